From an optimization exercise on the open Yosys and OpenROAD flow, aimed at small area, a short achievable clock period and few clock cycles per item; shortcuts taken in it are not production practice. The RTL was checked by simulation tests, not by an equivalence proof against the original design. The runs stand in the order in which they began. Some may have run side by side, so a run need not build on the results above it, and the first need not be the original design. The series may have gaps, and a smaller design here may also do less where the tests do not look.

===== flow/run.sh =====
#!/bin/bash
# synth_recipe.tcl (not shown) runs the flow's synth.tcl, then flattens the netlist and writes it again
# the make line also repeats each setting of config.mk as NAME=value (left out here)
make -C /OpenROAD-flow-scripts/flow DESIGN_CONFIG=/design/flow/config.mk WORK_HOME=/design/flow/orfs CLKGATE_MAP_FILE= SYNTH_SCRIPT=/design/flow/synth_recipe.tcl finish

===== flow/config.mk =====
export PLATFORM = sky130hd
export DESIGN_NAME = edf_sched_top
export DESIGN_NICKNAME = edf_sched_top
export VERILOG_FILES = /design/flow/design.v
export SDC_FILE = /design/flow/constraint.sdc
export NUM_CORES = 4
export LEC_CHECK = 0
export CAP_MARGIN = 20
export CORE_MARGIN = 2
export CORE_UTILIZATION = 40
export SLEW_MARGIN = 20

===== flow/constraint.sdc =====
create_clock -name core_clock -period 10.0 [get_ports {clk_i}]
set_input_delay 2.0000 -clock core_clock [delete_from_list [all_inputs] [get_ports {clk_i}]]
set_output_delay 2.0000 -clock core_clock [all_outputs]
set_load 0.01 [all_outputs]

===== flow/design.v =====
package edf_pkg;
  localparam int unsigned NUM_SLOTS = 8;
  localparam int unsigned DATA_W    = 16;
  localparam int unsigned SLACK_W   = 17;
endpackage
module edf_sched_top
(
  input  logic        clk_i,
  input  logic        rst_ni,
  input  logic        req_valid_i,
  output logic        req_ready_o,
  input  logic        req_op_i,
  input  logic [2:0]  req_task_slot_i,
  input  logic [15:0] req_exec_time_i,
  input  logic [15:0] req_period_ticks_i,
  input  logic [15:0] req_rel_deadline_i,
  output logic        rsp_valid_o,
  input  logic        rsp_ready_i,
  output logic        rsp_cpu_busy_o,
  output logic [2:0]  rsp_running_slot_o,
  input  logic        cfg_we_i,
  input  logic [3:0]  cfg_wdata_i
);
  localparam int N = 8;
  logic        ready_q;
  logic        r_valid_q;
  logic        r_op_q;
  logic [2:0]  r_slot_q;
  logic [15:0] r_exec_q, r_per_q, r_dl_q;
  logic [3:0]  tc_q;
  logic acc;
  assign acc = req_valid_i & ready_q;
  always_ff @(posedge clk_i) begin
    r_op_q   <= req_op_i;
    r_slot_q <= req_task_slot_i;
    r_exec_q <= req_exec_time_i;
    r_per_q  <= req_period_ticks_i;
    r_dl_q   <= req_rel_deadline_i;
  end
  logic tick, load;
  assign tick = r_valid_q &  r_op_q;
  assign load = r_valid_q & ~r_op_q;
  logic signed [16:0] k_new;
  assign k_new = (r_per_q == 16'd0) ? $signed({1'b0, r_dl_q})
                                    : $signed({1'b0, r_dl_q} - {1'b0, r_per_q} + 17'd1);
  logic [15:0]        e_q [N];
  logic [15:0]        d_q [N];
  logic signed [16:0] k_q [N];
  logic [15:0]        w_q [N];
  logic signed [16:0] s_q [N];
  logic [N-1:0] active, elig, win;
  for (genvar i = 0; i < N; i++) begin : g_act
    assign active[i] = tc_q[3] | (tc_q[2:0] > 3'(i));
    assign elig[i]   = active[i] & (w_q[i] != 16'd0);
  end
  logic [N-1:0] le [N];
  for (genvar i = 0; i < N; i++) begin : g_cmp_i
    for (genvar j = 0; j < N; j++) begin : g_cmp_j
      if (i < j) begin : g_lt
        assign le[i][j] = (s_q[i] <= s_q[j]);
      end else begin : g_ge
        assign le[i][j] = 1'b0;
      end
    end
  end
  for (genvar i = 0; i < N; i++) begin : g_win
    logic [N-1:0] beat;
    for (genvar j = 0; j < N; j++) begin : g_b
      if (j < i) begin : g_lo
        assign beat[j] = ~elig[j] | ~le[j][i];
      end else if (j > i) begin : g_hi
        assign beat[j] = ~elig[j] | le[i][j];
      end else begin : g_me
        assign beat[j] = elig[i];
      end
    end
    assign win[i] = &beat;
  end
  logic       busy;
  logic [2:0] slot;
  assign busy = |elig;
  assign slot = {win[4] | win[5] | win[6] | win[7],
                 win[2] | win[3] | win[6] | win[7],
                 win[1] | win[3] | win[5] | win[7]};
  for (genvar i = 0; i < N; i++) begin : g_slot
    logic ld, upd, rel;
    assign ld  = load & (r_slot_q == 3'(i));
    assign upd = tick & active[i];
    assign rel = (s_q[i] == k_q[i]);
    always_ff @(posedge clk_i) begin
      if (ld) begin
        e_q[i] <= r_exec_q;
        d_q[i] <= r_dl_q;
        k_q[i] <= k_new;
      end
      if (ld) begin
        w_q[i] <= r_exec_q;
        s_q[i] <= $signed({1'b0, r_dl_q});
      end else if (upd) begin
        if (rel) begin
          w_q[i] <= e_q[i];
          s_q[i] <= $signed({1'b0, d_q[i]});
        end else begin
          w_q[i] <= w_q[i] - 16'(win[i]);
          s_q[i] <= s_q[i] - 17'sd1;
        end
      end
    end
  end
  logic [1:0] cnt_q, cnt_d;
  logic [3:0] m_q [3];
  logic       ov_q;
  logic       pop;
  logic [3:0] res;
  assign res   = {busy, slot};
  assign pop   = ov_q & rsp_ready_i;
  assign cnt_d = cnt_q + 2'(tick) - 2'(pop);
  always_ff @(posedge clk_i) begin
    for (int k = 0; k < 3; k++) begin
      if (pop) begin
        if (tick && (2'(k) == cnt_q - 2'd1)) m_q[k] <= res;
        else if (k < 2)                      m_q[k] <= m_q[k+1];
      end else if (tick && (2'(k) == cnt_q)) begin
        m_q[k] <= res;
      end
    end
  end
  always_ff @(posedge clk_i or negedge rst_ni) begin
    if (!rst_ni) begin
      ready_q   <= 1'b1;
      r_valid_q <= 1'b0;
      cnt_q     <= 2'd0;
      ov_q      <= 1'b0;
      tc_q      <= 4'd0;
    end else begin
      r_valid_q <= acc;
      cnt_q     <= cnt_d;
      ov_q      <= (cnt_d != 2'd0);
      ready_q   <= ({1'b0, cnt_d} + {2'b0, acc & req_op_i}) < 3'd3;
      if (cfg_we_i) tc_q <= cfg_wdata_i;
    end
  end
  assign req_ready_o        = ready_q;
  assign rsp_valid_o        = ov_q;
  assign rsp_cpu_busy_o     = m_q[0][3];
  assign rsp_running_slot_o = m_q[0][2:0];
endmodule

==> results_dict.tcl, run 1 <==
set metrics [dict create \
    outcome "complete, no violations" \
    nFillCells 10475 \
    rsz0062_at_grt "no" \
    worstHoldStart "ready_q" \
    grt_pass1_wl_um 231000 \
    route.detailed.drc 0 \
    cts_hold_buf 0 \
    overflow 0 \
    seq_area_sq_mm 0.0213 \
    r2r_slack_ps 4340 \
    groute.usage.overall_pct 27.4 \
    finalCriticalPeriod_ps 5660 \
    multiInputGateArea_sq_mm 0.0223 \
    antenna_found_initial 6 \
    rows 122 \
    drtAntennaViolNets 0 \
    syn2layout_area_growth_pct 11.8 \
    vias 36002 \
    htreeDepth 3 \
    syn-instance-count 4412 \
    maxSlewHeadroom_pct 18.9 \
    gp_congestion 0.990 \
    post_cts_buffers 0 \
    ios 67 \
    setup_violations 0 \
    final_common_cell "edfxtp_1" \
    required_ps 10390 \
    cts_resized 0 \
    ys_seq_elements 729 \
    netlist_area_sq_mm 0.0450 \
    slew_violations 0 \
    syn_avg_cell_area_sq_um 10.2 \
    firstDrtPassIters 6 \
    min_delay_path_depth 1 \
    die_area_sq_mm 0.115 \
    fin_worst_skew_ps 35.6 \
    core_area_sq_mm 0.111 \
    clock_path_buffers 3 \
    setup_slack_ps 4340 \
    crit_fanout 12 \
    arrival_ps 6050 \
    tightest_slew_ps 1220 \
    floorplan.initialDensity_pct 40.5 \
    min_delay_worst_endpoint "r_valid_q" \
    clk_pin_slew_ps 60 \
    fp.dieW_um 339 \
    synth_nets 5009 \
    die_h_um 339 \
    ys.flop_type "edfxtp_1" \
    finalNetCount 5083 \
    cts_tree "built" \
    antennaDiodeCount 0 \
    routed_wl_um 161000 \
    ys_seq_area_share_pct 47.3 \
    r2r-start "s_q[0][9]" \
    grt_pass1_vias 33503 \
    ys_types 79 \
    finalCritPeriodShare_pct 56.6 \
    numClockSinks 729 \
    hpwlAfterDp_um 108000 \
    layout_common_cells "660 x edfxtp_1, 610 x nand2_1, 559 x o21ai_0" \
    worstReg2RegEnd "w_q[0][13]" \
    hp-class "reg2reg" \
    insertion_delay_ps 690 \
    drv_cap 0 \
    wl_per_cell_um 26.6 \
    portBuffers 66 \
    vias_per_cell 5.96 \
    final_layout_size_suffix_gt1_share_pct 5.82 \
    synth_edf_count 660 \
    grt_max_degree 84 \
    cts_root_buffer "clkbuf_16" \
    endpoint_kind "register" \
    dp_worst_setup_slack_ps 4440 \
    rr_worst_depth 19 \
    async_reset_ff_share_pct 1.23 \
    max_freq_mhz 177 \
    critPathKind "reg2reg" \
    tns_ps 0 \
    hold_viol_final 0 \
    cp-start-kind "register" \
    drt-initial-drc-count 4125 \
    yosys_warnings 8 \
    cts_buffers 83 \
]
## cell usage after synthesis (60+ instances only)
cell type	count	share of area [%]
nor4_1	74	1.0
xnor2_1	257	5.0
ha_1	535	15
o21ai_0	560	6.2
nand3_1	132	1.5
nand4_1	115	1.6
nor2_1	198	1.7
edfxtp_1	660	44
dfxtp_1	60	2.7
a21oi_1	197	2.2
clkbuf_1	123	1.0
xor2_1	73	1.4
nand2_1	610	5.1
inv_1	228	1.9
nor3_1	110	1.2
## routing by layer
metal	up-vias	GRT usage [%]	wire length, um
met5	-	0	25
met4	4	16.0	10600
met3	438	3.64	13600
met2	1750	42.1	70000
met1	17336	37.0	66300
li1	16474	-	-
## cells by family after synthesis
logic type	synth area share, %
mux	0.615
flops	47.3
xor+xnor	6.43
buf+inv	3.23
simple gates	14.6
fa+ha+maj	14.9
compound gates	12.9
## layout make-up
type	count	area share [%]
Clock inverter	45	0.906
Inverter	230	1.74
Tap cell	1488	3.70
Sequential cell	729	42.3
Clock buffer	109	4.53
Timing Repair Buffer	137	2.38
Multi-Input combinational cell	3305	44.4
## worst max path at each step
| stage | from | to | slack, ps | depth (start not counted) |
|---|---|---|---|---|
| floorplan | w_q[6][7] | w_q[2][11] | 5790 | 16 |
| detailed placement | s_q[0][9] | w_q[0][13] | 4440 | 19 |
| CTS | s_q[0][9] | w_q[0][13] | 4410 | 19 |
| finish | s_q[0][9] | w_q[0][13] | 4340 | 19 |
| global route | s_q[0][3] | w_q[0][13] | 4060 | 20 |
| global placement | s_q[0][9] | w_q[0][13] | 4540 | 19 |
## per-stage QoR
step	hold slack (ps)	cell area [sq um]	instances	utilization [%]
after CTS	533	50200	6042	45.2
final	532	50300	6043	45.2
after detailed placement	523	47500	5888	42.8
after global routing	543	50300	6043	45.2
after global placement	523	47500	5888	42.7
after floorplan	488	45000	4412	-
## sequential cells by signal (all words and copies together), names as in the netlist
signal	flops
cnt_q	2
d_q	128
e_q	128
k_q	136
m_q	12
ov_q	1
r_dl_q	16
r_exec_q	16
r_op_q	1
r_per_q	16
r_slot_q	3
r_valid_q	1
ready_q	1
s_q	136
tc_q	4
w_q	128
## critical path: stages (launching register included)
cell and delay [ps]:
edfxtp_1 810, ha_1 490, nand4_1 110, or3_1 410
nor3_1 210, nand3_1 110, o211ai_1 80, o21ai_0 280
a221oi_1 410, o221ai_1 180, a2111oi_0 850, ha_1 330
nand2_1 110, nor2_1 100, nand2_1 130, nor4_1 320
xnor2_1 170, nand2_1 70, o21ai_0 90, o21ai_0 100
Testbench counts, summed over its fixed seeds: cycles 9,728, ticks 8,624.
Power of run 1 is not shown: the default activity estimate is doubtful for this run.
==> inputs of run 2 (changes only) <==
--- a/flow/design.v
+++ b/flow/design.v
@@ -43,6 +43,39 @@
   logic signed [16:0] k_new;
   assign k_new = (r_per_q == 16'd0) ? $signed({1'b0, r_dl_q})
                                     : $signed({1'b0, r_dl_q} - {1'b0, r_per_q} + 17'd1);
+  function automatic logic slack_lt(input logic [16:0] a, input logic [16:0] b);
+    logic [16:0] x, y;
+    logic        lt, eq;
+    x  = {~a[16], a[15:0]};
+    y  = {~b[16], b[15:0]};
+    lt = 1'b0;
+    eq = 1'b1;
+    for (int k = 16; k >= 0; k = k - 1) begin
+      lt = lt | (eq & ~x[k] & y[k]);
+      eq = eq & ~(x[k] ^ y[k]);
+    end
+    slack_lt = lt;
+  endfunction
+  function automatic logic [15:0] dec16(input logic [15:0] a);
+    logic [15:0] y;
+    logic        z;
+    z = 1'b1;
+    for (int k = 0; k < 16; k = k + 1) begin
+      y[k] = a[k] ^ z;
+      z    = z & ~a[k];
+    end
+    dec16 = y;
+  endfunction
+  function automatic logic [16:0] dec17(input logic [16:0] a);
+    logic [16:0] y;
+    logic        z;
+    z = 1'b1;
+    for (int k = 0; k < 17; k = k + 1) begin
+      y[k] = a[k] ^ z;
+      z    = z & ~a[k];
+    end
+    dec17 = y;
+  endfunction
   logic [15:0]        e_q [N];
   logic [15:0]        d_q [N];
   logic signed [16:0] k_q [N];
@@ -57,7 +90,7 @@
   for (genvar i = 0; i < N; i++) begin : g_cmp_i
     for (genvar j = 0; j < N; j++) begin : g_cmp_j
       if (i < j) begin : g_lt
-        assign le[i][j] = (s_q[i] <= s_q[j]);
+        assign le[i][j] = ~slack_lt(s_q[j], s_q[i]);
       end else begin : g_ge
         assign le[i][j] = 1'b0;
       end
@@ -84,9 +117,13 @@
                  win[1] | win[3] | win[5] | win[7]};
   for (genvar i = 0; i < N; i++) begin : g_slot
     logic ld, upd, rel;
-    assign ld  = load & (r_slot_q == 3'(i));
-    assign upd = tick & active[i];
-    assign rel = (s_q[i] == k_q[i]);
+    logic [15:0] w_dec;
+    logic [16:0] s_dec;
+    assign ld    = load & (r_slot_q == 3'(i));
+    assign upd   = tick & active[i];
+    assign rel   = (s_q[i] == k_q[i]);
+    assign w_dec = dec16(w_q[i]);
+    assign s_dec = dec17(s_q[i]);
     always_ff @(posedge clk_i) begin
       if (ld) begin
         e_q[i] <= r_exec_q;
@@ -101,8 +138,8 @@
           w_q[i] <= e_q[i];
           s_q[i] <= $signed({1'b0, d_q[i]});
         end else begin
-          w_q[i] <= w_q[i] - 16'(win[i]);
-          s_q[i] <= s_q[i] - 17'sd1;
+          if (win[i]) w_q[i] <= w_dec;
+          s_q[i] <= $signed(s_dec);
         end
       end
     end
@@ -116,7 +153,7 @@
   assign pop   = ov_q & rsp_ready_i;
   assign cnt_d = cnt_q + 2'(tick) - 2'(pop);
   always_ff @(posedge clk_i) begin
-    for (int k = 0; k < 3; k++) begin
+    for (int k = 0; k < 3; k = k + 1) begin
       if (pop) begin
         if (tick && (2'(k) == cnt_q - 2'd1)) m_q[k] <= res;
         else if (k < 2)                      m_q[k] <= m_q[k+1];
--- a/flow/config.mk
+++ b/flow/config.mk
@@ -8,4 +8,6 @@
 export CAP_MARGIN = 20
 export CORE_MARGIN = 2
 export CORE_UTILIZATION = 40
+export SETUP_SLACK_MARGIN = 5
 export SLEW_MARGIN = 20
+export TNS_END_PERCENT = 100
==> run 2 against run 1 <==
Area after synthesis fell by 4.3%. Count of clock-buffer cells in the layout rose by 4. Fmax rose by 12%. Die area fell by 4.2%. Wire length rose by 4.6%. Highest routed layer is now met4. Non-clock buffer count rose by 31. Via count fell by 3.9%. Still clean. Synthesized cell count fell by 3.2%. Clock skew rose by 5.4 ps.
==> results_dict.tcl, run 2 <==
set metrics [dict create \
    hold_ws_ps 564 \
    clock_path_buffers 3 \
    die_area_sq_mm 0.110 \
    post_cts_buffers 0 \
    slew_violations 0 \
    synthTopCellsByArea "edfxtp_1 46%, ha_1 8.6%, a21oi_1 6.6%, nor2_1 5.2%, xnor2_1 3.2%" \
    cts_tree "built" \
    worstHoldStart "s_q[0][16]" \
    rsz0062_at_grt "no" \
    async_reset_ff_share_pct 1.23 \
    rr_worst_depth 9 \
    fin_worst_skew_ps 41.0 \
    cp_cell_sequence "clkinv_1, a22oi_1, a21boi_0, o2111ai_1, a311oi_2, o32ai_1, nor4b_4, nor2b_1, o21ai_4" \
    final_layout_size_suffix_gt1_share_pct 7.06 \
    placed_area_sq_mm 0.0451 \
    wl_per_cell_um 29.4 \
    numClockSinks 729 \
    critical_path.top_delay_family "compound AO/OA/AOI/OAI gates" \
    overflow 0 \
    finalCritPeriodShare_pct 50.7 \
    netlist.area_leader.share_pct 46.0 \
    ys_types 91 \
    ys.flop_type "edfxtp_1" \
    core_area_sq_mm 0.107 \
    maxSlewHeadroom_pct 21.1 \
    gp_congestion 1.06 \
    clk_pin_slew_ps 70 \
    ios 67 \
    design_area_sq_mm 0.0478 \
    yosysMostFrequentCell "edfxtp_1" \
    synth_commonest_cells "660 x edfxtp_1, 596 x nor2_1, 569 x a21oi_1" \
    critPathKind "reg2reg" \
    critPathMaxStageDelay_ps 840 \
    drt-initial-drc-count 5044 \
    grt_max_degree 68 \
    ys_seq_area_share_pct 49.4 \
    route.detailed.drc 0 \
    r2r_slack_ps 4930 \
    syn2layout_area_growth_pct 11.1 \
    floorplan.initialDensity_pct 40.3 \
    outcome "complete, no violations" \
    required_ps 10320 \
    synth_nets 4626 \
    routed_wl_um 168000 \
    yosys_warnings 8 \
    drv_cap 0 \
    grt_pass1_wl_um 238000 \
    cp-start-kind "register" \
    tightest_slew_ps 1180 \
    synth_edf_count 660 \
    hp-class "reg2reg" \
    cts_root_buffer "clkbuf_16" \
    portBuffers 66 \
    min_delay_path_depth 2 \
    firstDrtPassIters 8 \
    setup_violations 0 \
    final_common_cell "edfxtp_1" \
    syn-instance-count 4269 \
    drtAntennaViolNets 0 \
    crit_buf_inv 1 \
    arrival_ps 5390 \
    netlist_area_sq_mm 0.0430 \
    max_freq_mhz 197 \
    finalCriticalPeriod_ps 5070 \
    insertion_delay_ps 700 \
    setup_slack_ps 4930 \
    hpwlAfterDp_um 121000 \
    tns_ps 0 \
    htreeDepth 3 \
    reg.largest.list "k_q x136, s_q x136" \
    slowest_stage "edfxtp_1" \
    hold_viol_final 0 \
    min_delay_worst_endpoint "s_q[0][16]" \
    groute.usage.overall_pct 29.9 \
    cts_buffers 83 \
    rows 120 \
    worstReg2RegEnd "w_q[7][2]" \
    layout_common_cells "660 x edfxtp_1, 596 x nor2_1, 567 x a21oi_1" \
    fp.dieW_um 332 \
    die_h_um 332 \
    dp_worst_setup_slack_ps 4690 \
    nFillCells 10116 \
    syn_avg_cell_area_sq_um 10.1 \
    finalNetCount 4583 \
    grt_pass1_vias 32528 \
    antenna_found_initial 7 \
    ys_seq_elements 729 \
    synth_top_area_cell "edfxtp_1" \
    vias_per_cell 6.07 \
    endpoint_kind "register" \
    crit_fanout 16 \
    vias 34599 \
    r2r-start "s_q[3][9]" \
]
run 2: how the worst max path moves through the flow:
stage                     startpoint          to  slack [ps]  cells past startpoint
after floorplan           s_q[3][16]   w_q[5][0]        5980                     10
after global placement     s_q[3][9]  w_q[7][10]        4620                      9
after detailed placement   s_q[3][9]   w_q[7][9]        4690                      9
after CTS                  s_q[3][9]   w_q[7][2]        5160                      9
after global routing       s_q[3][9]   w_q[7][3]        5020                      9
final                      s_q[3][9]   w_q[7][2]        4930                      9
run 2: layout make-up:
cell class	instances	area (sq um)	share of cell area (%)
sequential	729	21200	44.4
multi-input combinational	2946	19600	40.9
inverter	298	1120	2.34
tap	1403	1760	3.67
timing repair buffer	168	1430	2.98
clock buffer	113	2280	4.77
antenna	4	10.0	0.0209
clock inverter	39	410	0.858
run 2: through the flow:
stage	utilization [%]	instances
final	44.7	5700
after global routing	44.7	5696
after CTS	44.7	5695
after detailed placement	42.2	5543
after global placement	42.2	5543
after floorplan	-	4269
run 2: timing repair:
action | 4_1_cts | 5_1_grt
hold buffers | 0 | 0
endpoints found under the setup margin | 16 | 0
resized for setup | 2 | 0
run 2: kinds of logic (layout without fill, tap and decap cells):
logic type | Yosys count | in the layout | synth area share, %
adders and majority gates | 402 | 402 | 11.1
buffers and inverters | 594 | 618 | 5.46
xor gates and xnor gates | 300 | 300 | 6.10
and+or+nand+nor | 1190 | 1190 | 13.0
AOI/OAI and AO/OA | 1049 | 1049 | 14.8
other | 0 | 4 | 0
DFF | 729 | 729 | 49.4
muxes | 5 | 5 | 0.125
run 2: routing by layer:
| layer | GRT usage [%] | part of all wire [%] |
|---|---|---|
| met1 | 42.2 | 42 |
| met2 | 44.2 | 43 |
| met3 | 5.73 | 11 |
| met4 | 14.0 | 5.1 |
| met5 | 0 | 0 |
run 2: worst min-delay path, delay by kind of cell (launching register included):
family | cells | cell delay, ps
DFF | 1 | 350
and+or+nand+nor | 1 | 40
AOI/OAI and AO/OA | 1 | 130
Testbench counts for the RTL of run 2, summed over its fixed seeds: cycles 9,728, ticks 8,624.
Power of run 2 is not shown: the default activity estimate is doubtful for this run.
==> inputs of run 3 (changes only) <==
--- a/flow/design.v
+++ b/flow/design.v
@@ -58,21 +58,17 @@
   endfunction
   function automatic logic [15:0] dec16(input logic [15:0] a);
     logic [15:0] y;
-    logic        z;
-    z = 1'b1;
-    for (int k = 0; k < 16; k = k + 1) begin
-      y[k] = a[k] ^ z;
-      z    = z & ~a[k];
+    y[0] = ~a[0];
+    for (int k = 1; k < 16; k = k + 1) begin
+      y[k] = a[k] ^ ~|(a & ((1 << k) - 1));
     end
     dec16 = y;
   endfunction
   function automatic logic [16:0] dec17(input logic [16:0] a);
     logic [16:0] y;
-    logic        z;
-    z = 1'b1;
-    for (int k = 0; k < 17; k = k + 1) begin
-      y[k] = a[k] ^ z;
-      z    = z & ~a[k];
+    y[0] = ~a[0];
+    for (int k = 1; k < 17; k = k + 1) begin
+      y[k] = a[k] ^ ~|(a & ((1 << k) - 1));
     end
     dec17 = y;
   endfunction
@@ -82,17 +78,19 @@
   logic [15:0]        w_q [N];
   logic signed [16:0] s_q [N];
   logic [N-1:0] active, elig, win;
+  logic [N-1:0] nz_q;    
   for (genvar i = 0; i < N; i++) begin : g_act
     assign active[i] = tc_q[3] | (tc_q[2:0] > 3'(i));
-    assign elig[i]   = active[i] & (w_q[i] != 16'd0);
+    assign elig[i]   = active[i] & nz_q[i];
   end
-  logic [N-1:0] le [N];
+  logic signed [16:0] s_d [N];
+  logic [N-1:0] le_q [N];
   for (genvar i = 0; i < N; i++) begin : g_cmp_i
     for (genvar j = 0; j < N; j++) begin : g_cmp_j
       if (i < j) begin : g_lt
-        assign le[i][j] = ~slack_lt(s_q[j], s_q[i]);
+        always_ff @(posedge clk_i) le_q[i][j] <= ~slack_lt(s_d[j], s_d[i]);
       end else begin : g_ge
-        assign le[i][j] = 1'b0;
+        assign le_q[i][j] = 1'b0;
       end
     end
   end
@@ -100,9 +98,9 @@
     logic [N-1:0] beat;
     for (genvar j = 0; j < N; j++) begin : g_b
       if (j < i) begin : g_lo
-        assign beat[j] = ~elig[j] | ~le[j][i];
+        assign beat[j] = ~elig[j] | ~le_q[j][i];
       end else if (j > i) begin : g_hi
-        assign beat[j] = ~elig[j] | le[i][j];
+        assign beat[j] = ~elig[j] | le_q[i][j];
       end else begin : g_me
         assign beat[j] = elig[i];
       end
@@ -124,22 +122,29 @@
     assign rel   = (s_q[i] == k_q[i]);
     assign w_dec = dec16(w_q[i]);
     assign s_dec = dec17(s_q[i]);
+    always_comb begin
+      if (ld)                s_d[i] = $signed({1'b0, r_dl_q});
+      else if (upd && rel)   s_d[i] = $signed({1'b0, d_q[i]});
+      else if (upd)          s_d[i] = $signed(s_dec);
+      else                   s_d[i] = s_q[i];
+    end
     always_ff @(posedge clk_i) begin
       if (ld) begin
         e_q[i] <= r_exec_q;
         d_q[i] <= r_dl_q;
         k_q[i] <= k_new;
       end
+      s_q[i] <= s_d[i];
       if (ld) begin
-        w_q[i] <= r_exec_q;
-        s_q[i] <= $signed({1'b0, r_dl_q});
+        w_q[i]  <= r_exec_q;
+        nz_q[i] <= (r_exec_q != 16'd0);
       end else if (upd) begin
         if (rel) begin
-          w_q[i] <= e_q[i];
-          s_q[i] <= $signed({1'b0, d_q[i]});
-        end else begin
-          if (win[i]) w_q[i] <= w_dec;
-          s_q[i] <= $signed(s_dec);
+          w_q[i]  <= e_q[i];
+          nz_q[i] <= (e_q[i] != 16'd0);
+        end else if (win[i]) begin
+          w_q[i]  <= w_dec;
+          nz_q[i] <= (w_q[i] != 16'd1);
         end
       end
     end
==> flow/flow/run.sh (new file) <==
#!/bin/bash
# Standard ORFS layout, with timing repair aiming for 6.5 ns of setup slack.
set -euo pipefail
bash standard.sh SETUP_SLACK_MARGIN=6.5 finish > standard_flow.log 2>&1
==> flow/standard.sh (new file) <==
#!/bin/bash
# synth_recipe.tcl (not shown) runs the flow's synth.tcl, then flattens the netlist and writes it again
# the make line also repeats each setting of config.mk as NAME=value (left out here)
make -C /OpenROAD-flow-scripts/flow DESIGN_CONFIG=/design/flow/config.mk WORK_HOME=/design/flow/orfs CLKGATE_MAP_FILE= SYNTH_SCRIPT=/design/flow/synth_recipe.tcl "${@:-finish}"
--- a/flow/config.mk
+++ b/flow/config.mk
@@ -7,7 +7,6 @@
 export LEC_CHECK = 0
 export CAP_MARGIN = 20
 export CORE_MARGIN = 2
-export CORE_UTILIZATION = 40
-export SETUP_SLACK_MARGIN = 5
+export CORE_UTILIZATION = 50
 export SLEW_MARGIN = 20
 export TNS_END_PERCENT = 100
removed: flow/run.sh
==> run 3 against run 2 <==
Still clean. Via count is 24% higher. Global-route usage rose by 14 points. Register-to-register slack better by 1100 ps. Area after synthesis grew 3.3%. Critical path type unchanged. Largest cell class is now multi-input gates.
==> results_dict.tcl, run 3 <==
set metrics [dict create \
    synth_edf_count 540 \
    top_layer "met4" \
    portBuffers 66 \
    floorplan.initialDensity_pct 50.4 \
    cts_tree "built" \
    synth_compound_area_share_pct 17.3 \
    antenna_found_initial 15 \
    fin_util_pct 68.6 \
    drtAntennaViolNets 0 \
    arrival_ps 4550 \
    yosys.area_share.xor_xnor_pct 8.15 \
    firstDrtPassIters 12 \
    final-instance-count-excl-fill 6549 \
    grt_max_degree 56 \
    layout_common_cells "587 x buf_4, 540 x edfxtp_1, 435 x nand2_1" \
    yosys_warnings 44 \
    die_h_um 302 \
    rows 109 \
    drv_cap 0 \
    gp_congestion 1.06 \
    clk_pin_slew_ps 60 \
    drt-initial-drc-count 5561 \
    hpwlAfterDp_um 124000 \
    ys_seq_area_share_pct 46.7 \
    setup_violations 0 \
    grt_pass1_wl_um 284000 \
    yosysMostFrequentCell "edfxtp_1" \
    ys_types 116 \
    wl_met3_um 23800 \
    routed_wl_um 203000 \
    outcome "complete, no violations" \
    synthSimpleGateAreaFrac_pct 14.7 \
    r2r-start "s_q[5][1]" \
    rsz0062_at_grt "yes" \
    hp-class "reg2reg" \
    endpoint_kind "register" \
    synthAdderAreaFrac_pct 6.63 \
    finalCritPeriodShare_pct 39.7 \
    die_area_sq_mm 0.0914 \
    vias_per_cell 6.54 \
    core_area_sq_mm 0.0882 \
    synthTopCellsByArea "edfxtp_1 36%, dfxtp_1 9.7%, xnor2_1 4.8%, o21ai_0 4.6%, nand2_1 3.9%" \
    crit_fanout 3 \
    wl_met2_um 86900 \
    slowest_stage "maj3_2" \
    cp-start-kind "register" \
    synth_top_area_cell "edfxtp_1" \
    finalNetCount 5494 \
    cp-startpoint "s_q[5][1]" \
    cp_cell_sequence "inv_2, ha_4, nor3b_4, nand2_2, nor3_2, ha_2, nand2_2, a21oi_2, o21a_1, o31a_1, buf_12, clkinvlp_4, maj3_2, maj3_2, maj3_2, maj3_2, a21oi_2, a21oi_2, o21a_1" \
    groute.usage.overall_pct 43.6 \
    r2r_slack_ps 6030 \
    critPathMaxStageDelay_ps 340 \
    fin_worst_skew_ps 49.3 \
    slew_violations 0 \
    grt_pass1_vias 40159 \
    yosys-mux-area-fraction_pct 1.78 \
    netlist_area_sq_mm 0.0445 \
    critPathKind "reg2reg" \
    reg.largest.list "k_q x136, s_q x136" \
    cts_root_buffer "clkbuf_16" \
    cts_buffers 85 \
    maxSlewHeadroom_pct 18.0 \
    htreeDepth 3 \
    numClockSinks 765 \
    syn_avg_cell_area_sq_um 9.65 \
    syn2layout_area_growth_pct 36.2 \
    synth_commonest_cells "540 x edfxtp_1, 461 x nand2_1, 410 x o21ai_0" \
    ys_seq_elements 765 \
    seq_area_sq_mm 0.0209 \
    synth_comb_area_leader "compound AO/OA/AOI/OAI gates" \
    cts_hold_buf 0 \
    met1_length_um 72100 \
    nFillCells 6582 \
    final_layout_size_suffix_gt1_share_pct 32.8 \
    required_ps 10570 \
    ys.flop_type "edfxtp_1" \
    tns_ps 0 \
    rr_worst_depth 19 \
    finalCriticalPeriod_ps 3970 \
    overflow 0 \
    setup.worst_path.end "le_q[2][5]" \
    synth_nets 4805 \
    syn-instance-count 4608 \
    cpMostUsedCell "maj3_2" \
    final_common_cell "buf_4" \
    fp.dieW_um 302 \
    tightest_slew_ps 1230 \
    wl_per_cell_um 31.0 \
    hold_viol_final 0 \
    ios 67 \
    max_freq_mhz 252 \
    worstReg2RegEnd "le_q[2][5]" \
    insertion_delay_ps 720 \
    async_reset_ff_share_pct 1.18 \
    clock_path_buffers 3 \
    dp.cells 5716 \
    vias 42828 \
    netlist.area_leader.share_pct 36.5 \
    route.detailed.drc 0 \
    multiInputGateArea_sq_mm 0.0255 \
]
run 3: changes by cell type after synthesis, moves of 77 or more:
cell      previous run  this run
a21oi_1            569       255
nor2_1             596       348
xnor2_1            157       242
edfxtp_1           660       540
o21ai_0            126       410
dfxtp_1             60       216
nor2b_1             88        11
nand2_1            153       461
ha_1               295       135
run 3: per-stage QoR:
step	cell area, sq um	setup WS, ps	hold slack (ps)
6_report	60600	6030	467
5_1_grt	60600	5910	497
4_1_cts	58000	6220	468
3_5_place_dp	46900	4290	454
3_3_place_gp	46900	4390	457
2_1_floorplan	44700	6340	479
run 3: what timing repair did:
| action | CTS | global route |
|---|---|---|
| cloned | 30 | 5 |
| pin swaps | 287 | 196 |
| setup endpoints to repair | 284 | 187 |
| gates resized for setup | 894 | 326 |
| setup buffers | 498 | 126 |
run 3: cell families after synthesis:
| group | count (synthesis) |
|---|---|
| compound gates | 1202 |
| xor+xnor | 414 |
| fa+ha+maj | 257 |
| buf+inv | 529 |
| flops | 765 |
| mux | 75 |
| simple gates | 1366 |
run 3: cell type report:
type                    instances  area share, %
repair inverters                8          0.165
multi-input cells            3322           42.1
clock buffers                 115           3.93
diodes                         15         0.0620
clock inverters                44          0.826
inverters                     264           2.41
well taps                    1165           2.41
flip-flops and latches        765           34.4
repair buffers                851           13.6
run 3: worst max-delay path, delay by kind of cell, from the launching register on:
| kind | cells | cell delay, ps |
|---|---|---|
| adders and majority gates | 6 | 1680 |
| AOI/OAI and AO/OA | 6 | 850 |
| and+or+nand+nor | 4 | 620 |
| buffers and inverters | 3 | 340 |
| DFF | 1 | 330 |
run 3: metal layers:
layer / global-route usage, % / vias to the layer above
li1: - / 18322
met1: 52.8 / 20603
met2: 65.2 / 2948
met3: 12.1 / 955
met4: 35.2 / 0
met5: 0 / -
run 3: worst min path at each step:
stage / from / endpoint / cells after the start
2_1_floorplan: r_dl_q[1] / d_q[0][1] / 0
3_3_place_gp: r_dl_q[11] / d_q[6][11] / 0
3_5_place_dp: r_dl_q[11] / d_q[6][11] / 0
4_1_cts: r_dl_q[11] / d_q[6][11] / 0
5_1_grt: r_dl_q[11] / d_q[6][11] / 0
6_report: r_dl_q[11] / d_q[6][11] / 0
Testbench counts for the RTL of run 3, summed over its fixed seeds: cycles 9,728, ticks 8,624.
Power of run 3 is not shown: the default activity estimate is doubtful for this run.
==> inputs of run 4 (changes only) <==
==> flow/flow/run.sh (replaced) <==
#!/bin/bash
# Standard ORFS layout, with timing repair aiming for 7.5 ns of setup slack.
set -euo pipefail
bash standard.sh SETUP_SLACK_MARGIN=7.5 finish > standard_flow.log 2>&1
==> run 4 against run 3 <==
First-iteration DRC count rose by 5.0%. Hold slack improved by 4.0 ps. Final area is 4.5% higher. Via count up 1.4%. Non-clock buffer count is 105 higher. Sequential share of layout area down 1.4 points.
==> results_dict.tcl, run 4 <==
set metrics [dict create \
    tns_ps 0 \
    slew_violations 0 \
    syn-instance-count 4608 \
    floorplan.initialDensity_pct 50.4 \
    finalNetCount 5617 \
    slowest_stage "dfxtp_1" \
    core_area_sq_mm 0.0882 \
    cp_cell_sequence "xor2_1, nor4_2, nand3_2, buf_6, or3_4, a31oi_4, inv_4, a32oi_4, o41ai_1, or3_4, o41ai_4, buf_4, nor2_1, o2111a_1, a211oi_2" \
    ios 67 \
    rr_worst_depth 15 \
    route.detailed.drc 0 \
    r2r_slack_ps 5960 \
    critPathMaxStageDelay_ps 460 \
    clk_pin_slew_ps 60 \
    synthTopCellsByArea "edfxtp_1 36%, dfxtp_1 9.7%, xnor2_1 4.8%, o21ai_0 4.6%, nand2_1 3.9%" \
    yosys_warnings 44 \
    antenna_found_initial 13 \
    top_layer "met5" \
    htreeDepth 3 \
    crit_cells 15 \
    setup_violations 0 \
    syn_avg_cell_area_sq_um 9.65 \
    ys_seq_elements 765 \
    cp-startpoint "s_q[1][5]" \
    cpMostUsedCell "or3_4" \
    cts_buffers 87 \
    critical_path.top_delay_family "simple AND/OR/NAND/NOR gates" \
    cts_root_buffer "clkbuf_16" \
    cts_tree "built" \
    critPathKind "reg2reg" \
    reg.largest.list "k_q x136, s_q x136" \
    async_reset_ff_share_pct 1.18 \
    wl_met2_um 89000 \
    drtAntennaViolNets 0 \
    vias 43443 \
    final_layout_size_suffix_gt1_share_pct 36.9 \
    setup.worst_path.end "le_q[1][2]" \
    final_common_cell "buf_4" \
    ys.flop_type "edfxtp_1" \
    outcome "complete, no violations" \
    max_freq_mhz 248 \
    groute.usage.overall_pct 44.1 \
    tightest_slew_ps 1070 \
    cp-start-kind "register" \
    clock_path_buffers 3 \
    grt_pass1_vias 40438 \
    nFillCells 6333 \
    portBuffers 66 \
    drt-initial-drc-count 5840 \
    wl_met3_um 24500 \
    die_h_um 302 \
    crit_fanout 6 \
    die_area_sq_mm 0.0914 \
    rows 109 \
    rsz0062_at_grt "yes" \
    worstReg2RegEnd "le_q[1][2]" \
    vias_per_cell 6.52 \
    routed_wl_um 209000 \
    arrival_ps 4650 \
    grt_pass1_wl_um 286000 \
    r2r-start "s_q[1][5]" \
    synth_nets 4805 \
    finalCritPeriodShare_pct 40.4 \
    netlist.area_leader.share_pct 36.5 \
    overflow 0 \
    finalCriticalPeriod_ps 4040 \
    endpoint_kind "register" \
    fin_worst_skew_ps 38.9 \
    ys_seq_area_share_pct 46.7 \
    hold_viol_final 0 \
    synth_edf_count 540 \
    netlist_area_sq_mm 0.0445 \
    layout_common_cells "600 x buf_4, 540 x edfxtp_1, 426 x nand2_1" \
    min_delay_path_depth 0 \
    firstDrtPassIters 9 \
    final-instance-count-excl-fill 6662 \
    hold_ws_ps 471 \
    required_ps 10620 \
    maxSlewHeadroom_pct 27.7 \
    wl_per_cell_um 31.4 \
    syn2layout_area_growth_pct 42.3 \
    fin_util_pct 71.8 \
    insertion_delay_ps 720 \
    met1_length_um 73900 \
    hpwlAfterDp_um 127000 \
    dp.cells 5699 \
    synth_commonest_cells "540 x edfxtp_1, 461 x nand2_1, 410 x o21ai_0" \
    hp-class "reg2reg" \
    numClockSinks 765 \
    drv_cap 0 \
    fp.dieW_um 302 \
    crit_buf_inv 3 \
    synth_top_area_cell "edfxtp_1" \
    gp_congestion 1.04 \
    yosysMostFrequentCell "edfxtp_1" \
    grt_max_degree 60 \
    ys_types 116 \
]
run 4: cell count changes in the layout (fill, tap and decap cells not counted), sizes merged, moves of 4 or more:
cell / change
buf: +111
diode: -8
inv: +11
nand2: +17
dlygate4sd2: -5
bufbuf: -5
clkinvlp: -11
clkbuf: +4
run 4: cell type report:
cell class | instances | area (sq um) | share of cell area (%)
Clock inverter | 45 | 553 | 0.873
Timing Repair inverter | 7 | 88.8 | 0.140
Sequential cell | 765 | 20900 | 33.0
Inverter | 264 | 1560 | 2.47
Timing Repair Buffer | 956 | 9540 | 15.1
Clock buffer | 114 | 2370 | 3.74
Tap cell | 1165 | 1460 | 2.30
Multi-Input combinational cell | 3339 | 26800 | 42.4
Antenna cell | 7 | 17.5 | 0.0277
run 4: worst register-to-register path, delay by kind of cell, from the launching register on:
kind,cells,cell delay [ps]
flops,1,460
xor+xnor,1,140
buf+inv,3,510
compound gates,6,1410
simple gates,5,1430
run 4: stage by stage:
| stage | setup slack [ps] | instance area [sq um] |
|---|---|---|
| finish | 5960 | 63300 |
| global route | 5870 | 63300 |
| CTS | 6130 | 59700 |
| detailed placement | 4170 | 47600 |
| global placement | 4100 | 47600 |
| floorplan | 6410 | 45900 |
run 4: timing repair:
action / in CTS / in global routing
gates cloned: 43 / 10
hold buffers: 0 / 0
setup endpoints to repair: 748 / 416
pin swaps: 307 / 224
setup buffers: 513 / 231
gates resized for setup: 1003 / 387
run 4: worst min-delay path by stage:
| stage | startpoint | end | slack [ps] |
|---|---|---|---|
| 2_1_floorplan | r_dl_q[1] | d_q[0][1] | 470 |
| 3_3_place_gp | r_exec_q[1] | e_q[5][1] | 460 |
| 3_5_place_dp | r_exec_q[1] | e_q[5][1] | 450 |
| 4_1_cts | r_exec_q[1] | e_q[5][1] | 470 |
| 5_1_grt | r_exec_q[1] | e_q[5][1] | 490 |
| 6_report | r_exec_q[1] | e_q[5][1] | 470 |
run 4: cell families (layout without fill, tap and decap cells):
kind of cell / count (synthesis) / count (layout) / synth area share, %
and+or+nand+nor: 1366 / 1390 / 14.7
adders and majority gates: 257 / 257 / 6.63
AOI/OAI and AO/OA: 1202 / 1203 / 17.3
xor gates and xnor gates: 414 / 414 / 8.15
muxes: 75 / 75 / 1.78
DFF: 765 / 765 / 46.7
other: 0 / 7 / 0
buffers and inverters: 529 / 1386 / 4.77
run 4: metal layers:
layer | vias to the layer above | track usage, %
met5 | - | 0
met4 | 2 | 35.5
met3 | 901 | 11.0
met2 | 2988 | 66.3
met1 | 20967 | 53.9
li1 | 18585 | -
Power of run 4 is not shown: the default activity estimate is doubtful for this run.
==> inputs of run 5 (changes only) <==
--- a/flow/design.v
+++ b/flow/design.v
@@ -22,27 +22,6 @@
   input  logic [3:0]  cfg_wdata_i
 );
   localparam int N = 8;
-  logic        ready_q;
-  logic        r_valid_q;
-  logic        r_op_q;
-  logic [2:0]  r_slot_q;
-  logic [15:0] r_exec_q, r_per_q, r_dl_q;
-  logic [3:0]  tc_q;
-  logic acc;
-  assign acc = req_valid_i & ready_q;
-  always_ff @(posedge clk_i) begin
-    r_op_q   <= req_op_i;
-    r_slot_q <= req_task_slot_i;
-    r_exec_q <= req_exec_time_i;
-    r_per_q  <= req_period_ticks_i;
-    r_dl_q   <= req_rel_deadline_i;
-  end
-  logic tick, load;
-  assign tick = r_valid_q &  r_op_q;
-  assign load = r_valid_q & ~r_op_q;
-  logic signed [16:0] k_new;
-  assign k_new = (r_per_q == 16'd0) ? $signed({1'b0, r_dl_q})
-                                    : $signed({1'b0, r_dl_q} - {1'b0, r_per_q} + 17'd1);
   function automatic logic slack_lt(input logic [16:0] a, input logic [16:0] b);
     logic [16:0] x, y;
     logic        lt, eq;
@@ -72,18 +51,34 @@
     end
     dec17 = y;
   endfunction
+  logic        ready_q;
+  logic        tick_q;        
+  logic [7:0]  upd_q;         
+  logic [7:0]  ld_q;          
+  logic [3:0]  tc_q;
+  logic acc, acc_load, acc_tick;
+  assign acc      = req_valid_i & ready_q;
+  assign acc_load = acc & ~req_op_i;
+  assign acc_tick = acc &  req_op_i;
+  logic tick;
+  assign tick = tick_q;
+  logic signed [16:0] k_new;
+  assign k_new = (req_period_ticks_i == 16'd0)
+               ? $signed({1'b0, req_rel_deadline_i})
+               : $signed({1'b0, req_rel_deadline_i} - {1'b0, req_period_ticks_i} + 17'd1);
   logic [15:0]        e_q [N];
   logic [15:0]        d_q [N];
   logic signed [16:0] k_q [N];
   logic [15:0]        w_q [N];
   logic signed [16:0] s_q [N];
+  logic signed [16:0] s_d [N];
+  logic [N-1:0]       nz_q;    
+  logic [N-1:0]       rel_q;   
   logic [N-1:0] active, elig, win;
-  logic [N-1:0] nz_q;    
   for (genvar i = 0; i < N; i++) begin : g_act
     assign active[i] = tc_q[3] | (tc_q[2:0] > 3'(i));
     assign elig[i]   = active[i] & nz_q[i];
   end
-  logic signed [16:0] s_d [N];
   logic [N-1:0] le_q [N];
   for (genvar i = 0; i < N; i++) begin : g_cmp_i
     for (genvar j = 0; j < N; j++) begin : g_cmp_j
@@ -114,38 +109,37 @@
                  win[2] | win[3] | win[6] | win[7],
                  win[1] | win[3] | win[5] | win[7]};
   for (genvar i = 0; i < N; i++) begin : g_slot
-    logic ld, upd, rel;
+    logic wr, ld, upd, rel, rst;
     logic [15:0] w_dec;
     logic [16:0] s_dec;
-    assign ld    = load & (r_slot_q == 3'(i));
-    assign upd   = tick & active[i];
-    assign rel   = (s_q[i] == k_q[i]);
+    assign wr    = acc_load & (req_task_slot_i == 3'(i));
+    assign ld    = ld_q[i];
+    assign upd   = upd_q[i];
+    assign rel   = rel_q[i];
+    assign rst   = ld | (upd & rel);
     assign w_dec = dec16(w_q[i]);
     assign s_dec = dec17(s_q[i]);
     always_comb begin
-      if (ld)                s_d[i] = $signed({1'b0, r_dl_q});
-      else if (upd && rel)   s_d[i] = $signed({1'b0, d_q[i]});
-      else if (upd)          s_d[i] = $signed(s_dec);
-      else                   s_d[i] = s_q[i];
+      if (rst)      s_d[i] = $signed({1'b0, d_q[i]});
+      else if (upd) s_d[i] = $signed(s_dec);
+      else          s_d[i] = s_q[i];
     end
     always_ff @(posedge clk_i) begin
-      if (ld) begin
-        e_q[i] <= r_exec_q;
-        d_q[i] <= r_dl_q;
+      if (wr) begin
+        e_q[i] <= req_exec_time_i;
+        d_q[i] <= req_rel_deadline_i;
         k_q[i] <= k_new;
       end
-      s_q[i] <= s_d[i];
-      if (ld) begin
-        w_q[i]  <= r_exec_q;
-        nz_q[i] <= (r_exec_q != 16'd0);
-      end else if (upd) begin
-        if (rel) begin
-          w_q[i]  <= e_q[i];
-          nz_q[i] <= (e_q[i] != 16'd0);
-        end else if (win[i]) begin
-          w_q[i]  <= w_dec;
-          nz_q[i] <= (w_q[i] != 16'd1);
-        end
+      s_q[i]   <= s_d[i];
+      rel_q[i] <= (s_d[i] == k_q[i]);
+      ld_q[i]  <= wr;
+      upd_q[i] <= acc_tick & active[i];
+      if (rst) begin
+        w_q[i]  <= e_q[i];
+        nz_q[i] <= (e_q[i] != 16'd0);
+      end else if (upd && win[i]) begin
+        w_q[i]  <= w_dec;
+        nz_q[i] <= (w_q[i] != 16'd1);
       end
     end
   end
@@ -158,7 +152,7 @@
   assign pop   = ov_q & rsp_ready_i;
   assign cnt_d = cnt_q + 2'(tick) - 2'(pop);
   always_ff @(posedge clk_i) begin
-    for (int k = 0; k < 3; k = k + 1) begin
+    for (int k = 0; k < 3; k++) begin
       if (pop) begin
         if (tick && (2'(k) == cnt_q - 2'd1)) m_q[k] <= res;
         else if (k < 2)                      m_q[k] <= m_q[k+1];
@@ -170,12 +164,12 @@
   always_ff @(posedge clk_i or negedge rst_ni) begin
     if (!rst_ni) begin
       ready_q   <= 1'b1;
-      r_valid_q <= 1'b0;
+      tick_q    <= 1'b0;
       cnt_q     <= 2'd0;
       ov_q      <= 1'b0;
       tc_q      <= 4'd0;
     end else begin
-      r_valid_q <= acc;
+      tick_q    <= acc_tick;
       cnt_q     <= cnt_d;
       ov_q      <= (cnt_d != 2'd0);
       ready_q   <= ({1'b0, cnt_d} + {2'b0, acc & req_op_i}) < 3'd3;
==> flow/run.sh (new file) <==
#!/bin/bash
# synth_recipe.tcl (not shown) runs the flow's synth.tcl, then flattens the netlist and writes it again
# the make line also repeats each setting of config.mk as NAME=value (left out here)
make -C /OpenROAD-flow-scripts/flow DESIGN_CONFIG=/design/flow/config.mk WORK_HOME=/design/flow/orfs CLKGATE_MAP_FILE= SYNTH_SCRIPT=/design/flow/synth_recipe.tcl finish
--- a/flow/config.mk
+++ b/flow/config.mk
@@ -8,5 +8,6 @@
 export CAP_MARGIN = 20
 export CORE_MARGIN = 2
 export CORE_UTILIZATION = 50
+export SETUP_SLACK_MARGIN = 5
 export SLEW_MARGIN = 20
 export TNS_END_PERCENT = 100
removed: flow/flow/run.sh
removed: flow/standard.sh
==> run 5 against run 4 <==
Sequential share of layout area grew 12 points. Global-route usage decreased by 11 points. Critical path depth shrank 3. Register-to-register slack worse by 940 ps. Fmax shrank 19%. Worst setup slack lost 940 ps. Wire length is 34% lower. Area after synthesis fell by 11%. Die area fell by 11%. Synthesized cell count fell by 16%. Hold slack better by 80 ps. Still clean on timing, DRC and antenna. Utilization is 15 points lower.
==> results_dict.tcl, run 5 <==
set metrics [dict create \
    vias 31437 \
    grt_pass1_wl_um 199000 \
    endpoint_kind "register" \
    yosysMostFrequentCell "edfxtp_1" \
    synth_edf_count 540 \
    hpwlAfterDp_um 98700 \
    drt-initial-drc-count 3521 \
    syn-instance-count 3856 \
    cts_tree "built" \
    required_ps 10510 \
    gp_congestion 1.02 \
    rr_worst_depth 12 \
    layout_common_cells "540 x edfxtp_1, 343 x nand2_1, 305 x nor2_1" \
    vias_per_cell 6.25 \
    netlist.area_leader.share_pct 40.9 \
    arrival_ps 5490 \
    outcome "complete, no violations" \
    hp-class "reg2reg" \
    clk_pin_slew_ps 60 \
    ys_seq_elements 737 \
    overflow 0 \
    synth_nets 4053 \
    ys_seq_area_share_pct 50.9 \
    design_area_sq_mm 0.0447 \
    insertion_delay_ps 660 \
    rows 103 \
    htreeDepth 3 \
    grt_pass1_vias 30237 \
    groute.usage.overall_pct 33.3 \
    ys_types 101 \
    worstReg2RegEnd "le_q[0][5]" \
    crit_fanout 19 \
    core_area_sq_mm 0.0787 \
    wl_per_cell_um 27.4 \
    fin_worst_skew_ps 29.2 \
    die_h_um 286 \
    yosys_warnings 44 \
    syn_avg_cell_area_sq_um 10.3 \
    slew_violations 0 \
    r2r_slack_ps 5030 \
    final_layout_size_suffix_gt1_share_pct 9.74 \
    numClockSinks 737 \
    finalNetCount 4112 \
    finalCriticalPeriod_ps 4970 \
    die_area_sq_mm 0.0816 \
    hold_viol_final 0 \
    setup_slack_ps 5030 \
    drtAntennaViolNets 0 \
    reg.largest.list "k_q x136, s_q x136" \
    firstDrtPassIters 6 \
    finalCritPeriodShare_pct 49.7 \
    cp-startpoint "rel_q[5]" \
    ios 67 \
    portBuffers 66 \
    dp_worst_setup_slack_ps 3590 \
    placed_area_sq_mm 0.0417 \
    netlist_area_sq_mm 0.0397 \
    synth_commonest_cells "540 x edfxtp_1, 343 x nand2_1, 313 x nor2_1" \
    drv_cap 0 \
    routed_wl_um 138000 \
    grt_max_degree 51 \
    max_freq_mhz 201 \
    critPathKind "reg2reg" \
    syn2layout_area_growth_pct 12.5 \
    cts_root_buffer "clkbuf_16" \
    antenna_found_initial 3 \
    setup.worst_path.end "le_q[0][5]" \
    cts_buffers 80 \
    tightest_slew_ps 1130 \
    r2r-start "rel_q[5]" \
    maxSlewHeadroom_pct 22.5 \
    rsz0062_at_grt "yes" \
    setup_violations 0 \
    ys.flop_type "edfxtp_1" \
    floorplan.initialDensity_pct 50.4 \
    clock_path_buffers 3 \
    async_reset_ff_share_pct 1.22 \
    synthTopCellsByArea "edfxtp_1 41%, dfxtp_1 9.5%, xnor2_1 6.1%, ha_1 4.3%, o21ai_0 3.5%" \
    tns_ps 0 \
    synth_top_area_cell "edfxtp_1" \
    nFillCells 6929 \
    fp.dieW_um 286 \
    final_common_cell "edfxtp_1" \
    route.detailed.drc 0 \
    cp-start-kind "register" \
]
-- run 5: worst min-delay path by stage --
stage,from,to,slack [ps],cells after the start
after global placement,e_q[1][8],w_q[1][8],530,2
final,e_q[0][3],w_q[0][3],550,2
after global routing,m_q[2][0],m_q[1][0],570,1
after floorplan,k_q[1][16],rel_q[1],510,2
after detailed placement,m_q[2][3],m_q[1][3],540,1
after CTS,e_q[1][8],w_q[1][8],550,2
-- run 5: cells by family (layout without fill, tap and decap cells) --
family | count (synthesis) | count (layout) | share of synthesized area, %
other cells | 0 | 1 | 0
flops | 737 | 737 | 50.9
mux | 12 | 12 | 0.334
xor+xnor | 357 | 357 | 7.90
compound gates | 948 | 948 | 15.6
fa+ha+maj | 282 | 282 | 8.05
buf+inv | 456 | 582 | 4.52
simple gates | 1064 | 1064 | 12.6
-- run 5: area by class of cell --
cell class	count	area, sq um	area share [%]
Multi-Input combinational cell	2663	18000	40.4
Clock buffer	103	2210	4.95
Sequential cell	737	20200	45.3
Tap cell	1050	1310	2.94
Inverter	271	1030	2.31
Timing Repair Buffer	162	1370	3.08
Antenna cell	1	2.50	0.00560
Clock inverter	46	482	1.08
-- run 5: repair_timing --
action,CTS,global route
pin swaps,15,13
hold buffers,0,0
endpoints found under the setup margin,62,65
setup buffers,11,3
resized for setup,27,40
-- run 5: worst max-delay path: stages (launching register included) --
cell	delay [ps]
dfxtp_1	780
o21ai_0	190
a21oi_1	230
a2bb2oi_2	490
a21oi_1	100
maj3_1	380
maj3_1	400
maj3_1	370
maj3_1	380
maj3_1	400
o21ai_0	420
a31oi_1	260
a21oi_1	430
-- run 5: metal layers --
layer | vias to the layer above | global-route usage, % | part of all wire (%)
met5 | - | 0 | 0.0065
met4 | 2 | 19.7 | 6.7
met3 | 376 | 5.26 | 8.0
met2 | 1494 | 53.1 | 45
met1 | 15304 | 43.0 | 40
li1 | 14261 | - | -
-- run 5: through the flow --
step           std cells  util [%]  hold slack (ps)
4_1_cts             5028      56.5              554
5_1_grt             5032      56.7              570
3_5_place_dp        4868      52.9              537
2_1_floorplan       3856         -              512
3_3_place_gp        4868      52.9              530
6_report            5033      56.7              550
Testbench counts for the RTL of run 5, summed over its fixed seeds: cycles 9,728, ticks 8,624.
Power of run 5 is not shown: the default activity estimate is doubtful for this run.
==> inputs of run 6 (changes only) <==
==> flow/flow/run.sh (new file) <==
#!/bin/bash
# Standard ORFS layout, with timing repair aiming for 6 ns of setup slack.
set -euo pipefail
bash standard.sh SETUP_SLACK_MARGIN=6 finish > standard_flow.log 2>&1
==> flow/standard.sh (new file) <==
#!/bin/bash
# synth_recipe.tcl (not shown) runs the flow's synth.tcl, then flattens the netlist and writes it again
# the make line also repeats each setting of config.mk as NAME=value (left out here)
make -C /OpenROAD-flow-scripts/flow DESIGN_CONFIG=/design/flow/config.mk WORK_HOME=/design/flow/orfs CLKGATE_MAP_FILE= SYNTH_SCRIPT=/design/flow/synth_recipe.tcl "${@:-finish}"
--- a/flow/config.mk
+++ b/flow/config.mk
@@ -8,6 +8,5 @@
 export CAP_MARGIN = 20
 export CORE_MARGIN = 2
 export CORE_UTILIZATION = 50
-export SETUP_SLACK_MARGIN = 5
 export SLEW_MARGIN = 20
 export TNS_END_PERCENT = 100
removed: flow/run.sh
==> run 6 against run 5 <==
Area after synthesis unchanged. Cell count up 2.8%. Final area up 6.8%. Critical endpoint is now k_q[5][15].
==> results_dict.tcl, run 6 <==
set metrics [dict create \
    outcome "complete, no violations" \
    finalNetCount 4254 \
    vias_per_cell 6.26 \
    cts_buffers 79 \
    layout_common_cells "540 x edfxtp_1, 335 x nand2_1, 295 x nor2_1" \
    crit_fanout 8 \
    die_area_sq_mm 0.0816 \
    met1_length_um 55200 \
    r2r_slack_ps 5940 \
    ios 67 \
    wl_per_cell_um 27.4 \
    netlist_area_sq_mm 0.0397 \
    syn-instance-count 3856 \
    worstHoldStart "d_q[2][9]" \
    finalCriticalPeriod_ps 4460 \
    hp-class "reg2reg" \
    r2r-start "s_q[2][0]" \
    synth_top_area_cell "edfxtp_1" \
    wl_met2_um 65000 \
    grt_pass1_wl_um 202000 \
    cp-start-kind "primary input" \
    final_layout_size_suffix_gt1_share_pct 20.6 \
    placed_area_sq_mm 0.0418 \
    tns_ps 0 \
    cts_hold_buf 0 \
    worstReg2RegEnd "le_q[2][5]" \
    syn_avg_cell_area_sq_um 10.3 \
    gp_congestion 1.04 \
    ys_types 101 \
    top_layer "met4" \
    grt_pass1_vias 30700 \
    synth_nets 4053 \
    ys_seq_elements 737 \
    min_delay_worst_endpoint "s_q[2][9]" \
    overflow 0 \
    hpwlAfterDp_um 98500 \
    arrival_ps 4850 \
    numClockSinks 737 \
    required_ps 10390 \
    routed_wl_um 142000 \
    drtAntennaViolNets 0 \
    ys_seq_area_share_pct 50.9 \
    endpoint_kind "register" \
    groute.usage.overall_pct 33.9 \
    drv_cap 0 \
    syn2layout_area_growth_pct 20.1 \
    synthTopCellsByArea "edfxtp_1 41%, dfxtp_1 9.5%, xnor2_1 6.1%, ha_1 4.3%, o21ai_0 3.5%" \
    finalCritPeriodShare_pct 44.6 \
    clk_pin_slew_ps 60 \
    core_area_sq_mm 0.0787 \
    min_delay_path_depth 2 \
    synth_commonest_cells "540 x edfxtp_1, 343 x nand2_1, 313 x nor2_1" \
    netlist.area_leader.share_pct 40.9 \
    firstDrtPassIters 8 \
    grt_max_degree 51 \
    yosysMostFrequentCell "edfxtp_1" \
    fp.dieW_um 286 \
    ys.flop_type "edfxtp_1" \
    clock_path_buffers 3 \
    rr_worst_depth 15 \
    route.detailed.drc 0 \
    design_area_sq_mm 0.0477 \
    setup_violations 0 \
    vias 32408 \
    rsz0062_at_grt "yes" \
    hold_viol_final 0 \
    slew_violations 0 \
    synth_edf_count 540 \
    drt-initial-drc-count 3747 \
    rows 103 \
    insertion_delay_ps 660 \
    maxSlewHeadroom_pct 26.5 \
    die_h_um 286 \
    wl_met3_um 12300 \
    max_freq_mhz 224 \
    cts_root_buffer "clkbuf_16" \
    reg.largest.list "k_q x136, s_q x136" \
    portBuffers 66 \
    cts_tree "built" \
    async_reset_ff_share_pct 1.22 \
    htreeDepth 3 \
    floorplan.initialDensity_pct 50.4 \
    tightest_slew_ps 1100 \
    antenna_found_initial 4 \
    yosys_warnings 44 \
    fin_worst_skew_ps 29.6 \
    final_common_cell "edfxtp_1" \
    critPathKind "in2reg" \
]
run 6: routing by layer:
metal | vias to the layer above | global-route usage (%)
li1 | 14540 | -
met1 | 15715 | 43.4
met2 | 1707 | 55.1
met3 | 446 | 5.06
met4 | 0 | 19.6
met5 | - | 0
run 6: stage by stage:
stage	setup slack, ps	std cells	hold slack (ps)	util (%)
2_1_floorplan	5170	3856	512	-
3_3_place_gp	3770	4865	531	53.0
3_5_place_dp	3780	4865	538	53.0
4_1_cts	5540	5095	550	58.5
5_1_grt	5370	5173	532	60.5
6_report	5540	5176	518	60.5
run 6: final cells by class:
class | count | area, sq um
flip-flops and latches | 737 | 20300
clock buffers | 113 | 2320
diodes | 3 | 7.51
clock inverters | 34 | 410
repair buffers | 305 | 2610
inverters | 271 | 1190
fillers | 6601 | 31100
well taps | 1050 | 1310
multi-input cells | 2663 | 19600
run 6: kinds of logic (layout without fill, tap and decap cells):
family                   after synthesis  in the layout  synth area share (%)
AND/OR/NAND/NOR                     1064           1064                  12.6
multiplexers                          12             12                 0.334
adder cells (fa/ha/maj)              282            282                  8.05
XOR/XNOR                             357            357                  7.90
flip-flops                           737            737                  50.9
other                                  0              3                     0
AO/OA/AOI/OAI                        948            948                  15.6
buffers and inverters                456            723                  4.52
run 6: how the worst max path moves through the flow:
stage	slack, ps	from	cells past startpoint	endpoint
floorplan	5170	req_rel_deadline_i[1]	18	k_q[0][15]
detailed placement	3780	req_rel_deadline_i[1]	19	k_q[0][15]
CTS	5540	req_rel_deadline_i[1]	19	k_q[0][15]
global route	5370	req_rel_deadline_i[1]	19	k_q[5][15]
global placement	3770	req_rel_deadline_i[1]	19	k_q[0][15]
finish	5540	req_rel_deadline_i[1]	19	k_q[5][15]
run 6: worst max-delay path: stages:
cell       delay, ps
buf_12           110
inv_12            40
ha_4             190
inv_4             50
ha_4             130
inv_2             40
fa_2             370
nor2b_2          130
o21ai_2           80
a21boi_2         160
o21ai_2           90
a21boi_2         160
o21ai_2           90
a21boi_2         170
o21a_1           200
o21ai_4           80
a2111oi_4        390
o21ai_1          120
a31o_4           260
run 6: repair_timing:
item,4_1_cts,5_1_grt
cloned,0,0
endpoints found under the setup margin,156,108
gates resized for setup,301,247
pin swaps,51,112
setup buffers,83,78
Power of run 6 is not shown: the default activity estimate is doubtful for this run.
==> inputs of run 7 (changes only) <==
--- a/flow/design.v
+++ b/flow/design.v
@@ -51,27 +51,42 @@
     end
     dec17 = y;
   endfunction
+  function automatic logic [16:0] cdec17(input logic [16:0] a, input logic en);
+    logic [16:0] y;
+    y[0] = a[0] ^ en;
+    for (int k = 1; k < 17; k = k + 1) begin
+      y[k] = a[k] ^ (en & ~|(a & ((1 << k) - 1)));
+    end
+    cdec17 = y;
+  endfunction
   logic        ready_q;
-  logic        tick_q;        
-  logic [7:0]  upd_q;         
-  logic [7:0]  ld_q;          
+  logic        tick_q;         
+  logic [7:0]  upd_q;          
+  logic [7:0]  ld_q;           
+  logic [16:0] dm_q;           
+  logic [15:0] per_q;          
   logic [3:0]  tc_q;
   logic acc, acc_load, acc_tick;
   assign acc      = req_valid_i & ready_q;
   assign acc_load = acc & ~req_op_i;
   assign acc_tick = acc &  req_op_i;
+  always_ff @(posedge clk_i) begin
+    dm_q  <= dec17({1'b0, req_rel_deadline_i});
+    per_q <= req_period_ticks_i;
+  end
   logic tick;
   assign tick = tick_q;
-  logic signed [16:0] k_new;
-  assign k_new = (req_period_ticks_i == 16'd0)
-               ? $signed({1'b0, req_rel_deadline_i})
-               : $signed({1'b0, req_rel_deadline_i} - {1'b0, req_period_ticks_i} + 17'd1);
-  logic [15:0]        e_q [N];
-  logic [15:0]        d_q [N];
-  logic signed [16:0] k_q [N];
-  logic [15:0]        w_q [N];
-  logic signed [16:0] s_q [N];
-  logic signed [16:0] s_d [N];
+  logic signed [16:0] k1_new;
+  logic               per_le1;
+  assign per_le1 = (per_q[15:1] == 15'd0);
+  assign k1_new  = $signed(dm_q - {1'b0, (per_le1 ? 16'd1 : per_q)} + 17'd2);
+  logic [15:0]        e_q  [N];
+  logic [15:0]        d_q  [N];
+  logic signed [16:0] k1_q [N];
+  logic [N-1:0]       p1_q;    
+  logic [15:0]        w_q  [N];
+  logic signed [16:0] sm_q [N];
+  logic [16:0]        x    [N];
   logic [N-1:0]       nz_q;    
   logic [N-1:0]       rel_q;   
   logic [N-1:0] active, elig, win;
@@ -83,7 +98,7 @@
   for (genvar i = 0; i < N; i++) begin : g_cmp_i
     for (genvar j = 0; j < N; j++) begin : g_cmp_j
       if (i < j) begin : g_lt
-        always_ff @(posedge clk_i) le_q[i][j] <= ~slack_lt(s_d[j], s_d[i]);
+        always_ff @(posedge clk_i) le_q[i][j] <= ~slack_lt(x[j], x[i]);
       end else begin : g_ge
         assign le_q[i][j] = 1'b0;
       end
@@ -109,32 +124,36 @@
                  win[2] | win[3] | win[6] | win[7],
                  win[1] | win[3] | win[5] | win[7]};
   for (genvar i = 0; i < N; i++) begin : g_slot
-    logic wr, ld, upd, rel, rst;
+    logic wr, ld, upd, rst;
     logic [15:0] w_dec;
-    logic [16:0] s_dec;
+    logic [16:0] sm_d;
     assign wr    = acc_load & (req_task_slot_i == 3'(i));
     assign ld    = ld_q[i];
     assign upd   = upd_q[i];
-    assign rel   = rel_q[i];
-    assign rst   = ld | (upd & rel);
+    assign rst   = upd & rel_q[i];
     assign w_dec = dec16(w_q[i]);
-    assign s_dec = dec17(s_q[i]);
     always_comb begin
-      if (rst)      s_d[i] = $signed({1'b0, d_q[i]});
-      else if (upd) s_d[i] = $signed(s_dec);
-      else          s_d[i] = s_q[i];
-    end
+      if (ld)       x[i] = dm_q;
+      else if (rst) x[i] = {1'b0, d_q[i]};
+      else          x[i] = sm_q[i];
+    end
+    assign sm_d = cdec17(x[i], upd);
     always_ff @(posedge clk_i) begin
       if (wr) begin
         e_q[i] <= req_exec_time_i;
         d_q[i] <= req_rel_deadline_i;
-        k_q[i] <= k_new;
-      end
-      s_q[i]   <= s_d[i];
-      rel_q[i] <= (s_d[i] == k_q[i]);
+      end
+      if (ld) begin
+        k1_q[i] <= k1_new;
+        p1_q[i] <= per_le1;
+      end
+      sm_q[i]  <= sm_d;
+      if (ld)       rel_q[i] <= per_le1;
+      else if (rst) rel_q[i] <= p1_q[i];
+      else if (upd) rel_q[i] <= (sm_q[i] == k1_q[i]);
       ld_q[i]  <= wr;
       upd_q[i] <= acc_tick & active[i];
-      if (rst) begin
+      if (ld || rst) begin
         w_q[i]  <= e_q[i];
         nz_q[i] <= (e_q[i] != 16'd0);
       end else if (upd && win[i]) begin
@@ -163,16 +182,16 @@
   end
   always_ff @(posedge clk_i or negedge rst_ni) begin
     if (!rst_ni) begin
-      ready_q   <= 1'b1;
-      tick_q    <= 1'b0;
-      cnt_q     <= 2'd0;
-      ov_q      <= 1'b0;
-      tc_q      <= 4'd0;
+      ready_q <= 1'b1;
+      tick_q  <= 1'b0;
+      cnt_q   <= 2'd0;
+      ov_q    <= 1'b0;
+      tc_q    <= 4'd0;
     end else begin
-      tick_q    <= acc_tick;
-      cnt_q     <= cnt_d;
-      ov_q      <= (cnt_d != 2'd0);
-      ready_q   <= ({1'b0, cnt_d} + {2'b0, acc & req_op_i}) < 3'd3;
+      tick_q  <= acc_tick;
+      cnt_q   <= cnt_d;
+      ov_q    <= (cnt_d != 2'd0);
+      ready_q <= ({1'b0, cnt_d} + {2'b0, acc_tick}) < 3'd3;
       if (cfg_we_i) tc_q <= cfg_wdata_i;
     end
   end
==> flow/run.sh (new file) <==
#!/bin/bash
# synth_recipe.tcl (not shown) runs the flow's synth.tcl, then flattens the netlist and writes it again
# the make line also repeats each setting of config.mk as NAME=value (left out here)
make -C /OpenROAD-flow-scripts/flow DESIGN_CONFIG=/design/flow/config.mk WORK_HOME=/design/flow/orfs CLKGATE_MAP_FILE= SYNTH_SCRIPT=/design/flow/synth_recipe.tcl finish
--- a/flow/config.mk
+++ b/flow/config.mk
@@ -8,5 +8,6 @@
 export CAP_MARGIN = 20
 export CORE_MARGIN = 2
 export CORE_UTILIZATION = 50
+export SETUP_SLACK_MARGIN = 5
 export SLEW_MARGIN = 20
 export TNS_END_PERCENT = 100
removed: flow/flow/run.sh
removed: flow/standard.sh
==> run 7 against run 6 <==
Via count increased by 1.6%. Register-to-register slack got worse by 720 ps. Non-clock buffer count decreased by 132.
==> results_dict.tcl, run 7 <==
set metrics [dict create \
    outcome "complete, no violations" \
    groute.usage.overall_pct 32.4 \
    reg.largest.list "k1_q x136, sm_q x136" \
    synth_compound_area_share_pct 16.1 \
    clk_pin_slew_ps 60 \
    vias 32933 \
    yosys.area_share.xor_xnor_pct 8.17 \
    htreeDepth 3 \
    r2r-start "upd_q[6]" \
    tns_ps 0 \
    finalCritPeriodShare_pct 47.8 \
    yosys_warnings 44 \
    busiest_layer "met2" \
    critPathMaxStageDelay_ps 710 \
    slowest_stage "dfxtp_1" \
    seq_area_sq_mm 0.0212 \
    slew_violations 0 \
    rr_worst_depth 12 \
    ys_seq_area_share_pct 50.8 \
    final_common_cell "edfxtp_1" \
    r2r_slack_ps 5220 \
    ys.flop_type "edfxtp_1" \
    worstHoldStart "ld_q[2]" \
    nFillCells 7105 \
    yosys-mux-area-fraction_pct 2.41 \
    numClockSinks 778 \
    met2_usage_pct 52.2 \
    rsz0062_at_grt "no" \
    hold_viol_final 0 \
    syn2layout_area_growth_pct 11.8 \
    cts_buffers 85 \
    ys_types 89 \
    syn_avg_cell_area_sq_um 10.3 \
    portBuffers 66 \
    cts_hold_buf 0 \
    drt-initial-drc-count 3741 \
    netlist.area_leader.share_pct 40.1 \
    finalCriticalPeriod_ps 4780 \
    core_area_sq_mm 0.0822 \
    overflow 0 \
    grt_pass1_vias 31330 \
    vias_per_cell 6.30 \
    final_layout_size_suffix_gt1_share_pct 7.78 \
    synth_top_area_cell "edfxtp_1" \
    min_delay_path_depth 0 \
    fin_util_pct 56.6 \
    required_ps 10530 \
    hp-class "reg2reg" \
    tightest_slew_ps 1180 \
    endpoint_kind "register" \
    firstDrtPassIters 7 \
    cts_tree "built" \
    cts_root_buffer "clkbuf_16" \
    use_met3_pct 4.70 \
    netlist_area_sq_mm 0.0417 \
    critical_path.top_delay_family "compound AO/OA/AOI/OAI gates" \
    floorplan.initialDensity_pct 50.7 \
    crit_buf_inv 0 \
    syn-instance-count 4036 \
    ys_seq_elements 778 \
    grtUsageMet1_pct 42.3 \
    grt_max_degree 70 \
    synthTopCellsByArea "edfxtp_1 40%, dfxtp_1 10%, xnor2_1 5.5%, nand2_1 4.1%, o21ai_0 3.4%" \
    wl_per_cell_um 26.9 \
    clock_path_buffers 3 \
    crit_fanout 14 \
    yosysMostFrequentCell "edfxtp_1" \
    setup_slack_ps 5220 \
    routed_wl_um 140000 \
    async_reset_ff_share_pct 1.16 \
    maxSlewHeadroom_pct 20.6 \
    layout_common_cells "556 x edfxtp_1, 459 x nand2_1, 278 x o21ai_0" \
    hpwlAfterDp_um 104000 \
    cp_cell_sequence "nand2_2, o311a_1, a211oi_1, o21ai_1, maj3_1, a221o_1, o2111ai_1, a211oi_1, a2111oi_0, a311oi_1, maj3_1, o21a_1" \
    synth_commonest_cells "556 x edfxtp_1, 459 x nand2_1, 284 x o21ai_0" \
    dp_worst_setup_slack_ps 4350 \
    antenna_found_initial 3 \
    worstReg2RegEnd "le_q[4][6]" \
    die_area_sq_mm 0.0857 \
    synthSimpleGateAreaFrac_pct 12.9 \
    critPathKind "reg2reg" \
    multiInputGateArea_sq_mm 0.0192 \
    drtAntennaViolNets 0 \
    setup_violations 0 \
    cp-start-kind "register" \
    synth_comb_area_leader "compound AO/OA/AOI/OAI gates" \
    synthAdderAreaFrac_pct 6.28 \
    route.detailed.drc 0 \
    finalNetCount 4253 \
    insertion_delay_ps 650 \
    synth_nets 4207 \
    drv_cap 0 \
    min_delay_worst_endpoint "p1_q[2]" \
    grt_pass1_wl_um 204000 \
    gp_congestion 0.942 \
    fp.dieW_um 293 \
    synth_edf_count 556 \
    arrival_ps 5310 \
    die_h_um 293 \
    max_freq_mhz 209 \
    rows 105 \
    fin_worst_skew_ps 26.3 \
    ios 67 \
]
[run 7: changes by cell type after synthesis, moves of 25 or more]
cell | previous run | this run
nand3_1 | 47 | 93
nor2_1 | 313 | 249
o211ai_1 | 18 | 49
ha_1 | 135 | 109
inv_1 | 224 | 129
mux2i_1 | 2 | 89
dfxtp_1 | 188 | 213
clkinv_1 | 27 | 1
xor2_1 | 80 | 128
o21a_1 | 35 | 100
o21ai_1 | 15 | 60
nand2_1 | 343 | 459
a21o_1 | 59 | 4
[run 7: layer usage]
layer,part of all wire (%),vias to the layer above
li1,-,15011
met1,40,15952
met2,46,1623
met3,8.6,345
met4,5.9,2
met5,0.0085,-
[run 7: final cells by class]
type | count | share of cell area, %
inverters | 133 | 1.07
clock buffers | 115 | 4.96
repair buffers | 173 | 3.17
diodes | 2 | 0.0107
clock inverters | 44 | 1.14
well taps | 1070 | 2.87
multi-input cells | 2911 | 41.3
flip-flops and latches | 778 | 45.5
[run 7: cell families (layout without fill, tap and decap cells)]
family                     after synthesis  after routing
AOI/OAI and AO/OA                     1030           1030
xor gates and xnor gates               389            389
adders and majority gates              232            232
buffers and inverters                  347            465
DFF                                    778            778
muxes                                   99             99
other                                    0              2
and+or+nand+nor                       1161           1161
[run 7: what timing repair did]
action / CTS / global route
cloned: 0 / 0
pin swaps: 1 / 1
setup buffers: 2 / 1
resized for setup: 0 / 3
endpoints found under the setup margin: 56 / 17
[run 7: worst max-delay path by stage]
| stage | from | to | cells after the start |
|---|---|---|---|
| after floorplan | req_valid_i | d_q[4][0] | 4 |
| after CTS | per_q[8] | k1_q[2][15] | 21 |
| after global routing | ld_q[0] | le_q[0][6] | 14 |
| after global placement | per_q[1] | k1_q[0][15] | 20 |
| after detailed placement | per_q[1] | k1_q[2][15] | 20 |
| final | upd_q[6] | le_q[4][6] | 12 |
[run 7: stage by stage]
stage                     cells  hold WS (ps)  instance area, sq um
after CTS                  5223           545                 46500
after detailed placement   5062           524                 43700
after global placement     5061           523                 43600
final                      5226           543                 46600
after global routing       5224           549                 46600
after floorplan            4036           500                 41700
Testbench counts for the RTL of run 7, summed over its fixed seeds: cycles 9,728, ticks 8,624.
Power of run 7 is not shown: the default activity estimate is doubtful for this run.
==> inputs of run 8 (changes only) <==
==> flow/flow/run.sh (new file) <==
#!/bin/bash
# Standard ORFS layout, with timing repair aiming for 6.5 ns of setup slack.
set -euo pipefail
bash standard.sh SETUP_SLACK_MARGIN=6.5 finish > standard_flow.log 2>&1
==> flow/standard.sh (new file) <==
#!/bin/bash
# synth_recipe.tcl (not shown) runs the flow's synth.tcl, then flattens the netlist and writes it again
# the make line also repeats each setting of config.mk as NAME=value (left out here)
make -C /OpenROAD-flow-scripts/flow DESIGN_CONFIG=/design/flow/config.mk WORK_HOME=/design/flow/orfs CLKGATE_MAP_FILE= SYNTH_SCRIPT=/design/flow/synth_recipe.tcl "${@:-finish}"
--- a/flow/config.mk
+++ b/flow/config.mk
@@ -8,6 +8,5 @@
 export CAP_MARGIN = 20
 export CORE_MARGIN = 2
 export CORE_UTILIZATION = 50
-export SETUP_SLACK_MARGIN = 5
 export SLEW_MARGIN = 20
 export TNS_END_PERCENT = 100
removed: flow/run.sh
==> run 8 against run 7 <==
Sequential share of layout area fell by 3.6 points. Non-clock buffer count rose by 190. Still clean. First-iteration DRC count rose by 11%. Utilization rose by 5.0 points. Worst setup slack improved by 890 ps. Critical path type unchanged. Via count rose by 5.1%.
==> results_dict.tcl, run 8 <==
set metrics [dict create \
    reg.largest.list "k1_q x136, sm_q x136" \
    grt_pass1_vias 32050 \
    antennaDiodeCount 0 \
    ios 67 \
    design_area_sq_mm 0.0507 \
    crit_cells 22 \
    final_layout_size_suffix_gt1_share_pct 20.5 \
    yosys.area_share.xor_xnor_pct 8.17 \
    hold_viol_final 0 \
    setup_slack_ps 6110 \
    cts_root_buffer "clkbuf_16" \
    cts_buffers 87 \
    syn2layout_area_growth_pct 21.6 \
    synth_commonest_cells "556 x edfxtp_1, 459 x nand2_1, 284 x o21ai_0" \
    arrival_ps 4270 \
    multiInputGateArea_sq_mm 0.0213 \
    setup_violations 0 \
    seq_area_sq_mm 0.0212 \
    yosys_warnings 44 \
    htreeDepth 3 \
    setup.worst_path.end "k1_q[6][15]" \
    dp_worst_setup_slack_ps 4990 \
    finalCritPeriodShare_pct 38.9 \
    firstDrtPassIters 6 \
    numClockSinks 778 \
    r2r_slack_ps 6110 \
    synth_edf_count 556 \
    cp-startpoint "per_q[1]" \
    ys_types 89 \
    slew_violations 0 \
    rsz0062_at_grt "yes" \
    synth_compound_area_share_pct 16.1 \
    ys_seq_elements 778 \
    rows 105 \
    vias 34628 \
    rr_worst_depth 22 \
    required_ps 10380 \
    route.detailed.drc 0 \
    wl_per_cell_um 27.8 \
    gp_congestion 0.990 \
    ys.flop_type "edfxtp_1" \
    yosysMostFrequentCell "edfxtp_1" \
    die_area_sq_mm 0.0857 \
    grt_pass1_wl_um 213000 \
    hp-class "reg2reg" \
    critPathKind "reg2reg" \
    drt-initial-drc-count 4155 \
    clock_path_buffers 3 \
    r2r-start "per_q[1]" \
    routed_wl_um 151000 \
    nFillCells 6706 \
    slowest_stage "nor4_4" \
    endpoint_kind "register" \
    hpwlAfterDp_um 105000 \
    yosys-mux-area-fraction_pct 2.41 \
    crit_fanout 6 \
    synth_comb_area_leader "compound AO/OA/AOI/OAI gates" \
    synthSimpleGateAreaFrac_pct 12.9 \
    drv_cap 0 \
    outcome "complete, no violations" \
    critPathMaxStageDelay_ps 370 \
    die_h_um 293 \
    netlist.area_leader.share_pct 40.1 \
    groute.usage.overall_pct 34.0 \
    layout_common_cells "556 x edfxtp_1, 442 x nand2_1, 256 x o21ai_0, 256 x xnor2_1, 227 x buf_4" \
    maxSlewHeadroom_pct 15.7 \
    grt_max_degree 53 \
    vias_per_cell 6.39 \
    synthAdderAreaFrac_pct 6.28 \
    ys_seq_area_share_pct 50.8 \
    fp.dieW_um 293 \
    portBuffers 66 \
    overflow 0 \
    async_reset_ff_share_pct 1.16 \
    antenna_found_initial 5 \
    finalNetCount 4449 \
    max_freq_mhz 257 \
    fin_worst_skew_ps 40.4 \
    tns_ps 0 \
    synth_nets 4207 \
    netlist_area_sq_mm 0.0417 \
    syn-instance-count 4036 \
    cp-start-kind "register" \
    syn_avg_cell_area_sq_um 10.3 \
    final_common_cell "edfxtp_1" \
    core_area_sq_mm 0.0822 \
    synthTopCellsByArea "edfxtp_1 40%, dfxtp_1 10%, xnor2_1 5.5%, nand2_1 4.1%, o21ai_0 3.4%" \
    worstReg2RegEnd "k1_q[6][15]" \
    min_delay_path_depth 1 \
    finalCriticalPeriod_ps 3890 \
    clk_pin_slew_ps 60 \
    cts_tree "built" \
    drtAntennaViolNets 0 \
    tightest_slew_ps 1260 \
    floorplan.initialDensity_pct 50.7 \
    crit_buf_inv 4 \
    synth_top_area_cell "edfxtp_1" \
    insertion_delay_ps 660 \
    cp_cell_sequence "nor4_4, nand4_1, buf_6, nand2b_4, ha_4, inv_2, ha_4, inv_2, fa_2, nor2b_2, o21ai_2, a21boi_2, o21ai_2, a21boi_2, o21ai_2, a21boi_2, o21ai_2, a21boi_2, o21a_1, o2111ai_2, o211ai_1, buf_4" \
    placed_area_sq_mm 0.0438 \
    critical_path.top_delay_family "compound AO/OA/AOI/OAI gates" \
]
==> run 8: cell counts after synthesis <==
No cell type changed its count.
==> run 8: per-stage QoR <==
step           utilization, %  hold slack (ps)  instances
2_1_floorplan               -              500       4036
3_3_place_gp             53.2              532       5062
3_5_place_dp             53.2              537       5062
4_1_cts                  59.6              545       5345
5_1_grt                  61.6              576       5419
6_report                 61.6              550       5419
==> run 8: area by class of cell <==
cell class                 count  area share [%]
clock buffer                 130            4.98
clock inverter                30           0.561
inverter                     133            1.02
multi-input combinational   2915            42.1
sequential                   778            41.9
tap                         1070            2.64
timing repair buffer         363            6.75
==> run 8: worst reg2reg max path, stage by stage, from the launching register on <==
cell       delay, ps
dfxtp_2          330
nor4_4           370
nand4_1          160
buf_6            170
nand2b_4          70
ha_4             120
inv_2             40
ha_4             150
inv_2             50
fa_2             200
nor2b_2           50
o21ai_2          180
a21boi_2          90
o21ai_2          190
a21boi_2          90
o21ai_2          190
a21boi_2          90
o21ai_2          170
a21boi_2          90
o21a_1           230
o2111ai_2        220
o211ai_1         150
buf_4            190
==> run 8: worst min-delay path by stage <==
| stage | endpoint | slack [ps] | startpoint |
|---|---|---|---|
| finish | m_q[1][3] | 550 | m_q[2][3] |
| global route | m_q[1][3] | 580 | m_q[2][3] |
| CTS | m_q[1][3] | 540 | m_q[2][3] |
| detailed placement | m_q[1][0] | 540 | m_q[2][0] |
| global placement | w_q[3][4] | 530 | e_q[3][4] |
| floorplan | sm_q[3][0] | 500 | upd_q[3] |
==> run 8: metal layers <==
layer	vias up	share of wire [%]	global-route usage [%]
li1	15431	-	-
met1	16859	39	44.7
met2	1907	46	54.2
met3	431	8.8	4.55
met4	0	6.7	19.7
met5	-	0	0
==> run 8: cells by family after synthesis <==
kind of cell,Yosys count
and+or+nand+nor,1161
AOI/OAI and AO/OA,1030
DFF,778
xor gates and xnor gates,389
buffers and inverters,347
adders and majority gates,232
muxes,99
==> run 8: repair_timing <==
item	4_1_cts	5_1_grt
setup buffers	113	70
setup endpoints to repair	274	162
resized for setup	338	265
pin swaps	135	236
hold buffers	0	0
gates cloned	10	4
Power of run 8 is not shown: the default activity estimate is doubtful for this run.
==> inputs of run 9 (changes only) <==
--- a/flow/design.v
+++ b/flow/design.v
@@ -60,8 +60,10 @@
     cdec17 = y;
   endfunction
   logic        ready_q;
+  logic        ready_o_q;      
   logic        tick_q;         
   logic [7:0]  upd_q;          
+  logic [7:0]  rst_q;          
   logic [7:0]  ld_q;           
   logic [16:0] dm_q;           
   logic [15:0] per_q;          
@@ -124,13 +126,13 @@
                  win[2] | win[3] | win[6] | win[7],
                  win[1] | win[3] | win[5] | win[7]};
   for (genvar i = 0; i < N; i++) begin : g_slot
-    logic wr, ld, upd, rst;
+    logic wr, ld, upd, rst, rel_d;
     logic [15:0] w_dec;
     logic [16:0] sm_d;
     assign wr    = acc_load & (req_task_slot_i == 3'(i));
     assign ld    = ld_q[i];
     assign upd   = upd_q[i];
-    assign rst   = upd & rel_q[i];
+    assign rst   = rst_q[i];
     assign w_dec = dec16(w_q[i]);
     always_comb begin
       if (ld)       x[i] = dm_q;
@@ -138,6 +140,12 @@
       else          x[i] = sm_q[i];
     end
     assign sm_d = cdec17(x[i], upd);
+    always_comb begin
+      if (ld)       rel_d = per_le1;
+      else if (rst) rel_d = p1_q[i];
+      else if (upd) rel_d = (sm_q[i] == k1_q[i]);
+      else          rel_d = rel_q[i];
+    end
     always_ff @(posedge clk_i) begin
       if (wr) begin
         e_q[i] <= req_exec_time_i;
@@ -148,11 +156,10 @@
         p1_q[i] <= per_le1;
       end
       sm_q[i]  <= sm_d;
-      if (ld)       rel_q[i] <= per_le1;
-      else if (rst) rel_q[i] <= p1_q[i];
-      else if (upd) rel_q[i] <= (sm_q[i] == k1_q[i]);
+      rel_q[i] <= rel_d;
       ld_q[i]  <= wr;
       upd_q[i] <= acc_tick & active[i];
+      rst_q[i] <= acc_tick & active[i] & rel_d;
       if (ld || rst) begin
         w_q[i]  <= e_q[i];
         nz_q[i] <= (e_q[i] != 16'd0);
@@ -183,6 +190,7 @@
   always_ff @(posedge clk_i or negedge rst_ni) begin
     if (!rst_ni) begin
       ready_q <= 1'b1;
+      ready_o_q <= 1'b1;
       tick_q  <= 1'b0;
       cnt_q   <= 2'd0;
       ov_q    <= 1'b0;
@@ -192,10 +200,11 @@
       cnt_q   <= cnt_d;
       ov_q    <= (cnt_d != 2'd0);
       ready_q <= ({1'b0, cnt_d} + {2'b0, acc_tick}) < 3'd3;
+      ready_o_q <= ~(cnt_d[1] & (cnt_d[0] | acc_tick));
       if (cfg_we_i) tc_q <= cfg_wdata_i;
     end
   end
-  assign req_ready_o        = ready_q;
+  assign req_ready_o        = ready_o_q;
   assign rsp_valid_o        = ov_q;
   assign rsp_cpu_busy_o     = m_q[0][3];
   assign rsp_running_slot_o = m_q[0][2:0];
==> run 9 against run 8 <==
Wire length up 1.6%. First-iteration DRC count rose by 4.2%. Synthesized cell count is 2.8% lower. Cell count down 2.5%. Still clean. Global-route usage increased by 1.0 points. Largest cell class is now flip-flops and latches. Highest routed layer unchanged.
==> results_dict.tcl, run 9 <==
set metrics [dict create \
    outcome "complete, no violations" \
    max_freq_mhz 265 \
    slowest_stage "maj3_2" \
    r2r_slack_ps 6230 \
    route.detailed.drc 0 \
    drv_cap 0 \
    hold_viol_final 0 \
    arrival_ps 4290 \
    insertion_delay_ps 650 \
    htreeDepth 3 \
    clk_pin_slew_ps 70 \
    cts_root_buffer "clkbuf_16" \
    syn2layout_area_growth_pct 21.5 \
    drtAntennaViolNets 0 \
    fin_worst_skew_ps 28.3 \
    yosys.area_share.xor_xnor_pct 8.68 \
    cts_buffers 87 \
    layout_common_cells "548 x edfxtp_1, 470 x nand2_1, 274 x xnor2_1" \
    grt_max_degree 56 \
    rsz0062_at_grt "yes" \
    setup_violations 0 \
    nFillCells 6723 \
    synthTopCellsByArea "edfxtp_1 40%, dfxtp_1 11%, xnor2_1 5.9%, nand2_1 4.4%, o21ai_0 3.5%" \
    worstReg2RegEnd "le_q[3][5]" \
    grt_pass1_wl_um 215000 \
    endpoint_kind "register" \
    rr_worst_depth 13 \
    worstHoldStart "m_q[1][3]" \
    final_layout_size_suffix_gt1_share_pct 20.6 \
    dp_worst_setup_slack_ps 5150 \
    portBuffers 66 \
    antenna_found_initial 9 \
    min_delay_worst_endpoint "m_q[0][3]" \
    hp-class "reg2reg" \
    final_common_cell "edfxtp_1" \
    routed_wl_um 153000 \
    synthAdderAreaFrac_pct 6.65 \
    critPathMaxStageDelay_ps 380 \
    hpwlAfterDp_um 107000 \
    clock_path_buffers 3 \
    min_delay_path_depth 1 \
    fp.dieW_um 291 \
    maxSlewHeadroom_pct 19.0 \
    netlist_area_sq_mm 0.0412 \
    vias_per_cell 6.31 \
    groute.usage.overall_pct 35.0 \
    ys_seq_elements 787 \
    overflow 0 \
    multiInputGateArea_sq_mm 0.0204 \
    numClockSinks 787 \
    netlist.area_leader.share_pct 40.0 \
    syn-instance-count 3921 \
    required_ps 10520 \
    die_area_sq_mm 0.0847 \
    synthSimpleGateAreaFrac_pct 11.5 \
    synth_commonest_cells "548 x edfxtp_1, 484 x nand2_1, 292 x o21ai_0" \
    finalCriticalPeriod_ps 3770 \
    vias 33309 \
    tightest_slew_ps 1210 \
    synth_top_area_cell "edfxtp_1" \
    cpMostUsedCell "maj3_2" \
    syn_avg_cell_area_sq_um 10.5 \
    synth_compound_area_share_pct 14.2 \
    critPathKind "reg2reg" \
    cp-start-kind "register" \
    setup_slack_ps 6230 \
    yosys-mux-area-fraction_pct 3.83 \
    floorplan.initialDensity_pct 50.3 \
    wl_per_cell_um 29.0 \
    fin_util_pct 61.1 \
    finalNetCount 4309 \
    reg.largest.list "k1_q x136, sm_q x136" \
    ys_seq_area_share_pct 51.7 \
    ys_types 84 \
    rows 105 \
    tns_ps 0 \
    async_reset_ff_share_pct 1.27 \
    drt-initial-drc-count 4331 \
    r2r-start "ld_q[3]" \
    yosys_warnings 44 \
    firstDrtPassIters 6 \
    synth_nets 4093 \
    slew_violations 0 \
    seq_area_sq_mm 0.0214 \
    synth_comb_area_leader "compound AO/OA/AOI/OAI gates" \
    gp_congestion 1.00 \
    core_area_sq_mm 0.0818 \
    cp_cell_sequence "buf_12, buf_16, mux2i_4, o22ai_2, a31oi_1, maj3_2, maj3_2, maj3_2, maj3_2, o221ai_2, o211ai_1, maj3_2, o311a_1" \
    grt_pass1_vias 30338 \
    yosysMostFrequentCell "edfxtp_1" \
    finalCritPeriodShare_pct 37.7 \
    ys.flop_type "edfxtp_1" \
    crit_fanout 7 \
    cts_tree "built" \
    die_h_um 291 \
    ios 67 \
    synth_edf_count 548 \
]
## run 9: changes by cell type in the layout (fill, tap and decap cells not counted), sizes merged, moves of 20 or more
| cell | previous run | this run |
|---|---|---|
| a21boi | 25 | 5 |
| a21oi | 160 | 115 |
| and3 | 30 | 7 |
| buf | 295 | 268 |
| mux2i | 89 | 138 |
| nand2 | 462 | 484 |
| nand2b | 35 | 14 |
| nand3 | 93 | 51 |
| nor2 | 249 | 229 |
| nor2b | 30 | 7 |
| o21ai | 344 | 374 |
## run 9: what timing repair did
| action | 4_1_cts | 5_1_grt |
|---|---|---|
| cloned | 9 | 1 |
| gates resized for setup | 382 | 193 |
| pin swaps | 136 | 144 |
| setup buffers | 102 | 60 |
| endpoints found under the setup margin | 370 | 254 |
| hold buffers | 0 | 0 |
## run 9: layout make-up
class | count | area share, %
timing repair buffer | 336 | 6.53
tap | 1070 | 2.68
multi-input combinational | 2795 | 40.8
sequential | 787 | 42.7
clock inverter | 50 | 1.37
inverter | 130 | 1.01
clock buffer | 112 | 4.87
antenna | 1 | 0.00500
## run 9: worst max path at each step
stage              start     endpoint  slack [ps]  cells past startpoint
2_1_floorplan   req_op_i    d_q[0][0]        6290                      2
3_3_place_gp    per_q[7]  k1_q[3][14]        5210                     16
3_5_place_dp    per_q[8]  k1_q[6][14]        5150                     16
4_1_cts        per_q[11]  k1_q[7][16]        6250                     18
5_1_grt         per_q[8]  k1_q[5][15]        6120                     20
6_report         ld_q[3]   le_q[3][5]        6230                     13
## run 9: layer usage
| metal | vias up | global-route usage, % | share of wire (%) |
|---|---|---|---|
| met2 | 2047 | 53.2 | 43 |
| met4 | 0 | 17.4 | 6.1 |
| li1 | 14822 | - | - |
| met1 | 16031 | 47.5 | 40 |
| met5 | - | 0 | 0 |
| met3 | 409 | 7.75 | 11 |
## run 9: worst max-delay path: cells and delay by family (launching register included)
family                     cells  cell delay [ps]
buffers and inverters          2              300
muxes                          1              240
AOI/OAI and AO/OA              5             1000
adders and majority gates      5             1700
DFF                            1              360
## run 9: metrics by stage
stage               cell area, sq um  hold WS (ps)  cells
finish                         50000           536   5281
global route                   50000           556   5280
global placement               43200           523   4944
floorplan                      41400           505   3921
detailed placement             43200           535   4945
CTS                            48700           540   5218
## run 9: logic make-up (layout without fill, tap and decap cells)
family / Yosys count / after routing
muxes: 152 / 153
adders and majority gates: 241 / 241
buffers and inverters: 343 / 628
xor gates and xnor gates: 408 / 408
other: 0 / 1
and+or+nand+nor: 1052 / 1053
AOI/OAI and AO/OA: 938 / 940
DFF: 787 / 787
Testbench counts for the RTL of run 9, summed over its fixed seeds: cycles 9,728, ticks 8,624.
Power of run 9 is not shown: the default activity estimate is doubtful for this run.
==> inputs of run 10 (changes only) <==
--- a/flow/design.v
+++ b/flow/design.v
@@ -67,6 +67,9 @@
   logic [7:0]  ld_q;           
   logic [16:0] dm_q;           
   logic [15:0] per_q;          
+  logic [7:0]  ld2_q;          
+  logic signed [16:0] k1_r_q;  
+  logic        p2_q;           
   logic [3:0]  tc_q;
   logic acc, acc_load, acc_tick;
   assign acc      = req_valid_i & ready_q;
@@ -78,10 +81,12 @@
   end
   logic tick;
   assign tick = tick_q;
-  logic signed [16:0] k1_new;
-  logic               per_le1;
+  logic per_le1;
   assign per_le1 = (per_q[15:1] == 15'd0);
-  assign k1_new  = $signed(dm_q - {1'b0, (per_le1 ? 16'd1 : per_q)} + 17'd2);
+  always_ff @(posedge clk_i) begin
+    k1_r_q <= $signed(dm_q - {1'b0, (per_le1 ? 16'd1 : per_q)} + 17'd2);
+    p2_q   <= (per_q == 16'd2);
+  end
   logic [15:0]        e_q  [N];
   logic [15:0]        d_q  [N];
   logic signed [16:0] k1_q [N];
@@ -141,10 +146,11 @@
     end
     assign sm_d = cdec17(x[i], upd);
     always_comb begin
-      if (ld)       rel_d = per_le1;
-      else if (rst) rel_d = p1_q[i];
-      else if (upd) rel_d = (sm_q[i] == k1_q[i]);
-      else          rel_d = rel_q[i];
+      if (ld)                 rel_d = per_le1;
+      else if (rst)           rel_d = p1_q[i];
+      else if (upd && ld2_q[i]) rel_d = p2_q;
+      else if (upd)           rel_d = (sm_q[i] == k1_q[i]);
+      else                    rel_d = rel_q[i];
     end
     always_ff @(posedge clk_i) begin
       if (wr) begin
@@ -152,9 +158,12 @@
         d_q[i] <= req_rel_deadline_i;
       end
       if (ld) begin
-        k1_q[i] <= k1_new;
         p1_q[i] <= per_le1;
       end
+      if (ld2_q[i]) begin
+        k1_q[i] <= k1_r_q;
+      end
+      ld2_q[i] <= ld;
       sm_q[i]  <= sm_d;
       rel_q[i] <= rel_d;
       ld_q[i]  <= wr;
==> flow/flow/run.sh (replaced) <==
#!/bin/bash
# Standard ORFS layout, with timing repair aiming for 7 ns of setup slack.
set -euo pipefail
bash standard.sh SETUP_SLACK_MARGIN=7 finish > standard_flow.log 2>&1
==> run 10 against run 9 <==
Non-clock buffer count up 133. Register-to-register slack gained 470 ps. Die area up 3.5%. Cell count rose by 7.9%. Largest cell class is now multi-input gates. Worst setup slack gained 470 ps. Critical path type unchanged. Utilization is 1.9 points higher.
==> results_dict.tcl, run 10 <==
set metrics [dict create \
    core_area_sq_mm 0.0849 \
    overflow 0 \
    syn-instance-count 4138 \
    cts_tree "built" \
    tightest_slew_ps 1120 \
    rows 107 \
    die_area_sq_mm 0.0876 \
    required_ps 10570 \
    synth_edf_count 548 \
    dp.cells 5234 \
    clk_pin_slew_ps 60 \
    cp_cell_sequence "nor4_4, nand4_1, or2_4, nand2b_4, ha_4, inv_2, ha_4, a21o_1, a21oi_2, o21ai_2, a21oi_2, nand2b_4, a21boi_4, o31ai_4, a211o_1, nand2_1, o211ai_1" \
    hold_viol_final 0 \
    ios 67 \
    netlist.area_leader.share_pct 38.6 \
    hp-class "reg2reg" \
    routed_wl_um 170000 \
    synthTopCellsByArea "edfxtp_1 39%, dfxtp_1 12%, xnor2_1 5.7%, nand2_1 4.5%, o21ai_0 3.4%" \
    grt_pass1_wl_um 230000 \
    final-instance-count-excl-fill 5698 \
    cts_buffers 87 \
    synth_commonest_cells "548 x edfxtp_1, 514 x nand2_1, 288 x o21ai_0" \
    yosys_warnings 44 \
    rr_worst_depth 17 \
    slowest_stage "o31ai_4" \
    htreeDepth 3 \
    multiInputGateArea_sq_mm 0.0220 \
    grt_pass1_vias 32071 \
    finalCritPeriodShare_pct 33.0 \
    drt-initial-drc-count 4965 \
    grt_max_degree 54 \
    die_h_um 296 \
    portBuffers 66 \
    synth_top_area_cell "edfxtp_1" \
    ys_seq_area_share_pct 51.2 \
    yosys-mux-area-fraction_pct 3.42 \
    slew_violations 0 \
    numClockSinks 813 \
    ys.flop_type "edfxtp_1" \
    insertion_delay_ps 670 \
    reg.largest.list "k1_q x136, sm_q x136" \
    vias 36247 \
    seq_area_sq_mm 0.0219 \
    final_common_cell "edfxtp_1" \
    hold_ws_ps 522 \
    max_freq_mhz 303 \
    yosys.area_share.xor_xnor_pct 8.85 \
    tns_ps 0 \
    finalCriticalPeriod_ps 3300 \
    floorplan.initialDensity_pct 50.2 \
    cts_root_buffer "clkbuf_16" \
    synth_compound_area_share_pct 15.0 \
    maxSlewHeadroom_pct 25.4 \
    layout_common_cells "548 x edfxtp_1, 501 x nand2_1, 299 x buf_4" \
    yosysMostFrequentCell "edfxtp_1" \
    firstDrtPassIters 7 \
    synthSimpleGateAreaFrac_pct 13.2 \
    syn2layout_area_growth_pct 25.6 \
    route.detailed.drc 0 \
    finalNetCount 4646 \
    fin_worst_skew_ps 31.6 \
    drtAntennaViolNets 0 \
    wl_per_cell_um 29.8 \
    ys_types 90 \
    final_layout_size_suffix_gt1_share_pct 23.7 \
    gp_congestion 0.972 \
    nFillCells 6813 \
    antenna_found_initial 9 \
    min_delay_path_depth 1 \
    setup_violations 0 \
    critPathMaxStageDelay_ps 360 \
    crit_fanout 4 \
    setup_slack_ps 6700 \
    outcome "complete, no violations" \
    async_reset_ff_share_pct 1.23 \
    groute.usage.overall_pct 36.8 \
    clock_path_buffers 3 \
    synth_nets 4310 \
    synthAdderAreaFrac_pct 4.98 \
    cp-start-kind "register" \
    endpoint_kind "register" \
    drv_cap 0 \
    ys_seq_elements 813 \
    synth_comb_area_leader "compound AO/OA/AOI/OAI gates" \
    netlist_area_sq_mm 0.0426 \
    dp_worst_setup_slack_ps 5320 \
    vias_per_cell 6.36 \
    fp.dieW_um 296 \
    hpwlAfterDp_um 115000 \
    arrival_ps 3870 \
    critPathKind "reg2reg" \
    rsz0062_at_grt "yes" \
    syn_avg_cell_area_sq_um 10.3 \
]
run 10: cell count changes after synthesis, sizes merged, moves of 25 or more:
cell    before  now
maj3       130   71
nand2      484  514
dfxtp      229  255
a211oi      28   64
nor4        76  101
a21oi      115  143
run 10: repair_timing:
item | in CTS | in global routing
pin swaps | 138 | 196
hold buffers | 0 | 0
setup endpoints to repair | 477 | 210
cloned | 10 | 13
resized for setup | 445 | 290
setup buffers | 138 | 134
run 10: per-stage QoR:
stage          area, sq um  utilization [%]
2_1_floorplan        42900                -
3_3_place_gp         44900             52.8
3_5_place_dp         44900             52.9
4_1_cts              50800             59.9
5_1_grt              53500             63.1
6_report             53500             63.1
run 10: cells by family after synthesis:
| family | after synthesis |
|---|---|
| AND/OR/NAND/NOR | 1209 |
| AO/OA/AOI/OAI | 1010 |
| flip-flops | 813 |
| XOR/XNOR | 431 |
| buffers and inverters | 354 |
| adder cells (fa/ha/maj) | 182 |
| multiplexers | 139 |
run 10: per-layer routing:
| metal | vias to the layer above | GRT usage, % | wire length, um |
|---|---|---|---|
| li1 | 15882 | - | - |
| met1 | 17378 | 50.5 | 65800 |
| met2 | 2444 | 53.0 | 69700 |
| met3 | 543 | 8.19 | 20800 |
| met4 | 0 | 22.4 | 13600 |
| met5 | - | 0 | 0 |
run 10: path summary, 6_finish.rpt:
check                                from         end  slack, ps
worst max register to register  per_q[12]  k1_r_q[16]       6700
max in group asynchronous          rst_ni     tc_q[3]       7980
worst min register to register   per_q[0]        p2_q        520
worst max-delay path            per_q[12]  k1_r_q[16]       6700
min in group asynchronous          rst_ni     tc_q[0]       1670
worst min-delay path             per_q[0]        p2_q        520
run 10: final cells by class:
| cell class | instances | area share (%) |
|---|---|---|
| flip-flops and latches | 813 | 40.9 |
| repair inverters | 1 | 0.0140 |
| diodes | 5 | 0.0234 |
| clock buffers | 123 | 4.66 |
| repair buffers | 469 | 8.83 |
| well taps | 1144 | 2.67 |
| inverters | 128 | 0.947 |
| clock inverters | 41 | 0.816 |
| multi-input cells | 2974 | 41.2 |
run 10: critical path, delay by kind of cell, from the launching register on:
family | cells | cell delay, ps
AO/OA/AOI/OAI | 8 | 1430
AND/OR/NAND/NOR | 6 | 1140
flip-flops | 1 | 330
adder cells (fa/ha/maj) | 2 | 270
buffers and inverters | 1 | 40
Testbench counts for the RTL of run 10, summed over its fixed seeds: cycles 9,728, ticks 8,624.
Power of run 10 is not shown: the default activity estimate is doubtful for this run.
==> inputs of run 11 (changes only) <==
--- a/flow/design.v
+++ b/flow/design.v
@@ -23,17 +23,23 @@
 );
   localparam int N = 8;
   function automatic logic slack_lt(input logic [16:0] a, input logic [16:0] b);
+    logic [31:0] g, e;
     logic [16:0] x, y;
-    logic        lt, eq;
-    x  = {~a[16], a[15:0]};
-    y  = {~b[16], b[15:0]};
-    lt = 1'b0;
-    eq = 1'b1;
-    for (int k = 16; k >= 0; k = k - 1) begin
-      lt = lt | (eq & ~x[k] & y[k]);
-      eq = eq & ~(x[k] ^ y[k]);
-    end
-    slack_lt = lt;
+    x = {~a[16], a[15:0]};
+    y = {~b[16], b[15:0]};
+    g = '0;
+    e = '1;
+    for (int k = 0; k < 17; k = k + 1) begin
+      g[k] = ~x[k] & y[k];
+      e[k] = ~(x[k] ^ y[k]);
+    end
+    for (int w = 16; w >= 1; w = w / 2) begin
+      for (int k = 0; k < w; k = k + 1) begin
+        g[k] = g[2*k+1] | (e[2*k+1] & g[2*k]);
+        e[k] = e[2*k+1] & e[2*k];
+      end
+    end
+    slack_lt = g[0];
   endfunction
   function automatic logic [15:0] dec16(input logic [15:0] a);
     logic [15:0] y;
==> run 11 against run 10 <==
Final area is 2.3% higher. Cell count is 2.3% lower. Via count is 7.1% lower. Fmax is 12% lower. Critical path type is now in2reg. Die area is 4.8% higher. Area after synthesis is 4.9% higher. Clock skew is 3.7 ps higher.
==> results_dict.tcl, run 11 <==
set metrics [dict create \
    portBuffers 66 \
    routed_wl_um 153000 \
    core_area_sq_mm 0.0885 \
    worstReg2RegEnd "le_q[3][5]" \
    syn-instance-count 3961 \
    maxSlewHeadroom_pct 28.9 \
    ios 67 \
    clk_pin_slew_ps 60 \
    ys_seq_area_share_pct 48.8 \
    finalCriticalPeriod_ps 3750 \
    reg.largest.list "k1_q x136, sm_q x136" \
    cpMostUsedCell "or4_4" \
    fin_worst_skew_ps 35.4 \
    firstDrtPassIters 5 \
    wl_per_cell_um 27.5 \
    critPathMaxStageDelay_ps 550 \
    drv_cap 0 \
    clock_path_buffers 3 \
    nFillCells 7101 \
    min_delay_worst_endpoint "p2_q" \
    syn_avg_cell_area_sq_um 11.3 \
    finalNetCount 4921 \
    tightest_slew_ps 1050 \
    cts_tree "built" \
    ys_seq_elements 813 \
    gp_congestion 0.953 \
    ys.flop_type "edfxtp_1" \
    cp-start-kind "primary input" \
    rsz0062_at_grt "yes" \
    grt_pass1_wl_um 214000 \
    max_freq_mhz 267 \
    ys_types 88 \
    die_area_sq_mm 0.0918 \
    antenna_found_initial 2 \
    fp.dieW_um 303 \
    yosys_warnings 44 \
    numClockSinks 813 \
    endpoint_kind "register" \
    vias 33689 \
    required_ps 10550 \
    crit_buf_inv 2 \
    grt_max_degree 34 \
    cp_cell_sequence "buf_12, inv_12, ha_4, or3b_4, or4b_4, or4_4, or4_4, o21ai_2, nand2b_1" \
    rows 109 \
    vias_per_cell 6.05 \
    route.detailed.drc 0 \
    cts_buffers 88 \
    netlist_area_sq_mm 0.0447 \
    synth_edf_count 548 \
    die_h_um 303 \
    min_delay_path_depth 1 \
    hp-class "reg2reg" \
    final_common_cell "edfxtp_1" \
    floorplan.initialDensity_pct 50.5 \
    synth_commonest_cells "548 x edfxtp_1, 536 x ha_1, 311 x nand2_1" \
    overflow 0 \
    crit_fanout 2 \
    final_layout_size_suffix_gt1_share_pct 19.7 \
    yosysMostFrequentCell "edfxtp_1" \
    critPathKind "in2reg" \
    syn2layout_area_growth_pct 22.5 \
    layout_common_cells "548 x edfxtp_1, 493 x ha_1, 306 x nand2_1" \
    hold_viol_final 0 \
    netlist.area_leader.share_pct 36.8 \
    worstHoldStart "per_q[0]" \
    arrival_ps 4300 \
    slowest_stage "or4b_4" \
    finalCritPeriodShare_pct 37.5 \
    grt_pass1_vias 30999 \
    synth_top_area_cell "edfxtp_1" \
    async_reset_ff_share_pct 1.23 \
    drtAntennaViolNets 0 \
    insertion_delay_ps 680 \
    rr_worst_depth 12 \
    outcome "complete, no violations" \
    htreeDepth 3 \
    tns_ps 0 \
    setup_violations 0 \
    r2r_slack_ps 6890 \
    r2r-start "rst_q[3]" \
    drt-initial-drc-count 3784 \
    synthTopCellsByArea "edfxtp_1 37%, ha_1 15%, dfxtp_1 11%, xnor2_1 3.4%, xor2_1 2.9%" \
    hpwlAfterDp_um 109000 \
    synth_nets 4559 \
    cts_hold_buf 0 \
    slew_violations 0 \
    groute.usage.overall_pct 32.4 \
    cts_root_buffer "clkbuf_16" \
    critical_path.top_delay_family "simple AND/OR/NAND/NOR gates" \
]
run 11: cells by family after synthesis:
logic type	share of synthesized area, %
fa+ha+maj	15.0
mux	4.73
flops	48.8
buf+inv	2.82
simple gates	12.3
xor+xnor	6.31
compound gates	10.1
run 11: worst max path at each step:
stage                          start  endpoint  depth (start not counted)
2_1_floorplan  req_rel_deadline_i[0]  dm_q[15]                          8
5_1_grt        req_rel_deadline_i[0]  dm_q[15]                          9
3_3_place_gp   req_rel_deadline_i[0]  dm_q[15]                          9
4_1_cts        req_rel_deadline_i[0]  dm_q[15]                          9
3_5_place_dp   req_rel_deadline_i[0]  dm_q[15]                          9
6_report       req_rel_deadline_i[0]  dm_q[15]                          9
run 11: metal layers:
layer	vias up	routed length, um	track usage (%)
met5	-	0	0
met4	0	8840	15.9
met3	364	12000	5.01
met2	1398	68000	50.0
met1	16416	64400	44.4
li1	15511	-	-
run 11: layout make-up:
type	count	area (sq um)	area share [%]
clock buffer	113	2450	4.47
antenna	1	2.50	0.00457
inverter	218	923	1.69
tap	1165	1460	2.66
sequential	813	21900	39.9
clock inverter	53	637	1.16
multi-input combinational	2825	23600	43.1
timing repair buffer	376	3840	7.02
timing repair inverter	1	7.51	0.0137
run 11: what timing repair did:
action | CTS | global route
cloned | 8 | 8
setup buffers | 115 | 83
endpoints found under the hold margin | 0 | 0
pin swaps | 50 | 86
endpoints found under the setup margin | 419 | 274
gates resized for setup | 339 | 200
run 11: stage by stage:
| stage | hold slack, ps | area (sq um) | util, % | std cells | setup slack [ps] |
|---|---|---|---|---|---|
| after floorplan | 353 | 45000 | - | 3961 | 5830 |
| after global placement | 432 | 47400 | 53.5 | 5184 | 4800 |
| after detailed placement | 437 | 47400 | 53.5 | 5184 | 4800 |
| after CTS | 447 | 52800 | 59.7 | 5473 | 6170 |
| after global routing | 467 | 54800 | 61.9 | 5564 | 6220 |
| final | 457 | 54800 | 61.9 | 5565 | 6250 |
Testbench counts for the RTL of run 11, summed over its fixed seeds: cycles 9,728, ticks 8,624.
Power of run 11 is not shown: the default activity estimate is doubtful for this run.
==> inputs of run 12 (changes only) <==
--- a/flow/design.v
+++ b/flow/design.v
@@ -23,23 +23,17 @@
 );
   localparam int N = 8;
   function automatic logic slack_lt(input logic [16:0] a, input logic [16:0] b);
-    logic [31:0] g, e;
     logic [16:0] x, y;
-    x = {~a[16], a[15:0]};
-    y = {~b[16], b[15:0]};
-    g = '0;
-    e = '1;
-    for (int k = 0; k < 17; k = k + 1) begin
-      g[k] = ~x[k] & y[k];
-      e[k] = ~(x[k] ^ y[k]);
-    end
-    for (int w = 16; w >= 1; w = w / 2) begin
-      for (int k = 0; k < w; k = k + 1) begin
-        g[k] = g[2*k+1] | (e[2*k+1] & g[2*k]);
-        e[k] = e[2*k+1] & e[2*k];
-      end
-    end
-    slack_lt = g[0];
+    logic        lt, eq;
+    x  = {~a[16], a[15:0]};
+    y  = {~b[16], b[15:0]};
+    lt = 1'b0;
+    eq = 1'b1;
+    for (int k = 16; k >= 0; k = k - 1) begin
+      lt = lt | (eq & ~x[k] & y[k]);
+      eq = eq & ~(x[k] ^ y[k]);
+    end
+    slack_lt = lt;
   endfunction
   function automatic logic [15:0] dec16(input logic [15:0] a);
     logic [15:0] y;
==> flow/flow/run.sh (replaced) <==
#!/bin/bash
# Standard ORFS layout, with timing repair aiming for 6.5 ns of setup slack.
set -euo pipefail
bash standard.sh SETUP_SLACK_MARGIN=6.5 finish > standard_flow.log 2>&1
--- a/flow/config.mk
+++ b/flow/config.mk
@@ -8,5 +8,8 @@
 export CAP_MARGIN = 20
 export CORE_MARGIN = 2
 export CORE_UTILIZATION = 50
+export CTS_BUF_LIST = sky130_fd_sc_hd__clkbuf_16
+export CTS_CLUSTER_DIAMETER = 100
+export CTS_CLUSTER_SIZE = 20
 export SLEW_MARGIN = 20
 export TNS_END_PERCENT = 100
==> run 12 against run 11 <==
Die area shrank 4.6%. Via count grew 1.9%. Count of clock-buffer cells in the layout shrank 64. Wire length grew 3.4%. Largest cell class is now flip-flops and latches. Non-clock buffer count shrank 116. Critical endpoint is now le_q[0][7]. Synthesized cell count grew 4.5%. Fmax grew 6.1%. First-iteration DRC count grew 14%. Sequential cell count is the same.
==> results_dict.tcl, run 12 <==
set metrics [dict create \
    antenna_found_initial 9 \
    critical_path.top_delay_family "compound AO/OA/AOI/OAI gates" \
    rows 107 \
    yosys.area_share.xor_xnor_pct 8.85 \
    hold_viol_final 0 \
    cp_cell_sequence "buf_12, mux2_2, mux2i_4, buf_12, buf_4, o22ai_1, a31oi_1, maj3_1, a211o_1, o2111ai_1, a31oi_1, o22ai_1, a211oi_2" \
    yosys_warnings 44 \
    ys_seq_area_share_pct 51.2 \
    hp-class "reg2reg" \
    overflow 0 \
    ios 67 \
    dp_worst_setup_slack_ps 5380 \
    nFillCells 7432 \
    final_layout_size_suffix_gt1_share_pct 12.0 \
    max_freq_mhz 283 \
    tightest_slew_ps 1270 \
    outcome "complete, no violations" \
    vias 34333 \
    htreeDepth 2 \
    ys.flop_type "edfxtp_1" \
    hpwlAfterDp_um 115000 \
    cts_root_buffer "clkbuf_16" \
    drtAntennaViolNets 0 \
    arrival_ps 4030 \
    synth_commonest_cells "548 x edfxtp_1, 514 x nand2_1, 288 x o21ai_0" \
    rsz0062_at_grt "yes" \
    clk_pin_slew_ps 90 \
    syn_avg_cell_area_sq_um 10.3 \
    synth_top_area_cell "edfxtp_1" \
    syn-instance-count 4138 \
    routed_wl_um 158000 \
    setup_slack_ps 6470 \
    route.detailed.drc 0 \
    endpoint_kind "register" \
    numClockSinks 813 \
    grt_pass1_wl_um 222000 \
    yosys-mux-area-fraction_pct 3.42 \
    netlist.area_leader.share_pct 38.6 \
    synth_comb_area_leader "compound AO/OA/AOI/OAI gates" \
    maxSlewHeadroom_pct 14.9 \
    floorplan.initialDensity_pct 50.2 \
    required_ps 10500 \
    fin_worst_skew_ps 22.5 \
    portBuffers 66 \
    critPathKind "reg2reg" \
    drt-initial-drc-count 4309 \
    gp_congestion 1.01 \
    ys_seq_elements 813 \
    syn2layout_area_growth_pct 12.4 \
    fp.dieW_um 296 \
    reg.largest.list "k1_q x136, sm_q x136" \
    vias_per_cell 6.35 \
    groute.usage.overall_pct 35.3 \
    synthAdderAreaFrac_pct 4.98 \
    cts_hold_buf 0 \
    clock_path_buffers 3 \
    synth_compound_area_share_pct 15.0 \
    synth_nets 4310 \
    netlist_area_sq_mm 0.0426 \
    finalNetCount 4396 \
    tns_ps 0 \
    layout_common_cells "548 x edfxtp_1, 508 x nand2_1, 278 x xnor2_1" \
    slew_violations 0 \
    synth_edf_count 548 \
    slowest_stage "a211oi_2" \
    setup_violations 0 \
    wl_per_cell_um 29.3 \
    finalCritPeriodShare_pct 35.3 \
    grt_max_degree 54 \
    core_area_sq_mm 0.0849 \
    cp-start-kind "register" \
    synthTopCellsByArea "edfxtp_1 39%, dfxtp_1 12%, xnor2_1 5.7%, nand2_1 4.5%, o21ai_0 3.4%" \
    die_area_sq_mm 0.0876 \
    drv_cap 0 \
    insertion_delay_ps 650 \
    die_h_um 296 \
    final_common_cell "edfxtp_1" \
    firstDrtPassIters 6 \
    async_reset_ff_share_pct 1.23 \
    grt_pass1_vias 30392 \
    ys_types 90 \
    cts_buffers 48 \
    yosysMostFrequentCell "edfxtp_1" \
    critPathMaxStageDelay_ps 490 \
    synthSimpleGateAreaFrac_pct 13.2 \
    crit_fanout 10 \
    crit_buf_inv 3 \
    cts_tree "built" \
    finalCriticalPeriod_ps 3530 \
]
[run 12: area by class of cell]
| type | instances | area [sq um] | share of cell area [%] |
|---|---|---|---|
| tap | 1144 | 1430 | 2.99 |
| timing repair buffer | 260 | 2430 | 5.08 |
| clock buffer | 49 | 1230 | 2.56 |
| antenna | 1 | 2.50 | 0.00522 |
| multi-input combinational | 2973 | 20200 | 42.2 |
| sequential | 813 | 21900 | 45.7 |
| inverter | 128 | 488 | 1.02 |
| clock inverter | 41 | 229 | 0.478 |
[run 12: stage by stage]
stage	instance area [sq um]	util [%]	std cells	hold slack, ps
2_1_floorplan	42800	-	4138	353
3_3_place_gp	44700	52.6	5228	418
3_5_place_dp	44700	52.7	5230	420
4_1_cts	47100	55.5	5370	445
5_1_grt	47900	56.4	5408	475
6_report	47900	56.4	5409	446
[run 12: worst register-to-register path: stages (launching register included)]
cell       delay, ps
dfxtp_4          410
buf_12           200
mux2_2           390
mux2i_4          190
buf_12           170
buf_4            120
o22ai_1           60
a31oi_1          190
maj3_1           320
a211o_1          210
o2111ai_1        200
a31oi_1          190
o22ai_1          230
a211oi_2         490
[run 12: logic make-up (layout without fill, tap and decap cells)]
family | Yosys count | in the layout
flip-flops | 813 | 813
other | 0 | 1
XOR/XNOR | 431 | 431
multiplexers | 139 | 139
AO/OA/AOI/OAI | 1010 | 1011
adder cells (fa/ha/maj) | 182 | 182
AND/OR/NAND/NOR | 1209 | 1210
buffers and inverters | 354 | 478
[run 12: worst paths after layout]
path                            slack [ps]  startpoint         end  depth (start not counted)
worst max-delay path                  6470    rst_q[0]  le_q[0][7]                         13
worst min-delay path                   450    per_q[0]        p2_q                          1
min in group asynchronous             1680      rst_ni    cnt_q[1]                          1
max in group asynchronous             7970      rst_ni     ready_q                          1
worst max register to register        6470    rst_q[0]  le_q[0][7]                         13
worst min register to register         450    per_q[0]        p2_q                          1
[run 12: routing by layer]
metal,up-vias,part of all wire [%],global-route usage [%],wire (um)
li1,15317,-,-,-
met1,16613,41,50.0,64300
met2,2020,43,53.1,68400
met3,377,11,6.61,17400
met4,6,5.2,15.3,8170
met5,-,0.028,0,44
[run 12: timing repair]
action,4_1_cts,5_1_grt
setup endpoints to repair,83,85
hold endpoints to repair,0,0
cloned,1,4
pin swaps,23,32
resized for setup,153,135
setup buffers,49,34
Testbench counts for the RTL of run 12, summed over its fixed seeds: cycles 9,728, ticks 8,624.
Power of run 12 is not shown: the default activity estimate is doubtful for this run.
==> inputs of run 13 (changes only) <==
==> flow/flow/run.sh (replaced) <==
#!/bin/bash
# Standard ORFS layout, with timing repair aiming for 7 ns of setup slack.
set -euo pipefail
bash standard.sh SETUP_SLACK_MARGIN=7 finish > standard_flow.log 2>&1
==> run 13 against run 12 <==
Count of clock-buffer cells in the layout is the same. Cell count up 3.8%. Register-to-register slack improved by 200 ps. Worst setup slack improved by 200 ps. Die area unchanged. Final area is 8.8% higher.
==> results_dict.tcl, run 13 <==
set metrics [dict create \
    clock_path_buffers 3 \
    fin_util_pct 61.4 \
    rows 107 \
    insertion_delay_ps 670 \
    arrival_ps 3880 \
    max_freq_mhz 300 \
    die_area_sq_mm 0.0876 \
    clk_pin_slew_ps 90 \
    syn-instance-count 4138 \
    reg.largest.list "k1_q x136, sm_q x136" \
    overflow 0 \
    cp-start-kind "register" \
    tightest_slew_ps 1050 \
    yosys_warnings 44 \
    synth_nets 4310 \
    rr_worst_depth 19 \
    grt_pass1_vias 31852 \
    synthTopCellsByArea "edfxtp_1 39%, dfxtp_1 12%, xnor2_1 5.7%, nand2_1 4.5%, o21ai_0 3.4%" \
    die_h_um 296 \
    crit_fanout 3 \
    tns_ps 0 \
    synth_edf_count 548 \
    htreeDepth 2 \
    portBuffers 66 \
    final-instance-count-excl-fill 5616 \
    hpwlAfterDp_um 115000 \
    firstDrtPassIters 6 \
    synth_commonest_cells "548 x edfxtp_1, 514 x nand2_1, 288 x o21ai_0" \
    fp.dieW_um 296 \
    rsz0062_at_grt "yes" \
    routed_wl_um 167000 \
    groute.usage.overall_pct 36.6 \
    fin_worst_skew_ps 35.9 \
    numClockSinks 813 \
    syn2layout_area_growth_pct 22.2 \
    outcome "complete, no violations" \
    nFillCells 6991 \
    ys_types 90 \
    core_area_sq_mm 0.0849 \
    vias 35833 \
    ys_seq_area_share_pct 51.2 \
    finalCritPeriodShare_pct 33.3 \
    ios 67 \
    drtAntennaViolNets 0 \
    vias_per_cell 6.38 \
    gp_congestion 0.972 \
    endpoint_kind "register" \
    cts_tree "built" \
    multiInputGateArea_sq_mm 0.0222 \
    netlist.area_leader.share_pct 38.6 \
    slew_violations 0 \
    maxSlewHeadroom_pct 30.0 \
    hold_viol_final 0 \
    finalCriticalPeriod_ps 3330 \
    layout_common_cells "548 x edfxtp_1, 497 x nand2_1, 293 x buf_4" \
    route.detailed.drc 0 \
    critPathKind "reg2reg" \
    grt_pass1_wl_um 229000 \
    cts_root_buffer "clkbuf_16" \
    setup_violations 0 \
    floorplan.initialDensity_pct 50.2 \
    finalNetCount 4602 \
    dp.cells 5234 \
    cts_hold_buf 0 \
    yosysMostFrequentCell "edfxtp_1" \
    ys_seq_elements 813 \
    async_reset_ff_share_pct 1.23 \
    hp-class "reg2reg" \
    required_ps 10550 \
    final_layout_size_suffix_gt1_share_pct 22.5 \
    final_common_cell "edfxtp_1" \
    antenna_found_initial 12 \
    syn_avg_cell_area_sq_um 10.3 \
    wl_per_cell_um 29.8 \
    hold_ws_ps 534 \
    ys.flop_type "edfxtp_1" \
    cts_buffers 48 \
    seq_area_sq_mm 0.0219 \
    netlist_area_sq_mm 0.0426 \
    drv_cap 0 \
    min_delay_path_depth 1 \
    synth_top_area_cell "edfxtp_1" \
    drt-initial-drc-count 4848 \
    grt_max_degree 54 \
]
## run 13: cell counts after synthesis
No cell type changed its count.
## run 13: routing by layer
metal  up-vias  track usage (%)  share of wire [%]
met4         2             21.3                7.9
met1     17249             50.5                 39
met2      2343             53.1                 41
met3       482             7.98                 12
met5         -                0              0.041
li1      15757                -                  -
## run 13: cells by family (layout without fill, tap and decap cells)
group	after synthesis	count (layout)	share of synthesized area (%)
AOI/OAI and AO/OA	1010	1010	15.0
xor gates and xnor gates	431	431	8.85
adders and majority gates	182	182	4.98
buffers and inverters	354	683	3.44
DFF	813	813	51.2
muxes	139	139	3.42
other	0	3	0
and+or+nand+nor	1209	1211	13.2
## run 13: worst max-delay path: stages (launching register included)
cell and delay [ps]:
dfxtp_1 380, nor4_4 340, nand4_1 170, or2_4 280, nand2b_4 80, ha_4 120
inv_2 40, ha_4 150, inv_2 50, fa_2 180, nor2b_1 50, o21ai_2 170
a21boi_2 90, o21ai_2 200, a21boi_2 90, o21ai_2 190, a21boi_2 100, o21ai_2 200
a21oi_2 100, o311ai_1 230
## run 13: layout make-up
class,count,area share [%]
repair buffers,465,8.94
repair inverters,1,0.0144
multi-input cells,2973,42.5
clock inverters,40,0.435
diodes,3,0.0144
flip-flops and latches,813,42.0
clock buffers,49,2.35
inverters,128,0.972
well taps,1144,2.75
## run 13: path summary, 6_finish.rpt
| path | start | to | slack [ps] |
|---|---|---|---|
| max | per_q[7] | k1_r_q[15] | 6670 |
| min | per_q[0] | p2_q | 530 |
| max reg2reg | per_q[7] | k1_r_q[15] | 6670 |
| min reg2reg | per_q[0] | p2_q | 530 |
| max in group asynchronous | rst_ni | ready_q | 7980 |
| min in group asynchronous | rst_ni | tc_q[0] | 1670 |
## run 13: per-stage QoR
| step | worst slack [ps] | cell area (sq um) |
|---|---|---|
| finish | 6670 | 52100 |
| global route | 6480 | 52100 |
| CTS | 6560 | 49600 |
| detailed placement | 5320 | 44900 |
| global placement | 5370 | 44900 |
| floorplan | 6290 | 42900 |
## run 13: timing repair
action                                 in CTS  in global routing
setup buffers                             168                103
gates resized for setup                   467                311
gates cloned                                9                 10
setup endpoints to repair                 479                240
endpoints found under the hold margin       0                  0
pin swaps                                 151                195
Power of run 13 is not shown: the default activity estimate is doubtful for this run.
==> inputs of run 14 (changes only) <==
==> flow/flow/run.sh (replaced) <==
#!/bin/bash
# Standard ORFS layout, with timing repair aiming for 6.75 ns of setup slack.
set -euo pipefail
bash standard.sh SETUP_SLACK_MARGIN=6.75 finish > standard_flow.log 2>&1
==> run 14 against run 13 <==
Utilization down 3.0 points. Die area did not move. Critical endpoint unchanged. Still clean on timing, DRC and antenna. Global-route usage fell by 1.1 points.
==> results_dict.tcl, run 14 <==
set metrics [dict create \
    outcome "complete, no violations" \
    hp-class "reg2reg" \
    fp.dieW_um 296 \
    synthTopCellsByArea "edfxtp_1 39%, dfxtp_1 12%, xnor2_1 5.7%, nand2_1 4.5%, o21ai_0 3.4%" \
    async_reset_ff_share_pct 1.23 \
    vias 34985 \
    portBuffers 66 \
    die_h_um 296 \
    ys_types 90 \
    setup_violations 0 \
    fin_worst_skew_ps 58.2 \
    ios 67 \
    groute.usage.overall_pct 35.5 \
    arrival_ps 3850 \
    slowest_stage "dfxtp_2" \
    hold_ws_ps 436 \
    syn_avg_cell_area_sq_um 10.3 \
    antenna_found_initial 7 \
    ys_seq_area_share_pct 51.2 \
    vias_per_cell 6.39 \
    grt_pass1_wl_um 222000 \
    netlist_area_sq_mm 0.0426 \
    critPathKind "reg2reg" \
    final_common_cell "edfxtp_1" \
    tns_ps 0 \
    finalCriticalPeriod_ps 3350 \
    placed_area_sq_mm 0.0448 \
    cts_buffers 48 \
    clk_pin_slew_ps 90 \
    hold_viol_final 0 \
    drt-initial-drc-count 4773 \
    syn-instance-count 4138 \
    gp_congestion 1.02 \
    grt_max_degree 54 \
    numClockSinks 813 \
    rows 107 \
    grt_pass1_vias 30670 \
    maxSlewHeadroom_pct 31.5 \
    synth_commonest_cells "548 x edfxtp_1, 514 x nand2_1, 288 x o21ai_0" \
    finalCritPeriodShare_pct 33.5 \
    rsz0062_at_grt "yes" \
    nFillCells 7259 \
    insertion_delay_ps 670 \
    cp_cell_sequence "nor4_4, nand4_1, or2_4, nand2b_4, ha_4, inv_2, ha_4, inv_2, fa_2, nor2b_2, o21ai_2, a21boi_2, o21ai_2, a21boi_2, o21ai_2, a21boi_2, o21ai_2, buf_4, a211o_1, o311ai_2" \
    die_area_sq_mm 0.0876 \
    wl_per_cell_um 29.6 \
    ys.flop_type "edfxtp_1" \
    required_ps 10490 \
    yosysMostFrequentCell "edfxtp_1" \
    ys_seq_elements 813 \
    htreeDepth 2 \
    endpoint_kind "register" \
    floorplan.initialDensity_pct 50.2 \
    core_area_sq_mm 0.0849 \
    clock_path_buffers 3 \
    critPathMaxStageDelay_ps 340 \
    routed_wl_um 162000 \
    route.detailed.drc 0 \
    hpwlAfterDp_um 114000 \
    cpMostUsedCell "o21ai_2" \
    layout_common_cells "548 x edfxtp_1, 504 x nand2_1, 278 x xnor2_1" \
    design_area_sq_mm 0.0496 \
    final_layout_size_suffix_gt1_share_pct 16.1 \
    slew_violations 0 \
    firstDrtPassIters 6 \
    synth_edf_count 548 \
    overflow 0 \
    cts_root_buffer "clkbuf_16" \
    max_freq_mhz 298 \
    syn2layout_area_growth_pct 16.2 \
    yosys_warnings 44 \
    drtAntennaViolNets 0 \
    reg.largest.list "k1_q x136, sm_q x136" \
    fin_util_pct 58.4 \
    finalNetCount 4466 \
    synth_nets 4310 \
    synth_top_area_cell "edfxtp_1" \
    cp-start-kind "register" \
    netlist.area_leader.share_pct 38.6 \
    cts_tree "built" \
    crit_fanout 3 \
    tightest_slew_ps 1020 \
    drv_cap 0 \
]
[run 14: timing repair]
| action | in CTS | in global routing |
|---|---|---|
| setup endpoints to repair | 357 | 247 |
| resized for setup | 292 | 184 |
| cloned | 8 | 5 |
| pin swaps | 57 | 89 |
| hold buffers | 0 | 0 |
| setup buffers | 84 | 59 |
[run 14: cells by family after synthesis]
family | count (synthesis) | synth area share, %
AO/OA/AOI/OAI | 1010 | 15.0
XOR/XNOR | 431 | 8.85
adder cells (fa/ha/maj) | 182 | 4.98
buffers and inverters | 354 | 3.44
flip-flops | 813 | 51.2
multiplexers | 139 | 3.42
AND/OR/NAND/NOR | 1209 | 13.2
[run 14: critical path, delay by kind of cell (launching register included)]
family | cells | cell delay (ps)
AOI/OAI and AO/OA | 9 | 1240
and+or+nand+nor | 5 | 920
adders and majority gates | 3 | 480
DFF | 1 | 340
buffers and inverters | 3 | 230
[run 14: final timing paths]
path	start	end	slack (ps)	cells past startpoint
min reg2reg	per_q[0]	p2_q	440	1
max reg2reg	per_q[11]	k1_r_q[15]	6650	20
max in group asynchronous	rst_ni	ready_q	8000	1
min in group asynchronous	rst_ni	tick_q	1670	1
min	per_q[0]	p2_q	440	1
max	per_q[11]	k1_r_q[15]	6650	20
[run 14: layer usage]
layer / global-route usage, % / vias up / wire, um
met5: 0 / - / 28
met4: 16.4 / 4 / 10000
met3: 7.10 / 486 / 18500
met2: 53.2 / 2208 / 68500
met1: 49.6 / 16839 / 65200
li1: - / 15448 / -
[run 14: area by class of cell]
class	instances	area [sq um]	share of cell area (%)
clock buffers	48	1200	2.42
diodes	4	10.0	0.0202
flip-flops and latches	813	21900	44.1
clock inverters	39	283	0.571
well taps	1144	1430	2.89
inverters	128	510	1.03
repair buffers	330	3250	6.56
multi-input cells	2973	21000	42.4
[run 14: per-stage QoR]
stage / setup WS (ps) / instances
floorplan: 6290 / 4138
global placement: 5380 / 5231
detailed placement: 5360 / 5231
CTS: 6590 / 5410
global route: 6490 / 5475
finish: 6650 / 5479
Power of run 14 is not shown: the default activity estimate is doubtful for this run.
==> inputs of run 15 (changes only) <==
==> flow/flow/run.sh (replaced) <==
#!/bin/bash
# Standard ORFS layout, with timing repair aiming for 6.5 ns of setup slack.
set -euo pipefail
bash standard.sh SETUP_SLACK_MARGIN=6.5 finish > standard_flow.log 2>&1
--- a/flow/config.mk
+++ b/flow/config.mk
@@ -7,7 +7,7 @@
 export LEC_CHECK = 0
 export CAP_MARGIN = 20
 export CORE_MARGIN = 2
-export CORE_UTILIZATION = 50
+export CORE_UTILIZATION = 60
 export CTS_BUF_LIST = sky130_fd_sc_hd__clkbuf_16
 export CTS_CLUSTER_DIAMETER = 100
 export CTS_CLUSTER_SIZE = 20
==> run 15 against run 14 <==
Wire length down 2.6%. Register-to-register slack worse by 300 ps. Sequential cell count unchanged. Still clean. Critical path depth down 9. Global-route usage up 6.3 points. Final area down 3.8%. Count of clock-buffer cells in the layout unchanged. Utilization up 9.6 points. Synthesized cell count unchanged. Non-clock buffer count down 66. Die area down 16%. Fmax down 8.3%.
==> results_dict.tcl, run 15 <==
set metrics [dict create \
    outcome "complete, no violations" \
    clk_pin_slew_ps 90 \
    syn_avg_cell_area_sq_um 10.3 \
    met2_usage_pct 61.1 \
    multiInputGateArea_sq_mm 0.0202 \
    die_area_sq_mm 0.0732 \
    finalCritPeriodShare_pct 36.6 \
    route.detailed.drc 0 \
    fp.dieW_um 271 \
    netlist_area_sq_mm 0.0426 \
    synth_commonest_cells "548 x edfxtp_1, 514 x nand2_1, 288 x o21ai_0" \
    ios 67 \
    final_common_cell "edfxtp_1" \
    cp-startpoint "rst_q[1]" \
    synth_top_area_cell "edfxtp_1" \
    clock_path_buffers 3 \
    ys_seq_area_share_pct 51.2 \
    die_h_um 271 \
    layout_common_cells "548 x edfxtp_1, 509 x nand2_1, 277 x xnor2_1" \
    synth_nets 4310 \
    r2r-start "rst_q[1]" \
    rows 97 \
    placed_area_sq_mm 0.0444 \
    busiest_layer "met2" \
    antenna_found_initial 10 \
    async_reset_ff_share_pct 1.23 \
    gp_congestion 1.02 \
    finalCriticalPeriod_ps 3660 \
    cp-start-kind "register" \
    cts_buffers 48 \
    setup_violations 0 \
    syn-instance-count 4138 \
    crit_fanout 20 \
    endpoint_kind "register" \
    yosys_warnings 44 \
    maxSlewHeadroom_pct 26.0 \
    grt_pass1_wl_um 222000 \
    htreeDepth 2 \
    max_freq_mhz 273 \
    wl_per_cell_um 30.3 \
    syn2layout_area_growth_pct 11.8 \
    rsz0062_at_grt "yes" \
    tightest_slew_ps 1100 \
    grt_pass1_vias 31400 \
    critical_path.top_delay_family "compound AO/OA/AOI/OAI gates" \
    nFillCells 5547 \
    firstDrtPassIters 9 \
    grt_max_degree 54 \
    ys_seq_elements 813 \
    crit_buf_inv 1 \
    cts_tree "built" \
    vias 35074 \
    tns_ps 0 \
    hold_viol_final 0 \
    seq_area_sq_mm 0.0219 \
    final_layout_size_suffix_gt1_share_pct 12.0 \
    synthTopCellsByArea "edfxtp_1 39%, dfxtp_1 12%, xnor2_1 5.7%, nand2_1 4.5%, o21ai_0 3.4%" \
    drtAntennaViolNets 0 \
    slowest_stage "o221a_1" \
    slew_violations 0 \
    drv_cap 0 \
    vias_per_cell 6.73 \
    groute.usage.overall_pct 41.8 \
    ys.flop_type "edfxtp_1" \
    netlist.area_leader.share_pct 38.6 \
    design_area_sq_mm 0.0477 \
    fin_worst_skew_ps 40.5 \
    synth_edf_count 548 \
    reg.largest.list "k1_q x136, sm_q x136" \
    cp_cell_sequence "buf_12, mux2i_1, o21a_2, o22ai_1, a311oi_1, o32ai_1, maj3_2, maj3_2, maj3_2, nor2_1, o221a_1" \
    critPathMaxStageDelay_ps 370 \
    routed_wl_um 158000 \
    core_area_sq_mm 0.0701 \
    arrival_ps 4210 \
    floorplan.initialDensity_pct 60.8 \
    worstHoldStart "per_q[0]" \
    yosysMostFrequentCell "edfxtp_1" \
    required_ps 10550 \
    cts_root_buffer "clkbuf_16" \
    ys_types 90 \
    cpMostUsedCell "maj3_2" \
    overflow 0 \
    hp-class "reg2reg" \
    hpwlAfterDp_um 112000 \
    numClockSinks 813 \
    use_met3_pct 11.8 \
    critPathKind "reg2reg" \
    portBuffers 66 \
    drt-initial-drc-count 5573 \
    finalNetCount 4400 \
    grtUsageMet1_pct 57.0 \
    insertion_delay_ps 680 \
]
==> run 15: what timing repair did <==
item / CTS / global route
gates cloned: 2 / 3
hold buffers: 0 / 0
resized for setup: 154 / 133
setup buffers: 53 / 36
pin swaps: 25 / 40
setup endpoints to repair: 134 / 190
==> run 15: worst paths after layout <==
check	depth (start not counted)	to	slack [ps]
min in group asynchronous	1	cnt_q[0]	1690
max	11	le_q[1][5]	6340
max reg2reg	11	le_q[1][5]	6340
min	1	p2_q	460
max in group asynchronous	1	ready_q	7940
min reg2reg	1	p2_q	460
==> run 15: area by class of cell <==
type                       count  share of cell area [%]
antenna                        1                 0.00525
clock buffer                  48                    2.52
clock inverter                42                   0.635
inverter                     128                    1.02
multi-input combinational   2973                    42.4
sequential                   813                    45.8
tap                          940                    2.47
timing repair buffer         264                    5.06
==> run 15: per-layer routing <==
metal | part of all wire, % | vias to the layer above
met4 | 6.4 | 8
met3 | 13 | 495
met1 | 38 | 16755
met5 | 0.031 | -
li1 | - | 15324
met2 | 42 | 2492
==> run 15: metrics by stage <==
stage	setup WS [ps]	hold slack [ps]	utilization, %	instances
floorplan	6290	353	-	4138
global placement	5440	429	63.3	5024
detailed placement	5420	420	63.3	5024
CTS	6470	450	66.7	5169
global route	6350	476	68.0	5208
finish	6340	462	68.0	5209
==> run 15: kinds of logic (layout without fill, tap and decap cells) <==
logic type / after synthesis / count (layout) / synth area share, %
fa+ha+maj: 182 / 182 / 4.98
other cells: 0 / 1 / 0
buf+inv: 354 / 482 / 3.44
mux: 139 / 139 / 3.42
simple gates: 1209 / 1211 / 13.2
compound gates: 1010 / 1010 / 15.0
xor+xnor: 431 / 431 / 8.85
flops: 813 / 813 / 51.2
Power of run 15 is not shown: the default activity estimate is doubtful for this run.
==> inputs of run 16 (changes only) <==
==> flow/flow/run.sh (replaced) <==
#!/bin/bash
# Standard ORFS layout, with timing repair aiming for 6.75 ns of setup slack.
set -euo pipefail
bash standard.sh SETUP_SLACK_MARGIN=6.75 finish > standard_flow.log 2>&1
--- a/flow/config.mk
+++ b/flow/config.mk
@@ -5,9 +5,10 @@
 export SDC_FILE = /design/flow/constraint.sdc
 export NUM_CORES = 4
 export LEC_CHECK = 0
+export ABC_AREA = 1
 export CAP_MARGIN = 20
 export CORE_MARGIN = 2
-export CORE_UTILIZATION = 60
+export CORE_UTILIZATION = 50
 export CTS_BUF_LIST = sky130_fd_sc_hd__clkbuf_16
 export CTS_CLUSTER_DIAMETER = 100
 export CTS_CLUSTER_SIZE = 20
==> run 16 against run 15 <==
Cell count up 27%. Non-clock buffer count is 60 lower. Count of clock-buffer cells in the layout did not move. Synthesized cell count rose by 28%. Final area is 2.3% higher. Critical path type is now in2reg.
==> results_dict.tcl, run 16 <==
set metrics [dict create \
    groute.usage.overall_pct 34.9 \
    syn_avg_cell_area_sq_um 8.29 \
    route.detailed.drc 0 \
    final_common_cell "nand2_1" \
    cp-start-kind "primary input" \
    ios 67 \
    grt_pass1_wl_um 230000 \
    critPathKind "in2reg" \
    drtAntennaViolNets 0 \
    ys_seq_elements 813 \
    drt-initial-drc-count 4823 \
    tightest_slew_ps 1090 \
    yosysMostFrequentCell "nand2_1" \
    fp.dieW_um 301 \
    gp_congestion 1.03 \
    clock_path_buffers 3 \
    core_area_sq_mm 0.0870 \
    synthTopCellsByArea "edfxtp_1 37%, nand2_1 14%, dfxtp_1 12%, inv_1 5.3%, nor2_1 3.6%" \
    antenna_found_initial 5 \
    cts_buffers 47 \
    reg.largest.list "k1_q x136, sm_q x136" \
    final_layout_size_suffix_gt1_share_pct 9.64 \
    critPathMaxStageDelay_ps 260 \
    hold_viol_final 0 \
    clk_pin_slew_ps 80 \
    wl_per_cell_um 24.3 \
    fin_worst_skew_ps 37.3 \
    synth_top_area_cell "edfxtp_1" \
    overflow 0 \
    cts_hold_buf 0 \
    layout_common_cells "1574 x nand2_1, 629 x inv_1, 548 x edfxtp_1" \
    hp-class "reg2reg" \
    synth_commonest_cells "1587 x nand2_1, 619 x inv_1, 548 x edfxtp_1" \
    synth_edf_count 548 \
    vias_per_cell 5.75 \
    grt_pass1_vias 35512 \
    rsz0062_at_grt "yes" \
    maxSlewHeadroom_pct 26.6 \
    outcome "complete, no violations" \
    cpMostUsedCell "nor2_4" \
    netlist.area_leader.share_pct 37.4 \
    insertion_delay_ps 640 \
    yosys_warnings 44 \
    syn2layout_area_growth_pct 10.7 \
    die_h_um 301 \
    numClockSinks 813 \
    finalCriticalPeriod_ps 3370 \
    required_ps 10500 \
    ys_types 64 \
    cts_tree "built" \
    synth_nets 5488 \
    setup_violations 0 \
    tns_ps 0 \
    ys.flop_type "edfxtp_1" \
    arrival_ps 3870 \
    htreeDepth 2 \
    finalNetCount 5578 \
    rows 108 \
    routed_wl_um 160000 \
    crit_buf_inv 5 \
    drv_cap 0 \
    crit_fanout 3 \
    async_reset_ff_share_pct 1.23 \
    cp_cell_sequence "buf_12, inv_12, ha_4, nand2_4, nor2_4, nand2_4, nor2_4, nand2_2, nor2_2, inv_2, nor2_2, inv_1, or2_4, nor2_4, inv_2, or2_4, xnor2_2" \
    hpwlAfterDp_um 120000 \
    cts_root_buffer "clkbuf_16" \
    die_area_sq_mm 0.0905 \
    firstDrtPassIters 6 \
    endpoint_kind "register" \
    vias 37961 \
    floorplan.initialDensity_pct 50.6 \
    portBuffers 66 \
    max_freq_mhz 297 \
    netlist_area_sq_mm 0.0441 \
    grt_max_degree 34 \
    slowest_stage "or2_4" \
    ys_seq_area_share_pct 49.5 \
    critical_path.top_delay_family "simple AND/OR/NAND/NOR gates" \
    finalCritPeriodShare_pct 33.7 \
    syn-instance-count 5316 \
    antennaDiodeCount 0 \
    slew_violations 0 \
]
[run 16: through the flow]
step                utilization, %  hold slack [ps]  setup slack (ps)  std cells  area (sq um)
floorplan                        -              353              6300       5316         44200
global placement              53.1              471              4820       6454         46200
detailed placement            53.1              482              4880       6455         46200
CTS                           55.2              503              6600       6565         48000
global route                  56.1              510              6540       6600         48800
finish                        56.1              490              6630       6600         48800
[run 16: what timing repair did]
action / in CTS / in global routing
gates resized for setup: 123 / 118
pin swaps: 13 / 21
cloned: 1 / 0
endpoints found under the setup margin: 179 / 318
setup buffers: 21 / 35
[run 16: kinds of logic (layout without fill, tap and decap cells)]
kind of cell	Yosys count	count (layout)	share of synthesized area, %
AND/OR/NAND/NOR	2600	2601	25.1
buffers and inverters	842	970	7.59
adder cells (fa/ha/maj)	111	111	3.17
multiplexers	6	6	0.153
XOR/XNOR	251	251	4.99
AO/OA/AOI/OAI	693	693	9.49
flip-flops	813	813	49.5
[run 16: final cells by class]
class | instances | area [sq um]
clock inverters | 40 | 189
clock buffers | 48 | 1200
repair buffers | 204 | 1820
flip-flops and latches | 813 | 21800
inverters | 678 | 2640
multi-input cells | 3662 | 19700
well taps | 1155 | 1450
fillers | 8130 | 38200
[run 16: worst paths after layout]
kind	from	to	slack, ps	cells past startpoint
hold / removal	ld_q[0]	ld2_q[0]	490	0
setup reg to reg	tc_q[3]	w_q[0][3]	6750	6
setup / recovery	req_rel_deadline_i[0]	dm_q[15]	6630	17
hold reg to reg	ld_q[0]	ld2_q[0]	490	0
max in group asynchronous	rst_ni	tick_q	7860	1
min in group asynchronous	rst_ni	tc_q[2]	1740	1
[run 16: routing by layer]
layer	part of all wire [%]	track usage (%)	wire, um
met5	0.0050	0	8
met4	6.9	21.0	11100
met2	46	56.6	73500
met1	38	44.1	61500
met3	8.7	5.52	13900
Power of run 16 is not shown: the default activity estimate is doubtful for this run.
==> inputs of run 17 (changes only) <==
--- a/flow/config.mk
+++ b/flow/config.mk
@@ -5,12 +5,11 @@
 export SDC_FILE = /design/flow/constraint.sdc
 export NUM_CORES = 4
 export LEC_CHECK = 0
-export ABC_AREA = 1
-export CAP_MARGIN = 20
+export CAP_MARGIN = 10
 export CORE_MARGIN = 2
 export CORE_UTILIZATION = 50
 export CTS_BUF_LIST = sky130_fd_sc_hd__clkbuf_16
 export CTS_CLUSTER_DIAMETER = 100
 export CTS_CLUSTER_SIZE = 20
-export SLEW_MARGIN = 20
+export SLEW_MARGIN = 10
 export TNS_END_PERCENT = 100
==> run 17 against run 16 <==
Wire length grew 2.4%. Clock skew shrank 4.2 ps. Final area grew 2.5%. Area after synthesis shrank 3.2%. Worst setup slack lost 70 ps. Critical path depth shrank 2. Still clean on timing, DRC and antenna. Synthesized cell count shrank 22%. Global-route usage grew 0.78 points. Hold slack lost 58 ps. Sequential cell count is the same. Largest cell class unchanged. Fmax shrank 2.0%.
==> results_dict.tcl, run 17 <==
set metrics [dict create \
    cp-start-kind "register" \
    ys_seq_area_share_pct 51.2 \
    hpwlAfterDp_um 114000 \
    antenna_found_initial 14 \
    firstDrtPassIters 8 \
    synth_commonest_cells "548 x edfxtp_1, 514 x nand2_1, 288 x o21ai_0" \
    critPathKind "reg2reg" \
    nFillCells 7207 \
    final-instance-count-excl-fill 5516 \
    r2r_slack_ps 6560 \
    die_area_sq_mm 0.0876 \
    required_ps 10590 \
    fin_util_pct 58.9 \
    floorplan.initialDensity_pct 50.2 \
    outcome "complete, no violations" \
    ys_types 90 \
    setup_violations 0 \
    overflow 0 \
    hold_viol_final 0 \
    critPathMaxStageDelay_ps 450 \
    clk_pin_slew_ps 90 \
    grt_pass1_wl_um 223000 \
    placed_area_sq_mm 0.0448 \
    wl_per_cell_um 29.7 \
    cts_buffers 48 \
    max_freq_mhz 291 \
    fin_worst_skew_ps 33.1 \
    arrival_ps 4020 \
    maxSlewHeadroom_pct 21.1 \
    ios 67 \
    endpoint_kind "register" \
    yosysMostFrequentCell "edfxtp_1" \
    numClockSinks 813 \
    rsz0062_at_grt "yes" \
    syn2layout_area_growth_pct 17.2 \
    yosys_warnings 44 \
    drt-initial-drc-count 4846 \
    groute.usage.overall_pct 35.7 \
    synth_edf_count 548 \
    vias_per_cell 6.40 \
    die_h_um 296 \
    async_reset_ff_share_pct 1.23 \
    slowest_stage "dfxtp_4" \
    slew_violations 0 \
    final_layout_size_suffix_gt1_share_pct 17.4 \
    grt_max_degree 54 \
    htreeDepth 2 \
    cts_root_buffer "clkbuf_16" \
    layout_common_cells "548 x edfxtp_1, 505 x nand2_1, 277 x xnor2_1" \
    syn_avg_cell_area_sq_um 10.3 \
    crit_buf_inv 5 \
    cpMostUsedCell "buf_6" \
    portBuffers 66 \
    cts_hold_buf 0 \
    finalCritPeriodShare_pct 34.4 \
    netlist.area_leader.share_pct 38.6 \
    tns_ps 0 \
    synth_nets 4310 \
    critical_path.top_delay_family "compound AO/OA/AOI/OAI gates" \
    drtAntennaViolNets 0 \
    rows 107 \
    final_common_cell "edfxtp_1" \
    insertion_delay_ps 660 \
    vias 35305 \
    ys_seq_elements 813 \
    reg.largest.list "k1_q x136, sm_q x136" \
    hp-class "reg2reg" \
    cts_tree "built" \
    core_area_sq_mm 0.0849 \
    cp_cell_sequence "buf_6, buf_12, buf_16, mux2_4, mux2i_4, buf_6, buf_6, a22oi_2, a41oi_2, nand4_1, maj3_2, a211oi_2, nor3_2, a32oi_2, o31a_1" \
    tightest_slew_ps 1180 \
    route.detailed.drc 0 \
    netlist_area_sq_mm 0.0426 \
    grt_pass1_vias 30777 \
    finalCriticalPeriod_ps 3440 \
    ys.flop_type "edfxtp_1" \
    dp.cells 5232 \
    clock_path_buffers 3 \
    gp_congestion 1.02 \
    synthTopCellsByArea "edfxtp_1 39%, dfxtp_1 12%, xnor2_1 5.7%, nand2_1 4.5%, o21ai_0 3.4%" \
    crit_fanout 7 \
    drv_cap 0 \
    finalNetCount 4501 \
    syn-instance-count 4138 \
    design_area_sq_mm 0.0500 \
    routed_wl_um 164000 \
    synth_top_area_cell "edfxtp_1" \
    fp.dieW_um 296 \
]
==> run 17: changes by cell type after synthesis, sizes merged, moves of 37 or more <==
cell	before	now
mux2i	0	128
nor2	456	246
nand2	1603	514
inv	659	128
o21ai	246	384
clkbuf	73	137
a211oi	11	64
maj3	0	71
xnor2	75	278
o22ai	144	73
nor3	42	79
o21a	10	99
nand3	283	67
==> run 17: layer usage <==
metal	vias to the layer above	wire, um	GRT usage (%)
met5	-	34	0
met4	4	10900	18.3
met3	485	18800	7.58
met2	2289	68700	52.3
met1	16992	65600	49.9
li1	15535	-	-
==> run 17: timing repair <==
action                     CTS  global route
resized for setup          318           196
setup endpoints to repair  368           269
pin swaps                   59           103
cloned                       9             7
setup buffers               94            81
==> run 17: cell type report <==
| type | count | area, sq um | share of cell area (%) |
|---|---|---|---|
| Sequential cell | 813 | 21900 | 43.8 |
| Multi-Input combinational cell | 2973 | 21100 | 42.3 |
| Timing Repair Buffer | 365 | 3550 | 7.10 |
| Tap cell | 1144 | 1430 | 2.86 |
| Clock buffer | 49 | 1230 | 2.45 |
| Inverter | 128 | 510 | 1.02 |
| Clock inverter | 41 | 253 | 0.506 |
| Antenna cell | 3 | 7.51 | 0.0150 |
==> run 17: worst register-to-register path, delay by kind of cell, from the launching register on <==
family,cells,cell delay (ps)
muxes,2,580
adders and majority gates,1,380
buffers and inverters,5,640
and+or+nand+nor,2,250
AOI/OAI and AO/OA,5,1070
DFF,1,450
==> run 17: path summary, 6_finish.rpt <==
path                           from         end  depth (start not counted)
max reg2reg                rst_q[3]  le_q[3][6]                         15
max in group asynchronous    rst_ni     ready_q                          1
max                        rst_q[3]  le_q[3][6]                         15
min                        per_q[0]        p2_q                          1
min in group asynchronous    rst_ni      tick_q                          1
min reg2reg                per_q[0]        p2_q                          1
==> run 17: through the flow <==
| stage | setup slack (ps) | hold WS [ps] |
|---|---|---|
| after CTS | 6550 | 429 |
| final | 6560 | 432 |
| after global placement | 5380 | 414 |
| after floorplan | 6290 | 353 |
| after detailed placement | 5380 | 408 |
| after global routing | 6570 | 471 |
==> run 17: logic make-up after synthesis <==
kind of cell,count (synthesis),share of synthesized area (%)
AOI/OAI and AO/OA,1010,15.0
muxes,139,3.42
buffers and inverters,354,3.44
adders and majority gates,182,4.98
xor gates and xnor gates,431,8.85
and+or+nand+nor,1209,13.2
DFF,813,51.2
Power of run 17 is not shown: the default activity estimate is doubtful for this run.
==> inputs of run 18 (changes only) <==
==> flow/flow/run.sh (replaced) <==
#!/bin/bash
# Standard ORFS layout, with timing repair aiming for 7 ns of setup slack.
set -euo pipefail
bash standard.sh SETUP_SLACK_MARGIN=7 finish > standard_flow.log 2>&1
--- a/flow/config.mk
+++ b/flow/config.mk
@@ -5,11 +5,12 @@
 export SDC_FILE = /design/flow/constraint.sdc
 export NUM_CORES = 4
 export LEC_CHECK = 0
-export CAP_MARGIN = 10
+export ABC_AREA = 1
+export CAP_MARGIN = 20
 export CORE_MARGIN = 2
 export CORE_UTILIZATION = 50
 export CTS_BUF_LIST = sky130_fd_sc_hd__clkbuf_16
 export CTS_CLUSTER_DIAMETER = 100
 export CTS_CLUSTER_SIZE = 20
-export SLEW_MARGIN = 10
+export SLEW_MARGIN = 20
 export TNS_END_PERCENT = 100
==> run 18 against run 17 <==
Area after synthesis increased by 3.3%. Non-clock buffer count decreased by 110. Clock skew increased by 4.2 ps. First-iteration DRC count decreased by 7.8%. Critical path depth increased by 2. Final area decreased by 0.19%. Sequential share of layout area about the same.
==> results_dict.tcl, run 18 <==
set metrics [dict create \
    synth_nets 5488 \
    syn2layout_area_growth_pct 13.2 \
    synthTopCellsByArea "edfxtp_1 37%, nand2_1 14%, dfxtp_1 12%, inv_1 5.3%, nor2_1 3.6%" \
    fin_util_pct 57.3 \
    r2r_slack_ps 7020 \
    synth_commonest_cells "1587 x nand2_1, 619 x inv_1, 548 x edfxtp_1" \
    setup_violations 0 \
    grt_pass1_vias 35892 \
    outcome "complete, no violations" \
    portBuffers 66 \
    tightest_slew_ps 1090 \
    cts_hold_buf 0 \
    vias 38666 \
    netlist.area_leader.share_pct 37.4 \
    route.detailed.drc 0 \
    synth_edf_count 548 \
    finalNetCount 5629 \
    seq_area_sq_mm 0.0218 \
    max_freq_mhz 300 \
    drtAntennaViolNets 0 \
    grt_max_degree 34 \
    nFillCells 8001 \
    synth_top_area_cell "edfxtp_1" \
    hold_ws_ps 456 \
    fp.dieW_um 301 \
    cts_buffers 48 \
    arrival_ps 3810 \
    cp-start-kind "primary input" \
    worstHoldStart "ld_q[0]" \
    ys_seq_area_share_pct 49.5 \
    die_area_sq_mm 0.0905 \
    floorplan.initialDensity_pct 50.6 \
    crit_fanout 3 \
    drt-initial-drc-count 4468 \
    ys.flop_type "edfxtp_1" \
    groute.usage.overall_pct 35.9 \
    hpwlAfterDp_um 123000 \
    ys_seq_elements 813 \
    finalCritPeriodShare_pct 33.3 \
    finalCriticalPeriod_ps 3330 \
    vias_per_cell 5.81 \
    yosys_warnings 44 \
    required_ps 10480 \
    layout_common_cells "1566 x nand2_1, 618 x inv_1, 548 x edfxtp_1" \
    ios 67 \
    cts_tree "built" \
    async_reset_ff_share_pct 1.23 \
    core_area_sq_mm 0.0870 \
    hp-class "reg2reg" \
    ys_types 64 \
    die_h_um 301 \
    endpoint_kind "register" \
    slew_violations 0 \
    cts_root_buffer "clkbuf_16" \
    reg.largest.list "k1_q x136, sm_q x136" \
    antennaDiodeCount 0 \
    netlist_area_sq_mm 0.0441 \
    drv_cap 0 \
    insertion_delay_ps 640 \
    cp-startpoint "req_rel_deadline_i[0]" \
    clk_pin_slew_ps 80 \
    r2r-start "ld_q[3]" \
    yosysMostFrequentCell "nand2_1" \
    rsz0062_at_grt "yes" \
    critPathKind "in2reg" \
    routed_wl_um 165000 \
    numClockSinks 813 \
    clock_path_buffers 3 \
    gp_congestion 0.986 \
    grt_pass1_wl_um 236000 \
    tns_ps 0 \
    maxSlewHeadroom_pct 27.3 \
    multiInputGateArea_sq_mm 0.0200 \
    wl_per_cell_um 24.9 \
    hold_viol_final 0 \
    syn-instance-count 5316 \
    overflow 0 \
    firstDrtPassIters 6 \
    rows 108 \
    antenna_found_initial 4 \
    syn_avg_cell_area_sq_um 8.29 \
    final_layout_size_suffix_gt1_share_pct 11.6 \
    htreeDepth 2 \
    final_common_cell "nand2_1" \
    fin_worst_skew_ps 37.2 \
]
==> run 18: path summary, 6_finish.rpt <==
kind / to / cells after the start
worst max-delay path: dm_q[15] / 17
worst min-delay path: ld2_q[0] / 0
worst max register to register: sm_q[3][16] / 9
worst min register to register: ld2_q[0] / 0
max in group asynchronous: cnt_q[0] / 1
min in group asynchronous: tc_q[2] / 1
==> run 18: cell type report <==
class	instances	area share (%)
clock buffers	49	2.46
clock inverters	41	0.441
inverters	678	5.40
multi-input cells	3661	40.1
flip-flops and latches	813	43.8
well taps	1155	2.90
repair buffers	255	4.93
==> run 18: critical path: stages <==
cell,delay (ps)
buf_12,110
inv_12,40
ha_4,130
nand2_4,50
nor2_4,140
nand2_4,90
nor2_4,110
nand2_2,90
nor2_2,80
inv_1,60
nor2_1,80
inv_1,70
or2_1,220
nor2_1,90
inv_1,80
or2_4,250
xnor2_1,120
==> run 18: cell families (layout without fill, tap and decap cells) <==
family	after synthesis	in the layout	share of synthesized area [%]
and+or+nand+nor	2600	2600	25.1
buffers and inverters	842	1023	7.59
DFF	813	813	49.5
AOI/OAI and AO/OA	693	693	9.49
xor gates and xnor gates	251	251	4.99
adders and majority gates	111	111	3.17
muxes	6	6	0.153
==> run 18: stage by stage <==
step | instances | setup slack (ps) | cell area [sq um]
3_3_place_gp | 6450 | 4910 | 46200
5_1_grt | 6652 | 6540 | 49900
6_report | 6652 | 6670 | 49900
4_1_cts | 6591 | 6630 | 48800
3_5_place_dp | 6451 | 4930 | 46200
2_1_floorplan | 5316 | 6300 | 44200
==> run 18: per-layer routing <==
layer  track usage [%]  share of wire [%]  routed length (um)  vias to the layer above
li1                  -                  -                   -                    17897
met3              6.82                9.7               16100                      425
met4              19.0                6.4               10700                        6
met1              46.0                 39               64100                    18436
met5                 0              0.024                  39                        -
met2              57.6                 45               74600                     1902
==> run 18: what timing repair did <==
| action | in CTS | in global routing |
|---|---|---|
| cloned | 2 | 2 |
| setup buffers | 48 | 59 |
| endpoints found under the setup margin | 488 | 190 |
| hold endpoints to repair | 0 | 0 |
| pin swaps | 35 | 29 |
| gates resized for setup | 240 | 134 |
Power of run 18 is not shown: the default activity estimate is doubtful for this run.

[re-timing with driven ports]
In the flow no input, the clock included, has a driving cell. The finished layouts below were timed again as built, in two steps.
Step 1 assumes that a clkbuf_16 drives the clock port and a buf_2 every other input.
Step 2 adds t to the input delays and takes it off the output delays; t is the mean of the earliest and latest rising clock arrival at the registers after step 1. Input paths then give back, and output paths get back, about the clock's delay inside the block.
a / b / c = ideal ports / drivers / drivers and shift; a / b = the first two.
run | t (ns) | setup slack, ns | worst setup path after step 2
run 1 | 0.749 | 4.341 / 4.341 / 4.341 | register to register
run 2 | 0.754 | 4.927 / 4.927 / 4.927 | register to register
run 3 | 0.770 | 6.026 / 6.026 / 6.019 | input to register
run 4 | 0.774 | 5.962 / 5.962 / 5.962 | register to register
run 5 | 0.710 | 5.027 / 5.027 / 4.518 | input to register
run 6 | 0.708 | 5.537 / 5.552 / 4.844 | input to register
run 7 | 0.714 | 5.220 / 5.220 / 4.818 | input to register
run 8 | 0.712 | 6.112 / 6.112 / 5.951 | input to register
run 9 | 0.710 | 6.228 / 6.228 / 5.864 | input to register
run 10 | 0.723 | 6.699 / 6.667 / 6.081 | input to register
run 11 | 0.731 | 6.252 / 6.272 / 5.541 | input to register
run 12 | 0.708 | 6.469 / 6.469 / 5.920 | input to register
run 13 | 0.725 | 6.670 / 6.665 / 6.117 | input to register
run 14 | 0.712 | 6.646 / 6.646 / 6.120 | input to register
run 15 | 0.725 | 6.342 / 6.342 / 5.827 | input to register
run 16 | 0.694 | 6.632 / 6.655 / 5.961 | input to register
run 17 | 0.711 | 6.562 / 6.562 / 6.110 | input to register
run 18 | 0.696 | 6.672 / 6.687 / 5.991 | input to register
After both steps every run listed still meets setup and hold. The setup slack of run 11, which loses most, moves by +0.020 ns with the drivers and by -0.711 ns with both steps.
